This is an optimization exercise on Yosys and OpenROAD, whose aim is small area, a short achievable clock period and few clock cycles per item, not a production implementation.
RTL that was checked went through simulation tests only; none was proved equivalent to the original.
Order is by start time. A run may have started before the one above it ended, and the first run may already hold edits.
Some runs may be left out. An edit can pass the tests and still lose a function that they never use.
No functional check of the RTL was part of runs 3 to 9 and 13.

==> flow/design.v <==
package slsd_pkg;
	localparam int LOAD_W  = 20;
	localparam int SOLAR_W = 19;
	localparam int DELTA_W = 20;
	localparam int HOUR_W  = 5;
	localparam int DEV_W   = 8;
	localparam int EST_W   = 7;
	localparam int HISTORY_DEPTH_DEF = 360;
	localparam int CFG_IDX_W  = 2;
	localparam int CFG_DATA_W = 19;
	typedef enum logic [CFG_IDX_W-1:0] {
		REG_CHEAP_START     = 2'd0,
		REG_CHEAP_END       = 2'd1,
		REG_SOLAR_THRESHOLD = 2'd2,
		REG_MAX_DEVICES     = 2'd3
	} cfg_reg_t;
	localparam logic [HOUR_W-1:0]  CHEAP_START_RST = 5'd22;
	localparam logic [HOUR_W-1:0]  CHEAP_END_RST   = 5'd6;
	localparam logic [SOLAR_W-1:0] THRESHOLD_RST   = 19'd8000;
	localparam logic [DEV_W-1:0]   MAX_DEVICES_RST = 8'd10;
	localparam logic [HOUR_W-1:0]  LAST_HOUR       = 5'd23;
	localparam logic [DELTA_W-1:0] DELTA_SAT = 20'd1000000;
	localparam int                 MIN_FILL  = 6;
	localparam logic [EST_W-1:0] EST_BASE_HI   = 7'd55;
	localparam logic [EST_W-1:0] EST_BASE_LO   = 7'd15;
	localparam logic [EST_W-1:0] EST_FEW_ADD   = 7'd25;
	localparam logic [EST_W-1:0] EST_RISE_ADD  = 7'd35;
	localparam logic [EST_W-1:0] EST_STRONG    = 7'd10;
	localparam logic [EST_W-1:0] EST_CAP       = 7'd98;
	localparam logic [EST_W-1:0] EST_SHIFT_MIN = 7'd65;
	localparam int              DEV_RECIP_SHIFT = 32;
	localparam int              DEV_RECIP_W     = 21;
	localparam int              QUOT_PROD_W     = SOLAR_W + DEV_RECIP_W;
	localparam logic [DEV_RECIP_W-1:0] DEV_RECIP =
		DEV_RECIP_W'((64'd1 << DEV_RECIP_SHIFT) / 64'd2400 + 64'd1);
	typedef struct packed {
		logic cheap;
		logic above;
		logic boost;
		logic surplus;
		logic few;
		logic sum_low;
	} slsd_flags_t;
endpackage
module slsd_ring #(
	parameter int DEPTH = slsd_pkg::HISTORY_DEPTH_DEF,
	parameter int WIDTH = slsd_pkg::DELTA_W
) (
	input  logic                     clk,
	input  logic                     en,
	input  logic [$clog2(DEPTH)-1:0] addr,
	input  logic [WIDTH-1:0]         wdata,
	output logic [WIDTH-1:0]         rdata
);
	logic [WIDTH-1:0] mem [DEPTH];
	always_ff @(posedge clk) begin
		if (en) begin
			rdata     <= mem[addr];
			mem[addr] <= wdata;
		end
	end
endmodule
module slsd_decide #(
	parameter int HISTORY_DEPTH = slsd_pkg::HISTORY_DEPTH_DEF
) (
	input  logic                                                 clk,
	input  logic                                                 arst_n,
	input  logic                                                 v_s1,
	input  slsd_pkg::slsd_flags_t                                flags,
	input  logic [slsd_pkg::DELTA_W+$clog2(HISTORY_DEPTH+1)-1:0] prod,
	input  logic [slsd_pkg::DELTA_W+$clog2(HISTORY_DEPTH+1)-1:0] sum,
	input  logic [slsd_pkg::DEV_W-1:0]                           quot,
	input  logic [slsd_pkg::DEV_W-1:0]                           max_devices,
	output logic                                                 adv,
	output logic                                                 result_valid,
	input  logic                                                 result_ready,
	output logic                                                 result_run_loads,
	output logic [slsd_pkg::DEV_W-1:0]                           result_plug_count,
	output logic [slsd_pkg::EST_W-1:0]                           result_solar_estimate
);
	localparam int FILL_W = $clog2(HISTORY_DEPTH + 1);
	localparam int PROD_W = slsd_pkg::DELTA_W + FILL_W;
	localparam int CMP_W  = PROD_W + 3;
	logic              v_s2;
	slsd_pkg::slsd_flags_t       flags_s2;
	logic [PROD_W-1:0] prod_s2;
	logic [PROD_W-1:0] sum_s2;
	logic [slsd_pkg::DEV_W-1:0]  quot_s2;
	logic              out_valid_q;
	logic              shift_q;
	logic [slsd_pkg::DEV_W-1:0]  devs_q;
	logic [slsd_pkg::EST_W-1:0]  est_q;
	logic [CMP_W-1:0]  lhs;
	logic [CMP_W-1:0]  rhs;
	logic              rising;
	logic [slsd_pkg::EST_W-1:0]  est_sum;
	logic [slsd_pkg::EST_W-1:0]  est;
	logic              shift;
	logic [slsd_pkg::DEV_W-1:0]  devs_raw;
	logic [slsd_pkg::DEV_W-1:0]  devs_min;
	logic [slsd_pkg::DEV_W-1:0]  devs_cap;
	assign adv = !out_valid_q || result_ready;
	always_ff @(posedge clk or negedge arst_n) begin
		if (!arst_n) begin
			v_s2 <= 1'b0;
		end else if (adv) begin
			v_s2 <= v_s1;
		end
	end
	always_ff @(posedge clk) begin
		if (adv) begin
			flags_s2 <= flags;
			prod_s2  <= prod;
			sum_s2   <= sum;
			quot_s2  <= quot;
		end
	end
	assign lhs    = (CMP_W'(prod_s2) << 2) + CMP_W'(prod_s2);
	assign rhs    = (CMP_W'(sum_s2) << 2) + (CMP_W'(sum_s2) << 1);
	assign rising = flags_s2.few || (lhs > rhs);
	always_comb begin
		est_sum = flags_s2.above ? slsd_pkg::EST_BASE_HI : slsd_pkg::EST_BASE_LO;
		if (flags_s2.few) begin
			if (flags_s2.above) est_sum = est_sum + slsd_pkg::EST_FEW_ADD;
		end else if (flags_s2.sum_low) begin
			if (flags_s2.above) est_sum = est_sum + slsd_pkg::EST_RISE_ADD;
		end else if (rising) begin
			est_sum = est_sum + slsd_pkg::EST_RISE_ADD;
		end
		if (flags_s2.boost) est_sum = est_sum + slsd_pkg::EST_STRONG;
		est = (est_sum > slsd_pkg::EST_CAP) ? slsd_pkg::EST_CAP : est_sum;
	end
	assign shift = flags_s2.cheap && flags_s2.surplus && flags_s2.above && rising &&
		(est >= slsd_pkg::EST_SHIFT_MIN);
	assign devs_raw = flags_s2.surplus ? quot_s2 : '0;
	assign devs_min = (devs_raw == '0) ? slsd_pkg::DEV_W'(1) : devs_raw;
	assign devs_cap = (devs_min > max_devices) ? max_devices : devs_min;
	always_ff @(posedge clk or negedge arst_n) begin
		if (!arst_n) begin
			out_valid_q <= 1'b0;
		end else if (adv) begin
			out_valid_q <= v_s2;
		end
	end
	always_ff @(posedge clk) begin
		if (adv) begin
			shift_q <= shift;
			devs_q  <= shift ? devs_cap : '0;
			est_q   <= est;
		end
	end
	assign result_valid          = out_valid_q;
	assign result_run_loads      = shift_q;
	assign result_plug_count     = devs_q;
	assign result_solar_estimate = est_q;
endmodule
module solar_load_shift_decision #(
	parameter int HISTORY_DEPTH = slsd_pkg::HISTORY_DEPTH_DEF
) (
	input  logic                            clk,
	input  logic                            arst_n,
	input  logic                            wr_en,
	input  logic [slsd_pkg::CFG_IDX_W-1:0]  wr_index,
	input  logic [slsd_pkg::CFG_DATA_W-1:0] wr_data,
	input  logic                            sample_valid,
	output logic                            sample_ready,
	input  logic [slsd_pkg::LOAD_W-1:0]     sample_load_power,
	input  logic [slsd_pkg::SOLAR_W-1:0]    sample_solar_power,
	input  logic [slsd_pkg::DELTA_W-1:0]    sample_solar_energy_delta,
	input  logic [slsd_pkg::HOUR_W-1:0]     sample_hour,
	output logic                            result_valid,
	input  logic                            result_ready,
	output logic                            result_run_loads,
	output logic [slsd_pkg::DEV_W-1:0]      result_plug_count,
	output logic [slsd_pkg::EST_W-1:0]      result_solar_estimate
);
	localparam int PTR_W  = $clog2(HISTORY_DEPTH);
	localparam int FILL_W = $clog2(HISTORY_DEPTH + 1);
	localparam int SUM_W  = slsd_pkg::DELTA_W + FILL_W;
	logic [slsd_pkg::HOUR_W-1:0]  cheap_start_q;
	logic [slsd_pkg::HOUR_W-1:0]  cheap_end_q;
	logic [slsd_pkg::SOLAR_W-1:0] threshold_q;
	logic [slsd_pkg::DEV_W-1:0]   max_devices_q;
	logic               adv;
	logic               accept;
	logic [slsd_pkg::DELTA_W-1:0] delta_sat;
	logic               v_s1;
	logic [slsd_pkg::SOLAR_W-1:0] solar_s1;
	logic [slsd_pkg::DELTA_W-1:0] delta_s1;
	logic [slsd_pkg::HOUR_W-1:0]  hour_s1;
	logic               surplus_s1;
	logic [slsd_pkg::SOLAR_W-1:0] diff_s1;
	logic [slsd_pkg::DELTA_W-1:0] old_delta;
	logic [PTR_W-1:0]   wp_q;
	logic [FILL_W-1:0]  fill_q;
	logic [SUM_W-1:0]   sum_q;
	logic               full;
	logic               cheap;
	slsd_pkg::slsd_flags_t        flags;
	logic [SUM_W-1:0]   prod;
	logic [slsd_pkg::QUOT_PROD_W-1:0] quot_prod;
	always_ff @(posedge clk or negedge arst_n) begin
		if (!arst_n) begin
			cheap_start_q <= slsd_pkg::CHEAP_START_RST;
			cheap_end_q   <= slsd_pkg::CHEAP_END_RST;
			threshold_q   <= slsd_pkg::THRESHOLD_RST;
			max_devices_q <= slsd_pkg::MAX_DEVICES_RST;
		end else if (wr_en) begin
			case (wr_index)
				slsd_pkg::REG_CHEAP_START:     cheap_start_q <= wr_data[slsd_pkg::HOUR_W-1:0];
				slsd_pkg::REG_CHEAP_END:       cheap_end_q   <= wr_data[slsd_pkg::HOUR_W-1:0];
				slsd_pkg::REG_SOLAR_THRESHOLD: threshold_q   <= wr_data[slsd_pkg::SOLAR_W-1:0];
				slsd_pkg::REG_MAX_DEVICES:     max_devices_q <= wr_data[slsd_pkg::DEV_W-1:0];
				default: ;
			endcase
		end
	end
	assign sample_ready = adv;
	assign accept       = sample_valid && adv;
	assign delta_sat    = (sample_solar_energy_delta > slsd_pkg::DELTA_SAT) ? slsd_pkg::DELTA_SAT :
		sample_solar_energy_delta;
	always_ff @(posedge clk or negedge arst_n) begin
		if (!arst_n) begin
			v_s1 <= 1'b0;
			wp_q <= '0;
		end else if (adv) begin
			v_s1 <= sample_valid;
			if (sample_valid) begin
				wp_q <= (wp_q == PTR_W'(HISTORY_DEPTH - 1)) ? '0 : wp_q + 1'b1;
			end
		end
	end
	always_ff @(posedge clk) begin
		if (accept) begin
			solar_s1   <= sample_solar_power;
			delta_s1   <= delta_sat;
			hour_s1    <= sample_hour;
			surplus_s1 <= slsd_pkg::LOAD_W'(sample_solar_power) > sample_load_power;
			diff_s1    <= slsd_pkg::SOLAR_W'(slsd_pkg::LOAD_W'(sample_solar_power) - sample_load_power);
		end
	end
	slsd_ring #(
		.DEPTH (HISTORY_DEPTH),
		.WIDTH (slsd_pkg::DELTA_W)
	) u_ring (
		.clk   (clk),
		.en    (accept),
		.addr  (wp_q),
		.wdata (delta_sat),
		.rdata (old_delta)
	);
	assign full = (fill_q == FILL_W'(HISTORY_DEPTH));
	always_ff @(posedge clk or negedge arst_n) begin
		if (!arst_n) begin
			fill_q <= '0;
			sum_q  <= '0;
		end else if (adv && v_s1) begin
			if (!full) fill_q <= fill_q + 1'b1;
			sum_q <= sum_q - (full ? SUM_W'(old_delta) : '0) + SUM_W'(delta_s1);
		end
	end
	always_comb begin
		if (hour_s1 > slsd_pkg::LAST_HOUR || cheap_start_q > slsd_pkg::LAST_HOUR ||
			cheap_end_q > slsd_pkg::LAST_HOUR) begin
			cheap = 1'b0;
		end else if (cheap_start_q == cheap_end_q) begin
			cheap = 1'b1;
		end else if (cheap_start_q < cheap_end_q) begin
			cheap = (hour_s1 >= cheap_start_q) && (hour_s1 < cheap_end_q);
		end else begin
			cheap = (hour_s1 >= cheap_start_q) || (hour_s1 < cheap_end_q);
		end
	end
	assign flags.cheap   = cheap;
	assign flags.above   = solar_s1 >= threshold_q;
	assign flags.boost   = ({solar_s1, 1'b0} + (slsd_pkg::SOLAR_W + 2)'(0)) >
		((slsd_pkg::SOLAR_W + 2)'(threshold_q) << 1) + (slsd_pkg::SOLAR_W + 2)'(threshold_q);
	assign flags.surplus = surplus_s1;
	assign flags.few     = fill_q < FILL_W'(slsd_pkg::MIN_FILL);
	assign flags.sum_low = sum_q <= SUM_W'(fill_q);
	assign prod      = SUM_W'(delta_s1) * SUM_W'(fill_q);
	assign quot_prod = slsd_pkg::QUOT_PROD_W'(diff_s1) * slsd_pkg::QUOT_PROD_W'(slsd_pkg::DEV_RECIP);
	slsd_decide #(
		.HISTORY_DEPTH (HISTORY_DEPTH)
	) u_decide (
		.clk         (clk),
		.arst_n      (arst_n),
		.v_s1        (v_s1),
		.flags       (flags),
		.prod        (prod),
		.sum         (sum_q),
		.quot        (quot_prod[slsd_pkg::DEV_RECIP_SHIFT +: slsd_pkg::DEV_W]),
		.max_devices (max_devices_q),
		.adv         (adv),
		.result_valid          (result_valid),
		.result_ready          (result_ready),
		.result_run_loads      (result_run_loads),
		.result_plug_count     (result_plug_count),
		.result_solar_estimate (result_solar_estimate)
	);
endmodule
==> flow/run.sh <==
#!/bin/bash
# synth_recipe.tcl (not shown) runs the flow's synth.tcl, then flattens the netlist and writes it again
# the make line also repeats each setting of config.mk as NAME=value (left out here)
make -C /OpenROAD-flow-scripts/flow DESIGN_CONFIG=/design/flow/config.mk WORK_HOME=/design/flow/orfs CLKGATE_MAP_FILE= SYNTH_SCRIPT=/design/flow/synth_recipe.tcl finish
==> flow/config.mk <==
export PLATFORM = sky130hd
export DESIGN_NAME = solar_load_shift_decision
export DESIGN_NICKNAME = solar_load_shift_decision
export VERILOG_FILES = /design/flow/design.v
export SDC_FILE = /design/flow/constraint.sdc
export NUM_CORES = 4
export LEC_CHECK = 0
export CAP_MARGIN = 20
export CORE_MARGIN = 2
export CORE_UTILIZATION = 45
export SLEW_MARGIN = 20
export SYNTH_MEMORY_MAX_BITS = 8192
==> flow/constraint.sdc <==
create_clock -name core_clock -period 7.5 [get_ports {clk}]
set_input_delay 1.5000 -clock core_clock [delete_from_list [all_inputs] [get_ports {clk}]]
set_output_delay 1.5000 -clock core_clock [all_outputs]
set_load 0.01 [all_outputs]
==> results of run 1 <==
## stage by stage
| step | util (%) | area (µm²) | setup WS [ps] | cells | TNS, ps |
|---|---|---|---|---|---|
| after floorplan | - | 303000 | -772 | 13700 | -4537830 |
| after global placement | 47.7 | 320000 | 675 | 22800 | 0 |
| after detailed placement | 47.7 | 320000 | 687 | 22800 | 0 |
| after CTS | 51.2 | 344000 | 702 | 24200 | 0 |
| after global routing | 51.2 | 344000 | 243 | 24200 | 0 |
| final | 51.2 | 344000 | 626 | 24200 | 0 |
## Yosys cell counts (all sizes together) (74+ instances only)
cell type  number  area (µm²)
edfxtp       7372      221000
mux4         2312       52100
nor2          545        2050
inv           503        1890
ha            442        5530
clkbuf        359        1350
buf           304        1560
fa            268        5370
nand2         268        1010
a21oi         161         806
o21ai         120         601
nand3          89         445
xnor2          86         753
dfrtp          74        1850
## worst max path at each step
stage / end / slack [ps]
2_1_floorplan: delta_s1[10] / -770
3_3_place_gp: u_decide.est_q[3] / 680
3_5_place_dp: u_decide.est_q[3] / 690
4_1_cts: u_decide.est_q[3] / 700
5_1_grt: u_decide.est_q[3] / 240
6_report: u_decide.est_q[3] / 630
## critical path, stage by stage (launching register included)
cell and delay (ps):
edfxtp_1 430, ha_1 230, fa_1 430, a211oi_1 340
o21bai_1 160, or3b_2 230, a21oi_1 80, a211oi_1 300
a21oi_1 190, a41oi_1 280, a221oi_1 130, xnor2_1 150
ha_1 300, nand4_1 120, or2_2 340, nor3_1 240
and4_1 270, nor2_1 50, a21oi_1 500, nand2_1 310
nor2_1 220, ha_1 330, nand2b_1 160, nor3b_1 70
a31oi_1 250, o311ai_0 270, o2111a_1 240
## per-layer routing
metal	track usage (%)	part of all wire (%)
met1	32.7	41
met2	37.3	49
met3	3.62	7.4
met4	5.72	2.7
met5	0	0.0044
## cells by family after synthesis
family / Yosys count / synth area share (%)
buffers and inverters: 1168 / 1.58
xor gates and xnor gates: 139 / 0.401
muxes: 2411 / 17.5
and+or+nand+nor: 1221 / 1.81
AOI/OAI and AO/OA: 633 / 1.37
DFF: 7459 / 73.7
adders and majority gates: 710 / 3.59
## state kept, by name, summed over array words and instances, names as in the netlist, 9 cells and up
name              flops
delta_s1             20
u_decide.prod_s2     29
u_ring.rdata         20
wp_q                  9
solar_s1             19
fill_q                9
threshold_q          19
u_decide.sum_s2      29
diff_s1              19
u_ring.mem         7200
sum_q                29
## layout make-up
type	count	area, µm²
fillers	52300	328000
flip-flops and latches	7459	224000
multi-input cells	5114	76100
clock buffers	960	20000
well taps	8938	11200
repair buffers	792	7390
clock inverters	411	3660
inverters	505	1900
diodes	11	27.5
==> impl_metrics.csv, run 1 <==
group,metric,value,unit
clock_network,cts_buffers,759,
logic_synthesis,synth.avg_cell_area,22.1,µm²
timing,fin_crit,6870,ps
flow_run,maxCapViolCount,0,
global_route,antenna_found_initial,44,
logic_synthesis,synth_nets,14500,
floorplan,die_h,825,µm
logic_synthesis,netlist_area,303000,µm²
detailed_routing,drt_iter0_drc,17900,
floorplan,die-area,680000,µm²
detailed_routing,antenna_left,0,
layout,drive_above_1_share,29.5,%
logic_synthesis,synthArstFlopShare,1.17,%
global_route,gr-usage-all-layers,22.9,%
detailed_routing,wire_per_inst,32.6,µm
timing,grt_setup_unrepaired,"false",
clock_network,clockBufferDepth,4,
critical_path,cp_max_fo,7,
logic_synthesis,synth_cells,13700,
floorplan,core-area,671000,µm²
floorplan,die_w,825,µm
timing,hold_viol_final,0,
timing,relSlewSlack,24.0,%
clock_network,cts_tree,"built",
status,status,"no timing/DRC/antenna violations",
detailed_routing,vias,145000,
clock_network,h-tree-depth,6,
placed_design,gp_congestion,0.836,
layout,final_common_cell,"edfxtp_1",
clock_network,clock_latency,1130,ps
critical_path,end_kind,"flop",
global_route,overflow,0,
floorplan,rows,301,
critical_path,r2r_setup_slack,630,ps
critical_path,regToRegStartpoint,"u_decide.sum_s2[1]",
clock_network,postCtsSetupBuffers,0,
timing,timing.fmax,145,MHz
timing,slew_violations,0,
critical_path,critPathKind,"reg2reg",
global_route,grt_first_pass_wirelength,1120000,µm
detailed_routing,drt_wl_total,789000,µm
timing,setup_viol_count_final,0,
layout,finalNetCount,15400,
critical_path,cp-startpoint,"u_decide.sum_s2[1]",
clock_network,root_buffer,"clkbuf_16",
layout,layout_common_cells,"edfxtp_1, mux4_2, clkbuf_16",
placed_design,post-dp-hpwl,473000,µm
global_route,grt_max_degree,169,
clock_network,clk_pin_slew,60,ps
critical_path,worstSetupStartpointType,"flop",
timing,finalCritPeriodShare,91.7,%
clock_network,cts_resized,0,
critical_path,crit_required,8370,ps
logic_synthesis,ys_warn_count,3,
timing,whs,414,ps
global_route,grt_pass1_vias,146000,
clock_network,clkSinkCount,7459,
floorplan,ios,108,
logic_synthesis,postSynthRegisterBits,7459,
logic_synthesis,ys_seq_area_share,73.7,%
critical_path,timing.rr.end,"u_decide.est_q[3]",
logic_synthesis,yosysUniqueCellTypes,78,
placed_design,io_buffers,107,
hold_path,hold_class,"in2async",
detailed_routing,drc,0,
floorplan,initial_core_util,45.2,%
critical_path,cp.arrival,7740,ps
timing,worst_slew_pin_slew,1130,ps
logic_synthesis,synth_edf_count,7372,
logic_synthesis,synthFlopType,"edfxtp_1",
detailed_routing,dr.pass1.iters,8,
clock_network,postCtsHoldBufs,0,
layout,area_growth,13.4,%
timing,finClkSkew,51.7,ps
detailed_routing,via_per_inst,5.98,
critical_path,r2r_cells,26,
Testbench counts, summed over its fixed seeds: cycles 9,018, items 9,000.
Power of run 1 is not shown: the default activity estimate is doubtful for this run.
==> run 2, diff against run 1 <==
==> flow/design.v (replaced) <==
package slsd_pkg;
	localparam int LOAD_W  = 20;
	localparam int SOLAR_W = 19;
	localparam int DELTA_W = 20;
	localparam int HOUR_W  = 5;
	localparam int DEV_W   = 8;
	localparam int EST_W   = 7;
	localparam int HISTORY_DEPTH_DEF = 360;
	localparam int RING_TAPS_DEF     = 8;
	localparam int CFG_IDX_W  = 2;
	localparam int CFG_DATA_W = 19;
	localparam logic [CFG_IDX_W-1:0] REG_CHEAP_START     = 2'd0;
	localparam logic [CFG_IDX_W-1:0] REG_CHEAP_END       = 2'd1;
	localparam logic [CFG_IDX_W-1:0] REG_SOLAR_THRESHOLD = 2'd2;
	localparam logic [CFG_IDX_W-1:0] REG_MAX_DEVICES     = 2'd3;
	localparam logic [HOUR_W-1:0]  CHEAP_START_RST = 5'd22;
	localparam logic [HOUR_W-1:0]  CHEAP_END_RST   = 5'd6;
	localparam logic [SOLAR_W-1:0] THRESHOLD_RST   = 19'd8000;
	localparam logic [DEV_W-1:0]   MAX_DEVICES_RST = 8'd10;
	localparam logic [HOUR_W-1:0]  LAST_HOUR       = 5'd23;
	localparam logic [DELTA_W-1:0] DELTA_SAT = 20'd1000000;
	localparam int                 MIN_FILL  = 6;
	localparam logic [EST_W-1:0] EST_BASE_HI   = 7'd55;
	localparam logic [EST_W-1:0] EST_BASE_LO   = 7'd15;
	localparam logic [EST_W-1:0] EST_FEW_ADD   = 7'd25;
	localparam logic [EST_W-1:0] EST_RISE_ADD  = 7'd35;
	localparam logic [EST_W-1:0] EST_STRONG    = 7'd10;
	localparam logic [EST_W-1:0] EST_CAP       = 7'd98;
	localparam logic [EST_W-1:0] EST_SHIFT_MIN = 7'd65;
	localparam int               DIV_IN_W  = SOLAR_W - 5;
	localparam int               DIV_SHIFT = 21;
	localparam int               DIV_RECIP_W = 15;
	localparam logic [DIV_RECIP_W-1:0] DIV_RECIP = 15'd27963;
endpackage
module slsd_ring #(
	parameter int DEPTH = slsd_pkg::HISTORY_DEPTH_DEF,
	parameter int WIDTH = slsd_pkg::DELTA_W,
	parameter int TAPS  = slsd_pkg::RING_TAPS_DEF
) (
	input  logic                    clk,
	input  logic                    wr,
	input  logic [$clog2(TAPS)-1:0] tap,
	input  logic [WIDTH-1:0]        wdata,
	output logic [WIDTH-1:0]        rdata
);
	localparam int M     = DEPTH / TAPS;
	localparam int TAP_W = $clog2(TAPS);
	logic [DEPTH*WIDTH-1:0] q;
	for (genvar i = 0; i < DEPTH; i++) begin : g_ent
		localparam int PREV = (i + DEPTH - 1) % DEPTH;
		if ((i % M) == 0) begin : g_tap
			always_ff @(posedge clk) begin
				if (wr && tap == TAP_W'(i / M))
					q[i*WIDTH +: WIDTH] <= wdata;
				else
					q[i*WIDTH +: WIDTH] <= q[PREV*WIDTH +: WIDTH];
			end
		end else begin : g_pass
			always_ff @(posedge clk) begin
				q[i*WIDTH +: WIDTH] <= q[PREV*WIDTH +: WIDTH];
			end
		end
	end
	always_comb begin
		rdata = q[(DEPTH-1)*WIDTH +: WIDTH];
		for (int k = 1; k < TAPS; k++)
			if (tap == TAP_W'(k)) rdata = q[(k*M-1)*WIDTH +: WIDTH];
	end
endmodule
module slsd_decide (
	input  logic                          above,
	input  logic                          boost,
	input  logic                          cheap,
	input  logic                          surplus,
	input  logic                          few,
	input  logic                          sum_low,
	input  logic                          rising_cmp,
	input  logic [slsd_pkg::DEV_W-1:0]    quot,
	input  logic [slsd_pkg::DEV_W-1:0]    max_devices,
	output logic                          run_loads,
	output logic [slsd_pkg::DEV_W-1:0]    plug_count,
	output logic [slsd_pkg::EST_W-1:0]    est
);
	logic                        rising;
	logic [slsd_pkg::EST_W-1:0]  est_sum;
	logic [slsd_pkg::DEV_W-1:0]  devs_min;
	assign rising = few || rising_cmp;
	always_comb begin
		est_sum = above ? slsd_pkg::EST_BASE_HI : slsd_pkg::EST_BASE_LO;
		if (few) begin
			if (above) est_sum = est_sum + slsd_pkg::EST_FEW_ADD;
		end else if (sum_low) begin
			if (above) est_sum = est_sum + slsd_pkg::EST_RISE_ADD;
		end else if (rising) begin
			est_sum = est_sum + slsd_pkg::EST_RISE_ADD;
		end
		if (boost) est_sum = est_sum + slsd_pkg::EST_STRONG;
		est = (est_sum > slsd_pkg::EST_CAP) ? slsd_pkg::EST_CAP : est_sum;
	end
	assign run_loads = cheap && surplus && above && rising && (est >= slsd_pkg::EST_SHIFT_MIN);
	assign devs_min   = (quot == '0) ? slsd_pkg::DEV_W'(1) : quot;
	assign plug_count = !run_loads ? '0 : (devs_min > max_devices) ? max_devices : devs_min;
endmodule
module solar_load_shift_decision #(
	parameter int HISTORY_DEPTH = slsd_pkg::HISTORY_DEPTH_DEF,
	parameter int RING_TAPS     = slsd_pkg::RING_TAPS_DEF
) (
	input  logic                            clk,
	input  logic                            arst_n,
	input  logic                            wr_en,
	input  logic [slsd_pkg::CFG_IDX_W-1:0]  wr_index,
	input  logic [slsd_pkg::CFG_DATA_W-1:0] wr_data,
	input  logic                            sample_valid,
	output logic                            sample_ready,
	input  logic [slsd_pkg::LOAD_W-1:0]     sample_load_power,
	input  logic [slsd_pkg::SOLAR_W-1:0]    sample_solar_power,
	input  logic [slsd_pkg::DELTA_W-1:0]    sample_solar_energy_delta,
	input  logic [slsd_pkg::HOUR_W-1:0]     sample_hour,
	output logic                            result_valid,
	input  logic                            result_ready,
	output logic                            result_run_loads,
	output logic [slsd_pkg::DEV_W-1:0]      result_plug_count,
	output logic [slsd_pkg::EST_W-1:0]      result_solar_estimate
);
	localparam int M      = HISTORY_DEPTH / RING_TAPS;
	localparam int PH_W   = $clog2(M);
	localparam int TAP_W  = $clog2(RING_TAPS);
	localparam int FILL_W = $clog2(HISTORY_DEPTH + 1);
	localparam int SUM_W  = slsd_pkg::DELTA_W + FILL_W;
	localparam int PROD_W = slsd_pkg::DELTA_W + FILL_W;
	localparam int CMP_W  = PROD_W + 3;
	localparam int RES_W  = 1 + slsd_pkg::DEV_W + slsd_pkg::EST_W;
	logic [slsd_pkg::HOUR_W-1:0]  cheap_start_q;
	logic [slsd_pkg::HOUR_W-1:0]  cheap_end_q;
	logic [slsd_pkg::SOLAR_W-1:0] threshold_q;
	logic [slsd_pkg::DEV_W-1:0]   max_devices_q;
	always_ff @(posedge clk or negedge arst_n) begin
		if (!arst_n) begin
			cheap_start_q <= slsd_pkg::CHEAP_START_RST;
			cheap_end_q   <= slsd_pkg::CHEAP_END_RST;
			threshold_q   <= slsd_pkg::THRESHOLD_RST;
			max_devices_q <= slsd_pkg::MAX_DEVICES_RST;
		end else if (wr_en) begin
			case (wr_index)
				slsd_pkg::REG_CHEAP_START:     cheap_start_q <= wr_data[slsd_pkg::HOUR_W-1:0];
				slsd_pkg::REG_CHEAP_END:       cheap_end_q   <= wr_data[slsd_pkg::HOUR_W-1:0];
				slsd_pkg::REG_SOLAR_THRESHOLD: threshold_q   <= wr_data[slsd_pkg::SOLAR_W-1:0];
				slsd_pkg::REG_MAX_DEVICES:     max_devices_q <= wr_data[slsd_pkg::DEV_W-1:0];
				default: ;
			endcase
		end
	end
	logic             ready_q;
	logic             v0_q, v1_q, v2_q;
	logic             out_v_q, skid_v_q;
	logic [PH_W-1:0]  ph_q;
	logic [TAP_W-1:0] tap_q;
	logic             adv;
	logic             accept;
	logic             aligned;
	logic             wr;
	logic             deliver;
	logic             push;
	logic             v0_n, out_v_n, skid_v_n;
	logic [PH_W-1:0]  ph_n;
	logic [TAP_W-1:0] tap_n;
	assign adv     = !skid_v_q;
	assign accept  = sample_valid && ready_q;
	assign aligned = (ph_q == '0);
	assign wr      = v0_q && aligned && adv;
	assign deliver = out_v_q && result_ready;
	assign push    = v2_q && adv;
	always_comb begin
		v0_n = accept ? 1'b1 : (wr ? 1'b0 : v0_q);
		if (wr) begin
			ph_n  = ph_q;
			tap_n = tap_q;
		end else if (ph_q == PH_W'(M - 1)) begin
			ph_n  = '0;
			tap_n = (tap_q == TAP_W'(RING_TAPS - 1)) ? '0 : tap_q + 1'b1;
		end else begin
			ph_n  = ph_q + 1'b1;
			tap_n = tap_q;
		end
		if (out_v_q && !deliver) begin
			out_v_n  = 1'b1;
			skid_v_n = skid_v_q || push;
		end else begin
			out_v_n  = skid_v_q || push;
			skid_v_n = 1'b0;
		end
	end
	always_ff @(posedge clk or negedge arst_n) begin
		if (!arst_n) begin
			ready_q  <= 1'b0;
			v0_q     <= 1'b0;
			v1_q     <= 1'b0;
			v2_q     <= 1'b0;
			out_v_q  <= 1'b0;
			skid_v_q <= 1'b0;
			ph_q     <= '0;
			tap_q    <= '0;
		end else begin
			ready_q  <= !v0_n || ((ph_n == '0) && !skid_v_n);
			v0_q     <= v0_n;
			if (adv) begin
				v1_q <= wr;
				v2_q <= v1_q;
			end
			out_v_q  <= out_v_n;
			skid_v_q <= skid_v_n;
			ph_q     <= ph_n;
			tap_q    <= tap_n;
		end
	end
	assign sample_ready = ready_q;
	logic [slsd_pkg::LOAD_W-1:0]  load0;
	logic [slsd_pkg::SOLAR_W-1:0] solar0;
	logic [slsd_pkg::DELTA_W-1:0] delta0;
	logic [slsd_pkg::HOUR_W-1:0]  hour0;
	always_ff @(posedge clk) begin
		if (accept) begin
			load0  <= sample_load_power;
			solar0 <= sample_solar_power;
			delta0 <= sample_solar_energy_delta;
			hour0  <= sample_hour;
		end
	end
	logic [slsd_pkg::DELTA_W-1:0] dsat0;
	logic                         surplus0;
	logic [slsd_pkg::SOLAR_W-1:0] diff0;
	logic                         above0;
	logic                         boost0;
	logic                         cheap0;
	assign dsat0    = (delta0 > slsd_pkg::DELTA_SAT) ? slsd_pkg::DELTA_SAT : delta0;
	assign surplus0 = slsd_pkg::LOAD_W'(solar0) > load0;
	assign diff0    = slsd_pkg::SOLAR_W'(slsd_pkg::LOAD_W'(solar0) - load0);
	assign above0   = solar0 >= threshold_q;
	assign boost0   = {solar0, 1'b0} >
		((slsd_pkg::SOLAR_W + 2)'(threshold_q) << 1) + (slsd_pkg::SOLAR_W + 2)'(threshold_q);
	always_comb begin
		if (hour0 > slsd_pkg::LAST_HOUR || cheap_start_q > slsd_pkg::LAST_HOUR ||
			cheap_end_q > slsd_pkg::LAST_HOUR) begin
			cheap0 = 1'b0;
		end else if (cheap_start_q == cheap_end_q) begin
			cheap0 = 1'b1;
		end else if (cheap_start_q < cheap_end_q) begin
			cheap0 = (hour0 >= cheap_start_q) && (hour0 < cheap_end_q);
		end else begin
			cheap0 = (hour0 >= cheap_start_q) || (hour0 < cheap_end_q);
		end
	end
	logic [slsd_pkg::DELTA_W-1:0] ring_old;
	slsd_ring #(
		.DEPTH (HISTORY_DEPTH),
		.WIDTH (slsd_pkg::DELTA_W),
		.TAPS  (RING_TAPS)
	) u_ring (
		.clk   (clk),
		.wr    (wr),
		.tap   (tap_q),
		.wdata (dsat0),
		.rdata (ring_old)
	);
	logic [slsd_pkg::DELTA_W-1:0]  delta1;
	logic [slsd_pkg::DELTA_W-1:0]  old1;
	logic [slsd_pkg::DIV_IN_W-1:0] divin1;
	logic                          above1, boost1, cheap1, surplus1;
	always_ff @(posedge clk) begin
		if (adv) begin
			delta1   <= dsat0;
			old1     <= ring_old;
			divin1   <= diff0[slsd_pkg::SOLAR_W-1:5];
			above1   <= above0;
			boost1   <= boost0;
			cheap1   <= cheap0;
			surplus1 <= surplus0;
		end
	end
	logic [FILL_W-1:0] fill_q;
	logic [SUM_W-1:0]  sum_q;
	logic              full;
	assign full = (fill_q == FILL_W'(HISTORY_DEPTH));
	always_ff @(posedge clk or negedge arst_n) begin
		if (!arst_n) begin
			fill_q <= '0;
			sum_q  <= '0;
		end else if (adv && v1_q) begin
			if (!full) fill_q <= fill_q + 1'b1;
			sum_q <= sum_q - (full ? SUM_W'(old1) : '0) + SUM_W'(delta1);
		end
	end
	logic [PROD_W-1:0] prod1;
	logic [slsd_pkg::DIV_IN_W+slsd_pkg::DIV_RECIP_W-1:0] quot_prod1;
	assign prod1      = PROD_W'(delta1) * PROD_W'(fill_q);
	assign quot_prod1 = (slsd_pkg::DIV_IN_W+slsd_pkg::DIV_RECIP_W)'(divin1) *
		(slsd_pkg::DIV_IN_W+slsd_pkg::DIV_RECIP_W)'(slsd_pkg::DIV_RECIP);
	logic [PROD_W-1:0]          prod2;
	logic [SUM_W-1:0]           sum2;
	logic                       few2, sum_low2;
	logic [slsd_pkg::DEV_W-1:0] quot2;
	logic                       above2, boost2, cheap2, surplus2;
	always_ff @(posedge clk) begin
		if (adv) begin
			prod2    <= prod1;
			sum2     <= sum_q;
			few2     <= fill_q < FILL_W'(slsd_pkg::MIN_FILL);
			sum_low2 <= sum_q <= SUM_W'(fill_q);
			quot2    <= quot_prod1[slsd_pkg::DIV_SHIFT +: slsd_pkg::DEV_W];
			above2   <= above1;
			boost2   <= boost1;
			cheap2   <= cheap1;
			surplus2 <= surplus1;
		end
	end
	logic [CMP_W-1:0] lhs, rhs;
	assign lhs = (CMP_W'(prod2) << 2) + CMP_W'(prod2);
	assign rhs = (CMP_W'(sum2) << 2) + (CMP_W'(sum2) << 1);
	logic [RES_W-1:0] res2;
	slsd_decide u_decide (
		.above       (above2),
		.boost       (boost2),
		.cheap       (cheap2),
		.surplus     (surplus2),
		.few         (few2),
		.sum_low     (sum_low2),
		.rising_cmp  (lhs > rhs),
		.quot        (quot2),
		.max_devices (max_devices_q),
		.run_loads   (res2[RES_W-1]),
		.plug_count  (res2[slsd_pkg::EST_W +: slsd_pkg::DEV_W]),
		.est         (res2[slsd_pkg::EST_W-1:0])
	);
	logic [RES_W-1:0] out_q, skid_q;
	always_ff @(posedge clk) begin
		if (!out_v_q || deliver)
			out_q <= skid_v_q ? skid_q : res2;
		if (adv)
			skid_q <= res2;
	end
	assign result_valid          = out_v_q;
	assign result_run_loads      = out_q[RES_W-1];
	assign result_plug_count     = out_q[slsd_pkg::EST_W +: slsd_pkg::DEV_W];
	assign result_solar_estimate = out_q[slsd_pkg::EST_W-1:0];
endmodule
==> run 2 against run 1 <==
Sequential cell count increased by 57. Core utilization rose by 1.8 points. Area after synthesis is 42% lower. Synthesized cell count is 23% lower. Design area decreased by 40%. Count of clock-buffer cells in the layout is 12 lower. Non-clock buffer count down 560. Wire length is 65% lower. Die area down 42%. Hold slack worse by 130 ps.
==> impl_metrics.csv, run 2 <==
group,metric,value,unit
status,status,"no timing/DRC/antenna violations",
logic_synthesis,ys_seq_area_share,87.1,%
timing,timing.fmax,145,MHz
logic_synthesis,yosys.area.top_type_share,82.2,%
logic_synthesis,ys_warn_count,3,
timing,grt_setup_unrepaired,"false",
placed_design,gp_congestion,0.817,
floorplan,ios,108,
detailed_routing,wire_per_inst,16.4,µm
floorplan,die_w,629,µm
placed_design,post-dp-hpwl,172000,µm
detailed_routing,vias,71700,
timing,worst_slew_pin_slew,1070,ps
detailed_routing,antenna_left,0,
layout,layout_common_cells,"dfxtp_1, clkbuf_16, inv_1",
global_route,gr-usage-all-layers,14.1,%
detailed_routing,via_per_inst,4.19,
layout,largest_reg_flops,7200,
placed_design,place_ws,240,ps
global_route,overflow,0,
critical_path,crit_required,8230,ps
clock_network,clockBufferDepth,4,
flow_run,maxCapViolCount,0,
logic_synthesis,synthFlopType,"dfxtp_1",
placed_design,io_buffers,107,
layout,fin_util,53.0,%
clock_network,h-tree-depth,6,
critical_path,worstSetupStartpointType,"flop",
timing,slew_violations,0,
timing,setup_viol_count_final,0,
global_route,antenna_found_initial,17,
critical_path,cp.arrival,7610,ps
timing,fin_crit,6880,ps
logic_synthesis,synth_cells,10600,
clock_network,clock_latency,1050,ps
global_route,grt_max_degree,66,
logic_synthesis,synth_nets,11300,
critical_path,slowest_delay,430,ps
layout,final_common_cell,"dfxtp_1",
critical_path,critPathKind,"reg2reg",
logic_synthesis,yosys.area.top_type,"dfxtp_1",
clock_network,cts_buffers,656,
layout,area_growth,17.4,%
placed_design,post-place-cells,15900,
floorplan,die_h,629,µm
critical_path,critPathSlowestCell,"fa_1",
layout,instances_no_fill,17100,
clock_network,cts_tree,"built",
logic_synthesis,synth_edf_count,210,
floorplan,core-area,389000,µm²
timing,finalWorstSetupSlack,621,ps
clock_network,root_buffer,"clkbuf_16",
clock_network,clkSinkCount,7516,
layout,fill_cells,31100,
detailed_routing,drt_iter0_drc,3428,
layout,regMostFlops,"u_ring.q",
timing,relSlewSlack,28.3,%
detailed_routing,dr.pass1.iters,5,
timing,hold_viol_final,0,
detailed_routing,drc,0,
critical_path,cp_max_fo,3,
layout,drive_above_1_share,11.0,%
critical_path,crit_path_frequent_cell,"buf_4",
floorplan,initial_core_util,45.2,%
logic_synthesis,synthArstFlopShare,1.20,%
timing,finClkSkew,69.2,ps
floorplan,rows,229,
clock_network,postCtsSetupBuffers,0,
clock_network,postCtsHoldBufs,0,
detailed_routing,drt_wl_total,280000,µm
logic_synthesis,netlist_area,176000,µm²
global_route,grt_first_pass_wirelength,436000,µm
critical_path,end_kind,"flop",
logic_synthesis,yosysUniqueCellTypes,84,
logic_synthesis,synthTopCellsByCount,"dfxtp_1, inv_1, ha_1",
logic_synthesis,synth_area_leaders,"dfxtp_1, edfxtp_1, ha_1",
layout,ff_latch_area,153000,µm²
layout,finalNetCount,12100,
global_route,grt_pass1_vias,75500,
logic_synthesis,synth.avg_cell_area,16.6,µm²
logic_synthesis,postSynthRegisterBits,7516,
clock_network,cts_resized,0,
clock_network,clk_pin_slew,60,ps
logic_synthesis,yosysMostFrequentCell,"dfxtp_1",
layout,multi_input_area,20700,µm²
floorplan,die-area,396000,µm²
hold_path,hold_class,"reg2reg",
timing,finalCritPeriodShare,91.7,%
-- run 2: cell count changes after synthesis, moves of 169 or more --
cell      previous run  this run
buf_2              172         3
clkbuf_1           359       108
dfxtp_1              0      7216
edfxtp_1          7372       210
mux4_2            2312         0
nor2_1             545       212
-- run 2: cell families after synthesis --
kind of cell,synth area share [%]
buffers and inverters,1.21
adder cells (fa/ha/maj),5.49
AO/OA/AOI/OAI,2.67
XOR/XNOR,0.708
multiplexers,0.576
AND/OR/NAND/NOR,2.28
flip-flops,87.1
-- run 2: layout make-up --
| type | instances | area share, % |
|---|---|---|
| sequential | 7516 | 74.1 |
| multi-input combinational | 2518 | 10.0 |
| clock buffer | 948 | 9.37 |
| tap | 5197 | 3.15 |
| clock inverter | 248 | 1.50 |
| timing repair buffer | 232 | 0.980 |
| inverter | 449 | 0.818 |
| antenna | 7 | 0.00849 |
-- run 2: routing by layer --
metal  up-vias  global-route usage [%]  part of all wire, %
met5         -                       0                    0
li1      35500                       -                    -
met1     34500                    19.4                   48
met2      1146                    22.2                   44
met3       551                    2.43                  3.7
met4         0                    5.90                  3.6
-- run 2: worst max-delay path: cells and delay by family, from the launching register on --
kind / cells / cell delay (ps)
buffers and inverters: 7 / 1060
AND/OR/NAND/NOR: 5 / 430
flip-flops: 1 / 390
AO/OA/AOI/OAI: 16 / 3090
XOR/XNOR: 1 / 170
adder cells (fa/ha/maj): 5 / 1430
-- run 2: stage by stage --
stage	hold slack, ps	setup TNS, ps	area (µm²)
global route	279	0	206000
detailed placement	312	0	184000
floorplan	310	0	176000
CTS	276	0	206000
finish	280	0	206000
global placement	310	-85.6	184000
-- run 2: path summary, 6_finish.rpt --
check	from	endpoint	slack, ps	depth (start not counted)
worst max-delay path	sum2[1]	out_q[0]	620	34
worst min-delay path	u_ring.q[1940]	u_ring.q[1960]	280	0
worst max register to register	sum2[1]	out_q[0]	620	34
worst min register to register	u_ring.q[1940]	u_ring.q[1960]	280	0
max in group asynchronous	arst_n	fill_q[7]	5960	2
min in group asynchronous	arst_n	threshold_q[0]	410	1
Testbench counts for the RTL of run 2, summed over its fixed seeds: cycles 9,233, items 9,000.
Power of run 2 is not shown: the default activity estimate is doubtful for this run.
==> run 3, diff against run 2 <==
--- a/flow/design.v
+++ b/flow/design.v
@@ -28,8 +28,6 @@
 	localparam logic [EST_W-1:0] EST_CAP       = 7'd98;
 	localparam logic [EST_W-1:0] EST_SHIFT_MIN = 7'd65;
-	localparam int               DIV_IN_W  = SOLAR_W - 5;
-	localparam int               DIV_SHIFT = 21;
-	localparam int               DIV_RECIP_W = 15;
-	localparam logic [DIV_RECIP_W-1:0] DIV_RECIP = 15'd27963;
+	localparam int DIV_IN_W = SOLAR_W - 5;
+	localparam int DIV_BY   = 75;
 endpackage
 module slsd_ring #(
@@ -131,4 +129,5 @@
 	localparam int CMP_W  = PROD_W + 3;
 	localparam int RES_W  = 1 + slsd_pkg::DEV_W + slsd_pkg::EST_W;
+	localparam int DIV_W  = slsd_pkg::DIV_IN_W;
 	logic [slsd_pkg::HOUR_W-1:0]  cheap_start_q;
 	logic [slsd_pkg::HOUR_W-1:0]  cheap_end_q;
@@ -152,26 +151,24 @@
 	end
 	logic             ready_q;
-	logic             v0_q, v1_q, v2_q;
+	logic             v1_q, v2_q, v3_q;
 	logic             out_v_q, skid_v_q;
 	logic [PH_W-1:0]  ph_q;
 	logic [TAP_W-1:0] tap_q;
+	logic [FILL_W-1:0] fill_q;
 	logic             adv;
 	logic             accept;
-	logic             aligned;
-	logic             wr;
 	logic             deliver;
 	logic             push;
-	logic             v0_n, out_v_n, skid_v_n;
+	logic             full;
+	logic             out_v_n, skid_v_n;
 	logic [PH_W-1:0]  ph_n;
 	logic [TAP_W-1:0] tap_n;
 	assign adv     = !skid_v_q;
 	assign accept  = sample_valid && ready_q;
-	assign aligned = (ph_q == '0);
-	assign wr      = v0_q && aligned && adv;
 	assign deliver = out_v_q && result_ready;
-	assign push    = v2_q && adv;
+	assign push    = v3_q && adv;
+	assign full    = (fill_q == FILL_W'(HISTORY_DEPTH));
 	always_comb begin
-		v0_n = accept ? 1'b1 : (wr ? 1'b0 : v0_q);
-		if (wr) begin
+		if (accept) begin
 			ph_n  = ph_q;
 			tap_n = tap_q;
@@ -194,17 +191,18 @@
 		if (!arst_n) begin
 			ready_q  <= 1'b0;
-			v0_q     <= 1'b0;
 			v1_q     <= 1'b0;
 			v2_q     <= 1'b0;
+			v3_q     <= 1'b0;
 			out_v_q  <= 1'b0;
 			skid_v_q <= 1'b0;
 			ph_q     <= '0;
 			tap_q    <= '0;
+			fill_q   <= '0;
 		end else begin
-			ready_q  <= !v0_n || ((ph_n == '0) && !skid_v_n);
-			v0_q     <= v0_n;
+			ready_q  <= (ph_n == '0) && !skid_v_n;
 			if (adv) begin
-				v1_q <= wr;
+				v1_q <= accept;
 				v2_q <= v1_q;
+				v3_q <= v2_q;
 			end
 			out_v_q  <= out_v_n;
@@ -212,20 +210,10 @@
 			ph_q     <= ph_n;
 			tap_q    <= tap_n;
+			if (accept && !full) fill_q <= fill_q + 1'b1;
 		end
 	end
 	assign sample_ready = ready_q;
-	logic [slsd_pkg::LOAD_W-1:0]  load0;
-	logic [slsd_pkg::SOLAR_W-1:0] solar0;
-	logic [slsd_pkg::DELTA_W-1:0] delta0;
-	logic [slsd_pkg::HOUR_W-1:0]  hour0;
-	always_ff @(posedge clk) begin
-		if (accept) begin
-			load0  <= sample_load_power;
-			solar0 <= sample_solar_power;
-			delta0 <= sample_solar_energy_delta;
-			hour0  <= sample_hour;
-		end
-	end
 	logic [slsd_pkg::DELTA_W-1:0] dsat0;
+	logic [slsd_pkg::DELTA_W-1:0] ring_old;
 	logic                         surplus0;
 	logic [slsd_pkg::SOLAR_W-1:0] diff0;
@@ -233,12 +221,13 @@
 	logic                         boost0;
 	logic                         cheap0;
-	assign dsat0    = (delta0 > slsd_pkg::DELTA_SAT) ? slsd_pkg::DELTA_SAT : delta0;
-	assign surplus0 = slsd_pkg::LOAD_W'(solar0) > load0;
-	assign diff0    = slsd_pkg::SOLAR_W'(slsd_pkg::LOAD_W'(solar0) - load0);
-	assign above0   = solar0 >= threshold_q;
-	assign boost0   = {solar0, 1'b0} >
+	assign dsat0    = (sample_solar_energy_delta > slsd_pkg::DELTA_SAT) ? slsd_pkg::DELTA_SAT :
+		sample_solar_energy_delta;
+	assign surplus0 = slsd_pkg::LOAD_W'(sample_solar_power) > sample_load_power;
+	assign diff0    = slsd_pkg::SOLAR_W'(slsd_pkg::LOAD_W'(sample_solar_power) - sample_load_power);
+	assign above0   = sample_solar_power >= threshold_q;
+	assign boost0   = {sample_solar_power, 1'b0} >
 		((slsd_pkg::SOLAR_W + 2)'(threshold_q) << 1) + (slsd_pkg::SOLAR_W + 2)'(threshold_q);
 	always_comb begin
-		if (hour0 > slsd_pkg::LAST_HOUR || cheap_start_q > slsd_pkg::LAST_HOUR ||
+		if (sample_hour > slsd_pkg::LAST_HOUR || cheap_start_q > slsd_pkg::LAST_HOUR ||
 			cheap_end_q > slsd_pkg::LAST_HOUR) begin
 			cheap0 = 1'b0;
@@ -246,10 +235,9 @@
 			cheap0 = 1'b1;
 		end else if (cheap_start_q < cheap_end_q) begin
-			cheap0 = (hour0 >= cheap_start_q) && (hour0 < cheap_end_q);
+			cheap0 = (sample_hour >= cheap_start_q) && (sample_hour < cheap_end_q);
 		end else begin
-			cheap0 = (hour0 >= cheap_start_q) || (hour0 < cheap_end_q);
+			cheap0 = (sample_hour >= cheap_start_q) || (sample_hour < cheap_end_q);
 		end
 	end
-	logic [slsd_pkg::DELTA_W-1:0] ring_old;
 	slsd_ring #(
 		.DEPTH (HISTORY_DEPTH),
@@ -258,17 +246,21 @@
 	) u_ring (
 		.clk   (clk),
-		.wr    (wr),
+		.wr    (accept),
 		.tap   (tap_q),
 		.wdata (dsat0),
 		.rdata (ring_old)
 	);
-	logic [slsd_pkg::DELTA_W-1:0]  delta1;
-	logic [slsd_pkg::DELTA_W-1:0]  old1;
-	logic [slsd_pkg::DIV_IN_W-1:0] divin1;
-	logic                          above1, boost1, cheap1, surplus1;
+	logic [slsd_pkg::DELTA_W-1:0] delta1;
+	logic [slsd_pkg::DELTA_W-1:0] old1;
+	logic                         full1;
+	logic [FILL_W-1:0]            fill1;
+	logic [DIV_W-1:0]             divin1;
+	logic                         above1, boost1, cheap1, surplus1;
 	always_ff @(posedge clk) begin
-		if (adv) begin
+		if (accept) begin
 			delta1   <= dsat0;
 			old1     <= ring_old;
+			full1    <= full;
+			fill1    <= fill_q;
 			divin1   <= diff0[slsd_pkg::SOLAR_W-1:5];
 			above1   <= above0;
@@ -278,34 +270,51 @@
 		end
 	end
-	logic [FILL_W-1:0] fill_q;
-	logic [SUM_W-1:0]  sum_q;
-	logic              full;
-	assign full = (fill_q == FILL_W'(HISTORY_DEPTH));
+	logic [SUM_W-1:0] sum_q;
 	always_ff @(posedge clk or negedge arst_n) begin
 		if (!arst_n) begin
-			fill_q <= '0;
-			sum_q  <= '0;
+			sum_q <= '0;
 		end else if (adv && v1_q) begin
-			if (!full) fill_q <= fill_q + 1'b1;
-			sum_q <= sum_q - (full ? SUM_W'(old1) : '0) + SUM_W'(delta1);
+			sum_q <= sum_q + SUM_W'(delta1) - (full1 ? SUM_W'(old1) : '0);
 		end
 	end
-	logic [PROD_W-1:0] prod1;
-	logic [slsd_pkg::DIV_IN_W+slsd_pkg::DIV_RECIP_W-1:0] quot_prod1;
-	assign prod1      = PROD_W'(delta1) * PROD_W'(fill_q);
-	assign quot_prod1 = (slsd_pkg::DIV_IN_W+slsd_pkg::DIV_RECIP_W)'(divin1) *
-		(slsd_pkg::DIV_IN_W+slsd_pkg::DIV_RECIP_W)'(slsd_pkg::DIV_RECIP);
-	logic [PROD_W-1:0]          prod2;
-	logic [SUM_W-1:0]           sum2;
-	logic                       few2, sum_low2;
-	logic [slsd_pkg::DEV_W-1:0] quot2;
-	logic                       above2, boost2, cheap2, surplus2;
+	localparam int FLO_W = 5;
+	localparam int FHI_W = FILL_W - FLO_W;
+	localparam int PLO_W = slsd_pkg::DELTA_W + FLO_W;
+	localparam int PHI_W = slsd_pkg::DELTA_W + FHI_W;
+	logic [PLO_W-1:0] plo1;
+	logic [PHI_W-1:0] phi1;
+	logic [11:0]      rem1;
+	logic [2:0]       q1;
+	assign plo1 = PLO_W'(delta1) * PLO_W'(fill1[FLO_W-1:0]);
+	assign phi1 = PHI_W'(delta1) * PHI_W'(fill1[FILL_W-1:FLO_W]);
+	always_comb begin
+		logic [DIV_W-1:0] r;
+		r = divin1;
+		for (int i = 7; i >= 5; i--) begin
+			if (r >= DIV_W'(slsd_pkg::DIV_BY << i)) begin
+				r        = r - DIV_W'(slsd_pkg::DIV_BY << i);
+				q1[i-5]  = 1'b1;
+			end else begin
+				q1[i-5]  = 1'b0;
+			end
+		end
+		rem1 = 12'(r);    
+	end
+	logic [PLO_W-1:0] plo2;
+	logic [PHI_W-1:0] phi2;
+	logic [SUM_W-1:0] sum2;
+	logic             few2, sum_low2;
+	logic [11:0]      rem2;
+	logic [2:0]       q2;
+	logic             above2, boost2, cheap2, surplus2;
 	always_ff @(posedge clk) begin
 		if (adv) begin
-			prod2    <= prod1;
+			plo2     <= plo1;
+			phi2     <= phi1;
 			sum2     <= sum_q;
-			few2     <= fill_q < FILL_W'(slsd_pkg::MIN_FILL);
-			sum_low2 <= sum_q <= SUM_W'(fill_q);
-			quot2    <= quot_prod1[slsd_pkg::DIV_SHIFT +: slsd_pkg::DEV_W];
+			few2     <= fill1 < FILL_W'(slsd_pkg::MIN_FILL);
+			sum_low2 <= sum_q <= SUM_W'(fill1);
+			rem2     <= rem1;
+			q2       <= q1;
 			above2   <= above1;
 			boost2   <= boost1;
@@ -314,28 +323,77 @@
 		end
 	end
-	logic [CMP_W-1:0] lhs, rhs;
-	assign lhs = (CMP_W'(prod2) << 2) + CMP_W'(prod2);
-	assign rhs = (CMP_W'(sum2) << 2) + (CMP_W'(sum2) << 1);
-	logic [RES_W-1:0] res2;
+	localparam int Y_W = CMP_W + 1;
+	logic [Y_W-1:0] y2;
+	logic [8:0]       rem2n;
+	logic [5:0]       q2n;
+	assign y2 = (Y_W'(sum2) << 2) + (Y_W'(sum2) << 1)
+		- Y_W'(plo2) - (Y_W'(plo2) << 2)
+		- (Y_W'(phi2) << FLO_W) - (Y_W'(phi2) << (FLO_W + 2));
+	always_comb begin
+		logic [11:0] r;
+		r = rem2;
+		q2n[5:3] = q2;
+		for (int i = 4; i >= 2; i--) begin
+			if (r >= 12'(slsd_pkg::DIV_BY << i)) begin
+				r          = r - 12'(slsd_pkg::DIV_BY << i);
+				q2n[i-2]   = 1'b1;
+			end else begin
+				q2n[i-2]   = 1'b0;
+			end
+		end
+		rem2n = 9'(r);    
+	end
+	logic                       rise3, few3, sum_low3;
+	logic [8:0]                 rem3;
+	logic [5:0]                 q3;
+	logic [slsd_pkg::DEV_W-1:0] quot3;
+	logic                       above3, boost3, cheap3, surplus3;
+	always_ff @(posedge clk) begin
+		if (adv) begin
+			rise3    <= y2[Y_W-1];
+			few3     <= few2;
+			sum_low3 <= sum_low2;
+			rem3     <= rem2n;
+			q3       <= q2n;
+			above3   <= above2;
+			boost3   <= boost2;
+			cheap3   <= cheap2;
+			surplus3 <= surplus2;
+		end
+	end
+	always_comb begin
+		logic [8:0] r;
+		r = rem3;
+		quot3[7:2] = q3;
+		for (int i = 1; i >= 0; i--) begin
+			if (r >= 9'(slsd_pkg::DIV_BY << i)) begin
+				r        = r - 9'(slsd_pkg::DIV_BY << i);
+				quot3[i] = 1'b1;
+			end else begin
+				quot3[i] = 1'b0;
+			end
+		end
+	end
+	logic [RES_W-1:0] res3;
 	slsd_decide u_decide (
-		.above       (above2),
-		.boost       (boost2),
-		.cheap       (cheap2),
-		.surplus     (surplus2),
-		.few         (few2),
-		.sum_low     (sum_low2),
-		.rising_cmp  (lhs > rhs),
-		.quot        (quot2),
+		.above       (above3),
+		.boost       (boost3),
+		.cheap       (cheap3),
+		.surplus     (surplus3),
+		.few         (few3),
+		.sum_low     (sum_low3),
+		.rising_cmp  (rise3),
+		.quot        (quot3),
 		.max_devices (max_devices_q),
-		.run_loads   (res2[RES_W-1]),
-		.plug_count  (res2[slsd_pkg::EST_W +: slsd_pkg::DEV_W]),
-		.est         (res2[slsd_pkg::EST_W-1:0])
+		.run_loads   (res3[RES_W-1]),
+		.plug_count  (res3[slsd_pkg::EST_W +: slsd_pkg::DEV_W]),
+		.est         (res3[slsd_pkg::EST_W-1:0])
 	);
 	logic [RES_W-1:0] out_q, skid_q;
 	always_ff @(posedge clk) begin
 		if (!out_v_q || deliver)
-			out_q <= skid_v_q ? skid_q : res2;
+			out_q <= skid_v_q ? skid_q : res3;
 		if (adv)
-			skid_q <= res2;
+			skid_q <= res3;
 	end
 	assign result_valid          = out_v_q;
--- a/flow/config.mk
+++ b/flow/config.mk
@@ -8,5 +8,6 @@
 export CAP_MARGIN = 20
 export CORE_MARGIN = 2
-export CORE_UTILIZATION = 45
+export CORE_UTILIZATION = 55
+export SETUP_SLACK_MARGIN = 4.0
 export SLEW_MARGIN = 20
 export SYNTH_MEMORY_MAX_BITS = 8192
==> run 3 against run 2 <==
Hold slack lost 1.3 ps. Still clean on timing, DRC and antenna. Core utilization is 12 points higher. Sequential cell count down 5. Critical path type unchanged.
==> impl_metrics.csv, run 3 <==
group,metric,value,unit
detailed_routing,via_per_inst,4.47,
logic_synthesis,ys_seq_area_share,87.9,%
placed_design,io_buffers,107,
floorplan,die_h,566,µm
logic_synthesis,netlist_area,174000,µm²
timing,grt_setup_unrepaired,"true",
logic_synthesis,synth_area_leaders,"dfxtp_1, edfxtp_1, fa_1",
hold_path,hold_class,"reg2reg",
timing,slew_violations,0,
global_route,antenna_found_initial,27,
critical_path,cp-startpoint,"fill1[4]",
critical_path,crit_chain,"buf_12 > nand2_1 > fa_1 > inv_2 > fa_1 > fa_1 > ha_4 > nand2_2 > o211a_4 > or4b_4 > a31oi_4 > a21o_1 > a21oi_4 > o21ai_2 > a31oi_2 > o21ai_1 > xor2_1",
logic_synthesis,synthFlopType,"dfxtp_1",
timing,whs,279,ps
clock_network,clkSinkCount,7511,
detailed_routing,drt_iter0_drc,3390,
clock_network,cts_buffers,651,
clock_network,h-tree-depth,6,
hold_path,hp-start,"u_ring.q[1814]",
clock_network,clockBufferDepth,4,
layout,regMostFlops,"u_ring.q",
status,status,"no timing/DRC/antenna violations",
layout,largest_reg_flops,7200,
global_route,grt_pass1_vias,74600,
clock_network,root_buffer,"clkbuf_16",
timing,final.setup.tns,0,ps
global_route,grt_max_degree,64,
layout,final_common_cell,"dfxtp_1",
critical_path,slowest_delay,560,ps
timing,hold_viol_final,0,
critical_path,cp_max_fo,10,
logic_synthesis,synthTopCellsByCount,"dfxtp_1, inv_1, nand2_1",
clock_network,clk_pin_slew,70,ps
detailed_routing,drt_wl_total,283000,µm
timing,relSlewSlack,36.0,%
critical_path,critPathKind,"reg2reg",
detailed_routing,wire_per_inst,17.6,µm
detailed_routing,vias,71800,
logic_synthesis,synthArstFlopShare,1.20,%
clock_network,cts_tree,"built",
critical_path,crit_required,8270,ps
critical_path,critPathSlowestCell,"fa_1",
global_route,gr-usage-all-layers,17.7,%
global_route,grt_first_pass_wirelength,434000,µm
floorplan,die-area,321000,µm²
layout,area_growth,18.6,%
critical_path,crit_path_frequent_cell,"fa_1",
layout,finalNetCount,11900,
timing,worst_slew_pin_slew,960,ps
critical_path,crit_buf_inv,2,
logic_synthesis,synth_cells,10500,
floorplan,die_w,566,µm
critical_path,worstSetupStartpointType,"flop",
placed_design,post-dp-hpwl,176000,µm
placed_design,gp_congestion,0.853,
critical_path,end_kind,"flop",
layout,fill_cells,21800,
detailed_routing,dr.pass1.iters,5,
timing,setup_viol_count_final,0,
logic_synthesis,yosysMostFrequentCell,"dfxtp_1",
timing,finalWorstSetupSlack,2890,ps
critical_path,cp.arrival,5380,ps
placed_design,place_ws,2070,ps
floorplan,core-area,315000,µm²
timing,finClkSkew,80.7,ps
logic_synthesis,postSynthRegisterBits,7511,
detailed_routing,drc,0,
clock_network,clock_latency,1020,ps
logic_synthesis,synth_edf_count,205,
timing,finalCritPeriodShare,61.4,%
layout,layout_common_cells,"dfxtp_1, clkbuf_16, inv_1",
floorplan,initial_core_util,55.2,%
floorplan,rows,206,
logic_synthesis,yosysUniqueCellTypes,113,
logic_synthesis,yosys.area.top_type,"dfxtp_1",
global_route,overflow,0,
clock_network,postCtsHoldBufs,0,
placed_design,place_area,180000,µm²
detailed_routing,antenna_left,0,
logic_synthesis,yosys.area.top_type_share,83.0,%
critical_path,regToRegStartpoint,"fill1[4]",
timing,fin_crit,4610,ps
floorplan,ios,108,
critical_path,critPathTopFamily,"adder cells",
logic_synthesis,synth.avg_cell_area,16.6,µm²
logic_synthesis,synth_nets,11100,
layout,top_regs,"u_ring.q (7200), sum2 (29), sum_q (29)",
timing,timing.fmax,217,MHz
logic_synthesis,ys_warn_count,3,
flow_run,maxCapViolCount,0,
layout,drive_above_1_share,14.3,%
layout,design_area,206000,µm²
==> run 3: changes by cell type after synthesis, moves of 13 or more <==
cell | before | now
fa_1 | 230 | 206
o21a_1 | 29 | 43
a21oi_1 | 186 | 162
o31ai_1 | 5 | 18
inv_1 | 446 | 429
xor2_1 | 50 | 35
ha_1 | 403 | 273
xnor2_1 | 92 | 76
and2_1 | 36 | 61
a21o_1 | 74 | 52
==> run 3: cells by family after synthesis <==
family,Yosys count,synth area share [%]
AO/OA/AOI/OAI,747,2.73
XOR/XNOR,111,0.559
adder cells (fa/ha/maj),480,4.34
buffers and inverters,565,1.24
flip-flops,7511,87.9
multiplexers,97,0.614
AND/OR/NAND/NOR,978,2.64
==> run 3: repair_timing <==
| action | in CTS | in global routing |
|---|---|---|
| setup endpoints to repair | 232 | 118 |
| setup buffers | 141 | 60 |
| gates resized for setup | 252 | 172 |
| pin swaps | 131 | 103 |
| cloned | 4 | 1 |
==> run 3: metrics by stage <==
stage,instances,util [%]
floorplan,10500,-
finish,16000,65.5
global placement,14700,57.3
detailed placement,14700,57.3
CTS,16000,65.1
global route,16000,65.5
==> run 3: final cells by class <==
| type | instances | area, µm² | share of cell area [%] |
|---|---|---|---|
| repair buffers | 349 | 3280 | 1.59 |
| multi-input cells | 2416 | 20900 | 10.2 |
| well taps | 4160 | 5200 | 2.52 |
| flip-flops and latches | 7511 | 153000 | 74.1 |
| inverters | 432 | 1640 | 0.796 |
| diodes | 14 | 35.0 | 0.0170 |
| clock inverters | 208 | 2890 | 1.40 |
| clock buffers | 957 | 19400 | 9.40 |
==> run 3: layer usage <==
metal  share of wire [%]  GRT usage, %  vias up
met1                  48          24.6    34700
met2                  45          27.9     1214
li1                    -             -    35300
met4                 3.5          6.84        0
met3                 3.7          2.86      571
met5                   0             0        -
==> run 3: final timing paths <==
check                                       to  slack, ps  cells after the start
worst max-delay path                  plo2[23]       2890                     17
worst min-delay path            u_ring.q[1834]        280                      0
worst max register to register        plo2[23]       2890                     17
worst min register to register  u_ring.q[1834]        280                      0
max in group asynchronous             sum_q[8]       5630                      2
min in group asynchronous       threshold_q[1]        570                      1
Power of run 3 is not shown: the default activity estimate is doubtful for this run.
==> run 4, diff against run 3 <==
--- a/flow/design.v
+++ b/flow/design.v
@@ -75,4 +75,6 @@
 	input  logic                          rising_cmp,
 	input  logic [slsd_pkg::DEV_W-1:0]    quot,
+	input  logic                          cap,           
+	input  logic                          quot_zero,     
 	input  logic [slsd_pkg::DEV_W-1:0]    max_devices,
 	output logic                          run_loads,
@@ -82,5 +84,4 @@
 	logic                        rising;
 	logic [slsd_pkg::EST_W-1:0]  est_sum;
-	logic [slsd_pkg::DEV_W-1:0]  devs_min;
 	assign rising = few || rising_cmp;
 	always_comb begin
@@ -97,6 +98,5 @@
 	end
 	assign run_loads = cheap && surplus && above && rising && (est >= slsd_pkg::EST_SHIFT_MIN);
-	assign devs_min   = (quot == '0) ? slsd_pkg::DEV_W'(1) : quot;
-	assign plug_count = !run_loads ? '0 : (devs_min > max_devices) ? max_devices : devs_min;
+	assign plug_count = !run_loads ? '0 : cap ? max_devices : quot_zero ? slsd_pkg::DEV_W'(1) : quot;
 endmodule
 module solar_load_shift_decision #(
@@ -124,10 +124,14 @@
 	localparam int PH_W   = $clog2(M);
 	localparam int TAP_W  = $clog2(RING_TAPS);
+	localparam int DW     = slsd_pkg::DELTA_W;
 	localparam int FILL_W = $clog2(HISTORY_DEPTH + 1);
-	localparam int SUM_W  = slsd_pkg::DELTA_W + FILL_W;
-	localparam int PROD_W = slsd_pkg::DELTA_W + FILL_W;
-	localparam int CMP_W  = PROD_W + 3;
+	localparam int F5_W   = $clog2(5 * HISTORY_DEPTH + 1);
+	localparam int NDIG   = (F5_W + 2) / 2;          
+	localparam int SUM_W  = DW + FILL_W;
+	localparam int DD_W   = DW + 1;
+	localparam int Z_W    = SUM_W + 4;               
 	localparam int RES_W  = 1 + slsd_pkg::DEV_W + slsd_pkg::EST_W;
 	localparam int DIV_W  = slsd_pkg::DIV_IN_W;
+	localparam int DIVBY  = slsd_pkg::DIV_BY;
 	logic [slsd_pkg::HOUR_W-1:0]  cheap_start_q;
 	logic [slsd_pkg::HOUR_W-1:0]  cheap_end_q;
@@ -150,22 +154,23 @@
 		end
 	end
-	logic             ready_q;
-	logic             v1_q, v2_q, v3_q;
-	logic             out_v_q, skid_v_q;
-	logic [PH_W-1:0]  ph_q;
-	logic [TAP_W-1:0] tap_q;
+	logic              ready_q;
+	logic              v1_q, v2_q;
+	logic              out_v_q, skid_v_q;
+	logic [PH_W-1:0]   ph_q;
+	logic [TAP_W-1:0]  tap_q;
 	logic [FILL_W-1:0] fill_q;
-	logic             adv;
-	logic             accept;
-	logic             deliver;
-	logic             push;
-	logic             full;
-	logic             out_v_n, skid_v_n;
-	logic [PH_W-1:0]  ph_n;
-	logic [TAP_W-1:0] tap_n;
+	logic [F5_W-1:0]   fill5_q;
+	logic              adv;
+	logic              accept;
+	logic              deliver;
+	logic              push;
+	logic              full;
+	logic              out_v_n, skid_v_n;
+	logic [PH_W-1:0]   ph_n;
+	logic [TAP_W-1:0]  tap_n;
 	assign adv     = !skid_v_q;
 	assign accept  = sample_valid && ready_q;
 	assign deliver = out_v_q && result_ready;
-	assign push    = v3_q && adv;
+	assign push    = v2_q && adv;
 	assign full    = (fill_q == FILL_W'(HISTORY_DEPTH));
 	always_comb begin
@@ -193,5 +198,4 @@
 			v1_q     <= 1'b0;
 			v2_q     <= 1'b0;
-			v3_q     <= 1'b0;
 			out_v_q  <= 1'b0;
 			skid_v_q <= 1'b0;
@@ -199,4 +203,5 @@
 			tap_q    <= '0;
 			fill_q   <= '0;
+			fill5_q  <= '0;
 		end else begin
 			ready_q  <= (ph_n == '0) && !skid_v_n;
@@ -204,5 +209,4 @@
 				v1_q <= accept;
 				v2_q <= v1_q;
-				v3_q <= v2_q;
 			end
 			out_v_q  <= out_v_n;
@@ -210,10 +214,14 @@
 			ph_q     <= ph_n;
 			tap_q    <= tap_n;
-			if (accept && !full) fill_q <= fill_q + 1'b1;
+			if (accept && !full) begin
+				fill_q  <= fill_q + 1'b1;
+				fill5_q <= fill5_q + F5_W'(5);
+			end
 		end
 	end
 	assign sample_ready = ready_q;
-	logic [slsd_pkg::DELTA_W-1:0] dsat0;
-	logic [slsd_pkg::DELTA_W-1:0] ring_old;
+	logic [DW-1:0]                dsat0;
+	logic [DW-1:0]                ring_old;
+	logic [DD_W-1:0]              dd0;
 	logic                         surplus0;
 	logic [slsd_pkg::SOLAR_W-1:0] diff0;
@@ -223,4 +231,9 @@
 	assign dsat0    = (sample_solar_energy_delta > slsd_pkg::DELTA_SAT) ? slsd_pkg::DELTA_SAT :
 		sample_solar_energy_delta;
+	logic [DD_W-1:0] old_eff, dd_raw, dd_sat;
+	assign old_eff  = full ? DD_W'(ring_old) : '0;
+	assign dd_raw   = DD_W'(sample_solar_energy_delta) - old_eff;
+	assign dd_sat   = DD_W'(slsd_pkg::DELTA_SAT) - old_eff;
+	assign dd0      = (sample_solar_energy_delta > slsd_pkg::DELTA_SAT) ? dd_sat : dd_raw;
 	assign surplus0 = slsd_pkg::LOAD_W'(sample_solar_power) > sample_load_power;
 	assign diff0    = slsd_pkg::SOLAR_W'(slsd_pkg::LOAD_W'(sample_solar_power) - sample_load_power);
@@ -242,5 +255,5 @@
 	slsd_ring #(
 		.DEPTH (HISTORY_DEPTH),
-		.WIDTH (slsd_pkg::DELTA_W),
+		.WIDTH (DW),
 		.TAPS  (RING_TAPS)
 	) u_ring (
@@ -251,17 +264,61 @@
 		.rdata (ring_old)
 	);
-	logic [slsd_pkg::DELTA_W-1:0] delta1;
-	logic [slsd_pkg::DELTA_W-1:0] old1;
-	logic                         full1;
-	logic [FILL_W-1:0]            fill1;
-	logic [DIV_W-1:0]             divin1;
-	logic                         above1, boost1, cheap1, surplus1;
+	logic [Z_W-1:0] rows [NDIG];
+	logic [Z_W-1:0] c0, s0;
+	always_comb begin
+		logic [F5_W+2:0]  f;
+		logic [2:0]       g;
+		logic [DW:0]      mag;
+		logic [Z_W-1:0]   row;
+		logic [NDIG-1:0]  neg;
+		f = {2'b00, fill5_q, 1'b0};
+		for (int k = 0; k < NDIG; k++) begin
+			g   = f[2*k +: 3];
+			mag = '0;
+			case (g)
+				3'b001, 3'b010, 3'b101, 3'b110: mag = {1'b0, dsat0};
+				3'b011, 3'b100:                 mag = {dsat0, 1'b0};
+				default:                        mag = '0;
+			endcase
+			neg[k] = g[2] && !(g[1] && g[0]);
+			row = Z_W'(mag);
+			if (neg[k]) row = ~row;
+			row = row << (2 * k);
+			if (k > 0) row[2*k-2] = neg[k-1];
+			rows[k] = row;
+		end
+	end
+	function automatic logic [2*Z_W-1:0] csa(input logic [Z_W-1:0] x, y, z);
+		logic [Z_W-1:0] c;
+		c = ((x & y) | (x & z) | (y & z)) << 1;
+		csa = {c, x ^ y ^ z};
+	endfunction
+	logic [Z_W-1:0] sa, ca, sb, cb, sc, cc;
+	assign {ca, sa} = csa(rows[0], rows[1], rows[2]);
+	assign {cb, sb} = csa(rows[3], rows[4], rows[5]);
+	assign {cc, sc} = csa(sa, ca, sb);
+	assign {c0, s0} = csa(sc, cc, cb);
+	logic [13:0] rem0;
+	logic        q0;
+	always_comb begin
+		logic [DIV_W-1:0] y;
+		y    = diff0[slsd_pkg::SOLAR_W-1:5];
+		q0   = y >= DIV_W'(DIVBY << 7);
+		rem0 = q0 ? y - DIV_W'(DIVBY << 7) : y;    
+	end
+	logic [Z_W-1:0]    c1, s1;
+	logic [DD_W-1:0]   dd1;
+	logic [FILL_W-1:0] fill1;
+	logic [13:0]       rem1;
+	logic              q1;
+	logic              above1, boost1, cheap1, surplus1;
 	always_ff @(posedge clk) begin
 		if (accept) begin
-			delta1   <= dsat0;
-			old1     <= ring_old;
-			full1    <= full;
+			c1       <= c0;
+			s1       <= s0;
+			dd1      <= dd0;
 			fill1    <= fill_q;
-			divin1   <= diff0[slsd_pkg::SOLAR_W-1:5];
+			rem1     <= rem0;
+			q1       <= q0;
 			above1   <= above0;
 			boost1   <= boost0;
@@ -275,46 +332,58 @@
 			sum_q <= '0;
 		end else if (adv && v1_q) begin
-			sum_q <= sum_q + SUM_W'(delta1) - (full1 ? SUM_W'(old1) : '0);
+			sum_q <= sum_q + SUM_W'($signed(dd1));
 		end
 	end
-	localparam int FLO_W = 5;
-	localparam int FHI_W = FILL_W - FLO_W;
-	localparam int PLO_W = slsd_pkg::DELTA_W + FLO_W;
-	localparam int PHI_W = slsd_pkg::DELTA_W + FHI_W;
-	logic [PLO_W-1:0] plo1;
-	logic [PHI_W-1:0] phi1;
-	logic [11:0]      rem1;
-	logic [2:0]       q1;
-	assign plo1 = PLO_W'(delta1) * PLO_W'(fill1[FLO_W-1:0]);
-	assign phi1 = PHI_W'(delta1) * PHI_W'(fill1[FILL_W-1:FLO_W]);
+	logic [Z_W-1:0] u1, w1;
+	logic           rise1;
 	always_comb begin
-		logic [DIV_W-1:0] r;
-		r = divin1;
-		for (int i = 7; i >= 5; i--) begin
-			if (r >= DIV_W'(slsd_pkg::DIV_BY << i)) begin
-				r        = r - DIV_W'(slsd_pkg::DIV_BY << i);
-				q1[i-5]  = 1'b1;
+		logic [Z_W-1:0] x, y, z, p, q, t;
+		x = Z_W'(sum_q) << 2;
+		y = Z_W'(sum_q) << 1;
+		z = ~c1;
+		p = x ^ y ^ z;
+		q = ((x & y) | (x & z) | (y & z)) << 1;
+		q[0] = 1'b1;
+		t = ~s1;
+		u1 = p ^ q ^ t;
+		w1 = ((p & q) | (p & t) | (q & t)) << 1;
+		w1[0] = 1'b1;
+	end
+	assign rise1 = u1[Z_W-1] ^ w1[Z_W-1] ^ (u1[Z_W-2:0] > ~w1[Z_W-2:0]);
+	logic [9:0] rem1n;
+	logic [4:0] q1n;
+	always_comb begin
+		logic [13:0] r;
+		r = rem1;
+		q1n[4] = q1;
+		for (int i = 6; i >= 3; i--) begin
+			if (r >= 14'(DIVBY << i)) begin
+				r        = r - 14'(DIVBY << i);
+				q1n[i-3] = 1'b1;
 			end else begin
-				q1[i-5]  = 1'b0;
+				q1n[i-3] = 1'b0;
 			end
 		end
-		rem1 = 12'(r);    
+		rem1n = 10'(r);    
 	end
-	logic [PLO_W-1:0] plo2;
-	logic [PHI_W-1:0] phi2;
-	logic [SUM_W-1:0] sum2;
-	logic             few2, sum_low2;
-	logic [11:0]      rem2;
-	logic [2:0]       q2;
+	logic [DIV_W:0] y1;
+	logic           gt1, qz1;
+	assign y1  = (DIV_W+1)'(rem1) + (q1 ? (DIV_W+1)'(DIVBY << 7) : '0);
+	assign gt1 = (max_devices_q == '0) ||
+		(y1 >= (DIV_W+1)'(DIVBY) * ((DIV_W+1)'(max_devices_q) + (DIV_W+1)'(1)));
+	assign qz1 = !q1 && (rem1 < 14'(DIVBY));
+	logic             rise2, few2, sum_low2, gt2, qz2;
+	logic [9:0]       rem2;
+	logic [4:0]       q2;
 	logic             above2, boost2, cheap2, surplus2;
 	always_ff @(posedge clk) begin
 		if (adv) begin
-			plo2     <= plo1;
-			phi2     <= phi1;
-			sum2     <= sum_q;
+			rise2    <= rise1;
 			few2     <= fill1 < FILL_W'(slsd_pkg::MIN_FILL);
 			sum_low2 <= sum_q <= SUM_W'(fill1);
-			rem2     <= rem1;
-			q2       <= q1;
+			gt2      <= gt1;
+			qz2      <= qz1;
+			rem2     <= rem1n;
+			q2       <= q1n;
 			above2   <= above1;
 			boost2   <= boost1;
@@ -323,77 +392,41 @@
 		end
 	end
-	localparam int Y_W = CMP_W + 1;
-	logic [Y_W-1:0] y2;
-	logic [8:0]       rem2n;
-	logic [5:0]       q2n;
-	assign y2 = (Y_W'(sum2) << 2) + (Y_W'(sum2) << 1)
-		- Y_W'(plo2) - (Y_W'(plo2) << 2)
-		- (Y_W'(phi2) << FLO_W) - (Y_W'(phi2) << (FLO_W + 2));
+	logic [slsd_pkg::DEV_W-1:0] quot2;
 	always_comb begin
-		logic [11:0] r;
+		logic [9:0] r;
 		r = rem2;
-		q2n[5:3] = q2;
-		for (int i = 4; i >= 2; i--) begin
-			if (r >= 12'(slsd_pkg::DIV_BY << i)) begin
-				r          = r - 12'(slsd_pkg::DIV_BY << i);
-				q2n[i-2]   = 1'b1;
-			end else begin
-				q2n[i-2]   = 1'b0;
-			end
-		end
-		rem2n = 9'(r);    
-	end
-	logic                       rise3, few3, sum_low3;
-	logic [8:0]                 rem3;
-	logic [5:0]                 q3;
-	logic [slsd_pkg::DEV_W-1:0] quot3;
-	logic                       above3, boost3, cheap3, surplus3;
-	always_ff @(posedge clk) begin
-		if (adv) begin
-			rise3    <= y2[Y_W-1];
-			few3     <= few2;
-			sum_low3 <= sum_low2;
-			rem3     <= rem2n;
-			q3       <= q2n;
-			above3   <= above2;
-			boost3   <= boost2;
-			cheap3   <= cheap2;
-			surplus3 <= surplus2;
-		end
-	end
-	always_comb begin
-		logic [8:0] r;
-		r = rem3;
-		quot3[7:2] = q3;
-		for (int i = 1; i >= 0; i--) begin
-			if (r >= 9'(slsd_pkg::DIV_BY << i)) begin
-				r        = r - 9'(slsd_pkg::DIV_BY << i);
-				quot3[i] = 1'b1;
+		quot2[7:3] = q2;
+		for (int i = 2; i >= 0; i--) begin
+			if (r >= 10'(DIVBY << i)) begin
+				r        = r - 10'(DIVBY << i);
+				quot2[i] = 1'b1;
 			end else begin
-				quot3[i] = 1'b0;
+				quot2[i] = 1'b0;
 			end
 		end
 	end
-	logic [RES_W-1:0] res3;
+	logic [RES_W-1:0] res2;
 	slsd_decide u_decide (
-		.above       (above3),
-		.boost       (boost3),
-		.cheap       (cheap3),
-		.surplus     (surplus3),
-		.few         (few3),
-		.sum_low     (sum_low3),
-		.rising_cmp  (rise3),
-		.quot        (quot3),
+		.above       (above2),
+		.boost       (boost2),
+		.cheap       (cheap2),
+		.surplus     (surplus2),
+		.few         (few2),
+		.sum_low     (sum_low2),
+		.rising_cmp  (rise2),
+		.quot        (quot2),
+		.cap         (gt2),
+		.quot_zero   (qz2),
 		.max_devices (max_devices_q),
-		.run_loads   (res3[RES_W-1]),
-		.plug_count  (res3[slsd_pkg::EST_W +: slsd_pkg::DEV_W]),
-		.est         (res3[slsd_pkg::EST_W-1:0])
+		.run_loads   (res2[RES_W-1]),
+		.plug_count  (res2[slsd_pkg::EST_W +: slsd_pkg::DEV_W]),
+		.est         (res2[slsd_pkg::EST_W-1:0])
 	);
 	logic [RES_W-1:0] out_q, skid_q;
 	always_ff @(posedge clk) begin
 		if (!out_v_q || deliver)
-			out_q <= skid_v_q ? skid_q : res3;
+			out_q <= skid_v_q ? skid_q : res2;
 		if (adv)
-			skid_q <= res3;
+			skid_q <= res2;
 	end
 	assign result_valid          = out_v_q;
--- a/flow/config.mk
+++ b/flow/config.mk
@@ -9,5 +9,5 @@
 export CORE_MARGIN = 2
 export CORE_UTILIZATION = 55
-export SETUP_SLACK_MARGIN = 4.0
+export SETUP_SLACK_MARGIN = 4.2
 export SLEW_MARGIN = 20
 export SYNTH_MEMORY_MAX_BITS = 8192
==> run 4 against run 3 <==
Global-route usage grew 1.0 points. Hold slack improved by 5.9 ps. Final cell count up 1.4%. Non-clock buffer count is 230 higher. Worst setup slack got worse by 420 ps. Fmax shrank 8.3%. Critical endpoint is now dd1[4].
==> impl_metrics.csv, run 4 <==
group,metric,value,unit
status,status,"no timing/DRC/antenna violations",
layout,largest_reg_flops,7200,
floorplan,ios,108,
logic_synthesis,synth_edf_count,151,
critical_path,critPathSlowestCell,"or4_4",
timing,final.setup.tns,0,ps
layout,finalNetCount,12100,
critical_path,timing.rr.end,"gt2",
timing,fin_crit,5030,ps
layout,top_regs,"u_ring.q (7200), s1 (33)",
layout,drive_above_1_share,18.1,%
detailed_routing,wire_per_inst,18.6,µm
layout,fill_cells,21500,
floorplan,initial_core_util,55.1,%
logic_synthesis,netlist_area,173000,µm²
hold_path,hold_class,"reg2reg",
timing,finalCritPeriodShare,67.0,%
global_route,grt_pass1_vias,74900,
detailed_routing,drt_wl_total,302000,µm
timing,setup_viol_count_final,0,
critical_path,slowest_delay,510,ps
placed_design,post-dp-hpwl,185000,µm
clock_network,h-tree-depth,6,
global_route,antenna_found_initial,22,
critical_path,r2r_cells,25,
logic_synthesis,yosys.area.top_type,"dfxtp_1",
clock_network,clockBufferDepth,4,
floorplan,rows,206,
detailed_routing,via_per_inst,4.49,
critical_path,regToRegStartpoint,"max_devices_q[1]",
timing,finClkSkew,55.0,ps
timing,grt_setup_unrepaired,"true",
clock_network,postCtsHoldBufs,0,
global_route,overflow,0,
floorplan,die_h,565,µm
placed_design,io_buffers,107,
critical_path,end_kind,"flop",
logic_synthesis,synth_area_leaders,"dfxtp_1, edfxtp_1, ha_1",
clock_network,clkSinkCount,7467,
floorplan,die_w,565,µm
critical_path,crit_required,8380,ps
logic_synthesis,ys_seq_area_share,87.5,%
floorplan,core-area,314000,µm²
timing,hold_viol_final,0,
detailed_routing,vias,73000,
logic_synthesis,ys_warn_count,4,
detailed_routing,drt_iter0_drc,3813,
global_route,grt_first_pass_wirelength,449000,µm
logic_synthesis,synthArstFlopShare,1.34,%
logic_synthesis,synthFlopType,"dfxtp_1",
logic_synthesis,synthTopCellsByCount,"dfxtp_1, nand2_1, inv_1",
detailed_routing,drc,0,
logic_synthesis,synth_nets,11100,
critical_path,crit_path_frequent_cell,"buf_6",
layout,ff_latch_area,152000,µm²
critical_path,cp_max_fo,3,
layout,multi_input_area,23100,µm²
critical_path,critPathKind,"in2reg",
clock_network,cts_buffers,644,
critical_path,worstSetupStartpointType,"input port",
logic_synthesis,synth_cells,10500,
logic_synthesis,synth.avg_cell_area,16.5,µm²
critical_path,cp.arrival,5910,ps
placed_design,gp_congestion,0.881,
clock_network,cts_tree,"built",
layout,final_common_cell,"dfxtp_1",
timing,relSlewSlack,20.9,%
logic_synthesis,postSynthRegisterBits,7467,
detailed_routing,antenna_left,0,
global_route,gr-usage-all-layers,18.7,%
timing,worst_slew_pin_slew,1180,ps
flow_run,maxCapViolCount,0,
layout,area_growth,20.7,%
clock_network,clk_pin_slew,60,ps
logic_synthesis,yosysMostFrequentCell,"dfxtp_1",
floorplan,die-area,319000,µm²
logic_synthesis,yosysUniqueCellTypes,96,
logic_synthesis,yosys.area.top_type_share,83.4,%
clock_network,root_buffer,"clkbuf_16",
detailed_routing,dr.pass1.iters,5,
layout,layout_common_cells,"dfxtp_1, clkbuf_16, nand2_1",
critical_path,cp-startpoint,"sample_solar_energy_delta[5]",
clock_network,clock_latency,1040,ps
timing,slew_violations,0,
timing,timing.fmax,199,MHz
global_route,grt_max_degree,63,
layout,regMostFlops,"u_ring.q",
critical_path,crit_end,"dd1[4]",
critical_path,r2r_setup_slack,2630,ps
run 4: changes by cell type in the layout (fill, tap and decap cells not counted), moves of 32 or more:
cell             previous run  this run
fa_1                      195       126
xnor2_2                     6        46
buf_4                     178       295
edfxtp_1                  205       151
inv_1                     407       313
and2_1                     54         5
buf_6                      48       129
inv_2                      18        53
clkdlybuf4s50_1           102        70
nor2_1                    212       144
xnor2_1                    66       131
run 4: stage by stage:
| step | instances | setup WS (ps) | utilization (%) | hold slack [ps] | area [µm²] |
|---|---|---|---|---|---|
| after floorplan | 10500 | 1810 | - | 310 | 174000 |
| after global placement | 14700 | 377 | 57.4 | 309 | 180000 |
| after detailed placement | 14700 | 526 | 57.4 | 312 | 180000 |
| after CTS | 16100 | 2510 | 65.8 | 277 | 207000 |
| after global routing | 16300 | 2390 | 66.5 | 287 | 209000 |
| final | 16300 | 2470 | 66.5 | 285 | 209000 |
run 4: cell type report:
| cell class | instances | share of cell area, % |
|---|---|---|
| antenna | 13 | 0.0156 |
| tap | 4160 | 2.49 |
| multi-input combinational | 2498 | 11.0 |
| inverter | 398 | 0.834 |
| timing repair buffer | 579 | 2.74 |
| clock inverter | 200 | 1.26 |
| clock buffer | 951 | 9.14 |
| sequential | 7467 | 72.5 |
run 4: timing repair:
action / CTS / global route
gates cloned: 1 / 3
endpoints found under the setup margin: 296 / 165
setup buffers: 301 / 102
pin swaps: 274 / 204
gates resized for setup: 650 / 283
run 4: cells by family (layout without fill, tap and decap cells):
logic type	Yosys count	in the layout	share of synthesized area [%]
flip-flops	7467	7467	87.5
AO/OA/AOI/OAI	860	860	3.16
AND/OR/NAND/NOR	826	826	2.19
buffers and inverters	557	2128	1.22
adder cells (fa/ha/maj)	471	471	4.10
XOR/XNOR	244	244	1.24
multiplexers	97	97	0.618
other	0	13	0
run 4: worst min-delay path by stage:
stage / slack (ps) / endpoint / cells past startpoint / from
after global routing: 290 / u_ring.q[4765] / 0 / u_ring.q[4745]
after CTS: 280 / u_ring.q[4765] / 0 / u_ring.q[4745]
final: 290 / u_ring.q[4765] / 0 / u_ring.q[4745]
after global placement: 310 / u_ring.q[7091] / 0 / u_ring.q[7071]
after floorplan: 310 / u_ring.q[1000] / 0 / u_ring.q[980]
after detailed placement: 310 / u_ring.q[1100] / 0 / u_ring.q[1080]
run 4: critical path: cells and delay by family:
family          cells  cell delay (ps)
simple gates        8             1350
buf+inv            16             1730
fa+ha+maj           2              610
compound gates      4              700
run 4: routing by layer:
| metal | global-route usage, % | wire [µm] | vias to the layer above |
|---|---|---|---|
| li1 | - | - | 35900 |
| met1 | 26.4 | 144000 | 35100 |
| met2 | 28.8 | 133000 | 1435 |
| met3 | 3.28 | 12500 | 581 |
| met4 | 7.68 | 12000 | 2 |
| met5 | 0 | 11 | - |
Power of run 4 is not shown: the default activity estimate is doubtful for this run.
==> run 5, diff against run 4 <==
--- a/flow/design.v
+++ b/flow/design.v
@@ -74,10 +74,5 @@
 	input  logic                          sum_low,
 	input  logic                          rising_cmp,
-	input  logic [slsd_pkg::DEV_W-1:0]    quot,
-	input  logic                          cap,           
-	input  logic                          quot_zero,     
-	input  logic [slsd_pkg::DEV_W-1:0]    max_devices,
 	output logic                          run_loads,
-	output logic [slsd_pkg::DEV_W-1:0]    plug_count,
 	output logic [slsd_pkg::EST_W-1:0]    est
 );
@@ -98,5 +93,4 @@
 	end
 	assign run_loads = cheap && surplus && above && rising && (est >= slsd_pkg::EST_SHIFT_MIN);
-	assign plug_count = !run_loads ? '0 : cap ? max_devices : quot_zero ? slsd_pkg::DEV_W'(1) : quot;
 endmodule
 module solar_load_shift_decision #(
@@ -155,5 +149,5 @@
 	end
 	logic              ready_q;
-	logic              v1_q, v2_q;
+	logic              v1_q, v2_q, v3_q, v4_q;
 	logic              out_v_q, skid_v_q;
 	logic [PH_W-1:0]   ph_q;
@@ -172,5 +166,5 @@
 	assign accept  = sample_valid && ready_q;
 	assign deliver = out_v_q && result_ready;
-	assign push    = v2_q && adv;
+	assign push    = v4_q && adv;
 	assign full    = (fill_q == FILL_W'(HISTORY_DEPTH));
 	always_comb begin
@@ -198,4 +192,6 @@
 			v1_q     <= 1'b0;
 			v2_q     <= 1'b0;
+			v3_q     <= 1'b0;
+			v4_q     <= 1'b0;
 			out_v_q  <= 1'b0;
 			skid_v_q <= 1'b0;
@@ -209,4 +205,6 @@
 				v1_q <= accept;
 				v2_q <= v1_q;
+				v3_q <= v2_q;
+				v4_q <= v3_q;
 			end
 			out_v_q  <= out_v_n;
@@ -223,5 +221,4 @@
 	logic [DW-1:0]                dsat0;
 	logic [DW-1:0]                ring_old;
-	logic [DD_W-1:0]              dd0;
 	logic                         surplus0;
 	logic [slsd_pkg::SOLAR_W-1:0] diff0;
@@ -229,11 +226,7 @@
 	logic                         boost0;
 	logic                         cheap0;
-	assign dsat0    = (sample_solar_energy_delta > slsd_pkg::DELTA_SAT) ? slsd_pkg::DELTA_SAT :
-		sample_solar_energy_delta;
-	logic [DD_W-1:0] old_eff, dd_raw, dd_sat;
-	assign old_eff  = full ? DD_W'(ring_old) : '0;
-	assign dd_raw   = DD_W'(sample_solar_energy_delta) - old_eff;
-	assign dd_sat   = DD_W'(slsd_pkg::DELTA_SAT) - old_eff;
-	assign dd0      = (sample_solar_energy_delta > slsd_pkg::DELTA_SAT) ? dd_sat : dd_raw;
+	logic                         sat0;
+	assign sat0     = sample_solar_energy_delta > slsd_pkg::DELTA_SAT;
+	assign dsat0    = sat0 ? slsd_pkg::DELTA_SAT : sample_solar_energy_delta;
 	assign surplus0 = slsd_pkg::LOAD_W'(sample_solar_power) > sample_load_power;
 	assign diff0    = slsd_pkg::SOLAR_W'(slsd_pkg::LOAD_W'(sample_solar_power) - sample_load_power);
@@ -264,61 +257,41 @@
 		.rdata (ring_old)
 	);
-	logic [Z_W-1:0] rows [NDIG];
-	logic [Z_W-1:0] c0, s0;
+	logic [NDIG-1:0] bone0, btwo0, bneg0;
 	always_comb begin
-		logic [F5_W+2:0]  f;
-		logic [2:0]       g;
-		logic [DW:0]      mag;
-		logic [Z_W-1:0]   row;
-		logic [NDIG-1:0]  neg;
+		logic [F5_W+2:0] f;
+		logic [2:0]      g;
 		f = {2'b00, fill5_q, 1'b0};
 		for (int k = 0; k < NDIG; k++) begin
-			g   = f[2*k +: 3];
-			mag = '0;
-			case (g)
-				3'b001, 3'b010, 3'b101, 3'b110: mag = {1'b0, dsat0};
-				3'b011, 3'b100:                 mag = {dsat0, 1'b0};
-				default:                        mag = '0;
-			endcase
-			neg[k] = g[2] && !(g[1] && g[0]);
-			row = Z_W'(mag);
-			if (neg[k]) row = ~row;
-			row = row << (2 * k);
-			if (k > 0) row[2*k-2] = neg[k-1];
-			rows[k] = row;
+			g        = f[2*k +: 3];
+			bone0[k] = g[1] ^ g[0];
+			btwo0[k] = (g == 3'b011) || (g == 3'b100);
+			bneg0[k] = g[2] && !(g[1] && g[0]);
 		end
 	end
-	function automatic logic [2*Z_W-1:0] csa(input logic [Z_W-1:0] x, y, z);
-		logic [Z_W-1:0] c;
-		c = ((x & y) | (x & z) | (y & z)) << 1;
-		csa = {c, x ^ y ^ z};
+	function automatic logic [DIV_W:0] div_step(input logic [DIV_W:0] r, input int i);
+		logic [8:0] t;
+		t = {1'b0, r[i +: 8]} - 9'(DIVBY);
+		div_step = r;
+		if (!t[8]) div_step[i +: 8] = t[7:0];
 	endfunction
-	logic [Z_W-1:0] sa, ca, sb, cb, sc, cc;
-	assign {ca, sa} = csa(rows[0], rows[1], rows[2]);
-	assign {cb, sb} = csa(rows[3], rows[4], rows[5]);
-	assign {cc, sc} = csa(sa, ca, sb);
-	assign {c0, s0} = csa(sc, cc, cb);
-	logic [13:0] rem0;
-	logic        q0;
-	always_comb begin
-		logic [DIV_W-1:0] y;
-		y    = diff0[slsd_pkg::SOLAR_W-1:5];
-		q0   = y >= DIV_W'(DIVBY << 7);
-		rem0 = q0 ? y - DIV_W'(DIVBY << 7) : y;    
-	end
-	logic [Z_W-1:0]    c1, s1;
-	logic [DD_W-1:0]   dd1;
+	logic [DIV_W-1:0]  y0;
+	assign y0 = diff0[slsd_pkg::SOLAR_W-1:5];
+	logic [DW-1:0]     draw1;
+	logic              sat1;
+	logic [DW-1:0]     old1;
+	logic [NDIG-1:0]   bone1, btwo1, bneg1;
 	logic [FILL_W-1:0] fill1;
-	logic [13:0]       rem1;
-	logic              q1;
+	logic [DIV_W-1:0]  y1;
 	logic              above1, boost1, cheap1, surplus1;
 	always_ff @(posedge clk) begin
 		if (accept) begin
-			c1       <= c0;
-			s1       <= s0;
-			dd1      <= dd0;
+			draw1    <= sample_solar_energy_delta;
+			sat1     <= sat0;
+			old1     <= full ? ring_old : '0;
+			bone1    <= bone0;
+			btwo1    <= btwo0;
+			bneg1    <= bneg0;
 			fill1    <= fill_q;
-			rem1     <= rem0;
-			q1       <= q0;
+			y1       <= y0;
 			above1   <= above0;
 			boost1   <= boost0;
@@ -327,106 +300,186 @@
 		end
 	end
+	logic [DW-1:0]   delta1;
+	logic [DD_W-1:0] dd1;
+	assign delta1 = sat1 ? slsd_pkg::DELTA_SAT : draw1;
+	assign dd1    = DD_W'(delta1) - DD_W'(old1);
+	logic [Z_W-1:0] rows [NDIG];
+	always_comb begin
+		logic [Z_W-1:0] row;
+		for (int k = 0; k < NDIG; k++) begin
+			row = '0;
+			for (int j = 0; j <= DW; j++)
+				row[j] = (bone1[k] && (j < DW) && delta1[j]) || (btwo1[k] && (j > 0) && delta1[j-1]);
+			if (bneg1[k]) row = ~row;
+			row = row << (2 * k);
+			if (k > 0) row[2*k-2] = bneg1[k-1];
+			rows[k] = row;
+		end
+	end
+	function automatic logic [2*Z_W-1:0] csa(input logic [Z_W-1:0] x, y, z);
+		logic [Z_W-1:0] c;
+		c = ((x & y) | (x & z) | (y & z)) << 1;
+		csa = {c, x ^ y ^ z};
+	endfunction
+	logic [Z_W-1:0] sa, ca, sb, cb, sc, cc, pc1, ps1;
+	assign {ca, sa}   = csa(rows[0], rows[1], rows[2]);
+	assign {cb, sb}   = csa(rows[3], rows[4], rows[5]);
+	assign {cc, sc}   = csa(sa, ca, sb);
+	assign {pc1, ps1} = csa(sc, cc, cb);
+	logic [12:0] rem1;    
+	logic [1:0]  q1;
+	always_comb begin
+		logic [DIV_W:0] r;
+		r = {1'b0, y1};
+		for (int i = 7; i >= 6; i--) begin
+			q1[i-6] = r[i +: 8] >= 8'(DIVBY);
+			r       = div_step(r, i);
+		end
+		rem1 = r[12:0];
+	end
+	logic [Z_W-1:0]    pc2, ps2;
+	logic [DD_W-1:0]   dd2;
+	logic [FILL_W-1:0] fill2;
+	logic [12:0]       rem2;
+	logic [1:0]        q2;
+	logic              above2, boost2, cheap2, surplus2;
+	always_ff @(posedge clk) begin
+		if (adv) begin
+			pc2      <= pc1;
+			ps2      <= ps1;
+			dd2      <= dd1;
+			fill2    <= fill1;
+			rem2     <= rem1;
+			q2       <= q1;
+			above2   <= above1;
+			boost2   <= boost1;
+			cheap2   <= cheap1;
+			surplus2 <= surplus1;
+		end
+	end
 	logic [SUM_W-1:0] sum_q;
 	always_ff @(posedge clk or negedge arst_n) begin
 		if (!arst_n) begin
 			sum_q <= '0;
-		end else if (adv && v1_q) begin
-			sum_q <= sum_q + SUM_W'($signed(dd1));
+		end else if (adv && v2_q) begin
+			sum_q <= sum_q + SUM_W'($signed(dd2));
 		end
 	end
-	logic [Z_W-1:0] u1, w1;
-	logic           rise1;
+	logic [Z_W-1:0] u2, w2;
+	logic           rise2;
 	always_comb begin
 		logic [Z_W-1:0] x, y, z, p, q, t;
 		x = Z_W'(sum_q) << 2;
 		y = Z_W'(sum_q) << 1;
-		z = ~c1;
+		z = ~pc2;
 		p = x ^ y ^ z;
 		q = ((x & y) | (x & z) | (y & z)) << 1;
 		q[0] = 1'b1;
-		t = ~s1;
-		u1 = p ^ q ^ t;
-		w1 = ((p & q) | (p & t) | (q & t)) << 1;
-		w1[0] = 1'b1;
-	end
-	assign rise1 = u1[Z_W-1] ^ w1[Z_W-1] ^ (u1[Z_W-2:0] > ~w1[Z_W-2:0]);
-	logic [9:0] rem1n;
-	logic [4:0] q1n;
+		t = ~ps2;
+		u2 = p ^ q ^ t;
+		w2 = ((p & q) | (p & t) | (q & t)) << 1;
+		w2[0] = 1'b1;
+	end
+	assign rise2 = u2[Z_W-1] ^ w2[Z_W-1] ^ (u2[Z_W-2:0] > ~w2[Z_W-2:0]);
+	logic [10:0] rem2n;    
+	logic [3:0]  q2n;
 	always_comb begin
-		logic [13:0] r;
-		r = rem1;
-		q1n[4] = q1;
-		for (int i = 6; i >= 3; i--) begin
-			if (r >= 14'(DIVBY << i)) begin
-				r        = r - 14'(DIVBY << i);
-				q1n[i-3] = 1'b1;
-			end else begin
-				q1n[i-3] = 1'b0;
-			end
+		logic [DIV_W:0] r;
+		r = (DIV_W+1)'(rem2);
+		q2n[3:2] = q2;
+		for (int i = 5; i >= 4; i--) begin
+			q2n[i-4] = r[i +: 8] >= 8'(DIVBY);
+			r        = div_step(r, i);
+		end
+		rem2n = r[10:0];
+	end
+	logic             rise3, few3, sum_low3;
+	logic [10:0]      rem3;
+	logic [3:0]       q3;
+	logic             above3, boost3, cheap3, surplus3;
+	always_ff @(posedge clk) begin
+		if (adv) begin
+			rise3    <= rise2;
+			few3     <= fill2 < FILL_W'(slsd_pkg::MIN_FILL);
+			sum_low3 <= sum_q <= SUM_W'(fill2);
+			rem3     <= rem2n;
+			q3       <= q2n;
+			above3   <= above2;
+			boost3   <= boost2;
+			cheap3   <= cheap2;
+			surplus3 <= surplus2;
 		end
-		rem1n = 10'(r);    
 	end
-	logic [DIV_W:0] y1;
-	logic           gt1, qz1;
-	assign y1  = (DIV_W+1)'(rem1) + (q1 ? (DIV_W+1)'(DIVBY << 7) : '0);
-	assign gt1 = (max_devices_q == '0) ||
-		(y1 >= (DIV_W+1)'(DIVBY) * ((DIV_W+1)'(max_devices_q) + (DIV_W+1)'(1)));
-	assign qz1 = !q1 && (rem1 < 14'(DIVBY));
-	logic             rise2, few2, sum_low2, gt2, qz2;
-	logic [9:0]       rem2;
-	logic [4:0]       q2;
-	logic             above2, boost2, cheap2, surplus2;
+	logic                       run3;
+	logic [slsd_pkg::EST_W-1:0] est3;
+	slsd_decide u_decide (
+		.above      (above3),
+		.boost      (boost3),
+		.cheap      (cheap3),
+		.surplus    (surplus3),
+		.few        (few3),
+		.sum_low    (sum_low3),
+		.rising_cmp (rise3),
+		.run_loads  (run3),
+		.est        (est3)
+	);
+	logic [8:0] rem3n;    
+	logic [5:0] q3n;
+	always_comb begin
+		logic [DIV_W:0] r;
+		r = (DIV_W+1)'(rem3);
+		q3n[5:2] = q3;
+		for (int i = 3; i >= 2; i--) begin
+			q3n[i-2] = r[i +: 8] >= 8'(DIVBY);
+			r        = div_step(r, i);
+		end
+		rem3n = r[8:0];
+	end
+	logic hi_eq3, hi_gt3;
+	assign hi_eq3 = q3n == max_devices_q[7:2];
+	assign hi_gt3 = q3n >  max_devices_q[7:2];
+	logic                       run4;
+	logic [slsd_pkg::EST_W-1:0] est4;
+	logic [8:0]                 rem4;
+	logic [5:0]                 q4;
+	logic                       hi_eq4, hi_gt4;
 	always_ff @(posedge clk) begin
 		if (adv) begin
-			rise2    <= rise1;
-			few2     <= fill1 < FILL_W'(slsd_pkg::MIN_FILL);
-			sum_low2 <= sum_q <= SUM_W'(fill1);
-			gt2      <= gt1;
-			qz2      <= qz1;
-			rem2     <= rem1n;
-			q2       <= q1n;
-			above2   <= above1;
-			boost2   <= boost1;
-			cheap2   <= cheap1;
-			surplus2 <= surplus1;
+			run4   <= run3;
+			est4   <= est3;
+			rem4   <= rem3n;
+			q4     <= q3n;
+			hi_eq4 <= hi_eq3;
+			hi_gt4 <= hi_gt3;
 		end
 	end
-	logic [slsd_pkg::DEV_W-1:0] quot2;
+	logic [slsd_pkg::DEV_W-1:0] quot4, plugs4;
+	logic                       gt4;
 	always_comb begin
-		logic [9:0] r;
-		r = rem2;
-		quot2[7:3] = q2;
-		for (int i = 2; i >= 0; i--) begin
-			if (r >= 10'(DIVBY << i)) begin
-				r        = r - 10'(DIVBY << i);
-				quot2[i] = 1'b1;
-			end else begin
-				quot2[i] = 1'b0;
-			end
-		end
+		logic [DIV_W:0] r;
+		r = (DIV_W+1)'(rem4);
+		quot4[7:2] = q4;
+		for (int i = 1; i >= 0; i--) begin
+			quot4[i] = r[i +: 8] >= 8'(DIVBY);
+			r        = div_step(r, i);
+		end
+		gt4 = hi_gt4 || (hi_eq4 && (quot4[1:0] > max_devices_q[1:0]));
+		if (!run4)
+			plugs4 = '0;
+		else if (quot4 == '0)
+			plugs4 = (max_devices_q == '0) ? '0 : slsd_pkg::DEV_W'(1);
+		else if (gt4)
+			plugs4 = max_devices_q;
+		else
+			plugs4 = quot4;
 	end
-	logic [RES_W-1:0] res2;
-	slsd_decide u_decide (
-		.above       (above2),
-		.boost       (boost2),
-		.cheap       (cheap2),
-		.surplus     (surplus2),
-		.few         (few2),
-		.sum_low     (sum_low2),
-		.rising_cmp  (rise2),
-		.quot        (quot2),
-		.cap         (gt2),
-		.quot_zero   (qz2),
-		.max_devices (max_devices_q),
-		.run_loads   (res2[RES_W-1]),
-		.plug_count  (res2[slsd_pkg::EST_W +: slsd_pkg::DEV_W]),
-		.est         (res2[slsd_pkg::EST_W-1:0])
-	);
+	logic [RES_W-1:0] res4;
+	assign res4 = {run4, plugs4, est4};
 	logic [RES_W-1:0] out_q, skid_q;
 	always_ff @(posedge clk) begin
 		if (!out_v_q || deliver)
-			out_q <= skid_v_q ? skid_q : res2;
+			out_q <= skid_v_q ? skid_q : res4;
 		if (adv)
-			skid_q <= res2;
+			skid_q <= res4;
 	end
 	assign result_valid          = out_v_q;
==> flow/flow/run.sh (new file) <==
#!/bin/bash
# The standard layout (standard.sh, its synthesis unchanged) with two settings changed:
# the port buffers are sky130_fd_sc_hd__buf_4 instead of the delay buffer buffer_ports picks
# by itself, and timing repair may resize cells across footprints. Every tool's output goes
# to orfs/logs/ as usual; make's own output goes to flow.log here.
set -euo pipefail
bash standard.sh \
	"BUFFER_PORTS_ARGS=-buffer_cell sky130_fd_sc_hd__buf_4" \
	MATCH_CELL_FOOTPRINT=0 \
	finish > flow.log 2>&1
==> flow/standard.sh (new file) <==
#!/bin/bash
# synth_recipe.tcl (not shown) runs the flow's synth.tcl, then flattens the netlist and writes it again
# the make line also repeats each setting of config.mk as NAME=value (left out here)
make -C /OpenROAD-flow-scripts/flow DESIGN_CONFIG=/design/flow/config.mk WORK_HOME=/design/flow/orfs CLKGATE_MAP_FILE= SYNTH_SCRIPT=/design/flow/synth_recipe.tcl "${@:-finish}"
--- a/flow/config.mk
+++ b/flow/config.mk
@@ -9,5 +9,5 @@
 export CORE_MARGIN = 2
 export CORE_UTILIZATION = 55
-export SETUP_SLACK_MARGIN = 4.2
+export SETUP_SLACK_MARGIN = 4.5
 export SLEW_MARGIN = 20
 export SYNTH_MEMORY_MAX_BITS = 8192
removed: flow/run.sh
==> run 5 against run 4 <==
Hold slack got worse by 10 ps. Critical path depth decreased by 14. Design area decreased by 0.81%. First-iteration DRC count decreased by 5.6%. Count of clock-buffer cells in the layout decreased by 8. Largest cell class unchanged. Highest routed layer is now met4.
==> impl_metrics.csv, run 5 <==
group,metric,value,unit
global_route,gr-usage-all-layers,16.9,%
timing,hold_viol_final,0,
timing,fin_crit,3610,ps
global_route,antenna_found_initial,20,
timing,relSlewSlack,32.0,%
floorplan,die-area,322000,µm²
detailed_routing,drt_iter0_drc,3600,
flow_run,maxCapViolCount,0,
critical_path,slowest_delay,410,ps
clock_network,h-tree-depth,6,
timing,slew_violations,0,
floorplan,die_w,567,µm
critical_path,crit_buf_inv,2,
layout,fill_cells,21500,
logic_synthesis,ys_warn_count,16,
logic_synthesis,synth_cells,10300,
status,status,"no timing/DRC/antenna violations",
hold_path,min_to,"u_ring.q[6504]",
critical_path,cp.depth,16,
layout,top_regs,"u_ring.q (7200), ps2 (33)",
logic_synthesis,yosys.area.top_type_share,82.8,%
critical_path,crit_path_frequent_cell,"o21ai_2",
detailed_routing,dr.pass1.iters,5,
floorplan,core-area,315000,µm²
hold_path,min_path_cells,0,
clock_network,cts_buffers,660,
floorplan,initial_core_util,55.3,%
floorplan,rows,206,
logic_synthesis,postSynthRegisterBits,7577,
logic_synthesis,synthFlopType,"dfxtp_1",
logic_synthesis,yosysUniqueCellTypes,78,
clock_network,cts_tree,"built",
detailed_routing,drt_wl_total,274000,µm
logic_synthesis,yosysMostFrequentCell,"dfxtp_1",
detailed_routing,wire_per_inst,17.3,µm
layout,area_growth,18.9,%
timing,grt_setup_unrepaired,"true",
detailed_routing,antenna_left,0,
timing,timing.fmax,277,MHz
detailed_routing,vias,70700,
global_route,grt_max_degree,159,
logic_synthesis,synth.avg_cell_area,17.0,µm²
layout,largest_reg_flops,7200,
critical_path,r2r_setup_slack,3890,ps
critical_path,regToRegStartpoint,"threshold_q[1]",
timing,finalWorstSetupSlack,3890,ps
placed_design,gp_congestion,0.824,
clock_network,postCtsHoldBufs,0,
hold_path,hold_class,"reg2reg",
clock_network,clkSinkCount,7577,
floorplan,ios,108,
critical_path,critPathTopFamily,"compound AO/OA/AOI/OAI gates",
logic_synthesis,yosys.area.top_type,"dfxtp_1",
timing,worst_slew_pin_slew,994,ps
timing,finClkSkew,76.9,ps
timing,finalCritPeriodShare,48.1,%
global_route,grt_pass1_vias,72100,
critical_path,worstSetupStartpointType,"flop",
critical_path,timing.rr.end,"boost1",
critical_path,critPathSlowestCell,"dfrtp_1",
logic_synthesis,synthArstFlopShare,1.35,%
hold_path,hp-start,"u_ring.q[6484]",
timing,setup_viol_count_final,0,
global_route,grt_first_pass_wirelength,417000,µm
critical_path,cp.arrival,4340,ps
timing,final.setup.tns,0,ps
global_route,overflow,0,
logic_synthesis,synthTopCellsByCount,"dfxtp_1, inv_1, nand2_1",
clock_network,clock_latency,1020,ps
layout,layout_common_cells,"dfxtp_1, clkbuf_16, inv_1",
logic_synthesis,synth_edf_count,259,
critical_path,critPathKind,"reg2reg",
critical_path,crit_chain,"ha_2 > inv_1 > fa_2 > nor2b_2 > o21ai_2 > a21oi_2 > o21ai_2 > a221oi_4 > buf_4 > o211a_1 > o21ai_0 > a211o_1 > ha_1 > a211oi_2 > a21oi_1 > o311a_1",
logic_synthesis,netlist_area,174000,µm²
logic_synthesis,ys_seq_area_share,88.8,%
detailed_routing,drc,0,
clock_network,root_buffer,"clkbuf_16",
placed_design,post-dp-hpwl,163000,µm
detailed_routing,via_per_inst,4.46,
critical_path,crit_required,8230,ps
placed_design,place_ws,2980,ps
layout,final_common_cell,"dfxtp_1",
layout,regMostFlops,"u_ring.q",
layout,drive_above_1_share,16.2,%
clock_network,clockBufferDepth,4,
placed_design,io_buffers,107,
critical_path,end_kind,"flop",
logic_synthesis,synth_nets,10800,
clock_network,clk_pin_slew,60,ps
layout,finalNetCount,11600,
critical_path,cp_max_fo,4,
floorplan,die_h,567,µm
logic_synthesis,synth_area_leaders,"dfxtp_1, edfxtp_1, ha_1",
critical_path,r2r_cells,16,
run 5: metrics by stage:
step                      hold slack [ps]  utilization, %  cell area (µm²)  cells
after floorplan                       310               -           175000  10300
after global placement                309            57.3           181000  14500
after detailed placement              312            57.4           181000  14500
after CTS                             264            65.4           206000  15800
after global routing                  264            65.8           207000  15800
final                                 275            65.8           207000  15800
run 5: final cells by class:
| type | instances | area [µm²] | share of cell area [%] |
|---|---|---|---|
| inverters | 366 | 1410 | 0.679 |
| clock buffers | 943 | 19200 | 9.28 |
| multi-input cells | 2209 | 19800 | 9.57 |
| clock inverters | 250 | 3560 | 1.72 |
| well taps | 4160 | 5200 | 2.51 |
| diodes | 8 | 20.0 | 0.00965 |
| repair buffers | 327 | 3290 | 1.58 |
| flip-flops and latches | 7577 | 155000 | 74.7 |
run 5: worst max path at each step:
stage	slack (ps)	to	startpoint
after CTS	3920	boost1	threshold_q[1]
final	3890	boost1	threshold_q[1]
after global routing	3720	boost1	threshold_q[1]
after floorplan	3760	sum_q[27]	skid_v_q
after detailed placement	2980	u_ring.q[4509]	sample_solar_energy_delta[0]
after global placement	2860	u_ring.q[4509]	sample_solar_energy_delta[0]
run 5: cells by family after synthesis:
kind of cell	Yosys count	share of synthesized area, %
flops	7577	88.8
compound gates	772	2.90
simple gates	692	1.84
buf+inv	505	1.09
fa+ha+maj	407	3.57
xor+xnor	225	1.13
mux	110	0.690
run 5: repair_timing:
action,in CTS,in global routing
cloned,9,3
resized for setup,265,203
hold endpoints to repair,0,0
pin swaps,167,155
setup buffers,133,36
endpoints found under the setup margin,256,149
run 5: worst reg2reg max path, delay by kind of cell (launching register included):
kind	cells	cell delay (ps)
buffers and inverters	2	230
and+or+nand+nor	1	130
adders and majority gates	3	780
AOI/OAI and AO/OA	10	1820
DFF	1	410
run 5: routing by layer:
metal  up-vias  track usage (%)  share of wire [%]
met4         0             6.55                3.4
met2      1349             25.3                 43
met5         -                0                  0
met3       544             2.94                4.2
met1     33900             24.7                 50
li1      34800                -                  -
Power of run 5 is not shown: the default activity estimate is doubtful for this run.
==> run 6, diff against run 5 <==
--- a/flow/design.v
+++ b/flow/design.v
@@ -148,24 +148,29 @@
 		end
 	end
+	logic [slsd_pkg::SOLAR_W+1:0] thr3_q;
+	always_ff @(posedge clk)
+		thr3_q <= ((slsd_pkg::SOLAR_W + 2)'(threshold_q) << 1) + (slsd_pkg::SOLAR_W + 2)'(threshold_q);
+	localparam int CAP   = 6;
+	localparam int QD    = CAP - 1;
+	localparam int CNT_W = $clog2(CAP + 1);
+	localparam int QP_W  = $clog2(QD);
 	logic              ready_q;
 	logic              v1_q, v2_q, v3_q, v4_q;
-	logic              out_v_q, skid_v_q;
+	logic [CNT_W-1:0]  cnt_q;
 	logic [PH_W-1:0]   ph_q;
 	logic [TAP_W-1:0]  tap_q;
 	logic [FILL_W-1:0] fill_q;
 	logic [F5_W-1:0]   fill5_q;
-	logic              adv;
 	logic              accept;
 	logic              deliver;
-	logic              push;
 	logic              full;
-	logic              out_v_n, skid_v_n;
+	logic              out_v_q;
+	logic [CNT_W-1:0]  cnt_n;
 	logic [PH_W-1:0]   ph_n;
 	logic [TAP_W-1:0]  tap_n;
-	assign adv     = !skid_v_q;
 	assign accept  = sample_valid && ready_q;
 	assign deliver = out_v_q && result_ready;
-	assign push    = v4_q && adv;
 	assign full    = (fill_q == FILL_W'(HISTORY_DEPTH));
+	assign cnt_n   = cnt_q + CNT_W'(accept) - CNT_W'(deliver);
 	always_comb begin
 		if (accept) begin
@@ -179,11 +184,4 @@
 			tap_n = tap_q;
 		end
-		if (out_v_q && !deliver) begin
-			out_v_n  = 1'b1;
-			skid_v_n = skid_v_q || push;
-		end else begin
-			out_v_n  = skid_v_q || push;
-			skid_v_n = 1'b0;
-		end
 	end
 	always_ff @(posedge clk or negedge arst_n) begin
@@ -194,6 +192,5 @@
 			v3_q     <= 1'b0;
 			v4_q     <= 1'b0;
-			out_v_q  <= 1'b0;
-			skid_v_q <= 1'b0;
+			cnt_q    <= '0;
 			ph_q     <= '0;
 			tap_q    <= '0;
@@ -201,13 +198,10 @@
 			fill5_q  <= '0;
 		end else begin
-			ready_q  <= (ph_n == '0) && !skid_v_n;
-			if (adv) begin
-				v1_q <= accept;
-				v2_q <= v1_q;
-				v3_q <= v2_q;
-				v4_q <= v3_q;
-			end
-			out_v_q  <= out_v_n;
-			skid_v_q <= skid_v_n;
+			ready_q  <= (ph_n == '0) && (cnt_n < CNT_W'(CAP));
+			v1_q     <= accept;
+			v2_q     <= v1_q;
+			v3_q     <= v2_q;
+			v4_q     <= v3_q;
+			cnt_q    <= cnt_n;
 			ph_q     <= ph_n;
 			tap_q    <= tap_n;
@@ -226,12 +220,10 @@
 	logic                         boost0;
 	logic                         cheap0;
-	logic                         sat0;
-	assign sat0     = sample_solar_energy_delta > slsd_pkg::DELTA_SAT;
-	assign dsat0    = sat0 ? slsd_pkg::DELTA_SAT : sample_solar_energy_delta;
+	assign dsat0    = (sample_solar_energy_delta > slsd_pkg::DELTA_SAT) ? slsd_pkg::DELTA_SAT :
+		sample_solar_energy_delta;
 	assign surplus0 = slsd_pkg::LOAD_W'(sample_solar_power) > sample_load_power;
 	assign diff0    = slsd_pkg::SOLAR_W'(slsd_pkg::LOAD_W'(sample_solar_power) - sample_load_power);
 	assign above0   = sample_solar_power >= threshold_q;
-	assign boost0   = {sample_solar_power, 1'b0} >
-		((slsd_pkg::SOLAR_W + 2)'(threshold_q) << 1) + (slsd_pkg::SOLAR_W + 2)'(threshold_q);
+	assign boost0   = {sample_solar_power, 1'b0} > thr3_q;
 	always_comb begin
 		if (sample_hour > slsd_pkg::LAST_HOUR || cheap_start_q > slsd_pkg::LAST_HOUR ||
@@ -277,6 +269,5 @@
 	logic [DIV_W-1:0]  y0;
 	assign y0 = diff0[slsd_pkg::SOLAR_W-1:5];
-	logic [DW-1:0]     draw1;
-	logic              sat1;
+	logic [DW-1:0]     delta1;
 	logic [DW-1:0]     old1;
 	logic [NDIG-1:0]   bone1, btwo1, bneg1;
@@ -285,22 +276,17 @@
 	logic              above1, boost1, cheap1, surplus1;
 	always_ff @(posedge clk) begin
-		if (accept) begin
-			draw1    <= sample_solar_energy_delta;
-			sat1     <= sat0;
-			old1     <= full ? ring_old : '0;
-			bone1    <= bone0;
-			btwo1    <= btwo0;
-			bneg1    <= bneg0;
-			fill1    <= fill_q;
-			y1       <= y0;
-			above1   <= above0;
-			boost1   <= boost0;
-			cheap1   <= cheap0;
-			surplus1 <= surplus0;
-		end
+		delta1   <= dsat0;
+		old1     <= full ? ring_old : '0;
+		bone1    <= bone0;
+		btwo1    <= btwo0;
+		bneg1    <= bneg0;
+		fill1    <= fill_q;
+		y1       <= y0;
+		above1   <= above0;
+		boost1   <= boost0;
+		cheap1   <= cheap0;
+		surplus1 <= surplus0;
 	end
-	logic [DW-1:0]   delta1;
 	logic [DD_W-1:0] dd1;
-	assign delta1 = sat1 ? slsd_pkg::DELTA_SAT : draw1;
 	assign dd1    = DD_W'(delta1) - DD_W'(old1);
 	logic [Z_W-1:0] rows [NDIG];
@@ -345,16 +331,14 @@
 	logic              above2, boost2, cheap2, surplus2;
 	always_ff @(posedge clk) begin
-		if (adv) begin
-			pc2      <= pc1;
-			ps2      <= ps1;
-			dd2      <= dd1;
-			fill2    <= fill1;
-			rem2     <= rem1;
-			q2       <= q1;
-			above2   <= above1;
-			boost2   <= boost1;
-			cheap2   <= cheap1;
-			surplus2 <= surplus1;
-		end
+		pc2      <= pc1;
+		ps2      <= ps1;
+		dd2      <= dd1;
+		fill2    <= fill1;
+		rem2     <= rem1;
+		q2       <= q1;
+		above2   <= above1;
+		boost2   <= boost1;
+		cheap2   <= cheap1;
+		surplus2 <= surplus1;
 	end
 	logic [SUM_W-1:0] sum_q;
@@ -362,5 +346,5 @@
 		if (!arst_n) begin
 			sum_q <= '0;
-		end else if (adv && v2_q) begin
+		end else if (v2_q) begin
 			sum_q <= sum_q + SUM_W'($signed(dd2));
 		end
@@ -399,15 +383,13 @@
 	logic             above3, boost3, cheap3, surplus3;
 	always_ff @(posedge clk) begin
-		if (adv) begin
-			rise3    <= rise2;
-			few3     <= fill2 < FILL_W'(slsd_pkg::MIN_FILL);
-			sum_low3 <= sum_q <= SUM_W'(fill2);
-			rem3     <= rem2n;
-			q3       <= q2n;
-			above3   <= above2;
-			boost3   <= boost2;
-			cheap3   <= cheap2;
-			surplus3 <= surplus2;
-		end
+		rise3    <= rise2;
+		few3     <= fill2 < FILL_W'(slsd_pkg::MIN_FILL);
+		sum_low3 <= sum_q <= SUM_W'(fill2);
+		rem3     <= rem2n;
+		q3       <= q2n;
+		above3   <= above2;
+		boost3   <= boost2;
+		cheap3   <= cheap2;
+		surplus3 <= surplus2;
 	end
 	logic                       run3;
@@ -445,12 +427,10 @@
 	logic                       hi_eq4, hi_gt4;
 	always_ff @(posedge clk) begin
-		if (adv) begin
-			run4   <= run3;
-			est4   <= est3;
-			rem4   <= rem3n;
-			q4     <= q3n;
-			hi_eq4 <= hi_eq3;
-			hi_gt4 <= hi_gt3;
-		end
+		run4   <= run3;
+		est4   <= est3;
+		rem4   <= rem3n;
+		q4     <= q3n;
+		hi_eq4 <= hi_eq3;
+		hi_gt4 <= hi_gt3;
 	end
 	logic [slsd_pkg::DEV_W-1:0] quot4, plugs4;
@@ -476,10 +456,28 @@
 	logic [RES_W-1:0] res4;
 	assign res4 = {run4, plugs4, est4};
-	logic [RES_W-1:0] out_q, skid_q;
+	logic [RES_W-1:0] out_q;
+	logic [RES_W-1:0] qmem [QD];
+	logic [QP_W-1:0]  qrd_q, qwr_q;
+	logic [CNT_W-1:0] qcnt_q;
+	logic             take, pop, qpush;
+	assign take  = !out_v_q || deliver;
+	assign pop   = take && (qcnt_q != '0);
+	assign qpush = v4_q && !(take && (qcnt_q == '0));
+	always_ff @(posedge clk or negedge arst_n) begin
+		if (!arst_n) begin
+			out_v_q <= 1'b0;
+			qrd_q   <= '0;
+			qwr_q   <= '0;
+			qcnt_q  <= '0;
+		end else begin
+			if (take) out_v_q <= (qcnt_q != '0) || v4_q;
+			if (pop)   qrd_q <= (qrd_q == QP_W'(QD - 1)) ? '0 : qrd_q + 1'b1;
+			if (qpush) qwr_q <= (qwr_q == QP_W'(QD - 1)) ? '0 : qwr_q + 1'b1;
+			qcnt_q <= qcnt_q + CNT_W'(qpush) - CNT_W'(pop);
+		end
+	end
 	always_ff @(posedge clk) begin
-		if (!out_v_q || deliver)
-			out_q <= skid_v_q ? skid_q : res4;
-		if (adv)
-			skid_q <= res4;
+		if (take) out_q <= (qcnt_q != '0) ? qmem[qrd_q] : res4;
+		if (v4_q) qmem[qwr_q] <= res4;
 	end
 	assign result_valid          = out_v_q;
==> run 6 against run 5 <==
Register-to-register slack improved by 330 ps. Die area increased by 0.68%. Count of clock-buffer cells in the layout increased by 47. Largest cell class unchanged.
==> impl_metrics.csv, run 6 <==
group,metric,value,unit
logic_synthesis,synth.avg_cell_area,16.7,µm²
logic_synthesis,yosys.area.top_type_share,85.1,%
layout,finalNetCount,11700,
floorplan,core-area,318000,µm²
detailed_routing,via_per_inst,4.44,
critical_path,end_kind,"flop",
clock_network,clkSinkCount,7672,
critical_path,cp_max_fo,3,
layout,drive_above_1_share,12.8,%
floorplan,die_h,569,µm
logic_synthesis,synthTopCellsByCount,"dfxtp_1, inv_1, ha_1",
timing,slew_violations,0,
critical_path,crit_chain,"inv_2 > fa_1 > inv_1 > fa_1 > ha_1 > a21o_1 > a21o_1 > a21o_1 > a21oi_2 > o21ai_4 > a32o_1 > a211o_1 > a211oi_2",
timing,timing.fmax,305,MHz
floorplan,die_w,569,µm
clock_network,clockBufferDepth,4,
detailed_routing,wire_per_inst,16.4,µm
timing,grt_setup_unrepaired,"true",
layout,largest_reg_flops,7200,
critical_path,crit_buf_inv,2,
logic_synthesis,synth_cells,10500,
critical_path,cp.arrival,4190,ps
status,status,"no timing/DRC/antenna violations",
logic_synthesis,yosys.area.top_type,"dfxtp_1",
global_route,grt_pass1_vias,72100,
layout,multi_input_area,19000,µm²
critical_path,worstSetupStartpointType,"flop",
logic_synthesis,postSynthRegisterBits,7672,
layout,fill_cells,22200,
global_route,antenna_found_initial,17,
timing,finClkSkew,54.1,ps
floorplan,rows,207,
critical_path,critPathSlowestCell,"fa_1",
detailed_routing,drt_iter0_drc,3550,
critical_path,crit_required,8410,ps
timing,hold_viol_final,0,
logic_synthesis,synth_area_leaders,"dfxtp_1, ha_1, fa_1",
timing,final.setup.tns,0,ps
clock_network,cts_tree,"built",
logic_synthesis,ys_warn_count,16,
clock_network,h-tree-depth,6,
clock_network,clk_pin_slew,70,ps
layout,final_common_cell,"dfxtp_1",
placed_design,post-dp-hpwl,158000,µm
global_route,overflow,0,
detailed_routing,drt_wl_total,261000,µm
clock_network,clock_latency,1020,ps
timing,fin_crit,3280,ps
detailed_routing,vias,70600,
floorplan,initial_core_util,55.2,%
placed_design,io_buffers,107,
logic_synthesis,netlist_area,176000,µm²
logic_synthesis,synthArstFlopShare,1.47,%
clock_network,cts_buffers,667,
layout,design_area,205000,µm²
layout,area_growth,16.8,%
timing,finalCritPeriodShare,43.8,%
critical_path,crit_path_frequent_cell,"a21o_1",
clock_network,postCtsHoldBufs,0,
clock_network,root_buffer,"clkbuf_16",
floorplan,die-area,324000,µm²
hold_path,hold_class,"reg2reg",
timing,relSlewSlack,26.5,%
detailed_routing,dr.pass1.iters,5,
layout,ff_latch_area,155000,µm²
critical_path,critPathTopFamily,"compound AO/OA/AOI/OAI gates",
flow_run,maxCapViolCount,0,
timing,setup_viol_count_final,0,
detailed_routing,drc,0,
logic_synthesis,ys_seq_area_share,88.4,%
layout,regMostFlops,"u_ring.q",
layout,layout_common_cells,"dfxtp_1, clkbuf_16, inv_1",
placed_design,gp_congestion,0.834,
floorplan,ios,108,
logic_synthesis,synthFlopType,"dfxtp_1",
detailed_routing,antenna_left,0,
global_route,grt_first_pass_wirelength,402000,µm
critical_path,slowest_delay,510,ps
critical_path,critPathKind,"reg2reg",
global_route,gr-usage-all-layers,16.0,%
logic_synthesis,yosysUniqueCellTypes,81,
logic_synthesis,synth_nets,11000,
placed_design,place_area,182000,µm²
timing,worst_slew_pin_slew,1100,ps
logic_synthesis,yosysMostFrequentCell,"dfxtp_1",
logic_synthesis,synth_edf_count,96,
global_route,grt_max_degree,62,
layout,top_regs,"u_ring.q (7200), qmem (80), ps2 (33)",
timing,whs,282,ps
run 6: changes by cell type after synthesis, sizes merged, moves of 25 or more:
cell / delta
nand2: -26
inv: +34
dfxtp: +247
edfxtp: -163
a21oi: +41
a311oi: -25
a211o: -28
nor2b: -29
mux2i: +29
run 6: layout make-up:
cell class | count | area share (%)
inverters | 400 | 0.743
multi-input cells | 2267 | 9.26
clock inverters | 221 | 1.53
well taps | 4180 | 2.55
diodes | 22 | 0.0269
flip-flops and latches | 7672 | 75.7
clock buffers | 990 | 9.57
repair buffers | 156 | 0.621
run 6: worst register-to-register path, stage by stage, from the launching register on:
cell,delay (ps)
dfrtp_1,370
inv_2,80
fa_1,510
inv_1,50
fa_1,440
ha_1,320
a21o_1,180
a21o_1,170
a21o_1,160
a21oi_2,180
o21ai_4,90
a32o_1,260
a211o_1,230
a211oi_2,130
run 6: kinds of logic after synthesis:
| group | share of synthesized area (%) |
|---|---|
| compound gates | 2.85 |
| xor+xnor | 1.09 |
| fa+ha+maj | 3.64 |
| buf+inv | 1.17 |
| flops | 88.4 |
| mux | 1.06 |
| simple gates | 1.83 |
run 6: final timing paths:
kind | start | endpoint | slack (ps) | depth (start not counted)
setup / recovery | sum_q[23] | rise3 | 4220 | 13
hold reg to reg | u_ring.q[7179] | u_ring.q[7199] | 280 | 0
hold / removal | u_ring.q[7179] | u_ring.q[7199] | 280 | 0
setup reg to reg | sum_q[23] | rise3 | 4220 | 13
min in group asynchronous | arst_n | threshold_q[14] | 560 | 1
max in group asynchronous | arst_n | fill5_q[9] | 5410 | 2
run 6: per-stage QoR:
stage	cells	worst slack, ps	util [%]
floorplan	10500	4270	-
global placement	14700	3630	57.1
detailed placement	14700	3640	57.1
CTS	15900	4200	64.4
global route	15900	4010	64.5
finish	15900	4220	64.5
run 6: repair_timing:
item / in CTS / in global routing
setup buffers: 9 / 6
cloned: 0 / 0
endpoints found under the setup margin: 147 / 142
pin swaps: 6 / 11
resized for setup: 92 / 84
endpoints found under the hold margin: 0 / 0
run 6: layer usage:
metal / vias to the layer above / global-route usage, % / wire (µm)
met1: 33700 / 23.3 / 131000
met3: 554 / 3.04 / 11000
met5: - / 0 / 0
li1: 35000 / - / -
met4: 0 / 6.27 / 8530
met2: 1293 / 23.9 / 111000
Power of run 6 is not shown: the default activity estimate is doubtful for this run.
==> run 7, diff against run 6 <==
--- a/flow/design.v
+++ b/flow/design.v
@@ -39,4 +39,5 @@
 	input  logic                    wr,
 	input  logic [$clog2(TAPS)-1:0] tap,
+	input  logic [$clog2(TAPS)-1:0] rtap,
 	input  logic [WIDTH-1:0]        wdata,
 	output logic [WIDTH-1:0]        rdata
@@ -61,7 +62,7 @@
 	end
 	always_comb begin
-		rdata = q[(DEPTH-1)*WIDTH +: WIDTH];
+		rdata = q[(DEPTH-2)*WIDTH +: WIDTH];
 		for (int k = 1; k < TAPS; k++)
-			if (tap == TAP_W'(k)) rdata = q[(k*M-1)*WIDTH +: WIDTH];
+			if (rtap == TAP_W'(k)) rdata = q[(k*M-2)*WIDTH +: WIDTH];
 	end
 endmodule
@@ -123,4 +124,5 @@
 	localparam int NDIG   = (F5_W + 2) / 2;          
 	localparam int SUM_W  = DW + FILL_W;
+	localparam int S6_W   = SUM_W + 3;               
 	localparam int DD_W   = DW + 1;
 	localparam int Z_W    = SUM_W + 4;               
@@ -238,4 +240,10 @@
 		end
 	end
+	logic [TAP_W-1:0] rtap;
+	logic [DW-1:0]    old_pre_q;
+	assign rtap = (ph_q == PH_W'(M - 1)) ? ((tap_q == TAP_W'(RING_TAPS - 1)) ? '0 : tap_q + 1'b1) :
+		tap_q;
+	always_ff @(posedge clk)
+		old_pre_q <= ring_old;
 	slsd_ring #(
 		.DEPTH (HISTORY_DEPTH),
@@ -246,4 +254,5 @@
 		.wr    (accept),
 		.tap   (tap_q),
+		.rtap  (rtap),
 		.wdata (dsat0),
 		.rdata (ring_old)
@@ -277,5 +286,5 @@
 	always_ff @(posedge clk) begin
 		delta1   <= dsat0;
-		old1     <= full ? ring_old : '0;
+		old1     <= full ? old_pre_q : '0;
 		bone1    <= bone0;
 		btwo1    <= btwo0;
@@ -326,5 +335,6 @@
 	logic [Z_W-1:0]    pc2, ps2;
 	logic [DD_W-1:0]   dd2;
-	logic [FILL_W-1:0] fill2;
+	logic [FILL_W+2:0] fill6_2;
+	logic              few2;
 	logic [12:0]       rem2;
 	logic [1:0]        q2;
@@ -334,5 +344,6 @@
 		ps2      <= ps1;
 		dd2      <= dd1;
-		fill2    <= fill1;
+		fill6_2  <= (FILL_W+3)'(fill1) * (FILL_W+3)'(6);
+		few2     <= fill1 < FILL_W'(slsd_pkg::MIN_FILL);
 		rem2     <= rem1;
 		q2       <= q1;
@@ -342,10 +353,10 @@
 		surplus2 <= surplus1;
 	end
-	logic [SUM_W-1:0] sum_q;
+	logic [S6_W-1:0] s6_q;
 	always_ff @(posedge clk or negedge arst_n) begin
 		if (!arst_n) begin
-			sum_q <= '0;
+			s6_q <= '0;
 		end else if (v2_q) begin
-			sum_q <= sum_q + SUM_W'($signed(dd2));
+			s6_q <= s6_q + (S6_W'($signed(dd2)) << 2) + (S6_W'($signed(dd2)) << 1);
 		end
 	end
@@ -353,17 +364,13 @@
 	logic           rise2;
 	always_comb begin
-		logic [Z_W-1:0] x, y, z, p, q, t;
-		x = Z_W'(sum_q) << 2;
-		y = Z_W'(sum_q) << 1;
-		z = ~pc2;
-		p = x ^ y ^ z;
-		q = ((x & y) | (x & z) | (y & z)) << 1;
-		q[0] = 1'b1;
-		t = ~ps2;
-		u2 = p ^ q ^ t;
-		w2 = ((p & q) | (p & t) | (q & t)) << 1;
+		logic [Z_W-1:0] x, y, z;
+		x = Z_W'(s6_q);
+		y = ~pc2;
+		z = ~ps2;
+		u2 = x ^ y ^ z;
+		w2 = ((x & y) | (x & z) | (y & z)) << 1;
 		w2[0] = 1'b1;
 	end
-	assign rise2 = u2[Z_W-1] ^ w2[Z_W-1] ^ (u2[Z_W-2:0] > ~w2[Z_W-2:0]);
+	assign rise2 = u2[Z_W-1] ^ w2[Z_W-1] ^ (u2[Z_W-2:0] >= ~w2[Z_W-2:0]);
 	logic [10:0] rem2n;    
 	logic [3:0]  q2n;
@@ -384,6 +391,6 @@
 	always_ff @(posedge clk) begin
 		rise3    <= rise2;
-		few3     <= fill2 < FILL_W'(slsd_pkg::MIN_FILL);
-		sum_low3 <= sum_q <= SUM_W'(fill2);
+		few3     <= few2;
+		sum_low3 <= s6_q <= S6_W'(fill6_2);
 		rem3     <= rem2n;
 		q3       <= q2n;
==> flow/flow/run.sh (replaced) <==
#!/bin/bash
# The standard layout (standard.sh, its synthesis unchanged) with these settings changed:
# - the port buffers are sky130_fd_sc_hd__buf_4 instead of the delay buffer buffer_ports picks
#   by itself (every port still gets its own buffer);
# - timing repair may resize cells across footprints;
# - clock tree synthesis clusters up to 25 sinks within 80 um per leaf buffer and inserts no
#   dummy loads (the tree is still one balanced tree from the clock port).
# Every tool's output goes to orfs/logs/ as usual; make's own output goes to flow.log here.
set -euo pipefail
bash standard.sh \
	"BUFFER_PORTS_ARGS=-buffer_cell sky130_fd_sc_hd__buf_4" \
	MATCH_CELL_FOOTPRINT=0 \
	"CTS_ARGS=-sink_clustering_enable -repair_clock_nets -dont_use_dummy_load -sink_clustering_size 25 -sink_clustering_max_diameter 80" \
	finish > flow.log 2>&1
==> run 7 against run 6 <==
Global-route usage shrank 0.89 points. Count of clock-buffer cells in the layout fell by 633. Worst setup slack got worse by 140 ps. Design area decreased by 6.2%. Critical endpoint is now s6_q[31]. Fmax is 4.0% lower. Hold slack worse by 23 ps. Still clean on timing, DRC and antenna. Core utilization shrank 4.1 points. Critical path type unchanged. Final cell count shrank 4.8%. Sequential share of layout area up 5.3 points. Sequential cell count is 25 higher. Via count fell by 3.5%. Register-to-register slack worse by 140 ps.
==> impl_metrics.csv, run 7 <==
group,metric,value,unit
critical_path,critPathTopFamily,"compound AO/OA/AOI/OAI gates",
floorplan,die-area,325000,µm²
logic_synthesis,synthArstFlopShare,1.49,%
status,status,"no timing/DRC/antenna violations",
logic_synthesis,synth_cells,10500,
global_route,antenna_found_initial,23,
critical_path,crit_path_frequent_cell,"a21oi_2",
clock_network,postCtsHoldBufs,0,
hold_path,hold_class,"reg2reg",
timing,fin_crit,3420,ps
clock_network,root_buffer,"clkbuf_16",
critical_path,r2r_setup_slack,4080,ps
logic_synthesis,postSynthRegisterBits,7697,
logic_synthesis,netlist_area,176000,µm²
timing,setup_viol_count_final,0,
timing,final.setup.tns,0,ps
logic_synthesis,synthTopCellsByCount,"dfxtp_1, inv_1, nand2_1",
logic_synthesis,yosys.area.top_type_share,85.1,%
timing,relSlewSlack,33.2,%
detailed_routing,drc,0,
clock_network,clock_latency,930,ps
logic_synthesis,ys_warn_count,16,
logic_synthesis,yosysMostFrequentCell,"dfxtp_1",
timing,grt_setup_unrepaired,"true",
detailed_routing,drt_iter0_drc,3696,
detailed_routing,antenna_left,0,
global_route,gr-usage-all-layers,15.2,%
clock_network,clockBufferDepth,4,
logic_synthesis,synth.avg_cell_area,16.7,µm²
timing,worst_slew_pin_slew,1000,ps
timing,finClkSkew,124,ps
critical_path,crit_chain,"fa_1 > ha_4 > a21oi_2 > nor2b_2 > o311ai_4 > a21oi_2 > a21oi_4 > o21ai_2 > o41a_1 > mux2i_1 > or4_1",
clock_network,clk_pin_slew,90,ps
critical_path,critPathKind,"reg2reg",
logic_synthesis,yosysUniqueCellTypes,82,
critical_path,crit_buf_inv,0,
placed_design,io_buffers,107,
global_route,grt_pass1_vias,67400,
floorplan,initial_core_util,55.3,%
logic_synthesis,ys_seq_area_share,88.4,%
placed_design,gp_congestion,0.818,
placed_design,post-dp-hpwl,159000,µm
clock_network,cts_tree,"built",
critical_path,cp_max_fo,4,
layout,largest_reg_flops,7200,
layout,regMostFlops,"u_ring.q",
layout,area_growth,9.19,%
timing,timing.fmax,292,MHz
detailed_routing,dr.pass1.iters,5,
clock_network,cts_buffers,357,
flow_run,maxCapViolCount,0,
detailed_routing,vias,68100,
timing,slew_violations,0,
detailed_routing,wire_per_inst,16.4,µm
floorplan,die_w,570,µm
detailed_routing,drt_wl_total,249000,µm
floorplan,ios,108,
floorplan,die_h,570,µm
critical_path,cp.arrival,4140,ps
critical_path,critPathSlowestCell,"fa_1",
layout,drive_above_1_share,7.97,%
critical_path,slowest_delay,580,ps
layout,final_common_cell,"dfxtp_1",
critical_path,end_kind,"flop",
clock_network,clkSinkCount,7697,
timing,hold_viol_final,0,
logic_synthesis,synthFlopType,"dfxtp_1",
critical_path,crit_required,8220,ps
timing,finalCritPeriodShare,45.6,%
critical_path,worstSetupStartpointType,"flop",
layout,top_regs,"u_ring.q (7200), qmem (80), ps2 (33)",
global_route,overflow,0,
floorplan,core-area,318000,µm²
global_route,grt_first_pass_wirelength,380000,µm
logic_synthesis,yosys.area.top_type,"dfxtp_1",
detailed_routing,via_per_inst,4.50,
layout,finalNetCount,11400,
logic_synthesis,synth_area_leaders,"dfxtp_1, ha_1, fa_1",
logic_synthesis,synth_edf_count,96,
layout,fill_cells,23600,
global_route,grt_max_degree,66,
clock_network,h-tree-depth,5,
logic_synthesis,synth_nets,11000,
floorplan,rows,207,
layout,layout_common_cells,"dfxtp_1, clkbuf_16, inv_1",
## run 7: cells by family after synthesis
group	count (synthesis)	synth area share, %
flops	7697	88.4
simple gates	743	1.96
compound gates	789	2.83
buf+inv	501	1.08
mux	146	1.01
xor+xnor	231	1.15
fa+ha+maj	416	3.59
## run 7: per-layer routing
layer  GRT usage (%)  part of all wire (%)  vias to the layer above
met3            2.22                   4.2                      511
met2            22.6                    42                     1014
met5               0                0.0052                        -
li1                -                     -                    34000
met1            22.6                    51                    32500
met4            5.50                   3.6                        2
## run 7: path summary, 6_finish.rpt
check / startpoint / to / cells past startpoint
setup / recovery: s6_q[5] / s6_q[31] / 11
hold / removal: u_ring.q[1939] / u_ring.q[1959] / 0
setup reg to reg: s6_q[5] / s6_q[31] / 11
hold reg to reg: u_ring.q[1939] / u_ring.q[1959] / 0
max in group asynchronous: arst_n / s6_q[12] / 2
min in group asynchronous: arst_n / threshold_q[18] / 1
## run 7: layout make-up
| cell class | count | area (µm²) | share of cell area (%) |
|---|---|---|---|
| flip-flops and latches | 7697 | 156000 | 81.0 |
| multi-input cells | 2325 | 19400 | 10.1 |
| clock buffers | 357 | 8930 | 4.65 |
| well taps | 4180 | 5230 | 2.72 |
| repair buffers | 187 | 1510 | 0.785 |
| inverters | 360 | 1360 | 0.709 |
| diodes | 32 | 80.1 | 0.0416 |
## run 7: repair_timing
action / CTS / global route
endpoints found under the setup margin: 274 / 162
gates cloned: 0 / 0
setup buffers: 19 / 30
pin swaps: 21 / 43
gates resized for setup: 117 / 120
## run 7: metrics by stage
| step | instances | utilization, % | cell area [µm²] | hold WS [ps] | setup slack, ps |
|---|---|---|---|---|---|
| final | 15100 | 60.4 | 192000 | 259 | 4080 |
| after global routing | 15100 | 60.4 | 192000 | 269 | 3990 |
| after CTS | 15100 | 60.1 | 191000 | 257 | 4050 |
| after detailed placement | 14700 | 57.2 | 182000 | 312 | 2900 |
| after global placement | 14700 | 57.2 | 182000 | 310 | 2870 |
| after floorplan | 10500 | - | 176000 | 310 | 4000 |
Power of run 7 is not shown: the default activity estimate is doubtful for this run.
==> run 8, diff against run 7 <==
--- a/flow/design.v
+++ b/flow/design.v
@@ -126,4 +126,5 @@
 	localparam int S6_W   = SUM_W + 3;               
 	localparam int DD_W   = DW + 1;
+	localparam int DD6_W  = DD_W + 3;                
 	localparam int Z_W    = SUM_W + 4;               
 	localparam int RES_W  = 1 + slsd_pkg::DEV_W + slsd_pkg::EST_W;
@@ -153,10 +154,10 @@
 	always_ff @(posedge clk)
 		thr3_q <= ((slsd_pkg::SOLAR_W + 2)'(threshold_q) << 1) + (slsd_pkg::SOLAR_W + 2)'(threshold_q);
-	localparam int CAP   = 6;
+	localparam int CAP   = 5;
 	localparam int QD    = CAP - 1;
 	localparam int CNT_W = $clog2(CAP + 1);
 	localparam int QP_W  = $clog2(QD);
 	logic              ready_q;
-	logic              v1_q, v2_q, v3_q, v4_q;
+	logic              v1_q, v2_q, v3_q;
 	logic [CNT_W-1:0]  cnt_q;
 	logic [PH_W-1:0]   ph_q;
@@ -193,5 +194,4 @@
 			v2_q     <= 1'b0;
 			v3_q     <= 1'b0;
-			v4_q     <= 1'b0;
 			cnt_q    <= '0;
 			ph_q     <= '0;
@@ -200,9 +200,8 @@
 			fill5_q  <= '0;
 		end else begin
-			ready_q  <= (ph_n == '0) && (cnt_n < CNT_W'(CAP));
+			ready_q  <= (accept || (ph_q == PH_W'(M - 1))) && (cnt_n < CNT_W'(CAP));
 			v1_q     <= accept;
 			v2_q     <= v1_q;
 			v3_q     <= v2_q;
-			v4_q     <= v3_q;
 			cnt_q    <= cnt_n;
 			ph_q     <= ph_n;
@@ -270,14 +269,29 @@
 		end
 	end
-	function automatic logic [DIV_W:0] div_step(input logic [DIV_W:0] r, input int i);
-		logic [8:0] t;
-		t = {1'b0, r[i +: 8]} - 9'(DIVBY);
-		div_step = r;
-		if (!t[8]) div_step[i +: 8] = t[7:0];
+	localparam int DR_W = DIV_W + 2;
+	function automatic logic [DR_W+1:0] div4(input logic [DR_W-1:0] r, input int i);
+		logic [9:0] w, t1, t2, t3;
+		logic [1:0] d;
+		logic [DR_W-1:0] n;
+		w  = {1'b0, r[i +: 9]};
+		t1 = w - 10'(DIVBY);
+		t2 = w - 10'(2 * DIVBY);
+		t3 = w - 10'(3 * DIVBY);
+		n  = r;
+		if (!t3[9]) begin
+			d = 2'd3; n[i +: 9] = t3[8:0];
+		end else if (!t2[9]) begin
+			d = 2'd2; n[i +: 9] = t2[8:0];
+		end else if (!t1[9]) begin
+			d = 2'd1; n[i +: 9] = t1[8:0];
+		end else begin
+			d = 2'd0;
+		end
+		div4 = {d, n};
 	endfunction
 	logic [DIV_W-1:0]  y0;
 	assign y0 = diff0[slsd_pkg::SOLAR_W-1:5];
 	logic [DW-1:0]     delta1;
-	logic [DW-1:0]     old1;
+	logic [DW+2:0]     old6_1;
 	logic [NDIG-1:0]   bone1, btwo1, bneg1;
 	logic [FILL_W-1:0] fill1;
@@ -285,6 +299,6 @@
 	logic              above1, boost1, cheap1, surplus1;
 	always_ff @(posedge clk) begin
-		delta1   <= dsat0;
-		old1     <= full ? old_pre_q : '0;
+		delta1   <= accept ? dsat0 : '0;
+		old6_1   <= (accept && full) ? ((DW+3)'(old_pre_q) << 2) + ((DW+3)'(old_pre_q) << 1) : '0;
 		bone1    <= bone0;
 		btwo1    <= btwo0;
@@ -297,6 +311,15 @@
 		surplus1 <= surplus0;
 	end
-	logic [DD_W-1:0] dd1;
-	assign dd1    = DD_W'(delta1) - DD_W'(old1);
+	logic [DD6_W-1:0] dd1;
+	always_comb begin
+		logic [DD6_W-1:0] x, y, z, u, w;
+		x = DD6_W'(delta1) << 2;
+		y = DD6_W'(delta1) << 1;
+		z = ~(DD6_W'(old6_1));
+		u = x ^ y ^ z;
+		w = ((x & y) | (x & z) | (y & z)) << 1;
+		w[0] = 1'b1;
+		dd1 = u + w;
+	end
 	logic [Z_W-1:0] rows [NDIG];
 	always_comb begin
@@ -322,21 +345,19 @@
 	assign {cc, sc}   = csa(sa, ca, sb);
 	assign {pc1, ps1} = csa(sc, cc, cb);
-	logic [12:0] rem1;    
-	logic [1:0]  q1;
+	logic [10:0] rem1;    
+	logic [3:0]  q1;
 	always_comb begin
-		logic [DIV_W:0] r;
-		r = {1'b0, y1};
-		for (int i = 7; i >= 6; i--) begin
-			q1[i-6] = r[i +: 8] >= 8'(DIVBY);
-			r       = div_step(r, i);
-		end
-		rem1 = r[12:0];
+		logic [DR_W-1:0] r;
+		r = DR_W'(y1);
+		{q1[3:2], r} = div4(r, 6);
+		{q1[1:0], r} = div4(r, 4);
+		rem1 = r[10:0];
 	end
 	logic [Z_W-1:0]    pc2, ps2;
-	logic [DD_W-1:0]   dd2;
+	logic [DD6_W-1:0]  dd2;
 	logic [FILL_W+2:0] fill6_2;
 	logic              few2;
-	logic [12:0]       rem2;
-	logic [1:0]        q2;
+	logic [10:0]       rem2;
+	logic [3:0]        q2;
 	logic              above2, boost2, cheap2, surplus2;
 	always_ff @(posedge clk) begin
@@ -357,6 +378,6 @@
 		if (!arst_n) begin
 			s6_q <= '0;
-		end else if (v2_q) begin
-			s6_q <= s6_q + (S6_W'($signed(dd2)) << 2) + (S6_W'($signed(dd2)) << 1);
+		end else begin
+			s6_q <= s6_q + (v2_q ? S6_W'($signed(dd2)) : '0);
 		end
 	end
@@ -373,19 +394,14 @@
 	end
 	assign rise2 = u2[Z_W-1] ^ w2[Z_W-1] ^ (u2[Z_W-2:0] >= ~w2[Z_W-2:0]);
-	logic [10:0] rem2n;    
-	logic [3:0]  q2n;
+	logic [slsd_pkg::DEV_W-1:0] quot2;
 	always_comb begin
-		logic [DIV_W:0] r;
-		r = (DIV_W+1)'(rem2);
-		q2n[3:2] = q2;
-		for (int i = 5; i >= 4; i--) begin
-			q2n[i-4] = r[i +: 8] >= 8'(DIVBY);
-			r        = div_step(r, i);
-		end
-		rem2n = r[10:0];
+		logic [DR_W-1:0] r;
+		r = DR_W'(rem2);
+		quot2[7:4] = q2;
+		{quot2[3:2], r} = div4(r, 2);
+		{quot2[1:0], r} = div4(r, 0);
 	end
 	logic             rise3, few3, sum_low3;
-	logic [10:0]      rem3;
-	logic [3:0]       q3;
+	logic [slsd_pkg::DEV_W-1:0] quot3;
 	logic             above3, boost3, cheap3, surplus3;
 	always_ff @(posedge clk) begin
@@ -393,6 +409,5 @@
 		few3     <= few2;
 		sum_low3 <= s6_q <= S6_W'(fill6_2);
-		rem3     <= rem2n;
-		q3       <= q2n;
+		quot3    <= quot2;
 		above3   <= above2;
 		boost3   <= boost2;
@@ -413,54 +428,17 @@
 		.est        (est3)
 	);
-	logic [8:0] rem3n;    
-	logic [5:0] q3n;
+	logic [slsd_pkg::DEV_W-1:0] plugs3;
 	always_comb begin
-		logic [DIV_W:0] r;
-		r = (DIV_W+1)'(rem3);
-		q3n[5:2] = q3;
-		for (int i = 3; i >= 2; i--) begin
-			q3n[i-2] = r[i +: 8] >= 8'(DIVBY);
-			r        = div_step(r, i);
-		end
-		rem3n = r[8:0];
-	end
-	logic hi_eq3, hi_gt3;
-	assign hi_eq3 = q3n == max_devices_q[7:2];
-	assign hi_gt3 = q3n >  max_devices_q[7:2];
-	logic                       run4;
-	logic [slsd_pkg::EST_W-1:0] est4;
-	logic [8:0]                 rem4;
-	logic [5:0]                 q4;
-	logic                       hi_eq4, hi_gt4;
-	always_ff @(posedge clk) begin
-		run4   <= run3;
-		est4   <= est3;
-		rem4   <= rem3n;
-		q4     <= q3n;
-		hi_eq4 <= hi_eq3;
-		hi_gt4 <= hi_gt3;
-	end
-	logic [slsd_pkg::DEV_W-1:0] quot4, plugs4;
-	logic                       gt4;
-	always_comb begin
-		logic [DIV_W:0] r;
-		r = (DIV_W+1)'(rem4);
-		quot4[7:2] = q4;
-		for (int i = 1; i >= 0; i--) begin
-			quot4[i] = r[i +: 8] >= 8'(DIVBY);
-			r        = div_step(r, i);
-		end
-		gt4 = hi_gt4 || (hi_eq4 && (quot4[1:0] > max_devices_q[1:0]));
-		if (!run4)
-			plugs4 = '0;
-		else if (quot4 == '0)
-			plugs4 = (max_devices_q == '0) ? '0 : slsd_pkg::DEV_W'(1);
-		else if (gt4)
-			plugs4 = max_devices_q;
+		if (!run3)
+			plugs3 = '0;
+		else if (quot3 == '0)
+			plugs3 = (max_devices_q == '0) ? '0 : slsd_pkg::DEV_W'(1);
+		else if (quot3 > max_devices_q)
+			plugs3 = max_devices_q;
 		else
-			plugs4 = quot4;
+			plugs3 = quot3;
 	end
-	logic [RES_W-1:0] res4;
-	assign res4 = {run4, plugs4, est4};
+	logic [RES_W-1:0] res3;
+	assign res3 = {run3, plugs3, est3};
 	logic [RES_W-1:0] out_q;
 	logic [RES_W-1:0] qmem [QD];
@@ -470,5 +448,5 @@
 	assign take  = !out_v_q || deliver;
 	assign pop   = take && (qcnt_q != '0);
-	assign qpush = v4_q && !(take && (qcnt_q == '0));
+	assign qpush = v3_q && !(take && (qcnt_q == '0));
 	always_ff @(posedge clk or negedge arst_n) begin
 		if (!arst_n) begin
@@ -478,5 +456,5 @@
 			qcnt_q  <= '0;
 		end else begin
-			if (take) out_v_q <= (qcnt_q != '0) || v4_q;
+			if (take) out_v_q <= (qcnt_q != '0) || v3_q;
 			if (pop)   qrd_q <= (qrd_q == QP_W'(QD - 1)) ? '0 : qrd_q + 1'b1;
 			if (qpush) qwr_q <= (qwr_q == QP_W'(QD - 1)) ? '0 : qwr_q + 1'b1;
@@ -485,6 +463,6 @@
 	end
 	always_ff @(posedge clk) begin
-		if (take) out_q <= (qcnt_q != '0) ? qmem[qrd_q] : res4;
-		if (v4_q) qmem[qwr_q] <= res4;
+		if (take) out_q <= (qcnt_q != '0) ? qmem[qrd_q] : res3;
+		if (v3_q) qmem[qwr_q] <= res3;
 	end
 	assign result_valid          = out_v_q;
==> run 8 against run 7 <==
Worst setup slack improved by 390 ps. Hold slack improved by 4.4 ps. Design area rose by 0.47%. Non-clock buffer count rose by 73. Sequential cell count fell by 47. Fmax rose by 13%.
==> impl_metrics.csv, run 8 <==
group,metric,value,unit
status,status,"no timing/DRC/antenna violations",
detailed_routing,vias,68500,
clock_network,h-tree-depth,5,
logic_synthesis,synthArstFlopShare,1.46,%
detailed_routing,drt_wl_total,253000,µm
critical_path,cp.arrival,3850,ps
critical_path,crit_chain,"and2_4 > ha_4 > inv_2 > fa_2 > nor2b_2 > o31a_1 > o41ai_4 > o2111ai_2 > o311a_4 > a31o_4 > a211o_1 > a21oi_2 > xor2_1",
layout,drive_above_1_share,9.19,%
global_route,grt_first_pass_wirelength,383000,µm
critical_path,r2r_setup_slack,4470,ps
logic_synthesis,ys_warn_count,16,
clock_network,cts_buffers,353,
floorplan,die_w,570,µm
timing,fin_crit,3030,ps
hold_path,hold_class,"reg2reg",
logic_synthesis,yosysMostFrequentCell,"dfxtp_1",
critical_path,slowest_delay,520,ps
logic_synthesis,synth.avg_cell_area,16.6,µm²
detailed_routing,drc,0,
layout,largest_reg_flops,7200,
logic_synthesis,synth_cells,10600,
detailed_routing,wire_per_inst,16.6,µm
global_route,antenna_found_initial,33,
placed_design,place_area,182000,µm²
clock_network,clkSinkCount,7650,
hold_path,min_to,"u_ring.q[6604]",
layout,final_common_cell,"dfxtp_1",
floorplan,core-area,318000,µm²
logic_synthesis,yosysUniqueCellTypes,94,
logic_synthesis,yosys.area.top_type_share,84.8,%
logic_synthesis,synth_area_leaders,"dfxtp_1, ha_1, fa_1",
layout,area_growth,9.73,%
detailed_routing,antenna_left,0,
layout,top_regs,"u_ring.q (7200), qmem (64), ps2 (33)",
critical_path,critPathSlowestCell,"dfrtp_4",
detailed_routing,drt_iter0_drc,4042,
flow_run,maxCapViolCount,0,
placed_design,gp_congestion,0.829,
layout,layout_common_cells,"dfxtp_1, inv_1, clkbuf_16",
critical_path,end_kind,"flop",
logic_synthesis,yosys.area.top_type,"dfxtp_1",
critical_path,regToRegStartpoint,"v2_q",
clock_network,root_buffer,"clkbuf_16",
logic_synthesis,synthFlopType,"dfxtp_1",
timing,relSlewSlack,34.5,%
critical_path,crit_required,8320,ps
critical_path,r2r_cells,13,
timing,final.setup.tns,0,ps
layout,finalNetCount,11600,
logic_synthesis,synth_nets,11100,
timing,timing.fmax,330,MHz
timing,whs,263,ps
placed_design,io_buffers,107,
clock_network,clockBufferDepth,4,
global_route,grt_pass1_vias,67800,
logic_synthesis,synthTopCellsByCount,"dfxtp_1, inv_1, nand2_1",
floorplan,ios,108,
detailed_routing,dr.pass1.iters,7,
critical_path,worstSetupStartpointType,"flop",
timing,finClkSkew,102,ps
logic_synthesis,netlist_area,176000,µm²
global_route,gr-usage-all-layers,15.3,%
placed_design,place_ws,3330,ps
detailed_routing,routed.top_layer,"met5",
floorplan,initial_core_util,55.3,%
timing,hold_viol_final,0,
clock_network,clock_latency,940,ps
timing,setup_viol_count_final,0,
timing,finalCritPeriodShare,40.4,%
floorplan,rows,207,
global_route,grt_max_degree,56,
floorplan,die-area,325000,µm²
clock_network,cts_tree,"built",
logic_synthesis,ys_seq_area_share,87.8,%
layout,design_area,193000,µm²
timing,grt_setup_unrepaired,"true",
clock_network,clk_pin_slew,90,ps
detailed_routing,via_per_inst,4.48,
hold_path,min_path_cells,0,
detailed_routing,met3_length,9050,µm
detailed_routing,wl_met2,104000,µm
logic_synthesis,synth_edf_count,80,
timing,worst_slew_pin_slew,981,ps
placed_design,post-dp-hpwl,163000,µm
critical_path,critPathKind,"reg2reg",
layout,multi_input_area,20700,µm²
global_route,overflow,0,
layout,ff_latch_area,155000,µm²
layout,fill_cells,23600,
layout,regMostFlops,"u_ring.q",
floorplan,die_h,570,µm
hold_path,hp-start,"u_ring.q[6584]",
critical_path,cp_max_fo,6,
detailed_routing,wl_met1,131000,µm
logic_synthesis,postSynthRegisterBits,7650,
timing,slew_violations,0,
critical_path,timing.rr.end,"s6_q[31]",
timing,finalWorstSetupSlack,4470,ps
run 8: stage by stage:
stage / utilization, % / cells
floorplan: - / 10600
CTS: 60.3 / 15200
global route: 60.7 / 15300
global placement: 57.2 / 14800
detailed placement: 57.2 / 14800
finish: 60.7 / 15300
run 8: timing repair:
item                                    in CTS  in global routing
gates resized for setup                    175                190
gates cloned                                 1                  5
pin swaps                                   50                 64
hold buffers                                 0                  0
setup buffers                               62                 59
endpoints found under the setup margin     127                120
run 8: final cells by class:
class / instances / share of cell area [%]
diodes: 21 / 0.0272
clock buffers: 353 / 4.57
inverters: 404 / 0.803
multi-input cells: 2405 / 10.7
flip-flops and latches: 7650 / 80.1
well taps: 4180 / 2.71
repair buffers: 260 / 1.13
run 8: cells by family after synthesis:
logic type	synth area share (%)
DFF	87.8
AOI/OAI and AO/OA	3.02
and+or+nand+nor	1.97
buffers and inverters	1.19
adders and majority gates	3.80
xor gates and xnor gates	1.19
muxes	1.06
run 8: metal layers:
layer  up-vias  track usage [%]
met5         -                0
met1     32600             23.1
met2       985             22.7
met3       459             2.10
li1      34400                -
met4         2             5.33
run 8: critical path: cells and delay by family, from the launching register on:
family | cells | cell delay (ps)
compound gates | 7 | 1680
xor+xnor | 1 | 150
fa+ha+maj | 2 | 350
buf+inv | 1 | 50
flops | 1 | 520
simple gates | 2 | 230
run 8: worst max path at each step:
stage	start	to	slack (ps)	cells past startpoint
finish	v2_q	s6_q[31]	4470	13
global route	delta1[4]	dd2[22]	4360	12
CTS	v2_q	s6_q[31]	4280	13
detailed placement	sample_valid	u_ring.q[2717]	3330	6
global placement	sample_solar_energy_delta[12]	u_ring.q[6307]	2430	6
floorplan	sample_solar_power[9]	surplus1	4220	10
Power of run 8 is not shown: the default activity estimate is doubtful for this run.
==> run 9, diff against run 8 <==
--- a/flow/design.v
+++ b/flow/design.v
@@ -48,5 +48,5 @@
 	for (genvar i = 0; i < DEPTH; i++) begin : g_ent
 		localparam int PREV = (i + DEPTH - 1) % DEPTH;
-		if ((i % M) == 0) begin : g_tap
+		if ((i % M) == 1) begin : g_tap
 			always_ff @(posedge clk) begin
 				if (wr && tap == TAP_W'(i / M))
@@ -245,16 +245,4 @@
 	always_ff @(posedge clk)
 		old_pre_q <= ring_old;
-	slsd_ring #(
-		.DEPTH (HISTORY_DEPTH),
-		.WIDTH (DW),
-		.TAPS  (RING_TAPS)
-	) u_ring (
-		.clk   (clk),
-		.wr    (accept),
-		.tap   (tap_q),
-		.rtap  (rtap),
-		.wdata (dsat0),
-		.rdata (ring_old)
-	);
 	logic [NDIG-1:0] bone0, btwo0, bneg0;
 	always_comb begin
@@ -311,4 +299,16 @@
 		surplus1 <= surplus0;
 	end
+	slsd_ring #(
+		.DEPTH (HISTORY_DEPTH),
+		.WIDTH (DW),
+		.TAPS  (RING_TAPS)
+	) u_ring (
+		.clk   (clk),
+		.wr    (v1_q),
+		.tap   (tap_q),
+		.rtap  (rtap),
+		.wdata (delta1),
+		.rdata (ring_old)
+	);
 	logic [DD6_W-1:0] dd1;
 	always_comb begin
@@ -379,5 +379,5 @@
 			s6_q <= '0;
 		end else begin
-			s6_q <= s6_q + (v2_q ? S6_W'($signed(dd2)) : '0);
+			s6_q <= s6_q + (v2_q ? {{(S6_W-DD6_W){dd2[DD6_W-1]}}, dd2} : '0);
 		end
 	end
--- a/flow/config.mk
+++ b/flow/config.mk
@@ -8,6 +8,6 @@
 export CAP_MARGIN = 20
 export CORE_MARGIN = 2
-export CORE_UTILIZATION = 55
-export SETUP_SLACK_MARGIN = 4.5
+export CORE_UTILIZATION = 62
+export SETUP_SLACK_MARGIN = 4.6
 export SLEW_MARGIN = 20
 export SYNTH_MEMORY_MAX_BITS = 8192
==> run 9 against run 8 <==
Still clean on timing, DRC and antenna. Critical path depth did not move. Global-route usage rose by 5.8 points. Via count increased by 3.5%. Non-clock buffer count rose by 31. Sequential cell count unchanged.
==> impl_metrics.csv, run 9 <==
group,metric,value,unit
logic_synthesis,synthFlopType,"dfxtp_1",
global_route,grt_first_pass_wirelength,458000,µm
detailed_routing,antenna_left,0,
placed_design,io_buffers,107,
logic_synthesis,yosys.area.top_type_share,84.9,%
logic_synthesis,netlist_area,176000,µm²
detailed_routing,wire_per_inst,20.6,µm
logic_synthesis,ys_warn_count,16,
floorplan,initial_core_util,62.3,%
timing,relSlewSlack,8.15,%
logic_synthesis,yosys.area.top_type,"dfxtp_1",
timing,hold_viol_final,0,
detailed_routing,drt_iter0_drc,3871,
detailed_routing,via_per_inst,4.75,
logic_synthesis,yosysUniqueCellTypes,91,
floorplan,die_h,537,µm
floorplan,die-area,288000,µm²
clock_network,postCtsHoldBufs,0,
logic_synthesis,synthTopCellsByCount,"dfxtp_1, inv_1, nand2_1",
layout,ff_latch_area,155000,µm²
global_route,antenna_found_initial,27,
hold_path,hold_class,"reg2reg",
layout,area_growth,9.97,%
critical_path,r2r_cells,13,
critical_path,crit_required,8210,ps
timing,setup_viol_count_final,0,
logic_synthesis,yosysMostFrequentCell,"dfxtp_1",
layout,regMostFlops,"u_ring.q",
timing,final.setup.tns,0,ps
critical_path,cp_max_fo,10,
critical_path,critPathKind,"reg2reg",
timing,timing.fmax,315,MHz
detailed_routing,drc,0,
logic_synthesis,synth_cells,10600,
logic_synthesis,synthArstFlopShare,1.46,%
global_route,gr-usage-all-layers,21.2,%
timing,finClkSkew,111,ps
layout,top_regs,"u_ring.q (7200), qmem (64), ps2 (33)",
logic_synthesis,synth.avg_cell_area,16.5,µm²
flow_run,maxCapViolCount,0,
critical_path,end_kind,"flop",
timing,fin_crit,3170,ps
clock_network,cts_tree,"built",
status,status,"no timing/DRC/antenna violations",
layout,layout_common_cells,"dfxtp_1, inv_1, clkbuf_16",
hold_path,min_path_cells,0,
critical_path,worstSetupStartpointType,"flop",
detailed_routing,drt_wl_total,307000,µm
layout,final_common_cell,"dfxtp_1",
timing,finalCritPeriodShare,42.3,%
timing,worst_slew_pin_slew,1360,ps
global_route,grt_pass1_vias,75000,
timing,slew_violations,0,
clock_network,clk_pin_slew,90,ps
clock_network,clock_latency,940,ps
placed_design,post-place-cells,14400,
floorplan,core-area,282000,µm²
logic_synthesis,postSynthRegisterBits,7650,
layout,drive_above_1_share,9.41,%
detailed_routing,vias,70900,
layout,fill_cells,17400,
global_route,grt_max_degree,62,
layout,finalNetCount,11700,
layout,multi_input_area,20800,µm²
critical_path,cp.arrival,3880,ps
clock_network,root_buffer,"clkbuf_16",
logic_synthesis,synth_area_leaders,"dfxtp_1, ha_1, fa_1",
clock_network,clkSinkCount,7650,
logic_synthesis,synth_nets,11200,
floorplan,rows,195,
clock_network,cts_buffers,358,
placed_design,post-dp-hpwl,174000,µm
detailed_routing,dr.pass1.iters,5,
floorplan,ios,108,
clock_network,clockBufferDepth,4,
layout,instances_no_fill,14900,
global_route,overflow,0,
layout,largest_reg_flops,7200,
floorplan,die_w,537,µm
clock_network,h-tree-depth,5,
logic_synthesis,ys_seq_area_share,87.9,%
placed_design,gp_congestion,0.824,
timing,grt_setup_unrepaired,"true",
logic_synthesis,synth_edf_count,80,
-- run 9: cell types whose count changed after synthesis, moves of 10 or more --
cell      delta
a221oi_1    +13
o211ai_1    +10
o21bai_1    +10
a211oi_1    +17
xnor2_1     -11
and2_1      +14
buf_1       +15
nand2_1     +47
mux2_2      -46
mux2i_1     -25
a21oi_1     +16
-- run 9: logic make-up (layout without fill, tap and decap cells) --
group                    count (synthesis)  count (layout)  share of synthesized area (%)
AND/OR/NAND/NOR                        799             801                           2.13
other                                    0              16                              0
buffers and inverters                  560            1063                           1.20
XOR/XNOR                               231             231                           1.15
adder cells (fa/ha/maj)                447             447                           3.81
multiplexers                            83              84                          0.621
AO/OA/AOI/OAI                          875             875                           3.22
flip-flops                            7650            7650                           87.9
-- run 9: worst max-delay path, cell delays in order, from the launching register on --
cell and delay [ps]:
dfxtp_4 380, inv_6 80, fa_1 540, inv_1 60, ha_4 220, o21a_1 180
o21ai_1 120, nand2b_1 110, a41o_4 320, a211oi_4 300, o21ai_2 90, o41a_1 430
nand4b_1 110, o211ai_1 90
-- run 9: final cells by class --
type | count | area share (%)
clock buffers | 358 | 4.63
multi-input cells | 2438 | 10.8
repair buffers | 291 | 1.33
flip-flops and latches | 7650 | 80.0
diodes | 16 | 0.0207
well taps | 3743 | 2.42
inverters | 414 | 0.855
-- run 9: metal layers --
metal  GRT usage (%)  up-vias  share of wire (%)
met5               0        -             0.0036
met4            6.94        2                3.3
met3            2.32      504                3.0
met2            35.5     1038                 48
met1            29.0    34700                 46
li1                -    34700                  -
-- run 9: per-stage QoR --
| stage | setup slack [ps] | hold slack, ps | util [%] | cell area [µm²] |
|---|---|---|---|---|
| global placement | 3150 | 309 | 64.3 | 181000 |
| global route | 4220 | 233 | 68.5 | 193000 |
| CTS | 4250 | 239 | 68.0 | 192000 |
| finish | 4330 | 251 | 68.5 | 193000 |
| floorplan | 4160 | 310 | - | 176000 |
| detailed placement | 3560 | 312 | 64.3 | 181000 |
-- run 9: final timing paths --
check | start | endpoint | slack [ps]
worst max-delay path | delta1[3] | dd2[22] | 4330
worst min-delay path | u_ring.q[4866] | u_ring.q[4886] | 250
worst max register to register | delta1[3] | dd2[22] | 4330
worst min register to register | u_ring.q[4866] | u_ring.q[4886] | 250
max in group asynchronous | arst_n | v2_q | 5300
min in group asynchronous | arst_n | fill5_q[10] | 640
-- run 9: timing repair --
item | in CTS | in global routing
endpoints found under the setup margin | 185 | 121
gates resized for setup | 263 | 156
pin swaps | 70 | 101
setup buffers | 82 | 66
cloned | 4 | 4
Power of run 9 is not shown: the default activity estimate is doubtful for this run.
==> run 10, diff against run 9 <==
--- a/flow/design.v
+++ b/flow/design.v
@@ -135,4 +135,5 @@
 	logic [slsd_pkg::SOLAR_W-1:0] threshold_q;
 	logic [slsd_pkg::DEV_W-1:0]   max_devices_q;
+	logic [slsd_pkg::SOLAR_W+1:0] thr3_q;
 	always_ff @(posedge clk or negedge arst_n) begin
 		if (!arst_n) begin
@@ -140,4 +141,5 @@
 			cheap_end_q   <= slsd_pkg::CHEAP_END_RST;
 			threshold_q   <= slsd_pkg::THRESHOLD_RST;
+			thr3_q        <= (slsd_pkg::SOLAR_W + 2)'(slsd_pkg::THRESHOLD_RST) * (slsd_pkg::SOLAR_W + 2)'(3);
 			max_devices_q <= slsd_pkg::MAX_DEVICES_RST;
 		end else if (wr_en) begin
@@ -145,5 +147,9 @@
 				slsd_pkg::REG_CHEAP_START:     cheap_start_q <= wr_data[slsd_pkg::HOUR_W-1:0];
 				slsd_pkg::REG_CHEAP_END:       cheap_end_q   <= wr_data[slsd_pkg::HOUR_W-1:0];
-				slsd_pkg::REG_SOLAR_THRESHOLD: threshold_q   <= wr_data[slsd_pkg::SOLAR_W-1:0];
+				slsd_pkg::REG_SOLAR_THRESHOLD: begin
+					threshold_q <= wr_data[slsd_pkg::SOLAR_W-1:0];
+					thr3_q      <= ((slsd_pkg::SOLAR_W + 2)'(wr_data[slsd_pkg::SOLAR_W-1:0]) << 1) +
+						(slsd_pkg::SOLAR_W + 2)'(wr_data[slsd_pkg::SOLAR_W-1:0]);
+				end
 				slsd_pkg::REG_MAX_DEVICES:     max_devices_q <= wr_data[slsd_pkg::DEV_W-1:0];
 				default: ;
@@ -151,7 +157,4 @@
 		end
 	end
-	logic [slsd_pkg::SOLAR_W+1:0] thr3_q;
-	always_ff @(posedge clk)
-		thr3_q <= ((slsd_pkg::SOLAR_W + 2)'(threshold_q) << 1) + (slsd_pkg::SOLAR_W + 2)'(threshold_q);
 	localparam int CAP   = 5;
 	localparam int QD    = CAP - 1;
==> run 10 against run 9 <==
Area after synthesis rose by 0.21%. Die area grew 0.21%. Synthesized cell count grew 1.1%. Fmax increased by 0.59%. Final cell count increased by 0.50%. Count of clock-buffer cells in the layout shrank 2. Non-clock buffer count decreased by 33. Clock skew is 5.8 ps lower. Global-route usage decreased by 3.4 points. Sequential cell count is 1 lower. Via count fell by 1.4%. First-iteration DRC count is 6.1% lower.
==> impl_metrics.csv, run 10 <==
group,metric,value,unit
layout,area_growth,9.39,%
layout,instances_no_fill,15000,
detailed_routing,drc,0,
layout,drive_above_1_share,8.79,%
timing,finalCritPeriodShare,42.1,%
logic_synthesis,synth_edf_count,80,
global_route,overflow,0,
timing,hold_viol_final,0,
layout,design_area,193000,µm²
critical_path,critPathKind,"reg2reg",
logic_synthesis,yosysUniqueCellTypes,94,
logic_synthesis,synth.avg_cell_area,16.4,µm²
floorplan,die_h,537,µm
status,status,"no timing/DRC/antenna violations",
logic_synthesis,synthTopCellsByCount,"dfxtp_1, nand2_1, inv_1",
global_route,grt_most_used_layer,"met1",
global_route,grt_max_degree,80,
logic_synthesis,synthArstFlopShare,1.73,%
detailed_routing,dr.pass1.iters,7,
flow_run,maxCapViolCount,0,
critical_path,worstSetupStartpointType,"flop",
logic_synthesis,yosys.area.top_type,"dfxtp_1",
critical_path,cp.arrival,3950,ps
floorplan,die-area,289000,µm²
global_route,met3_usage,2.38,%
timing,fin_crit,3150,ps
logic_synthesis,synth_cells,10800,
detailed_routing,drt_wl_total,257000,µm
clock_network,cts_tree,"built",
floorplan,ios,108,
clock_network,postCtsHoldBufs,0,
critical_path,crit_path_frequent_cell,"buf_12",
timing,relSlewSlack,12.5,%
logic_synthesis,postSynthRegisterBits,7649,
logic_synthesis,ys_seq_area_share,87.7,%
critical_path,critPathSlowestCell,"dfrtp_4",
floorplan,die_w,537,µm
logic_synthesis,netlist_area,176000,µm²
clock_network,clock_latency,950,ps
detailed_routing,antenna_left,0,
clock_network,cts_buffers,356,
critical_path,crit_required,8290,ps
timing,setup_viol_count_final,0,
clock_network,clkSinkCount,7649,
critical_path,end_kind,"flop",
global_route,grt_first_pass_wirelength,398000,µm
logic_synthesis,synthFlopType,"dfxtp_1",
global_route,antenna_found_initial,28,
layout,largest_reg_flops,7200,
logic_synthesis,synth_nets,11300,
global_route,use_met2,26.4,%
layout,top_regs,"u_ring.q (7200), qmem (64), ps2 (33)",
placed_design,post-place-cells,14500,
clock_network,clockBufferDepth,4,
layout,layout_common_cells,"dfxtp_1, nand2_1, inv_1",
placed_design,place_area,182000,µm²
placed_design,post-dp-hpwl,157000,µm
floorplan,initial_core_util,62.4,%
detailed_routing,vias,69900,
placed_design,io_buffers,107,
clock_network,root_buffer,"clkbuf_16",
layout,regMostFlops,"u_ring.q",
placed_design,place_ws,3300,ps
floorplan,core-area,283000,µm²
detailed_routing,wire_per_inst,17.1,µm
layout,final_common_cell,"dfxtp_1",
global_route,grt_pass1_vias,70500,
global_route,grt.met1_usage,27.4,%
layout,finalNetCount,11800,
timing,final.setup.tns,0,ps
logic_synthesis,synth_area_leaders,"dfxtp_1, ha_1, fa_1",
timing,worst_slew_pin_slew,1300,ps
clock_network,h-tree-depth,5,
critical_path,slowest_delay,530,ps
global_route,gr-usage-all-layers,17.7,%
placed_design,gp_congestion,0.847,
detailed_routing,via_per_inst,4.67,
timing,finalWorstSetupSlack,4350,ps
timing,timing.fmax,317,MHz
timing,slew_violations,0,
logic_synthesis,ys_warn_count,16,
critical_path,crit_chain,"buf_12 > buf_12 > and2_4 > ha_4 > a21o_1 > a221oi_4 > o21a_1 > nor2_2 > a2111oi_4 > a211oi_2 > o31ai_2 > mux2i_1 > a2111oi_2",
logic_synthesis,yosys.area.top_type_share,84.5,%
detailed_routing,drt_iter0_drc,3633,
clock_network,clk_pin_slew,90,ps
logic_synthesis,yosysMostFrequentCell,"dfxtp_1",
timing,grt_setup_unrepaired,"true",
floorplan,rows,195,
hold_path,hold_class,"reg2reg",
critical_path,cp_max_fo,5,
timing,finClkSkew,105,ps
==> run 10: cells by family (layout without fill, tap and decap cells) <==
family	Yosys count	after routing	share of synthesized area (%)
xor gates and xnor gates	228	228	1.14
other	0	14	0
buffers and inverters	551	1014	1.18
adders and majority gates	446	446	3.80
muxes	79	79	0.613
AOI/OAI and AO/OA	812	812	2.94
DFF	7649	7649	87.7
and+or+nand+nor	999	999	2.59
==> run 10: metrics by stage <==
step	util, %	hold WS (ps)
after detailed placement	64.4	312
after CTS	68.0	251
after global placement	64.4	310
after floorplan	-	310
final	68.2	258
after global routing	68.2	254
==> run 10: final timing paths <==
| kind | start | to | slack, ps | depth (start not counted) |
|---|---|---|---|---|
| setup reg to reg | v2_q | s6_q[31] | 4350 | 13 |
| setup / recovery | v2_q | s6_q[31] | 4350 | 13 |
| min in group asynchronous | arst_n | thr3_q[17] | 690 | 1 |
| hold reg to reg | u_ring.q[6913] | u_ring.q[6933] | 260 | 0 |
| max in group asynchronous | arst_n | s6_q[17] | 5370 | 2 |
| hold / removal | u_ring.q[6913] | u_ring.q[6933] | 260 | 0 |
==> run 10: routing by layer <==
| layer | routed length, µm | part of all wire [%] |
|---|---|---|
| met2 | 108000 | 42 |
| met4 | 6320 | 2.5 |
| met5 | 13 | 0.0051 |
| met1 | 133000 | 52 |
| met3 | 9750 | 3.8 |
==> run 10: final cells by class <==
class / instances / area [µm²]
flip-flops and latches: 7649 / 155000
fillers: 18900 / 89800
multi-input cells: 2564 / 20700
clock buffers: 356 / 8910
well taps: 3743 / 4680
repair buffers: 258 / 2120
inverters: 400 / 1600
diodes: 14 / 35.0
==> run 10: what timing repair did <==
item	in CTS	in global routing
setup buffers	98	26
pin swaps	74	72
resized for setup	201	100
gates cloned	0	0
setup endpoints to repair	187	97
==> run 10: worst max-delay path, delay by kind of cell, from the launching register on <==
family | cells | cell delay, ps
AO/OA/AOI/OAI | 7 | 1720
adder cells (fa/ha/maj) | 1 | 240
multiplexers | 1 | 140
flip-flops | 1 | 530
buffers and inverters | 2 | 260
AND/OR/NAND/NOR | 2 | 200
Testbench counts for the RTL of run 10, summed over its fixed seeds: cycles 9,235, items 9,000.
Power of run 10 is not shown: the default activity estimate is doubtful for this run.
==> run 11, diff against run 10 <==
--- a/flow/config.mk
+++ b/flow/config.mk
@@ -8,6 +8,6 @@
 export CAP_MARGIN = 20
 export CORE_MARGIN = 2
-export CORE_UTILIZATION = 62
-export SETUP_SLACK_MARGIN = 4.6
+export CORE_UTILIZATION = 55
+export SETUP_SLACK_MARGIN = 4.5
 export SLEW_MARGIN = 20
 export SYNTH_MEMORY_MAX_BITS = 8192
==> run 11 against run 10 <==
Non-clock buffer count fell by 12. Via count barely moved. Critical path depth did not move. Hold slack got worse by 2.9 ps. Area after synthesis did not move. Worst setup slack got worse by 43 ps. Design area barely moved. Global-route usage fell by 2.0 points. Sequential cell count did not move. Clock skew fell by 11 ps.
==> impl_metrics.csv, run 11 <==
group,metric,value,unit
critical_path,slowest_delay,550,ps
detailed_routing,drt_iter0_drc,3716,
clock_network,root_buffer,"clkbuf_16",
critical_path,cp.arrival,3980,ps
logic_synthesis,ys_warn_count,16,
timing,finalCritPeriodShare,42.6,%
hold_path,hp-start,"u_ring.q[3450]",
timing,finClkSkew,94.4,ps
logic_synthesis,yosysMostFrequentCell,"dfxtp_1",
clock_network,h-tree-depth,5,
global_route,grt_pass1_vias,69800,
placed_design,post-dp-hpwl,158000,µm
hold_path,min_to,"u_ring.q[3470]",
floorplan,core-area,318000,µm²
timing,slew_violations,0,
floorplan,rows,207,
critical_path,critPathTopFamily,"compound AO/OA/AOI/OAI gates",
clock_network,cts_buffers,354,
logic_synthesis,yosysUniqueCellTypes,94,
logic_synthesis,synth.avg_cell_area,16.4,µm²
logic_synthesis,yosys.area.top_type,"dfxtp_1",
clock_network,clk_pin_slew,90,ps
timing,setup_viol_count_final,0,
clock_network,clockBufferDepth,4,
detailed_routing,drc,0,
detailed_routing,via_per_inst,4.54,
timing,timing.fmax,313,MHz
global_route,grt_first_pass_wirelength,397000,µm
critical_path,crit_chain,"and2_4 > ha_4 > inv_2 > fa_2 > nor2b_2 > o31a_1 > o211ai_2 > a21oi_2 > a2111oi_4 > a211oi_2 > o31ai_2 > mux2i_1 > a2111oi_2",
critical_path,critPathKind,"reg2reg",
logic_synthesis,synth_area_leaders,"dfxtp_1, ha_1, fa_1",
timing,worst_slew_pin_slew,1320,ps
critical_path,critPathSlowestCell,"dfrtp_4",
logic_synthesis,synthArstFlopShare,1.73,%
clock_network,cts_tree,"built",
layout,layout_common_cells,"dfxtp_1, nand2_1, inv_1",
global_route,gr-usage-all-layers,15.7,%
hold_path,hold_class,"reg2reg",
global_route,grt_max_degree,78,
critical_path,crit_required,8280,ps
floorplan,die_h,570,µm
detailed_routing,dr.pass1.iters,7,
detailed_routing,antenna_left,0,
flow_run,maxCapViolCount,0,
critical_path,timing.rr.end,"s6_q[31]",
layout,top_regs,"u_ring.q (7200), qmem (64), ps2 (33)",
logic_synthesis,ys_seq_area_share,87.7,%
floorplan,initial_core_util,55.4,%
logic_synthesis,synth_edf_count,80,
clock_network,clkSinkCount,7649,
timing,relSlewSlack,10.9,%
placed_design,gp_congestion,0.835,
logic_synthesis,synthTopCellsByCount,"dfxtp_1, nand2_1, inv_1",
logic_synthesis,synthFlopType,"dfxtp_1",
logic_synthesis,synth_cells,10800,
floorplan,ios,108,
layout,largest_reg_flops,7200,
placed_design,io_buffers,107,
logic_synthesis,yosys.area.top_type_share,84.5,%
critical_path,cp_max_fo,8,
layout,fin_util,60.6,%
global_route,overflow,0,
critical_path,crit_buf_inv,1,
critical_path,regToRegStartpoint,"v2_q",
critical_path,r2r_setup_slack,4300,ps
detailed_routing,vias,69900,
logic_synthesis,postSynthRegisterBits,7649,
timing,final.setup.tns,0,ps
layout,area_growth,9.49,%
floorplan,die-area,325000,µm²
floorplan,die_w,570,µm
clock_network,clock_latency,920,ps
timing,grt_setup_unrepaired,"true",
timing,whs,255,ps
detailed_routing,wire_per_inst,16.6,µm
critical_path,r2r_cells,13,
timing,hold_viol_final,0,
critical_path,end_kind,"flop",
timing,fin_crit,3200,ps
layout,final_common_cell,"dfxtp_1",
layout,drive_above_1_share,8.37,%
detailed_routing,drt_wl_total,256000,µm
layout,regMostFlops,"u_ring.q",
clock_network,postCtsHoldBufs,0,
layout,finalNetCount,11800,
logic_synthesis,synth_nets,11300,
status,status,"no timing/DRC/antenna violations",
hold_path,min_path_cells,0,
global_route,antenna_found_initial,23,
logic_synthesis,netlist_area,176000,µm²
critical_path,worstSetupStartpointType,"flop",
[run 11: cell counts after synthesis]
No cell type changed its count.
[run 11: through the flow]
stage | cells | instance area (µm²) | worst slack, ps
after floorplan | 10800 | 177000 | 4010
final | 15400 | 193000 | 4300
after detailed placement | 14900 | 182000 | 3470
after global routing | 15400 | 193000 | 4200
after global placement | 14900 | 182000 | 3430
after CTS | 15300 | 192000 | 4290
[run 11: how the worst max path moves through the flow]
stage,from,to,slack [ps],cells after the start
4_1_cts,v2_q,s6_q[31],4290,13
2_1_floorplan,sample_solar_power[1],y1[12],4010,10
3_5_place_dp,sample_solar_power[1],y1[12],3470,11
3_3_place_gp,sample_solar_power[1],y1[12],3430,11
6_report,v2_q,s6_q[31],4300,13
5_1_grt,v2_q,s6_q[31],4200,12
[run 11: what timing repair did]
| item | CTS | global route |
|---|---|---|
| pin swaps | 44 | 58 |
| gates resized for setup | 159 | 95 |
| setup buffers | 68 | 46 |
| gates cloned | 0 | 1 |
| endpoints found under the setup margin | 149 | 64 |
[run 11: cell families (layout without fill, tap and decap cells)]
logic type / after synthesis / in the layout / share of synthesized area (%)
AO/OA/AOI/OAI: 812 / 813 / 2.94
XOR/XNOR: 228 / 228 / 1.14
adder cells (fa/ha/maj): 446 / 446 / 3.80
buffers and inverters: 551 / 1000 / 1.18
flip-flops: 7649 / 7649 / 87.7
multiplexers: 79 / 79 / 0.613
other: 0 / 21 / 0
AND/OR/NAND/NOR: 999 / 999 / 2.59
[run 11: area by class of cell]
type / instances / area [µm²]
Antenna cell: 21 / 52.6
Clock buffer: 354 / 8860
Fill cell: 23700 / 125000
Inverter: 400 / 1590
Multi-Input combinational cell: 2565 / 20500
Sequential cell: 7649 / 155000
Tap cell: 4180 / 5230
Timing Repair Buffer: 246 / 1950
[run 11: routing by layer]
metal	GRT usage (%)	wire length [µm]	vias to the layer above
li1	-	-	34800
met1	24.1	134000	33700
met2	23.0	105000	1009
met3	2.25	10100	464
met4	4.81	7490	2
met5	0	13	-
Power of run 11 is not shown: the default activity estimate is doubtful for this run.
==> run 12, diff against run 11 <==
==> flow/run.sh (new file) <==
#!/bin/bash
# synth_recipe.tcl (not shown) runs the flow's synth.tcl, then flattens the netlist and writes it again
# the make line also repeats each setting of config.mk as NAME=value (left out here)
make -C /OpenROAD-flow-scripts/flow DESIGN_CONFIG=/design/flow/config.mk WORK_HOME=/design/flow/orfs CLKGATE_MAP_FILE= SYNTH_SCRIPT=/design/flow/synth_recipe.tcl finish
--- a/flow/config.mk
+++ b/flow/config.mk
@@ -9,4 +9,6 @@
 export CORE_MARGIN = 2
 export CORE_UTILIZATION = 55
+export CTS_CLUSTER_DIAMETER = 80
+export CTS_CLUSTER_SIZE = 25
 export SETUP_SLACK_MARGIN = 4.5
 export SLEW_MARGIN = 20
removed: flow/flow/run.sh
removed: flow/standard.sh
==> run 12 against run 11 <==
Core utilization is 0.49 points higher. Non-clock buffer count is 14 higher. Fmax is 0.29% higher. Die area did not move. Critical endpoint unchanged. Largest cell class unchanged. Highest routed layer unchanged.
==> impl_metrics.csv, run 12 <==
group,metric,value,unit
logic_synthesis,synthFlopType,"dfxtp_1",
critical_path,worstSetupStartpointType,"flop",
logic_synthesis,synthTopCellsByCount,"dfxtp_1, nand2_1, inv_1",
critical_path,critPathSlowestCell,"dfrtp_4",
floorplan,initial_core_util,55.4,%
logic_synthesis,yosys.area.top_type_share,84.5,%
global_route,grt_first_pass_wirelength,400000,µm
placed_design,gp_congestion,0.801,
global_route,overflow,0,
detailed_routing,dr.pass1.iters,5,
logic_synthesis,netlist_area,176000,µm²
timing,worst_slew_pin_slew,1050,ps
logic_synthesis,ys_seq_area_share,87.7,%
timing,grt_setup_unrepaired,"true",
critical_path,end_kind,"flop",
critical_path,cp_max_fo,8,
layout,instances_no_fill,15500,
critical_path,cp.arrival,3990,ps
hold_path,hold_class,"reg2reg",
critical_path,crit_chain,"buf_6 > and2_4 > ha_4 > a21o_1 > a221oi_2 > o21a_1 > nor2_2 > a2111oi_4 > a211oi_2 > o31ai_2 > buf_4 > mux2i_1 > a2111oi_2",
logic_synthesis,synthArstFlopShare,1.73,%
flow_run,maxCapViolCount,0,
clock_network,cts_buffers,352,
floorplan,die_w,570,µm
timing,setup_viol_count_final,0,
placed_design,io_buffers,107,
timing,timing.fmax,314,MHz
clock_network,postCtsHoldBufs,0,
clock_network,clockBufferDepth,4,
detailed_routing,drc,0,
logic_synthesis,synth.avg_cell_area,16.4,µm²
layout,regMostFlops,"u_ring.q",
status,status,"no timing/DRC/antenna violations",
placed_design,place_ws,2880,ps
timing,relSlewSlack,29.2,%
timing,finClkSkew,60.5,ps
detailed_routing,antenna_left,0,
logic_synthesis,synth_edf_count,80,
clock_network,cts_tree,"built",
global_route,grt_pass1_vias,70900,
floorplan,die-area,325000,µm²
clock_network,clock_latency,930,ps
global_route,antenna_found_initial,23,
logic_synthesis,ys_warn_count,16,
timing,slew_violations,0,
clock_network,clk_pin_slew,100,ps
critical_path,regToRegStartpoint,"v2_q",
layout,final_common_cell,"dfxtp_1",
critical_path,critPathKind,"reg2reg",
critical_path,slowest_delay,540,ps
layout,layout_common_cells,"dfxtp_1, nand2_1, inv_1",
logic_synthesis,postSynthRegisterBits,7649,
detailed_routing,wire_per_inst,16.5,µm
timing,finalCritPeriodShare,42.5,%
layout,top_regs,"u_ring.q (7200), qmem (64), ps2 (33)",
detailed_routing,drt_wl_total,255000,µm
timing,fin_crit,3190,ps
clock_network,root_buffer,"clkbuf_16",
floorplan,core-area,318000,µm²
logic_synthesis,synth_nets,11300,
logic_synthesis,yosys.area.top_type,"dfxtp_1",
timing,hold_viol_final,0,
layout,finalNetCount,11800,
critical_path,crit_required,8300,ps
placed_design,post-place-cells,14900,
floorplan,rows,207,
clock_network,clkSinkCount,7649,
logic_synthesis,yosysMostFrequentCell,"dfxtp_1",
layout,fill_cells,23400,
timing,final.setup.tns,0,ps
logic_synthesis,synth_area_leaders,"dfxtp_1, ha_1, fa_1",
critical_path,cp-startpoint,"v2_q",
detailed_routing,vias,70100,
logic_synthesis,yosysUniqueCellTypes,94,
clock_network,h-tree-depth,5,
logic_synthesis,synth_cells,10800,
detailed_routing,drt_iter0_drc,4135,
layout,area_growth,10.4,%
placed_design,post-dp-hpwl,150000,µm
floorplan,ios,108,
timing,finalWorstSetupSlack,4310,ps
layout,largest_reg_flops,7200,
layout,drive_above_1_share,8.50,%
global_route,gr-usage-all-layers,15.7,%
floorplan,die_h,570,µm
layout,fin_util,61.1,%
detailed_routing,via_per_inst,4.53,
hold_path,hp-start,"u_ring.q[3170]",
global_route,grt_max_degree,69,
==> run 12: per-layer routing <==
metal  track usage [%]  routed length [µm]
met3              2.60               11300
met5                 0                  27
met1              24.1              132000
met4              5.51                8620
met2              22.4              103000
==> run 12: path summary, 6_finish.rpt <==
check,to,slack [ps],cells after the start
worst max-delay path,s6_q[31],4310,13
worst min register to register,u_ring.q[3190],300,0
min in group asynchronous,thr3_q[17],570,1
max in group asynchronous,s6_q[25],5260,2
worst max register to register,s6_q[31],4310,13
worst min-delay path,u_ring.q[3190],300,0
==> run 12: timing repair <==
item,4_1_cts,5_1_grt
pin swaps,57,77
setup buffers,83,36
hold endpoints to repair,0,0
resized for setup,273,181
endpoints found under the setup margin,184,118
cloned,2,0
==> run 12: stage by stage <==
step | cell area [µm²] | hold WS, ps
floorplan | 177000 | 310
global placement | 183000 | 309
detailed placement | 183000 | 312
CTS | 194000 | 292
global route | 194000 | 313
finish | 195000 | 305
==> run 12: kinds of logic (layout without fill, tap and decap cells) <==
logic type               count (synthesis)  after routing  synth area share (%)
AO/OA/AOI/OAI                          812            812                  2.94
XOR/XNOR                               228            228                  1.14
adder cells (fa/ha/maj)                446            446                  3.80
buffers and inverters                  551           1073                  1.18
flip-flops                            7649           7649                  87.7
multiplexers                            79             79                 0.613
other                                    0             11                     0
AND/OR/NAND/NOR                        999            999                  2.59
==> run 12: critical path, delay by kind of cell, from the launching register on <==
| family | cells | cell delay [ps] |
|---|---|---|
| compound gates | 7 | 1730 |
| flops | 1 | 540 |
| buf+inv | 2 | 300 |
| fa+ha+maj | 1 | 250 |
| simple gates | 2 | 190 |
| mux | 1 | 80 |
==> run 12: final cells by class <==
cell class	instances	area (µm²)	share of cell area, %
Sequential cell	7649	155000	79.6
Multi-Input combinational cell	2564	20900	10.8
Clock buffer	372	8940	4.59
Tap cell	4180	5230	2.69
Timing Repair Buffer	260	2280	1.17
Inverter	400	1600	0.825
Clock inverter	41	758	0.390
Antenna cell	11	27.5	0.0142
Power of run 12 is not shown: the default activity estimate is doubtful for this run.
==> run 13, diff against run 12 <==
--- a/flow/design.v
+++ b/flow/design.v
@@ -314,14 +314,15 @@
 		.rdata (ring_old)
 	);
-	logic [DD6_W-1:0] dd1;
+	localparam int DDC_W = DD6_W - 1;
+	logic [DDC_W-1:0] ddu1, ddw1;
 	always_comb begin
-		logic [DD6_W-1:0] x, y, z, u, w;
-		x = DD6_W'(delta1) << 2;
-		y = DD6_W'(delta1) << 1;
-		z = ~(DD6_W'(old6_1));
-		u = x ^ y ^ z;
+		logic [DDC_W-1:0] x, y, z, w;
+		x = DDC_W'(delta1) << 2;
+		y = DDC_W'(delta1) << 1;
+		z = ~old6_1;
+		ddu1 = x ^ y ^ z;
 		w = ((x & y) | (x & z) | (y & z)) << 1;
 		w[0] = 1'b1;
-		dd1 = u + w;
+		ddw1 = w;
 	end
 	logic [Z_W-1:0] rows [NDIG];
@@ -348,24 +349,24 @@
 	assign {cc, sc}   = csa(sa, ca, sb);
 	assign {pc1, ps1} = csa(sc, cc, cb);
-	logic [10:0] rem1;    
-	logic [3:0]  q1;
+	logic [12:0] rem1;    
+	logic [1:0]  q1;
 	always_comb begin
 		logic [DR_W-1:0] r;
 		r = DR_W'(y1);
-		{q1[3:2], r} = div4(r, 6);
-		{q1[1:0], r} = div4(r, 4);
-		rem1 = r[10:0];
+		{q1, r} = div4(r, 6);
+		rem1 = r[12:0];
 	end
 	logic [Z_W-1:0]    pc2, ps2;
-	logic [DD6_W-1:0]  dd2;
+	logic [DDC_W-1:0]  ddu2, ddw2;
 	logic [FILL_W+2:0] fill6_2;
 	logic              few2;
-	logic [10:0]       rem2;
-	logic [3:0]        q2;
+	logic [12:0]       rem2;
+	logic [1:0]        q2;
 	logic              above2, boost2, cheap2, surplus2;
 	always_ff @(posedge clk) begin
 		pc2      <= pc1;
 		ps2      <= ps1;
-		dd2      <= dd1;
+		ddu2     <= v1_q ? ddu1 : '1;
+		ddw2     <= v1_q ? ddw1 : DDC_W'(1);
 		fill6_2  <= (FILL_W+3)'(fill1) * (FILL_W+3)'(6);
 		few2     <= fill1 < FILL_W'(slsd_pkg::MIN_FILL);
@@ -377,40 +378,56 @@
 		surplus2 <= surplus1;
 	end
-	logic [S6_W-1:0] s6_q;
+	function automatic logic [2*Z_W-1:0] csa3(input logic [Z_W-1:0] x, y, z);
+		logic [Z_W-1:0] c;
+		c = ((x & y) | (x & z) | (y & z)) << 1;
+		csa3 = {c, x ^ y ^ z};
+	endfunction
+	logic [Z_W-1:0] sa_q, sb_q;
+	logic [Z_W-1:0] ddu2x, ddw2x, sa_p, sb_p, sa_n, sb_n;
+	assign ddu2x = {{(Z_W-DDC_W){1'b1}}, ddu2};
+	assign ddw2x = Z_W'(ddw2);
+	assign {sb_p, sa_p} = csa3(sa_q, sb_q, ddu2x);
+	assign {sb_n, sa_n} = csa3(sa_p, sb_p, ddw2x);
 	always_ff @(posedge clk or negedge arst_n) begin
 		if (!arst_n) begin
-			s6_q <= '0;
+			sa_q <= '0;
+			sb_q <= '0;
 		end else begin
-			s6_q <= s6_q + (v2_q ? {{(S6_W-DD6_W){dd2[DD6_W-1]}}, dd2} : '0);
+			sa_q <= sa_n;
+			sb_q <= sb_n;
 		end
 	end
-	logic [Z_W-1:0] u2, w2;
+	logic [Z_W-1:0] u2, w2, ua, wa;
 	logic           rise2;
 	always_comb begin
-		logic [Z_W-1:0] x, y, z;
-		x = Z_W'(s6_q);
-		y = ~pc2;
-		z = ~ps2;
-		u2 = x ^ y ^ z;
-		w2 = ((x & y) | (x & z) | (y & z)) << 1;
+		{wa, ua} = csa3(sa_q, sb_q, ~pc2);
+		{w2, u2} = csa3(ua, wa, ~ps2);
 		w2[0] = 1'b1;
 	end
 	assign rise2 = u2[Z_W-1] ^ w2[Z_W-1] ^ (u2[Z_W-2:0] >= ~w2[Z_W-2:0]);
-	logic [slsd_pkg::DEV_W-1:0] quot2;
+	logic [Z_W-1:0] ul2, wl2;
+	logic           sum_low2;
+	assign {wl2, ul2} = csa3(sa_q, sb_q, ~(Z_W'(fill6_2)));
+	assign sum_low2 = ul2[Z_W-1] ^ wl2[Z_W-1] ^ (ul2[Z_W-2:0] > ~wl2[Z_W-2:0]);
+	logic [8:0] rem2n;    
+	logic [5:0] q2n;
 	always_comb begin
 		logic [DR_W-1:0] r;
 		r = DR_W'(rem2);
-		quot2[7:4] = q2;
-		{quot2[3:2], r} = div4(r, 2);
-		{quot2[1:0], r} = div4(r, 0);
+		q2n[5:4] = q2;
+		{q2n[3:2], r} = div4(r, 4);
+		{q2n[1:0], r} = div4(r, 2);
+		rem2n = r[8:0];
 	end
 	logic             rise3, few3, sum_low3;
-	logic [slsd_pkg::DEV_W-1:0] quot3;
+	logic [8:0]       rem3;
+	logic [5:0]       q3;
 	logic             above3, boost3, cheap3, surplus3;
 	always_ff @(posedge clk) begin
 		rise3    <= rise2;
 		few3     <= few2;
-		sum_low3 <= s6_q <= S6_W'(fill6_2);
-		quot3    <= quot2;
+		sum_low3 <= sum_low2;
+		rem3     <= rem2n;
+		q3       <= q2n;
 		above3   <= above2;
 		boost3   <= boost2;
@@ -418,4 +435,11 @@
 		surplus3 <= surplus2;
 	end
+	logic [slsd_pkg::DEV_W-1:0] quot3;
+	always_comb begin
+		logic [DR_W-1:0] r;
+		r = DR_W'(rem3);
+		quot3[7:2] = q3;
+		{quot3[1:0], r} = div4(r, 0);
+	end
 	logic                       run3;
 	logic [slsd_pkg::EST_W-1:0] est3;
==> flow/flow/run.sh (new file) <==
#!/bin/bash
# The standard layout (standard.sh, its synthesis unchanged) with these settings changed:
# - the port buffers are sky130_fd_sc_hd__buf_4 instead of the delay buffer buffer_ports picks
#   by itself (every port still gets its own buffer);
# - timing repair may resize cells across footprints;
# - clock tree synthesis clusters up to 25 sinks within 80 um per leaf buffer and inserts no
#   dummy loads (the tree is still one balanced tree from the clock port).
# Every tool's output goes to orfs/logs/ as usual; make's own output goes to flow.log here.
set -euo pipefail
bash standard.sh \
	"BUFFER_PORTS_ARGS=-buffer_cell sky130_fd_sc_hd__buf_4" \
	MATCH_CELL_FOOTPRINT=0 \
	"CTS_ARGS=-sink_clustering_enable -repair_clock_nets -dont_use_dummy_load -sink_clustering_size 25 -sink_clustering_max_diameter 80" \
	finish > flow.log 2>&1
==> flow/standard.sh (new file) <==
#!/bin/bash
# synth_recipe.tcl (not shown) runs the flow's synth.tcl, then flattens the netlist and writes it again
# the make line also repeats each setting of config.mk as NAME=value (left out here)
make -C /OpenROAD-flow-scripts/flow DESIGN_CONFIG=/design/flow/config.mk WORK_HOME=/design/flow/orfs CLKGATE_MAP_FILE= SYNTH_SCRIPT=/design/flow/synth_recipe.tcl "${@:-finish}"
--- a/flow/config.mk
+++ b/flow/config.mk
@@ -9,6 +9,4 @@
 export CORE_MARGIN = 2
 export CORE_UTILIZATION = 55
-export CTS_CLUSTER_DIAMETER = 80
-export CTS_CLUSTER_SIZE = 25
 export SETUP_SLACK_MARGIN = 4.5
 export SLEW_MARGIN = 20
removed: flow/run.sh
==> run 13 against run 12 <==
Critical endpoint is now rise3. Wire length grew 4.5%. First-iteration DRC count is 12% lower. Via count decreased by 1.6%. Now fails the layout checks on capacitance limit, slew limit.
==> impl_metrics.csv, run 13 <==
group,metric,value,unit
critical_path,cp_max_fo,2,
floorplan,ios,108,
detailed_routing,wire_per_inst,17.3,µm
logic_synthesis,synthArstFlopShare,2.13,%
timing,relSlewSlack,-1.36,%
placed_design,io_buffers,107,
floorplan,rows,208,
status,status,"complete, but fails checks",
global_route,antenna_found_initial,34,
logic_synthesis,yosys.area.top_type,"dfxtp_1",
floorplan,die_w,573,µm
clock_network,clock_latency,920,ps
layout,area_growth,9.83,%
timing,setup_viol_count_final,0,
timing,finalCritPeriodShare,43.7,%
timing,slew_violations,2,
clock_network,postCtsHoldBufs,0,
detailed_routing,drc,0,
timing,timing.fmax,305,MHz
status,violations,"capacitance limit, slew limit",
clock_network,clockBufferDepth,4,
floorplan,core-area,321000,µm²
logic_synthesis,synth_nets,11300,
logic_synthesis,ys_warn_count,16,
global_route,gr-usage-all-layers,16.2,%
timing,final.setup.tns,0,ps
global_route,grt_first_pass_wirelength,405000,µm
timing,hold_viol_final,0,
logic_synthesis,ys_seq_area_share,87.7,%
clock_network,h-tree-depth,5,
clock_network,cts_tree,"built",
layout,largest_reg_flops,7200,
layout,layout_common_cells,"dfxtp_1, inv_1, nand2_1",
detailed_routing,via_per_inst,4.46,
detailed_routing,vias,69000,
logic_synthesis,yosysMostFrequentCell,"dfxtp_1",
timing,grt_setup_unrepaired,"true",
critical_path,critPathKind,"reg2reg",
clock_network,clk_pin_slew,90,ps
timing,finClkSkew,60.2,ps
layout,finalNetCount,11700,
logic_synthesis,synthFlopType,"dfxtp_1",
logic_synthesis,synth_edf_count,80,
layout,final_common_cell,"dfxtp_1",
critical_path,end_kind,"flop",
critical_path,crit_required,8250,ps
flow_run,maxCapViolCount,1,
logic_synthesis,synthTopCellsByCount,"dfxtp_1, inv_1, nand2_1",
layout,regMostFlops,"u_ring.q",
placed_design,gp_congestion,0.796,
timing,worst_slew_pin_slew,1500,ps
clock_network,clkSinkCount,7708,
layout,top_regs,"u_ring.q (7200), qmem (64), ps2 (33)",
detailed_routing,dr.pass1.iters,7,
timing,fin_crit,3280,ps
floorplan,die-area,328000,µm²
critical_path,worstSetupStartpointType,"flop",
detailed_routing,drt_wl_total,267000,µm
logic_synthesis,synth_area_leaders,"dfxtp_1, fa_1, dfrtp_1",
clock_network,cts_buffers,359,
logic_synthesis,synth.avg_cell_area,16.7,µm²
critical_path,cp.arrival,4030,ps
placed_design,post-dp-hpwl,170000,µm
detailed_routing,drt_iter0_drc,3659,
global_route,overflow,0,
logic_synthesis,postSynthRegisterBits,7708,
logic_synthesis,yosys.area.top_type_share,84.0,%
detailed_routing,antenna_left,0,
global_route,grt_pass1_vias,69400,
logic_synthesis,yosysUniqueCellTypes,93,
logic_synthesis,netlist_area,178000,µm²
global_route,grt_max_degree,114,
floorplan,die_h,573,µm
clock_network,root_buffer,"clkbuf_16",
floorplan,initial_core_util,55.3,%
logic_synthesis,synth_cells,10700,
layout,drive_above_1_share,8.43,%
hold_path,hold_class,"reg2reg",
[run 13: changes by cell type in the layout (fill, tap and decap cells not counted), moves of 23 or more]
cell | previous run | this run
nand2_1 | 463 | 370
dfxtp_1 | 7392 | 7419
dfrtp_1 | 107 | 141
buf_4 | 134 | 190
inv_1 | 365 | 472
nor2_1 | 132 | 91
clkdlybuf4s50_1 | 63 | 0
nor3_1 | 45 | 20
nand3_1 | 125 | 37
ha_4 | 40 | 17
a21oi_1 | 115 | 80
fa_1 | 144 | 225
[run 13: path summary, 6_finish.rpt]
kind                                 from          endpoint  slack, ps  cells after the start
setup reg to reg                  sa_q[3]             rise3       4220                     15
max in group asynchronous          arst_n          tap_q[0]       5720                      2
hold / removal             u_ring.q[6171]    u_ring.q[6191]        290                      0
setup / recovery                  sa_q[3]             rise3       4220                     15
hold reg to reg            u_ring.q[6171]    u_ring.q[6191]        290                      0
min in group asynchronous          arst_n  max_devices_q[0]        590                      1
[run 13: metal layers]
layer / GRT usage, % / wire length, µm
met3: 2.68 / 11900
met1: 24.5 / 135000
met5: 0 / 13
met2: 24.4 / 112000
met4: 4.24 / 7130
[run 13: layout make-up]
class                      instances  area [µm²]
timing repair buffer             242        2190
sequential                      7708      156000
multi-input combinational       2328       20700
clock buffer                     359        8980
inverter                         489        1860
antenna                           22        55.1
tap                             4305        5390
fill                           23800      126000
[run 13: cell families after synthesis]
logic type	synth area share, %
muxes	0.626
and+or+nand+nor	1.96
DFF	87.7
xor gates and xnor gates	1.01
other	0.00211
AOI/OAI and AO/OA	2.75
buffers and inverters	1.34
adders and majority gates	4.59
[run 13: critical path, cell delays in order (launching register included)]
cell and delay, ps:
dfrtp_1 370, inv_2 50, fa_1 490, inv_1 50, fa_1 520, ha_4 210
o21a_1 100, o21a_1 160, o21ai_1 110, nand2b_1 90, a21oi_2 170, o211ai_1 130
a2111oi_2 310, buf_4 200, o31ai_2 70, xnor2_1 130
[run 13: what timing repair did]
action	in CTS	in global routing
setup endpoints to repair	156	108
setup buffers	59	33
gates cloned	5	0
pin swaps	57	79
gates resized for setup	213	153
[run 13: metrics by stage]
step                      setup slack (ps)  util [%]  instances  area [µm²]  hold slack, ps
after floorplan                       3930         -      10700      178000             309
after global placement                2930      57.2      15000      184000             310
after detailed placement              2920      57.3      15000      184000             312
after CTS                             4090      60.5      15400      194000             283
after global routing                  4010      60.7      15400      195000             298
final                                 4220      60.8      15500      195000             288
Power of run 13 is not shown: the default activity estimate is doubtful for this run.
==> run 14, diff against run 13 <==
--- a/flow/design.v
+++ b/flow/design.v
@@ -48,5 +48,5 @@
 	for (genvar i = 0; i < DEPTH; i++) begin : g_ent
 		localparam int PREV = (i + DEPTH - 1) % DEPTH;
-		if ((i % M) == 1) begin : g_tap
+		if ((i % M) == 0) begin : g_tap
 			always_ff @(posedge clk) begin
 				if (wr && tap == TAP_W'(i / M))
@@ -248,4 +248,16 @@
 	always_ff @(posedge clk)
 		old_pre_q <= ring_old;
+	slsd_ring #(
+		.DEPTH (HISTORY_DEPTH),
+		.WIDTH (DW),
+		.TAPS  (RING_TAPS)
+	) u_ring (
+		.clk   (clk),
+		.wr    (accept),
+		.tap   (tap_q),
+		.rtap  (rtap),
+		.wdata (dsat0),
+		.rdata (ring_old)
+	);
 	logic [NDIG-1:0] bone0, btwo0, bneg0;
 	always_comb begin
@@ -302,27 +314,14 @@
 		surplus1 <= surplus0;
 	end
-	slsd_ring #(
-		.DEPTH (HISTORY_DEPTH),
-		.WIDTH (DW),
-		.TAPS  (RING_TAPS)
-	) u_ring (
-		.clk   (clk),
-		.wr    (v1_q),
-		.tap   (tap_q),
-		.rtap  (rtap),
-		.wdata (delta1),
-		.rdata (ring_old)
-	);
-	localparam int DDC_W = DD6_W - 1;
-	logic [DDC_W-1:0] ddu1, ddw1;
+	logic [DD6_W-1:0] dd1;
 	always_comb begin
-		logic [DDC_W-1:0] x, y, z, w;
-		x = DDC_W'(delta1) << 2;
-		y = DDC_W'(delta1) << 1;
-		z = ~old6_1;
-		ddu1 = x ^ y ^ z;
+		logic [DD6_W-1:0] x, y, z, u, w;
+		x = DD6_W'(delta1) << 2;
+		y = DD6_W'(delta1) << 1;
+		z = ~(DD6_W'(old6_1));
+		u = x ^ y ^ z;
 		w = ((x & y) | (x & z) | (y & z)) << 1;
 		w[0] = 1'b1;
-		ddw1 = w;
+		dd1 = u + w;
 	end
 	logic [Z_W-1:0] rows [NDIG];
@@ -349,24 +348,24 @@
 	assign {cc, sc}   = csa(sa, ca, sb);
 	assign {pc1, ps1} = csa(sc, cc, cb);
-	logic [12:0] rem1;    
-	logic [1:0]  q1;
+	logic [10:0] rem1;    
+	logic [3:0]  q1;
 	always_comb begin
 		logic [DR_W-1:0] r;
 		r = DR_W'(y1);
-		{q1, r} = div4(r, 6);
-		rem1 = r[12:0];
+		{q1[3:2], r} = div4(r, 6);
+		{q1[1:0], r} = div4(r, 4);
+		rem1 = r[10:0];
 	end
 	logic [Z_W-1:0]    pc2, ps2;
-	logic [DDC_W-1:0]  ddu2, ddw2;
+	logic [DD6_W-1:0]  dd2;
 	logic [FILL_W+2:0] fill6_2;
 	logic              few2;
-	logic [12:0]       rem2;
-	logic [1:0]        q2;
+	logic [10:0]       rem2;
+	logic [3:0]        q2;
 	logic              above2, boost2, cheap2, surplus2;
 	always_ff @(posedge clk) begin
 		pc2      <= pc1;
 		ps2      <= ps1;
-		ddu2     <= v1_q ? ddu1 : '1;
-		ddw2     <= v1_q ? ddw1 : DDC_W'(1);
+		dd2      <= dd1;
 		fill6_2  <= (FILL_W+3)'(fill1) * (FILL_W+3)'(6);
 		few2     <= fill1 < FILL_W'(slsd_pkg::MIN_FILL);
@@ -378,56 +377,40 @@
 		surplus2 <= surplus1;
 	end
-	function automatic logic [2*Z_W-1:0] csa3(input logic [Z_W-1:0] x, y, z);
-		logic [Z_W-1:0] c;
-		c = ((x & y) | (x & z) | (y & z)) << 1;
-		csa3 = {c, x ^ y ^ z};
-	endfunction
-	logic [Z_W-1:0] sa_q, sb_q;
-	logic [Z_W-1:0] ddu2x, ddw2x, sa_p, sb_p, sa_n, sb_n;
-	assign ddu2x = {{(Z_W-DDC_W){1'b1}}, ddu2};
-	assign ddw2x = Z_W'(ddw2);
-	assign {sb_p, sa_p} = csa3(sa_q, sb_q, ddu2x);
-	assign {sb_n, sa_n} = csa3(sa_p, sb_p, ddw2x);
+	logic [S6_W-1:0] s6_q;
 	always_ff @(posedge clk or negedge arst_n) begin
 		if (!arst_n) begin
-			sa_q <= '0;
-			sb_q <= '0;
+			s6_q <= '0;
 		end else begin
-			sa_q <= sa_n;
-			sb_q <= sb_n;
+			s6_q <= s6_q + (v2_q ? {{(S6_W-DD6_W){dd2[DD6_W-1]}}, dd2} : '0);
 		end
 	end
-	logic [Z_W-1:0] u2, w2, ua, wa;
+	logic [Z_W-1:0] u2, w2;
 	logic           rise2;
 	always_comb begin
-		{wa, ua} = csa3(sa_q, sb_q, ~pc2);
-		{w2, u2} = csa3(ua, wa, ~ps2);
+		logic [Z_W-1:0] x, y, z;
+		x = Z_W'(s6_q);
+		y = ~pc2;
+		z = ~ps2;
+		u2 = x ^ y ^ z;
+		w2 = ((x & y) | (x & z) | (y & z)) << 1;
 		w2[0] = 1'b1;
 	end
 	assign rise2 = u2[Z_W-1] ^ w2[Z_W-1] ^ (u2[Z_W-2:0] >= ~w2[Z_W-2:0]);
-	logic [Z_W-1:0] ul2, wl2;
-	logic           sum_low2;
-	assign {wl2, ul2} = csa3(sa_q, sb_q, ~(Z_W'(fill6_2)));
-	assign sum_low2 = ul2[Z_W-1] ^ wl2[Z_W-1] ^ (ul2[Z_W-2:0] > ~wl2[Z_W-2:0]);
-	logic [8:0] rem2n;    
-	logic [5:0] q2n;
+	logic [slsd_pkg::DEV_W-1:0] quot2;
 	always_comb begin
 		logic [DR_W-1:0] r;
 		r = DR_W'(rem2);
-		q2n[5:4] = q2;
-		{q2n[3:2], r} = div4(r, 4);
-		{q2n[1:0], r} = div4(r, 2);
-		rem2n = r[8:0];
+		quot2[7:4] = q2;
+		{quot2[3:2], r} = div4(r, 2);
+		{quot2[1:0], r} = div4(r, 0);
 	end
 	logic             rise3, few3, sum_low3;
-	logic [8:0]       rem3;
-	logic [5:0]       q3;
+	logic [slsd_pkg::DEV_W-1:0] quot3;
 	logic             above3, boost3, cheap3, surplus3;
 	always_ff @(posedge clk) begin
 		rise3    <= rise2;
 		few3     <= few2;
-		sum_low3 <= sum_low2;
-		rem3     <= rem2n;
-		q3       <= q2n;
+		sum_low3 <= s6_q <= S6_W'(fill6_2);
+		quot3    <= quot2;
 		above3   <= above2;
 		boost3   <= boost2;
@@ -435,11 +418,4 @@
 		surplus3 <= surplus2;
 	end
-	logic [slsd_pkg::DEV_W-1:0] quot3;
-	always_comb begin
-		logic [DR_W-1:0] r;
-		r = DR_W'(rem3);
-		quot3[7:2] = q3;
-		{quot3[1:0], r} = div4(r, 0);
-	end
 	logic                       run3;
 	logic [slsd_pkg::EST_W-1:0] est3;
==> run 14 against run 13 <==
Now clean on timing, DRC and antenna. Final cell count decreased by 1.2%. Global-route usage decreased by 0.39 points. Critical path depth increased by 3. Core utilization about the same. Via count decreased by 0.12%. Worst setup slack got worse by 260 ps. Critical endpoint is now rem2[7]. Count of clock-buffer cells in the layout decreased by 3.
==> impl_metrics.csv, run 14 <==
group,metric,value,unit
logic_synthesis,yosys.area.top_type_share,84.6,%
layout,ff_latch_area,155000,µm²
floorplan,core-area,318000,µm²
timing,hold_viol_final,0,
critical_path,end_kind,"flop",
critical_path,critPathSlowestCell,"or4b_4",
detailed_routing,met3_length,10000,µm
timing,final.setup.tns,0,ps
layout,largest_reg_flops,7200,
global_route,overflow,0,
logic_synthesis,synthFlopType,"dfxtp_1",
flow_run,maxCapViolCount,0,
global_route,grt_first_pass_wirelength,396000,µm
detailed_routing,antenna_left,0,
logic_synthesis,synth_edf_count,80,
logic_synthesis,yosysMostFrequentCell,"dfxtp_1",
clock_network,cts_tree,"built",
placed_design,place_ws,3000,ps
global_route,gr-usage-all-layers,15.8,%
detailed_routing,drt_wl_total,259000,µm
timing,finalCritPeriodShare,47.2,%
logic_synthesis,synth_cells,10600,
layout,final_common_cell,"dfxtp_1",
placed_design,io_buffers,107,
global_route,grt_pass1_vias,69000,
clock_network,clockBufferDepth,4,
timing,fin_crit,3540,ps
clock_network,clock_latency,950,ps
logic_synthesis,synth.avg_cell_area,16.6,µm²
global_route,antenna_found_initial,37,
critical_path,critPathKind,"reg2reg",
detailed_routing,wl_met2,108000,µm
detailed_routing,dr.pass1.iters,5,
floorplan,rows,207,
layout,drive_above_1_share,9.30,%
clock_network,cts_buffers,356,
logic_synthesis,synth_area_leaders,"dfxtp_1, ha_1, fa_1",
layout,fill_cells,23500,
hold_path,hold_class,"reg2reg",
detailed_routing,wl_met1,130000,µm
detailed_routing,routed.top_layer,"met5",
timing,finClkSkew,140,ps
layout,fin_util,60.8,%
detailed_routing,vias,68900,
logic_synthesis,ys_seq_area_share,87.9,%
logic_synthesis,synthTopCellsByCount,"dfxtp_1, inv_1, nand2_1",
logic_synthesis,synthArstFlopShare,1.73,%
floorplan,ios,108,
layout,regMostFlops,"u_ring.q",
global_route,grt_max_degree,69,
clock_network,root_buffer,"clkbuf_16",
logic_synthesis,yosys.area.top_type,"dfxtp_1",
floorplan,initial_core_util,55.3,%
logic_synthesis,synth_nets,11100,
placed_design,post-dp-hpwl,167000,µm
placed_design,post-place-cells,14800,
clock_network,h-tree-depth,5,
timing,setup_viol_count_final,0,
critical_path,crit_chain,"clkinv_4 > ha_4 > or4b_4 > o21ai_4 > a21oi_2 > a21oi_2 > xnor2_2 > inv_2 > ha_2 > and2_4 > a2111o_1 > o311ai_4 > o21bai_2 > o21ai_2 > mux2_4 > o22ai_2 > mux2i_1 > xnor2_1",
detailed_routing,via_per_inst,4.51,
layout,finalNetCount,11600,
detailed_routing,drt_iter0_drc,3704,
logic_synthesis,ys_warn_count,16,
clock_network,clk_pin_slew,90,ps
critical_path,cp_max_fo,4,
critical_path,critPathTopFamily,"compound AO/OA/AOI/OAI gates",
timing,timing.fmax,283,MHz
layout,multi_input_area,20700,µm²
detailed_routing,wire_per_inst,16.9,µm
logic_synthesis,yosysUniqueCellTypes,93,
critical_path,crit_path_frequent_cell,"a21oi_2",
layout,top_regs,"u_ring.q (7200), qmem (64), ps2 (33)",
critical_path,cp.arrival,4210,ps
timing,finalWorstSetupSlack,3960,ps
critical_path,crit_required,8170,ps
floorplan,die_h,570,µm
critical_path,worstSetupStartpointType,"flop",
timing,worst_slew_pin_slew,1130,ps
logic_synthesis,netlist_area,176000,µm²
layout,layout_common_cells,"dfxtp_1, inv_1, clkbuf_16",
timing,grt_setup_unrepaired,"true",
critical_path,crit_buf_inv,2,
clock_network,clkSinkCount,7649,
placed_design,gp_congestion,0.822,
detailed_routing,drc,0,
layout,area_growth,9.84,%
timing,relSlewSlack,23.6,%
layout,instances_no_fill,15300,
critical_path,slowest_delay,470,ps
floorplan,die_w,570,µm
status,status,"no timing/DRC/antenna violations",
logic_synthesis,postSynthRegisterBits,7649,
timing,slew_violations,0,
floorplan,die-area,324000,µm²
clock_network,postCtsHoldBufs,0,
[run 14: cell count changes after synthesis, moves of 19 or more]
cell	previous run	this run
a21oi_1	102	183
a221oi_1	1	36
clkbuf_1	110	130
dfrtp_1	144	112
dfxtp_1	7464	7437
fa_1	228	148
inv_1	486	394
mux2_2	41	72
nand2_1	386	315
nor2_1	110	137
nor2b_1	53	34
o21ai_0	297	272
xnor2_1	165	194
[run 14: timing repair]
item / CTS / global route
pin swaps: 50 / 79
hold endpoints to repair: 0 / 0
cloned: 0 / 2
gates resized for setup: 165 / 136
setup buffers: 74 / 47
endpoints found under the setup margin: 193 / 215
[run 14: layout make-up]
class | instances | share of cell area [%]
Tap cell | 4180 | 2.71
Timing Repair Buffer | 262 | 1.11
Multi-Input combinational cell | 2407 | 10.7
Clock buffer | 356 | 4.61
Inverter | 397 | 0.787
Sequential cell | 7649 | 80.1
Antenna cell | 22 | 0.0285
[run 14: metrics by stage]
step	hold slack (ps)	instance area [µm²]
finish	265	193000
global route	242	193000
CTS	256	192000
detailed placement	312	182000
global placement	310	182000
floorplan	310	176000
[run 14: logic make-up after synthesis]
| group | after synthesis | share of synthesized area (%) |
|---|---|---|
| DFF | 7649 | 87.9 |
| AOI/OAI and AO/OA | 875 | 3.20 |
| and+or+nand+nor | 739 | 1.97 |
| buffers and inverters | 546 | 1.18 |
| adders and majority gates | 447 | 3.81 |
| xor gates and xnor gates | 241 | 1.20 |
| muxes | 104 | 0.760 |
[run 14: path summary, 6_finish.rpt]
check	slack, ps	startpoint	cells past startpoint	to
min in group asynchronous	660	arst_n	1	cheap_start_q[0]
max in group asynchronous	5610	arst_n	2	v2_q
setup reg to reg	3960	y1[7]	18	rem2[7]
hold reg to reg	260	u_ring.q[7137]	0	u_ring.q[7157]
hold / removal	260	u_ring.q[7137]	0	u_ring.q[7157]
setup / recovery	3960	y1[7]	18	rem2[7]
[run 14: routing by layer]
layer	vias to the layer above	global-route usage, %
met3	518	2.15
met1	32800	23.4
met5	-	0
met2	1152	23.7
li1	34500	-
met4	4	6.49
Testbench counts for the RTL of run 14, summed over its fixed seeds: cycles 9,235, items 9,000.
Power of run 14 is not shown: the default activity estimate is doubtful for this run.
==> run 15, diff against run 14 <==
--- a/flow/design.v
+++ b/flow/design.v
@@ -48,5 +48,5 @@
 	for (genvar i = 0; i < DEPTH; i++) begin : g_ent
 		localparam int PREV = (i + DEPTH - 1) % DEPTH;
-		if ((i % M) == 0) begin : g_tap
+		if ((i % M) == 1) begin : g_tap
 			always_ff @(posedge clk) begin
 				if (wr && tap == TAP_W'(i / M))
@@ -248,16 +248,4 @@
 	always_ff @(posedge clk)
 		old_pre_q <= ring_old;
-	slsd_ring #(
-		.DEPTH (HISTORY_DEPTH),
-		.WIDTH (DW),
-		.TAPS  (RING_TAPS)
-	) u_ring (
-		.clk   (clk),
-		.wr    (accept),
-		.tap   (tap_q),
-		.rtap  (rtap),
-		.wdata (dsat0),
-		.rdata (ring_old)
-	);
 	logic [NDIG-1:0] bone0, btwo0, bneg0;
 	always_comb begin
@@ -301,7 +289,14 @@
 	logic [DIV_W-1:0]  y1;
 	logic              above1, boost1, cheap1, surplus1;
+	always_ff @(posedge clk or negedge arst_n) begin
+		if (!arst_n) begin
+			delta1 <= '0;
+			old6_1 <= '0;
+		end else begin
+			delta1 <= accept ? dsat0 : '0;
+			old6_1 <= (accept && full) ? ((DW+3)'(old_pre_q) << 2) + ((DW+3)'(old_pre_q) << 1) : '0;
+		end
+	end
 	always_ff @(posedge clk) begin
-		delta1   <= accept ? dsat0 : '0;
-		old6_1   <= (accept && full) ? ((DW+3)'(old_pre_q) << 2) + ((DW+3)'(old_pre_q) << 1) : '0;
 		bone1    <= bone0;
 		btwo1    <= btwo0;
@@ -314,4 +309,16 @@
 		surplus1 <= surplus0;
 	end
+	slsd_ring #(
+		.DEPTH (HISTORY_DEPTH),
+		.WIDTH (DW),
+		.TAPS  (RING_TAPS)
+	) u_ring (
+		.clk   (clk),
+		.wr    (v1_q),
+		.tap   (tap_q),
+		.rtap  (rtap),
+		.wdata (delta1),
+		.rdata (ring_old)
+	);
 	logic [DD6_W-1:0] dd1;
 	always_comb begin
@@ -367,5 +374,4 @@
 		pc2      <= pc1;
 		ps2      <= ps1;
-		dd2      <= dd1;
 		fill6_2  <= (FILL_W+3)'(fill1) * (FILL_W+3)'(6);
 		few2     <= fill1 < FILL_W'(slsd_pkg::MIN_FILL);
@@ -380,7 +386,9 @@
 	always_ff @(posedge clk or negedge arst_n) begin
 		if (!arst_n) begin
+			dd2  <= '0;
 			s6_q <= '0;
 		end else begin
-			s6_q <= s6_q + (v2_q ? {{(S6_W-DD6_W){dd2[DD6_W-1]}}, dd2} : '0);
+			dd2  <= dd1;
+			s6_q <= s6_q + {{(S6_W-DD6_W){dd2[DD6_W-1]}}, dd2};
 		end
 	end
--- a/flow/config.mk
+++ b/flow/config.mk
@@ -8,6 +8,6 @@
 export CAP_MARGIN = 20
 export CORE_MARGIN = 2
-export CORE_UTILIZATION = 55
-export SETUP_SLACK_MARGIN = 4.5
+export CORE_UTILIZATION = 62
+export SETUP_SLACK_MARGIN = 4.6
 export SLEW_MARGIN = 20
 export SYNTH_MEMORY_MAX_BITS = 8192
==> run 15 against run 14 <==
Hold slack improved by 6.1 ps. Core utilization rose by 7.6 points. Critical path depth fell by 1. Fmax rose by 6.0%. Non-clock buffer count rose by 29. Synthesized cell count barely moved. Final cell count fell by 2.8%. Wire length rose by 4.9%. Via count rose by 0.51%. First-iteration DRC count rose by 7.9%. Highest routed layer is now met4. Sequential cell count did not move.
==> impl_metrics.csv, run 15 <==
group,metric,value,unit
floorplan,die_w,537,µm
timing,finalWorstSetupSlack,4160,ps
detailed_routing,drt_wl_total,271000,µm
logic_synthesis,synth_edf_count,80,
global_route,gr-usage-all-layers,18.7,%
layout,drive_above_1_share,9.25,%
layout,finalNetCount,11600,
floorplan,core-area,282000,µm²
critical_path,cp.arrival,4080,ps
layout,final_common_cell,"dfxtp_1",
critical_path,critPathTopFamily,"compound AO/OA/AOI/OAI gates",
logic_synthesis,ys_warn_count,16,
logic_synthesis,synth_area_leaders,"dfxtp_1, dfrtp_1, ha_1",
clock_network,root_buffer,"clkbuf_16",
logic_synthesis,synth.avg_cell_area,16.6,µm²
timing,setup_viol_count_final,0,
logic_synthesis,synthArstFlopShare,2.58,%
floorplan,initial_core_util,62.4,%
critical_path,worstSetupStartpointType,"flop",
detailed_routing,drt_iter0_drc,3996,
hold_path,hp-start,"u_ring.q[85]",
detailed_routing,wire_per_inst,18.3,µm
clock_network,clkSinkCount,7649,
floorplan,rows,195,
logic_synthesis,netlist_area,176000,µm²
detailed_routing,via_per_inst,4.66,
status,status,"no timing/DRC/antenna violations",
logic_synthesis,synth_cells,10600,
timing,timing.fmax,300,MHz
detailed_routing,dr.pass1.iters,6,
global_route,antenna_found_initial,24,
hold_path,hold_class,"reg2reg",
global_route,grt_first_pass_wirelength,408000,µm
clock_network,cts_tree,"built",
clock_network,clock_latency,920,ps
critical_path,crit_buf_inv,5,
logic_synthesis,yosys.area.top_type,"dfxtp_1",
timing,finalCritPeriodShare,44.5,%
logic_synthesis,synthTopCellsByCount,"dfxtp_1, inv_1, nand2_1",
timing,worst_slew_pin_slew,1420,ps
logic_synthesis,synthFlopType,"dfxtp_1",
critical_path,cp_max_fo,2,
floorplan,die_h,537,µm
flow_run,maxCapViolCount,0,
logic_synthesis,ys_seq_area_share,88.0,%
critical_path,critPathSlowestCell,"fa_1",
floorplan,die-area,288000,µm²
timing,hold_viol_final,0,
timing,final.setup.tns,0,ps
placed_design,place_ws,3380,ps
detailed_routing,drc,0,
layout,fin_util,68.3,%
timing,grt_setup_unrepaired,"true",
layout,area_growth,9.58,%
logic_synthesis,yosysUniqueCellTypes,91,
detailed_routing,antenna_left,0,
clock_network,h-tree-depth,5,
floorplan,ios,108,
global_route,overflow,0,
logic_synthesis,yosysMostFrequentCell,"dfxtp_1",
global_route,grt_pass1_vias,70000,
placed_design,gp_congestion,0.850,
clock_network,clockBufferDepth,4,
timing,fin_crit,3340,ps
clock_network,cts_buffers,354,
placed_design,io_buffers,107,
detailed_routing,vias,69200,
critical_path,critPathKind,"reg2reg",
placed_design,post-dp-hpwl,175000,µm
layout,regMostFlops,"u_ring.q",
layout,largest_reg_flops,7200,
clock_network,clk_pin_slew,90,ps
logic_synthesis,postSynthRegisterBits,7649,
logic_synthesis,yosys.area.top_type_share,83.8,%
timing,finClkSkew,110,ps
critical_path,crit_required,8240,ps
timing,whs,271,ps
critical_path,crit_chain,"buf_8 > clkinv_8 > fa_1 > inv_1 > ha_1 > a21o_1 > a21oi_2 > o21ai_2 > a2111oi_4 > buf_4 > buf_4 > nor2_1 > a21o_1 > a21oi_2 > nor2b_1 > o31a_1 > xor2_1",
timing,slew_violations,0,
critical_path,slowest_delay,490,ps
global_route,grt_max_degree,100,
layout,layout_common_cells,"dfxtp_1, inv_1, clkbuf_16",
critical_path,regToRegStartpoint,"delta1[0]",
critical_path,end_kind,"flop",
critical_path,cp-startpoint,"delta1[0]",
logic_synthesis,synth_nets,11100,
timing,relSlewSlack,4.13,%
layout,top_regs,"u_ring.q (7200), qmem (64), ps2 (33)",
run 15: per-layer routing:
metal  GRT usage [%]  vias up  share of wire (%)  wire length (µm)
met4            5.92        0                3.2              8620
met2            30.0     1004                 45            123000
li1                -    34500                  -                 -
met1            26.4    33300                 48            129000
met5               0        -                  0                 0
met3            2.85      430                3.7             10000
run 15: final timing paths:
| kind | to | slack, ps | cells after the start |
|---|---|---|---|
| max in group asynchronous | delta1[1] | 5750 | 2 |
| max reg2reg | dd2[12] | 4160 | 17 |
| min in group asynchronous | delta1[15] | 590 | 1 |
| max | dd2[12] | 4160 | 17 |
| min reg2reg | u_ring.q[105] | 270 | 0 |
| min | u_ring.q[105] | 270 | 0 |
run 15: kinds of logic (layout without fill, tap and decap cells):
family                   Yosys count  after routing  share of synthesized area, %
AND/OR/NAND/NOR                  760            762                          2.01
adder cells (fa/ha/maj)          445            445                          3.79
AO/OA/AOI/OAI                    887            889                          3.26
other                              0             11                             0
XOR/XNOR                         238            238                          1.18
flip-flops                      7649           7649                          88.0
multiplexers                      71             71                         0.548
buffers and inverters            550           1043                          1.19
run 15: worst register-to-register path, delay by kind of cell (launching register included):
family,cells,cell delay (ps)
AOI/OAI and AO/OA,7,1400
xor gates and xnor gates,1,140
adders and majority gates,2,750
buffers and inverters,5,490
DFF,1,350
and+or+nand+nor,2,110
run 15: through the flow:
stage | instances | area (µm²)
2_1_floorplan | 10600 | 176000
3_3_place_gp | 14300 | 182000
3_5_place_dp | 14300 | 182000
4_1_cts | 14800 | 192000
5_1_grt | 14800 | 193000
6_report | 14900 | 193000
run 15: layout make-up:
| type | instances | area, µm² |
|---|---|---|
| Sequential cell | 7649 | 155000 |
| Fill cell | 18700 | 89400 |
| Multi-Input combinational cell | 2405 | 20300 |
| Clock buffer | 354 | 8860 |
| Tap cell | 3743 | 4680 |
| Timing Repair Buffer | 291 | 2390 |
| Inverter | 398 | 1580 |
| Antenna cell | 11 | 27.5 |
run 15: repair_timing:
action / 4_1_cts / 5_1_grt
endpoints found under the setup margin: 141 / 133
resized for setup: 180 / 159
pin swaps: 68 / 86
gates cloned: 2 / 2
hold buffers: 0 / 0
setup buffers: 100 / 55
Testbench counts for the RTL of run 15, summed over its fixed seeds: cycles 9,235, items 9,000.
Power of run 15 is not shown: the default activity estimate is doubtful for this run.
==> run 16, diff against run 15 <==
==> flow/run.sh (new file) <==
#!/bin/bash
# synth_recipe.tcl (not shown) runs the flow's synth.tcl, then flattens the netlist and writes it again
# the make line also repeats each setting of config.mk as NAME=value (left out here)
make -C /OpenROAD-flow-scripts/flow DESIGN_CONFIG=/design/flow/config.mk WORK_HOME=/design/flow/orfs CLKGATE_MAP_FILE= SYNTH_SCRIPT=/design/flow/synth_recipe.tcl finish
--- a/flow/config.mk
+++ b/flow/config.mk
@@ -9,4 +9,6 @@
 export CORE_MARGIN = 2
 export CORE_UTILIZATION = 62
+export CTS_CLUSTER_DIAMETER = 80
+export CTS_CLUSTER_SIZE = 25
 export SETUP_SLACK_MARGIN = 4.6
 export SLEW_MARGIN = 20
removed: flow/flow/run.sh
removed: flow/standard.sh
==> run 16 against run 15 <==
Hold slack improved by 11 ps. Highest routed layer unchanged. Largest cell class unchanged. Via count rose by 0.88%. Non-clock buffer count increased by 43. Critical path type unchanged. Design area rose by 0.95%. Die area did not move. Worst setup slack gained 37 ps. Count of clock-buffer cells in the layout rose by 26. Critical endpoint unchanged. Core utilization up 0.65 points. Wire length down 1.9%.
==> impl_metrics.csv, run 16 <==
group,metric,value,unit
timing,finClkSkew,63.3,ps
hold_path,min_path_cells,0,
logic_synthesis,synth_area_leaders,"dfxtp_1, dfrtp_1, ha_1",
floorplan,ios,108,
detailed_routing,antenna_left,0,
logic_synthesis,ys_seq_area_share,88.0,%
logic_synthesis,synth-compound-area-share,3.26,%
logic_synthesis,yosysUniqueCellTypes,91,
floorplan,initial_core_util,62.4,%
logic_synthesis,postSynthRegisterBits,7649,
logic_synthesis,synth_cells,10600,
floorplan,die_w,537,µm
critical_path,critPathTopFamily,"compound AO/OA/AOI/OAI gates",
timing,hold_viol_final,0,
logic_synthesis,muxShareOfSynthArea,0.548,%
global_route,grt_pass1_vias,70600,
critical_path,cp_max_fo,2,
global_route,grt_first_pass_wirelength,406000,µm
clock_network,clkSinkCount,7649,
clock_network,root_buffer,"clkbuf_16",
hold_path,hp-start,"u_ring.q[4081]",
logic_synthesis,synth-xor-area-share,1.18,%
global_route,antenna_found_initial,24,
placed_design,post-place-cells,14300,
placed_design,io_buffers,107,
critical_path,critPathSlowestCell,"fa_1",
logic_synthesis,ys_warn_count,16,
timing,relSlewSlack,10.1,%
critical_path,crit_chain,"clkinvlp_4 > fa_1 > inv_1 > ha_1 > a21o_1 > a21oi_2 > o21ai_2 > a2111oi_4 > buf_4 > nor2_2 > a21o_1 > a21oi_2 > nor2b_1 > o31a_1 > xor2_1",
clock_network,clockBufferDepth,4,
timing,worst_slew_pin_slew,1330,ps
detailed_routing,drt_iter0_drc,3648,
detailed_routing,via_per_inst,4.67,
detailed_routing,wire_per_inst,17.8,µm
critical_path,r2r_setup_slack,4200,ps
clock_network,clk_pin_slew,90,ps
detailed_routing,dr.pass1.iters,9,
timing,setup_viol_count_final,0,
clock_network,clock_latency,920,ps
placed_design,post-dp-hpwl,166000,µm
critical_path,end_kind,"flop",
logic_synthesis,yosys.area.top_type,"dfxtp_1",
logic_synthesis,yosys.area_share.adder,3.79,%
timing,fin_crit,3300,ps
flow_run,maxCapViolCount,0,
floorplan,core-area,282000,µm²
layout,top_regs,"u_ring.q (7200), qmem (64), ps2 (33)",
detailed_routing,vias,69900,
timing,slew_violations,0,
critical_path,crit_buf_inv,3,
critical_path,r2r_cells,15,
timing,grt_setup_unrepaired,"true",
floorplan,rows,195,
layout,instances_no_fill,15000,
clock_network,cts_buffers,353,
timing,timing.fmax,303,MHz
critical_path,cp.depth,15,
layout,largest_reg_flops,7200,
logic_synthesis,synth.avg_cell_area,16.6,µm²
hold_path,hold_class,"reg2reg",
critical_path,worstSetupStartpointType,"flop",
layout,layout_common_cells,"dfxtp_1, inv_1, clkbuf_16",
critical_path,crit_required,8290,ps
detailed_routing,drc,0,
status,status,"no timing/DRC/antenna violations",
layout,regMostFlops,"u_ring.q",
critical_path,regToRegStartpoint,"delta1[0]",
logic_synthesis,synth-simple-area-share,2.01,%
layout,finalNetCount,11700,
critical_path,timing.rr.end,"dd2[12]",
logic_synthesis,synth_comb_area_leader,"adder cells",
clock_network,h-tree-depth,5,
floorplan,die-area,288000,µm²
logic_synthesis,yosysMostFrequentCell,"dfxtp_1",
layout,drive_above_1_share,9.64,%
logic_synthesis,synthFlopType,"dfxtp_1",
critical_path,critPathKind,"reg2reg",
global_route,grt_max_degree,108,
logic_synthesis,synth_edf_count,80,
logic_synthesis,synthTopCellsByCount,"dfxtp_1, inv_1, nand2_1",
hold_path,min_to,"u_ring.q[4101]",
timing,finalCritPeriodShare,44.0,%
timing,final.setup.tns,0,ps
logic_synthesis,synth_nets,11100,
detailed_routing,drt_wl_total,266000,µm
logic_synthesis,netlist_area,176000,µm²
layout,area_growth,10.6,%
global_route,overflow,0,
global_route,gr-usage-all-layers,18.4,%
clock_network,cts_tree,"built",
placed_design,gp_congestion,0.832,
logic_synthesis,yosys.area.top_type_share,83.8,%
logic_synthesis,synthArstFlopShare,2.58,%
layout,final_common_cell,"dfxtp_1",
floorplan,die_h,537,µm
critical_path,slowest_delay,520,ps
critical_path,cp.arrival,4090,ps
[run 16: cell counts after synthesis]
Identical to the previous run, type by type.
[run 16: repair_timing]
action	4_1_cts	5_1_grt
setup buffers	134	56
pin swaps	119	115
hold buffers	0	0
gates resized for setup	378	178
endpoints found under the setup margin	169	119
cloned	6	2
[run 16: logic make-up after synthesis]
logic type | count (synthesis)
and+or+nand+nor | 760
DFF | 7649
xor gates and xnor gates | 238
adders and majority gates | 445
buffers and inverters | 550
muxes | 71
AOI/OAI and AO/OA | 887
[run 16: cell type report]
cell class              count  area, µm²
diodes                     15       37.5
clock buffers             380       9130
repair buffers            334       3030
inverters                 398       1570
well taps                3743       4680
multi-input cells        2406      20600
flip-flops and latches   7649     155000
fillers                 18500      87600
clock inverters            41        632
[run 16: worst max-delay path by stage]
| stage | end | slack (ps) | from |
|---|---|---|---|
| 3_3_place_gp | thr3_q[17] | 2810 | wr_data[1] |
| 5_1_grt | dd2[20] | 4000 | delta1[0] |
| 4_1_cts | dd2[12] | 4190 | delta1[0] |
| 2_1_floorplan | thr3_q[17] | 3950 | wr_data[0] |
| 3_5_place_dp | thr3_q[17] | 2730 | wr_data[1] |
| 6_report | dd2[12] | 4200 | delta1[0] |
[run 16: per-stage QoR]
stage	hold WS (ps)	cell area [µm²]	util [%]	setup WS, ps
floorplan	310	176000	-	3950
global placement	309	182000	64.4	2810
detailed placement	312	182000	64.4	2730
CTS	271	194000	68.6	4190
global route	285	195000	69.0	4000
finish	282	195000	69.0	4200
[run 16: routing by layer]
metal,part of all wire [%],GRT usage [%],vias up
met2,45,29.4,991
met4,3.5,6.52,0
met1,48,26.2,33700
li1,-,-,34700
met3,3.2,2.31,499
met5,0,0,-
[run 16: worst register-to-register path, stage by stage (launching register included)]
cell and delay, ps:
dfrtp_2 450, clkinvlp_4 130, fa_1 520, inv_1 50, ha_1 270, a21o_1 170, a21oi_2 170, o21ai_2 100
a2111oi_4 350, buf_4 180, nor2_2 40, a21o_1 180, a21oi_2 150, nor2b_1 60, o31a_1 250, xor2_1 140
Power of run 16 is not shown: the default activity estimate is doubtful for this run.

==> static timing again, ports no longer ideal <==
How much do the figures lean on ideal ports? The routed layouts below were timed once more, with nothing changed but the port constraints. Step 1 assumes that a clkbuf_16 drives the clock port and a buf_2 every other input. Step 2, shift: input delay + t, output delay - t, t = (earliest + latest rising clock arrival at the registers) / 2. This alone moves slack from input paths to output paths. Three values: no drivers, after step 1, after step 2; two values: the first two.
run | shift t [ns] | setup slack, ns | worst setup path at the end | worst data-port slew with drivers (ns)
run 1 | 1.232 | 0.626 / 0.626 / 0.626 | register to register | 0.06
run 2 | 1.111 | 0.621 / 0.621 / 0.621 | register to register | 0.10
run 3 | 1.075 | 2.892 / 2.892 / 2.892 | register to register | 0.16
run 4 | 1.111 | 2.473 / 2.520 / 1.409 | input to register | 0.11
run 5 | 1.073 | 3.889 / 3.889 / 3.569 | input to register | 0.08
run 6 | 1.085 | 4.217 / 4.217 / 3.556 | input to register | 0.09
run 7 | 0.959 | 4.079 / 4.079 / 3.681 | input to register | 0.10
run 8 | 0.970 | 4.470 / 4.441 / 3.601 | input to register | 0.21
run 9 | 0.980 | 4.326 / 4.325 / 3.767 | input to register | 0.08
run 10 | 0.978 | 4.345 / 4.345 / 3.665 | input to register | 0.10
run 11 | 0.965 | 4.302 / 4.302 / 3.596 | input to register | 0.10
run 12 | 0.995 | 4.311 / 4.311 / 3.594 | input to register | 0.10
run 13 | 0.972 | 4.220 / 4.220 / 3.542 | input to register | 0.09
run 14 | 0.968 | 3.962 / 3.962 / 3.459 | input to register | 0.11
run 15 | 0.961 | 4.163 / 4.163 / 3.643 | input to register | 0.10
run 16 | 0.983 | 4.201 / 4.201 / 3.593 | input to register | 0.14
The setup slack of run 4, which loses most, moves by +0.047 ns with the drivers and by -1.064 ns with both steps.
